This is an optimization exercise on Yosys and OpenROAD, whose aim is small area and few clock cycles per item, not a production implementation.
RTL that was checked went through simulation tests only; none was proved equivalent to the original.
Order is by start time. A run may have started before the one above it ended, and the first run may already hold edits.
Some runs may be left out. An edit can pass the tests and still lose a function that they never use.
For runs 19 and 32, only the layout was checked, not whether the RTL still works.

==> design/flow/run.sh <==
#!/bin/bash
# synth_recipe.tcl (not shown) runs the flow's synth.tcl, then flattens the netlist and writes it again
# the make line also repeats each setting of config.mk as NAME=value (left out here)
make -C /OpenROAD-flow-scripts/flow DESIGN_CONFIG=/design/flow/config.mk WORK_HOME=/design/flow/orfs CLKGATE_MAP_FILE= SYNTH_SCRIPT=/design/flow/synth_recipe.tcl finish
==> design/flow/config.mk <==
export PLATFORM = sky130hd
export DESIGN_NAME = aes128_key_expansion
export DESIGN_NICKNAME = aes128_key_expansion
export VERILOG_FILES = /design/flow/design.v
export SDC_FILE = /design/flow/constraint.sdc
export NUM_CORES = 4
export LEC_CHECK = 0
export CAP_MARGIN = 20
export CORE_MARGIN = 2
export CORE_UTILIZATION = 40
export SLEW_MARGIN = 20
==> design/flow/constraint.sdc <==
create_clock -name core_clock -period 5.3 [get_ports {clock}]
set_input_delay 1.0600 -clock core_clock [delete_from_list [all_inputs] [get_ports {clock}]]
set_output_delay 1.0600 -clock core_clock [all_outputs]
set_load 0.01 [all_outputs]
==> design/flow/design.v <==
`timescale 1ns / 1ps
`default_nettype none
package aesk_pkg;
   localparam int unsigned KEY_WIDTH   = 128;
   localparam int unsigned ROUND_WIDTH = 4;
   localparam int unsigned RSP_WIDTH   = 136;
   localparam int unsigned RSP_PAD     = RSP_WIDTH - ROUND_WIDTH - KEY_WIDTH;
   localparam logic [ROUND_WIDTH-1:0] LAST_ROUND = 4'd10;
endpackage
`default_nettype wire
`timescale 1ns / 1ps
`default_nettype none
module aesk_sbox (
   input  wire logic [7:0] data_in,
   output logic      [7:0] data_out
);
   logic U0, U1, U2, U3, U4, U5, U6, U7;
   logic T1, T2, T3, T4, T5, T6, T7, T8, T9, T10;
   logic T11, T12, T13, T14, T15, T16, T17, T18, T19, T20;
   logic T21, T22, T23, T24, T25, T26, T27, M1, M2, M3;
   logic M4, M5, M6, M7, M8, M9, M10, M11, M12, M13;
   logic M14, M15, M16, M17, M18, M19, M20, M21, M22, M23;
   logic M24, M25, M26, M27, M28, M29, M30, M31, M32, M33;
   logic M34, M35, M36, M37, M38, M39, M40, M41, M42, M43;
   logic M44, M45, M46, M47, M48, M49, M50, M51, M52, M53;
   logic M54, M55, M56, M57, M58, M59, M60, M61, M62, M63;
   logic L0, L1, L2, L3, L4, L5, L6, L7, L8, L9;
   logic L10, L11, L12, L13, L14, L15, L16, L17, L18, L19;
   logic L20, L21, L22, L23, L24, L25, L26, L27, L28, L29;
   logic S0, S1, S2, S3, S4, S5, S6, S7;
   assign {U0, U1, U2, U3, U4, U5, U6, U7} = data_in;
   assign T1 = U0 ^ U3;
   assign T2 = U0 ^ U5;
   assign T3 = U0 ^ U6;
   assign T4 = U3 ^ U5;
   assign T5 = U4 ^ U6;
   assign T6 = T1 ^ T5;
   assign T7 = U1 ^ U2;
   assign T8 = U7 ^ T6;
   assign T9 = U7 ^ T7;
   assign T10 = T6 ^ T7;
   assign T11 = U1 ^ U5;
   assign T12 = U2 ^ U5;
   assign T13 = T3 ^ T4;
   assign T14 = T6 ^ T11;
   assign T15 = T5 ^ T11;
   assign T16 = T5 ^ T12;
   assign T17 = T9 ^ T16;
   assign T18 = U3 ^ U7;
   assign T19 = T7 ^ T18;
   assign T20 = T1 ^ T19;
   assign T21 = U6 ^ U7;
   assign T22 = T7 ^ T21;
   assign T23 = T2 ^ T22;
   assign T24 = T2 ^ T10;
   assign T25 = T20 ^ T17;
   assign T26 = T3 ^ T16;
   assign T27 = T1 ^ T12;
   assign M1 = T13 & T6;
   assign M2 = T23 & T8;
   assign M3 = T14 ^ M1;
   assign M4 = T19 & U7;
   assign M5 = M4 ^ M1;
   assign M6 = T3 & T16;
   assign M7 = T22 & T9;
   assign M8 = T26 ^ M6;
   assign M9 = T20 & T17;
   assign M10 = M9 ^ M6;
   assign M11 = T1 & T15;
   assign M12 = T4 & T27;
   assign M13 = M12 ^ M11;
   assign M14 = T2 & T10;
   assign M15 = M14 ^ M11;
   assign M16 = M3 ^ M2;
   assign M17 = M5 ^ T24;
   assign M18 = M8 ^ M7;
   assign M19 = M10 ^ M15;
   assign M20 = M16 ^ M13;
   assign M21 = M17 ^ M15;
   assign M22 = M18 ^ M13;
   assign M23 = M19 ^ T25;
   assign M24 = M22 ^ M23;
   assign M25 = M22 & M20;
   assign M26 = M21 ^ M25;
   assign M27 = M20 ^ M21;
   assign M28 = M23 ^ M25;
   assign M29 = M28 & M27;
   assign M30 = M26 & M24;
   assign M31 = M20 & M23;
   assign M32 = M27 & M31;
   assign M33 = M27 ^ M25;
   assign M34 = M21 & M22;
   assign M35 = M24 & M34;
   assign M36 = M24 ^ M25;
   assign M37 = M21 ^ M29;
   assign M38 = M32 ^ M33;
   assign M39 = M23 ^ M30;
   assign M40 = M35 ^ M36;
   assign M41 = M38 ^ M40;
   assign M42 = M37 ^ M39;
   assign M43 = M37 ^ M38;
   assign M44 = M39 ^ M40;
   assign M45 = M42 ^ M41;
   assign M46 = M44 & T6;
   assign M47 = M40 & T8;
   assign M48 = M39 & U7;
   assign M49 = M43 & T16;
   assign M50 = M38 & T9;
   assign M51 = M37 & T17;
   assign M52 = M42 & T15;
   assign M53 = M45 & T27;
   assign M54 = M41 & T10;
   assign M55 = M44 & T13;
   assign M56 = M40 & T23;
   assign M57 = M39 & T19;
   assign M58 = M43 & T3;
   assign M59 = M38 & T22;
   assign M60 = M37 & T20;
   assign M61 = M42 & T1;
   assign M62 = M45 & T4;
   assign M63 = M41 & T2;
   assign L0 = M61 ^ M62;
   assign L1 = M50 ^ M56;
   assign L2 = M46 ^ M48;
   assign L3 = M47 ^ M55;
   assign L4 = M54 ^ M58;
   assign L5 = M49 ^ M61;
   assign L6 = M62 ^ L5;
   assign L7 = M46 ^ L3;
   assign L8 = M51 ^ M59;
   assign L9 = M52 ^ M53;
   assign L10 = M53 ^ L4;
   assign L11 = M60 ^ L2;
   assign L12 = M48 ^ M51;
   assign L13 = M50 ^ L0;
   assign L14 = M52 ^ M61;
   assign L15 = M55 ^ L1;
   assign L16 = M56 ^ L0;
   assign L17 = M57 ^ L1;
   assign L18 = M58 ^ L8;
   assign L19 = M63 ^ L4;
   assign L20 = L0 ^ L1;
   assign L21 = L1 ^ L7;
   assign L22 = L3 ^ L12;
   assign L23 = L18 ^ L2;
   assign L24 = L15 ^ L9;
   assign L25 = L6 ^ L10;
   assign L26 = L7 ^ L9;
   assign L27 = L8 ^ L10;
   assign L28 = L11 ^ L14;
   assign L29 = L11 ^ L17;
   assign S0 = L6 ^ L24;
   assign S1 = ~(L16 ^ L26);
   assign S2 = ~(L19 ^ L28);
   assign S3 = L6 ^ L21;
   assign S4 = L20 ^ L22;
   assign S5 = L25 ^ L29;
   assign S6 = ~(L13 ^ L27);
   assign S7 = ~(L6 ^ L23);
   assign data_out = {S0, S1, S2, S3, S4, S5, S6, S7};
endmodule
`default_nettype wire
`timescale 1ns / 1ps
`default_nettype none
import aesk_pkg::*;
module aesk_ctrl (
   input  wire logic                              clock,
   input  wire logic                              reset,
   input  wire logic                              req_tvalid,
   output logic                                   req_tready,
   input  wire logic                              rsp_tready,
   output logic                                   rsp_tvalid,
   output logic                                   rsp_last,
   output logic [aesk_pkg::ROUND_WIDTH-1:0]       round,
   output logic                                   load_key,
   output logic                                   advance
);
   logic                   valid_ff;
   logic [ROUND_WIDTH-1:0] round_ff;
   logic                   last_taken;
   assign rsp_last   = round_ff[3] & round_ff[1];
   assign last_taken = rsp_tready & rsp_last;
   assign req_tready = !valid_ff || last_taken;
   assign load_key   = req_tvalid && req_tready;
   assign advance    = valid_ff && rsp_tready && !rsp_last;
   always_ff @(posedge clock) begin
      if (reset) begin
         valid_ff <= 1'b0;
      end else if (load_key) begin
         valid_ff <= 1'b1;
      end else if (last_taken) begin
         valid_ff <= 1'b0;
      end
   end
   always_ff @(posedge clock) begin
      if (load_key) begin
         round_ff <= '0;
      end else if (advance) begin
         round_ff <= round_ff + 4'd1;
      end
   end
   assign rsp_tvalid = valid_ff;
   assign round      = round_ff;
endmodule
`default_nettype wire
`timescale 1ns / 1ps
`default_nettype none
import aesk_pkg::*;
module aesk_datapath (
   input  wire logic                              clock,
   input  wire logic                              load_key,
   input  wire logic                              advance,
   input  wire logic [aesk_pkg::ROUND_WIDTH-1:0]  round,
   input  wire logic [aesk_pkg::KEY_WIDTH-1:0]    key_in,
   output logic      [aesk_pkg::KEY_WIDTH-1:0]    key_out
);
   logic [KEY_WIDTH-1:0] work_ff;
   logic [31:0]          sub_word;
   logic [7:0]           round_const;
   logic [31:0]          temp_word;
   logic [31:0]          w0_next;
   logic [31:0]          w1_next;
   logic [31:0]          w2_next;
   logic [31:0]          w3_next;
   aesk_sbox u_sbox3 (.data_in(work_ff[23:16]), .data_out(sub_word[31:24]));
   aesk_sbox u_sbox2 (.data_in(work_ff[15:8]),  .data_out(sub_word[23:16]));
   aesk_sbox u_sbox1 (.data_in(work_ff[7:0]),   .data_out(sub_word[15:8]));
   aesk_sbox u_sbox0 (.data_in(work_ff[31:24]), .data_out(sub_word[7:0]));
   always_comb begin
      case (round)
         4'd0:    round_const = 8'h01;
         4'd1:    round_const = 8'h02;
         4'd2:    round_const = 8'h04;
         4'd3:    round_const = 8'h08;
         4'd4:    round_const = 8'h10;
         4'd5:    round_const = 8'h20;
         4'd6:    round_const = 8'h40;
         4'd7:    round_const = 8'h80;
         4'd8:    round_const = 8'h1b;
         4'd9:    round_const = 8'h36;
         default: round_const = 8'h00;
      endcase
   end
   assign temp_word = sub_word ^ {round_const, 24'h000000};
   assign w0_next   = work_ff[127:96] ^ temp_word;
   assign w1_next   = work_ff[95:64] ^ w0_next;
   assign w2_next   = work_ff[63:32] ^ w1_next;
   assign w3_next   = work_ff[31:0] ^ w2_next;
   always_ff @(posedge clock) begin
      if (load_key) begin
         work_ff <= key_in;
      end else if (advance) begin
         work_ff <= {w0_next, w1_next, w2_next, w3_next};
      end
   end
   assign key_out = work_ff;
endmodule
`default_nettype wire
`timescale 1ns / 1ps
`default_nettype none
import aesk_pkg::*;
module aes128_key_expansion (
   input  wire logic         clock,
   input  wire logic         reset,
   input  wire logic         req_tvalid,
   output logic              req_tready,
   input  wire logic [127:0] req_tdata,
   output logic              rsp_tvalid,
   input  wire logic         rsp_tready,
   output logic [135:0]      rsp_tdata,
   output logic              rsp_tlast
);
   logic [ROUND_WIDTH-1:0] rsp_round;
   logic [KEY_WIDTH-1:0]   rsp_key;
   logic                   load_key;
   logic                   advance;
   aesk_ctrl u_ctrl (
      .clock      (clock),
      .reset      (reset),
      .req_tvalid (req_tvalid),
      .req_tready (req_tready),
      .rsp_tready (rsp_tready),
      .rsp_tvalid (rsp_tvalid),
      .rsp_last   (rsp_tlast),
      .round      (rsp_round),
      .load_key   (load_key),
      .advance    (advance)
   );
   aesk_datapath u_datapath (
      .clock    (clock),
      .load_key (load_key),
      .advance  (advance),
      .round    (rsp_round),
      .key_in   ({req_tdata[63:0], req_tdata[127:64]}),
      .key_out  (rsp_key)
   );
   assign rsp_tdata = {{RSP_PAD{1'b0}}, rsp_key[63:0], rsp_key[127:64], rsp_round};
endmodule
`default_nettype wire
==> results of run 1 <==
## metrics by stage
step | TNS (ps) | instance area (sq um) | hold WS (ps)
final | 0 | 20700 | 562
after global routing | -43.3 | 20700 | 622
after CTS | 0 | 20300 | 569
after detailed placement | -55.1 | 19800 | 546
after global placement | -153 | 19800 | 532
after floorplan | 0 | 15400 | 549
## worst max-delay path by stage
stage                                start                endpoint  cells past startpoint  slack [ps]
floorplan           u_datapath.work_ff[17]  u_datapath.work_ff[26]                     19           7
global route         u_datapath.work_ff[6]  u_datapath.work_ff[10]                     18         -30
detailed placement   u_datapath.work_ff[6]  u_datapath.work_ff[15]                     18         -60
global placement     u_datapath.work_ff[6]  u_datapath.work_ff[15]                     18        -100
finish              u_datapath.work_ff[23]  u_datapath.work_ff[26]                     18         180
CTS                  u_datapath.work_ff[6]  u_datapath.work_ff[15]                     18          40
## layout make-up
cell class              count  area share (%)
multi-input cells        1462            53.0
inverters                  22           0.400
diodes                      4          0.0484
well taps                 511            3.09
clock buffers              21            2.28
flip-flops and latches    141            19.9
clock inverters            11           0.381
repair buffers            478            21.0
## cell usage in the layout (no fill, tap or decap), types with 20 or more instances in the layout
| cell | count |
|---|---|
| mux2i_1 | 29 |
| o22ai_1 | 20 |
| nor3_1 | 33 |
| nor2_1 | 202 |
| xnor2_1 | 235 |
| edfxtp_1 | 128 |
| nand3_1 | 41 |
| nand2_1 | 169 |
| xnor2_2 | 30 |
| inv_1 | 22 |
| xnor3_1 | 29 |
| a21oi_1 | 112 |
| buf_4 | 206 |
| clkdlybuf4s50_1 | 266 |
| o21ai_0 | 93 |
| xor2_1 | 119 |
## state kept, by name, indices dropped and copies added, names as in the netlist
register and flops:
u_ctrl.round_ff 4, u_ctrl.valid_ff 1, u_datapath.round_const 8, u_datapath.work_ff 128
## timing repair
| action | in CTS | in global routing |
|---|---|---|
| setup buffers | 0 | 11 |
| pin swaps | 0 | 9 |
| setup endpoints to repair | 3 | 43 |
| resized for setup | 4 | 32 |
## routing by layer
metal  global-route usage [%]  wire [um]  vias to the layer above  share of wire, %
met2                     42.0      24400                      548                45
met3                     4.47       3620                       88               6.6
met1                     38.5      25000                     6996                46
li1                         -          -                     6952                 -
met5                        0          0                        -                 0
met4                     7.98       1500                        0               2.8
## cell families (layout without fill, tap and decap cells)
family / Yosys count / count (layout) / synth area share, %
other: 1 / 8 / 0.0245
flip-flops: 141 / 141 / 26.8
multiplexers: 42 / 42 / 2.93
adder cells (fa/ha/maj): 10 / 10 / 0.800
XOR/XNOR: 447 / 447 / 31.2
AND/OR/NAND/NOR: 537 / 537 / 15.7
AO/OA/AOI/OAI: 422 / 422 / 18.6
buffers and inverters: 130 / 532 / 3.97
## critical path: stages, from the launching register on
cell	delay (ps)
edfxtp_1	420
xor3_2	460
xnor2_4	180
xnor2_2	210
ha_4	210
or3b_2	460
mux2i_2	220
a2111oi_4	90
buf_4	180
xnor2_1	430
mux2i_1	140
a32oi_1	240
a21oi_1	100
a21oi_1	270
xnor3_2	530
xor2_2	170
a21o_1	180
a221oi_1	280
o21bai_1	90
==> metrics.md, run 1 <==
| Metric | Value |
|---|---|
| Status | `complete, no violations` |
| Worst setup margin | `185 ps` |
| Clock slew at reported path FFs | `70 ps` |
| Vias in the first global route | `~14,000` |
| Layout Utilization | `54.9%` |
| Reg2reg end | `u_datapath.work_ff[26]` |
| Actual slew at the worst max-slew pin | `~850 ps` |
| Final HPWL DP | `42,500 um` |
| Top cells by area, synth | `edfxtp_1, xnor2_1, xor2_1` |
| GP Congestion | `around 0.94` |
| TritonCTS Sinks | `about 140` |
| Async S/R FF share, synth | `0%` |
| Root Driver | `clkbuf_16` |
| Post-CTS Hold Buffers | `0` |
| Crit end category | `flip-flop` |
| Clk_skew | `16.9 ps` |
| # rows | `71` |
| Global-route wire length before repair | `82,400 um` |
| CP Class | `flip-flop to flip-flop` |
| Die width | `200 um` |
| Share of cells above drive strength 1 | `17.0%` |
| Post-synth top cells | `xnor2_1, nor2_1, nand2_1` |
| EDFF count, synth | `128` |
| Fmax | `195 MHz` |
| Avg WL per Cell | `20.6 um` |
| Vias per Instance | `5.50` |
| Fin crit period | `approximately 5100 ps` |
| Core ar. | `37,700 sq um` |
| CTS HTree Levels | `4` |
| Sequential fraction of the synthesis area | `26.8%` |
| FF-to-FF Start | `u_datapath.work_ff[23]` |
| Later-pin clock latency in the skew report | `460 ps` |
| Cell variety after synth | `a little under 100` |
| FF+latch count, synth | `141` |
| Clk buf depth | `2` |
| Final Cycle Share | `96.5%` |
| # Max-Cap Violations | `0` |
| Synthesis warning total | `2` |
| Count leader, synth | `xnor2_1` |
| # nets final | `2,263` |
| Final hold vios | `0` |
| CTS tree | `done` |
| Fillers | `approximately 3,500` |
| Worst Hold Path Cells | `2` |
| Initial core utilization | `approximately 41%` |
| Initial antenna violation count | `4` |
| Crit path required time | `5490 ps` |
| Syn avg cell area | `8.86 sq um` |
| Startpoint types | `flip-flop` |
| I/O pin count | `roughly 270` |
| Largest net degree at the start of global routing | `between 100 and 150` |
| Layout area overhead | `34.8%` |
| Post-Syn Area | `15,300 sq um` |
| Via count | `14,600` |
| Footprint of the multi-input gates | `10,900 sq um` |
| Dpl cells | `between 2,000 and 3,000` |
| Total CTS buffers | `17` |
| Area share of the largest cell type after synthesis | `25.1%` |
| TritonRoute pass-1 iters | `6` |
| Worst EP arrival | `approximately 5300 ps` |
| Rel. slew slack | `42.6%` |
| Dominant synthesized flop cell | `edfxtp_1` |
| Reg2reg setup slack | `around 180 ps` |
| GRT Total Usage | `27.0%` |
| Hold Crit Class | `flip-flop to flip-flop` |
| Pre-CTS worst setup slack | `-55.1 ps` |
| Max-slew violation count | `0` |
| Final antenna-violating net count | `0` |
| Hold Startpoint | `u_ctrl.valid_ff` |
| # setup viols final | `0` |
| Reg area | `4100 sq um` |
| Die Span Y | `200 um` |
| Die ar. | `39,900 sq um` |
| First DRT Iteration DRCs | `around 1,100` |
| Input/output buffers | `~270` |
| Critical-path maximum fanout | `8` |
| Total Wirelength | `54,600 um` |
| Hold endpoint | `u_ctrl.valid_ff` |
| Worst Reg-to-Reg Cells | `18` |
| Synth Instances | `1,730` |
| # DRC | `0` |
| Non-filler cells, final | `2,650` |
| Grt ovf | `0` |
| Yosys top cell by area | `edfxtp_1` |
Testbench counts, summed over its fixed seeds: cycles 5,640, items 512.
Power of run 1 is left out: the tool's default activity adds up to more than one toggle a clock period on the data nets, which glitch-free logic cannot reach.
==> inputs of run 2 (changes only) <==
--- a/design/flow/design.v
+++ b/design/flow/design.v
@@ -228,17 +228,11 @@
    aesk_sbox u_sbox0 (.data_in(work_ff[31:24]), .data_out(sub_word[7:0]));
-   always_comb begin
-      case (round)
-         4'd0:    round_const = 8'h01;
-         4'd1:    round_const = 8'h02;
-         4'd2:    round_const = 8'h04;
-         4'd3:    round_const = 8'h08;
-         4'd4:    round_const = 8'h10;
-         4'd5:    round_const = 8'h20;
-         4'd6:    round_const = 8'h40;
-         4'd7:    round_const = 8'h80;
-         4'd8:    round_const = 8'h1b;
-         4'd9:    round_const = 8'h36;
-         default: round_const = 8'h00;
-      endcase
-   end
+   logic [7:0] low_hot;
+   logic       r8;
+   logic       r9;
+   assign low_hot = {7'd0, !round[3]} << round[2:0];
+   assign r8      = round[3] & !round[0];
+   assign r9      = round[3] & round[0];
+   assign round_const = {low_hot[7], low_hot[6], low_hot[5] | r9, low_hot[4] | round[3],
+                         low_hot[3] | r8, low_hot[2] | r9, low_hot[1] | round[3],
+                         low_hot[0] | r8};
    assign temp_word = sub_word ^ {round_const, 24'h000000};
==> design/flow/flow/run.sh (new file) <==
#!/bin/bash
# Own flow: the standard layout, with one change to synthesis: the
# abc technology-mapping step uses flow/abc_area_nf.script instead of ORFS's
# speed script. Everything else (front end, flip-flop mapping, flatten,
# rename, floorplan to finish) is the standard flow.
set -euo pipefail
W=$PWD
cat flow/abc_override.tcl synth_recipe.tcl > my_synth.tcl
sed "s#$W/synth_recipe.tcl#$W/my_synth.tcl#g" standard.sh > my_standard.sh
grep -q my_synth.tcl my_standard.sh
export MY_ABC_SCRIPT=$W/flow/abc_area_nf.script
bash my_standard.sh synth > synth.log 2>&1
bash my_standard.sh finish > layout.log 2>&1
==> design/flow/flow/abc_area_nf.script (new file) <==
strash
&get -n
&dch -f
&nf -p -R 1000
&put
==> design/flow/flow/abc_override.tcl (new file) <==
# Prepended to synth_recipe.tcl: every liberty-mapping abc call uses an
# area-oriented mapping script (structural choices, then &nf area recovery)
# in place of ORFS's speed script. Registers are untouched (no -dff).
proc abc {args} {
  set i [lsearch -exact $args -script]
  if {$i >= 0} {
    set args [lreplace $args $i [expr {$i + 1}] -script $::env(MY_ABC_SCRIPT)]
  }
  yosys abc {*}$args
}
==> design/flow/standard.sh (new file) <==
#!/bin/bash
# synth_recipe.tcl (not shown) runs the flow's synth.tcl, then flattens the netlist and writes it again
# the make line also repeats each setting of config.mk as NAME=value (left out here)
make -C /OpenROAD-flow-scripts/flow DESIGN_CONFIG=/design/flow/config.mk WORK_HOME=/design/flow/orfs CLKGATE_MAP_FILE= SYNTH_SCRIPT=/design/flow/synth_recipe.tcl "${@:-finish}"
removed: design/flow/run.sh
==> metrics.md, run 2 <==
| Metric | Value |
|---|---|
| # setup viols final | `0` |
| Most common cell after layout, fill and taps aside | `clkdlybuf4s50_1` |
| Root Driver | `clkbuf_16` |
| Final HPWL DP | `approximately 21,000 um` |
| Core ar. | `approximately 25,000 sq um` |
| First DRT Iteration DRCs | `517` |
| Synth Instances | `roughly 1,100` |
| Post-Syn Area | `between 10,000 and 15,000 sq um` |
| Die ar. | `roughly 27,000 sq um` |
| # rows | `58` |
| Top cells by area, synth | `edfxtp_1, xnor2_1, xor2_1` |
| Reg2reg end | `u_datapath.work_ff[7]` |
| Fmax | `195 MHz` |
| Global-route wire length before repair | `43,600 um` |
| Vias per Instance | `about 4.7` |
| Rel. slew slack | `26.0%` |
| Later-pin clock latency in the skew report | `430 ps` |
| CTS tree | `done` |
| Most frequent cells in the layout | `clkdlybuf4s50_1, nand2_1, xnor2_1, xor2_1, edfxtp_1` |
| Pre-CTS worst setup slack | `-105 ps` |
| GRT Total Usage | `20.8%` |
| Area share of the largest cell type after synthesis | `37.9%` |
| Actual slew at the worst max-slew pin | `about 1100 ps` |
| Count leader, synth | `xnor2_1` |
| GP Congestion | `0.857` |
| CP Class | `flip-flop to flip-flop` |
| Clk buf depth | `2` |
| CTS HTree Levels | `4` |
| Largest Register | `u_datapath.work_ff` |
| Fillers | `around 2,100` |
| Vias in the first global route | `8,397` |
| Clk_skew | `16.1 ps` |
| Total CTS buffers | `17` |
| Syn avg cell area | `9.44 sq um` |
| Hold Crit Class | `flip-flop to flip-flop` |
| Clock slew at reported path FFs | `approximately 70 ps` |
| Synthesis warning total | `2` |
| Final Cycle Share | `97.0%` |
| Initial core utilization | `40.5%` |
| Die width | `163 um` |
| Layout area overhead | `55.2%` |
| Via count | `8,542` |
| Critical Path Sink | `u_datapath.work_ff[7]` |
| I/O pin count | `271` |
| Grt ovf | `0` |
| Fin crit period | `between 5000 and 6000 ps` |
| # Max-Cap Violations | `0` |
| Hold Slack | `625 ps` |
| Avg WL per Cell | `16.0 um` |
| Cell variety after synth | `24` |
| Total Wirelength | `slightly below 30,000 um` |
| FF-to-FF Start | `u_datapath.work_ff[29]` |
| Async S/R FF share, synth | `0%` |
| Crit path required time | `5430 ps` |
| Status | `complete, no violations` |
| # DRC | `0` |
| Largest net degree at the start of global routing | `94` |
| Worst Reg-to-Reg Cells | `21` |
| Final hold vios | `0` |
| TritonRoute pass-1 iters | `7` |
| Dominant synthesized flop cell | `edfxtp_1` |
| Setup TNS | `0 ps` |
| Reg2reg setup slack | `160 ps` |
| Max-slew violation count | `0` |
| Worst setup margin | `around 160 ps` |
| Largest register FFs | `128` |
| Die Span Y | `163 um` |
| Sequential fraction of the synthesis area | `38.9%` |
| Yosys top cell by area | `edfxtp_1` |
| Startpoint types | `flip-flop` |
| FF+latch count, synth | `~130` |
| # nets final | `between 1,500 and 2,000` |
| TritonCTS Sinks | `133` |
| Worst EP arrival | `5270 ps` |
| Initial antenna violation count | `0` |
| Crit end category | `flip-flop` |
| EDFF count, synth | `128` |
| Critical-path maximum fanout | `4` |
| RSZ-0062 raised after global routing | `yes` |
| Input/output buffers | `266` |
| Critical Path Start | `u_datapath.work_ff[29]` |
| Share of cells above drive strength 1 | `18.6%` |
| Final antenna-violating net count | `0` |
| Ant. Diodes | `0` |
| Post-synth top cells | `xnor2_1, nand2_1, xor2_1` |
## run 2: cell count changes after synthesis, moves of 31 or more
cell | before | now
xor2_1 | 128 | 175
xnor3_1 | 31 | 0
a21oi_1 | 112 | 40
nand3_1 | 41 | 2
nand2_1 | 170 | 219
nor2_1 | 202 | 77
clkbuf_1 | 53 | 0
## run 2: critical path, cell delays in order (launching register included)
cell	delay [ps]
edfxtp_1	500
xor2_2	230
xnor2_2	260
buf_4	190
xor2_1	250
xnor2_1	180
nand2_1	110
xnor2_1	150
nor2_1	220
xor2_1	240
mux2i_2	380
xor2_2	240
xnor2_1	170
nand2_1	120
xnor2_2	160
xnor2_1	310
buf_4	210
xor2_1	260
xnor2_1	220
xnor2_1	200
xor2_1	170
a21oi_1	80
## run 2: worst min-delay path by stage
stage                       startpoint                 end  slack, ps  cells past startpoint
floorplan           u_ctrl.round_ff[1]  u_ctrl.round_ff[1]        620                      2
finish                 u_ctrl.valid_ff     u_ctrl.valid_ff        620                      2
CTS                    u_ctrl.valid_ff     u_ctrl.valid_ff        640                      2
detailed placement     u_ctrl.valid_ff     u_ctrl.valid_ff        630                      2
global route           u_ctrl.valid_ff     u_ctrl.valid_ff        690                      2
global placement       u_ctrl.valid_ff     u_ctrl.valid_ff        620                      2
## run 2: final cells by class
type | instances | area, sq um | area share [%]
timing repair buffer | 389 | 3610 | 23.0
multi-input combinational | 935 | 7160 | 45.5
tap | 330 | 413 | 2.63
inverter | 4 | 15.0 | 0.0955
clock inverter | 13 | 149 | 0.947
clock buffer | 19 | 433 | 2.75
sequential | 133 | 3940 | 25.1
## run 2: logic make-up (layout without fill, tap and decap cells)
logic type / after synthesis / count (layout) / synth area share [%]
adder cells (fa/ha/maj): 9 / 9 / 1.11
AND/OR/NAND/NOR: 343 / 343 / 13.8
XOR/XNOR: 451 / 451 / 39.0
buffers and inverters: 8 / 425 / 0.444
flip-flops: 133 / 133 / 38.9
multiplexers: 5 / 5 / 0.494
AO/OA/AOI/OAI: 123 / 123 / 6.21
other: 1 / 4 / 0.0370
## run 2: stage by stage
step,cell area (sq um),std cells,util (%)
6_report,15700,1823,62.8
5_1_grt,15700,1823,62.8
4_1_cts,14500,1780,57.9
3_5_place_dp,13800,1748,55.3
3_3_place_gp,13800,1748,55.3
2_1_floorplan,10100,1076,-
## run 2: routing by layer
| layer | global-route usage, % | share of wire [%] | routed length [um] | vias up |
|---|---|---|---|---|
| met5 | 0 | 0 | 0 | - |
| met4 | 3.86 | 0.66 | 191 | 0 |
| met3 | 4.57 | 5.4 | 1580 | 10 |
| met2 | 34.0 | 48 | 14100 | 219 |
| met1 | 28.5 | 45 | 13200 | 4008 |
| li1 | - | - | - | 4305 |
## run 2: what timing repair did
item | in CTS | in global routing
resized for setup | 8 | 129
endpoints found under the setup margin | 18 | 68
pin swaps | 0 | 73
hold buffers | 0 | 0
setup buffers | 0 | 43
Testbench counts for the RTL of run 2, summed over its fixed seeds: cycles 5,640, items 512.
Power of run 2 is left out for the same reason.
==> inputs of run 3 (changes only) <==
==> design/flow/flow/run.sh (replaced) <==
#!/bin/bash
# Own flow: the standard layout with two changes:
#  - synthesis: the abc technology-mapping step uses flow/abc_area_nf.script
#    instead of ORFS's speed script (front end, flip-flop mapping, flatten and
#    rename are the standard ones);
#  - placement: every port still gets a buffer, but buffer_ports uses the
#    1x buffer (sky130_fd_sc_hd__buf_1) rather than the cell it picks itself.
set -euo pipefail
W=$PWD
cat flow/abc_override.tcl synth_recipe.tcl > my_synth.tcl
sed "s#$W/synth_recipe.tcl#$W/my_synth.tcl#g" standard.sh > my_standard.sh
grep -q my_synth.tcl my_standard.sh
export MY_ABC_SCRIPT=$W/flow/abc_area_nf.script
export BUFFER_PORTS_ARGS="-buffer_cell sky130_fd_sc_hd__buf_1"
bash my_standard.sh synth > synth.log 2>&1
bash my_standard.sh finish > layout.log 2>&1
--- a/design/flow/config.mk
+++ b/design/flow/config.mk
@@ -10,2 +10,3 @@
 export CORE_UTILIZATION = 40
+export CTS_BUF_LIST = sky130_fd_sc_hd__clkbuf_4 sky130_fd_sc_hd__clkbuf_8
 export SLEW_MARGIN = 20
==> metrics.md, run 3 <==
| Metric | Value |
|---|---|
| Status | `complete, no violations` |
| Async S/R FF share, synth | `0%` |
| Cell variety after synth | `24` |
| Post-synth top cells | `xnor2_1, nand2_1, xor2_1` |
| Final Cycle Share | `98.0%` |
| Die width | `163 um` |
| Dominant synthesized flop cell | `edfxtp_1` |
| Count leader, synth | `xnor2_1` |
| Largest Register | `u_datapath.work_ff` |
| Total CTS buffers | `17` |
| Input/output buffers | `266` |
| Placed Area | `12,200 sq um` |
| Later-pin clock latency in the skew report | `roughly 460 ps` |
| Fillers | `between 2,000 and 2,500` |
| First DRT Iteration DRCs | `435` |
| Synthesis warning total | `2` |
| Post-CTS Hold Buffers | `0` |
| Final antenna-violating net count | `0` |
| Ant. Diodes | `0` |
| Die ar. | `26,600 sq um` |
| # nets final | `1,617` |
| Post-Syn Area | `10,100 sq um` |
| Max-slew violation count | `0` |
| Synth Instances | `around 1,100` |
| Clk_skew | `approximately 22 ps` |
| Footprint of the multi-input gates | `approximately 7000 sq um` |
| Top delay family on crit path | `XOR/XNOR gates` |
| FF+latch count, synth | `133` |
| Total Wirelength | `28,300 um` |
| Fin crit period | `just over 5000 ps` |
| CTS tree | `done` |
| RSZ-0062 raised after global routing | `yes` |
| Share of cells above drive strength 1 | `17.4%` |
| Largest family of logic cells by synthesized area | `XOR/XNOR gates` |
| Via count | `8,635` |
| CTS HTree Levels | `4` |
| Initial antenna violation count | `0` |
| Rel. slew slack | `between 20% and 30%` |
| Initial core utilization | `about two fifths` |
| Clk buf depth | `2` |
| Vias per Instance | `4.75` |
| Fmax | `193 MHz` |
| I/O pin count | `271` |
| Hold Crit Class | `flip-flop to flip-flop` |
| # DRC | `0` |
| # Max-Cap Violations | `0` |
| Worst path slowest cell | `edfxtp_1` |
| Vias in the first global route | `8,338` |
| Largest net degree at the start of global routing | `around 130` |
| Crit path cell chain | `xor2_2 > buf_4 > xnor2_1 > nand2_1 > xor2_2 > xnor2_2 > xnor2_2 > nor2_1 > xnor2_1 > mux2i_2 > buf_4 > xor2_2 > xnor2_1 > nand2_1 > xor2_2 > xor2_1 > buf_4 > xor2_1 > xnor2_1 > xnor2_1 > xnor2_1 > xor2_1 > a21oi_1` |
| Core ar. | `25,000 sq um` |
| EDFF count, synth | `about 130` |
| Area share of the largest cell type after synthesis | `between 30% and 40%` |
| Startpoint types | `flip-flop` |
| CP Class | `flip-flop to flip-flop` |
| Crit path required time | `5450 ps` |
| Syn avg cell area | `9.44 sq um` |
| Worst EP arrival | `approximately 5300 ps` |
| Layout area overhead | `35.8%` |
| Buf/Inv on CP | `3` |
| Sequential fraction of the synthesis area | `38.9%` |
| GRT Total Usage | `20.0%` |
| Root Driver | `clkbuf_8` |
| # rows | `58` |
| Final HPWL DP | `approximately 20,000 um` |
| Grt ovf | `0` |
| Reg area | `about 4000 sq um` |
| GP Congestion | `0.927` |
| TritonRoute pass-1 iters | `5` |
| Final hold vios | `0` |
| Area share of fa/ha/maj cells after synthesis | `1.11%` |
| Top cells by area, synth | `edfxtp_1, xnor2_1, xor2_1` |
| Avg WL per Cell | `15.6 um` |
| Design area | `approximately 14,000 sq um` |
| Most common cell after layout, fill and taps aside | `buf_1` |
| Critical-path maximum fanout | `5` |
| TritonCTS Sinks | `between 100 and 150` |
| Largest register FFs | `128` |
| Crit end category | `flip-flop` |
| Post-synthesis compound-gate area fraction | `roughly 6.2%` |
| Global-route wire length before repair | `42,400 um` |
| Post-synthesis xor/xnor area fraction | `39.0%` |
| Post-synthesis mux area share | `0.494%` |
| Clock slew at reported path FFs | `80 ps` |
| Critical path's most frequent cell | `xnor2_1` |
| Yosys top cell by area | `edfxtp_1` |
| Actual slew at the worst max-slew pin | `between 1000 and 1500 ps` |
| # setup viols final | `0` |
| Die Span Y | `163 um` |
| Most frequent cells in the layout | `buf_1, nand2_1, xnor2_1, xor2_1, edfxtp_1` |
| Crit path largest cell delay | `440 ps` |
| Simple-Gate Fraction of Synth Area | `13.8%` |
[run 3: final cells by class]
cell class,instances,area share (%)
clock buffer,18,1.75
clock inverter,12,1.49
inverter,4,0.109
multi-input combinational,935,51.1
sequential,133,28.6
tap,330,3.00
timing repair buffer,385,13.9
[run 3: path summary, 6_finish.rpt]
path | start | end | slack [ps] | cells after the start
worst min-delay path | u_ctrl.valid_ff | u_ctrl.valid_ff | 620 | 2
worst max-delay path | u_datapath.work_ff[15] | u_datapath.work_ff[18] | 110 | 23
worst min register to register | u_ctrl.valid_ff | u_ctrl.valid_ff | 620 | 2
worst max register to register | u_datapath.work_ff[15] | u_datapath.work_ff[18] | 110 | 23
[run 3: stage by stage]
stage	util [%]	TNS [ps]	instances	setup WS [ps]	hold slack [ps]
final	55.0	0	1817	106	622
after global routing	55.0	-2550	1817	-188	679
after CTS	50.6	-34.1	1778	-31.3	628
after detailed placement	48.6	-323	1747	-89.6	616
after global placement	48.6	-86.6	1747	-86.6	600
after floorplan	-	0	1076	51.6	619
[run 3: tightest hold or removal path: stages (launching register included)]
cell	delay [ps]
dfxtp_1	340
nand2_1	160
a21oi_1	80
[run 3: timing repair]
action | in CTS | in global routing
setup buffers | 1 | 39
cloned | 0 | 0
resized for setup | 8 | 110
pin swaps | 0 | 58
endpoints found under the setup margin | 18 | 65
[run 3: cell families (layout without fill, tap and decap cells)]
| family | Yosys count | count (layout) |
|---|---|---|
| buffers and inverters | 8 | 419 |
| multiplexers | 5 | 5 |
| flip-flops | 133 | 133 |
| adder cells (fa/ha/maj) | 9 | 9 |
| other | 1 | 4 |
| AND/OR/NAND/NOR | 343 | 343 |
| AO/OA/AOI/OAI | 123 | 123 |
| XOR/XNOR | 451 | 451 |
[run 3: metal layers]
metal | routed length (um) | global-route usage [%]
met5 | 0 | 0
met4 | 356 | 4.22
met3 | 1470 | 3.83
met2 | 13900 | 34.1
met1 | 12500 | 26.5
Power of run 3 is left out for the same reason.
==> inputs of run 4 (changes only) <==
--- a/design/flow/design.v
+++ b/design/flow/design.v
@@ -238,6 +238,10 @@
    assign temp_word = sub_word ^ {round_const, 24'h000000};
+   logic [31:0] w01;
+   logic [31:0] w23;
+   assign w01       = work_ff[127:96] ^ work_ff[95:64];
+   assign w23       = work_ff[63:32] ^ work_ff[31:0];
    assign w0_next   = work_ff[127:96] ^ temp_word;
-   assign w1_next   = work_ff[95:64] ^ w0_next;
+   assign w1_next   = w01 ^ temp_word;
    assign w2_next   = work_ff[63:32] ^ w1_next;
-   assign w3_next   = work_ff[31:0] ^ w2_next;
+   assign w3_next   = w23 ^ w1_next;
    always_ff @(posedge clock) begin
==> metrics.md, run 4 <==
| Metric | Value |
|---|---|
| Root Driver | `clkbuf_8` |
| TritonRoute pass-1 iters | `5` |
| Reg2reg setup slack | `-10 ps` |
| Total CTS buffers | `17` |
| Synthesis warning total | `2` |
| Final Cycle Share | `100%` |
| Die Span Y | `164 um` |
| I/O pin count | `about 270` |
| Vias per Instance | `~4.7` |
| Later-pin clock latency in the skew report | `460 ps` |
| Max-slew violation count | `0` |
| Post-synth top cells | `xnor2_1, nand2_1, xor2_1` |
| Most common cell after layout, fill and taps aside | `buf_1` |
| # DRC | `0` |
| Largest Register | `u_datapath.work_ff` |
| Cell variety after synth | `27` |
| Crit end category | `flip-flop` |
| Initial core utilization | `40.9%` |
| Ant. Diodes | `0` |
| Dominant synthesized flop cell | `edfxtp_1` |
| CP Class | `flip-flop to flip-flop` |
| Clk_skew | `25.0 ps` |
| Via count | `a little under 9,000` |
| Design area | `approximately 14,000 sq um` |
| Clk buf depth | `2` |
| # nets final | `1,645` |
| Hold Slack | `around 600 ps` |
| Largest register FFs | `approximately 130` |
| Largest net degree at the start of global routing | `121` |
| # setup viols final | `4` |
| Worst setup margin | `-14.3 ps` |
| Count leader, synth | `xnor2_1` |
| CTS tree | `done` |
| Syn avg cell area | `approximately 9.4 sq um` |
| Sequential fraction of the synthesis area | `a little under two fifths` |
| Final hold vios | `0` |
| Die width | `164 um` |
| Placed Area | `12,300 sq um` |
| Actual slew at the worst max-slew pin | `949 ps` |
| Pre-CTS worst setup slack | `-149 ps` |
| # rows | `58` |
| Layout area overhead | `37.1%` |
| Area share of the largest cell type after synthesis | `37.4%` |
| Async S/R FF share, synth | `0%` |
| FF+latch count, synth | `133` |
| Fin crit period | `about 5300 ps` |
| Input/output buffers | `approximately 270` |
| Post-Syn Area | `10,300 sq um` |
| Yosys top cell by area | `edfxtp_1` |
| Top cells by area, synth | `edfxtp_1, xnor2_1, xor2_1` |
| Worst EP arrival | `5520 ps` |
| Most frequent cells in the layout | `buf_1, xnor2_1, nand2_1, edfxtp_1, xor2_1` |
| Grt ovf | `0` |
| # Max-Cap Violations | `0` |
| GRT Total Usage | `about 20%` |
| Synth Instances | `1,094` |
| Final antenna-violating net count | `0` |
| Global-route wire length before repair | `42,400 um` |
| Rel. slew slack | `36.7%` |
| Share of cells above drive strength 1 | `about a fifth` |
| Layout Utilization | `56.0%` |
| SO Viols | `negative setup slack` |
| EDFF count, synth | `around 130` |
| Status | `complete, but fails checks` |
| Fmax | `between 150 and 200 MHz` |
| Initial antenna violation count | `0` |
| Die ar. | `27,000 sq um` |
| Critical-path maximum fanout | `4` |
| Crit path required time | `5500 ps` |
| Final HPWL DP | `20,700 um` |
| Core ar. | `~25,000 sq um` |
| Clock slew at reported path FFs | `100 ps` |
| Vias in the first global route | `8,257` |
| First DRT Iteration DRCs | `463` |
| TritonCTS Sinks | `133` |
| GP Congestion | `about 0.91` |
| Startpoint types | `flip-flop` |
| CTS HTree Levels | `4` |
| Avg WL per Cell | `15.4 um` |
| Hold Crit Class | `flip-flop to flip-flop` |
| Total Wirelength | `28,500 um` |
| RSZ-0062 raised after global routing | `yes` |
## run 4: cell types whose count changed after synthesis, sizes merged, moves of 13 or more
cell,change
a21oi,+29
nand2,-38
nor2,+33
o21ai,-13
xnor2,+17
## run 4: final timing paths
check,from,cells after the start,to
worst max-delay path,u_datapath.work_ff[11],24,u_datapath.work_ff[18]
worst min-delay path,u_ctrl.valid_ff,2,u_ctrl.valid_ff
worst max register to register,u_datapath.work_ff[11],24,u_datapath.work_ff[18]
worst min register to register,u_ctrl.valid_ff,2,u_ctrl.valid_ff
## run 4: critical path: stages, from the launching register on
cell	delay, ps
edfxtp_1	530
xor2_4	250
buf_12	150
xnor2_4	250
xnor2_2	120
ha_1	330
xnor2_2	160
xnor2_2	170
xnor2_2	270
xor2_1	200
mux2i_1	270
xor2_1	290
buf_4	160
buf_4	110
nand2_2	80
xor2_4	200
xor2_2	200
xor2_1	180
xnor2_1	250
xor2_1	240
xnor2_1	200
xnor2_1	180
nor2_1	70
nor2_1	120
a21oi_2	70
## run 4: cells by family (layout without fill, tap and decap cells)
kind of cell,after synthesis,in the layout,synth area share [%]
XOR/XNOR,464,464,39.5
AND/OR/NAND/NOR,335,335,13.2
AO/OA/AOI/OAI,143,143,7.20
flip-flops,133,133,38.3
adder cells (fa/ha/maj),9,9,1.09
buffers and inverters,7,427,0.401
multiplexers,2,2,0.195
other,1,4,0.0365
## run 4: cell type report
class                           count  area (sq um)
Fill cell                        2317         11100
Multi-Input combinational cell    957          7390
Sequential cell                   133          3940
Timing Repair Buffer              392          1970
Tap cell                          330           413
Clock buffer                       19           255
Clock inverter                     13           128
Inverter                            3          11.3
## run 4: repair_timing
item	CTS	global route
gates resized for setup	10	136
endpoints found under the setup margin	13	85
hold endpoints to repair	0	0
pin swaps	2	91
hold buffers	0	0
setup buffers	3	46
## run 4: per-stage QoR
| stage | cells | setup TNS (ps) |
|---|---|---|
| floorplan | 1097 | 0 |
| global placement | 1767 | -722 |
| detailed placement | 1767 | -517 |
| CTS | 1802 | 0 |
| global route | 1847 | -3190 |
| finish | 1847 | -21.9 |
## run 4: metal layers
metal	global-route usage [%]	wire, um	vias up
met2	32.0	13600	235
met4	4.35	316	0
met3	3.77	1340	29
li1	-	-	4388
met5	0	0	-
met1	27.5	13300	4093
Testbench counts for the RTL of run 4, summed over its fixed seeds: cycles 5,640, items 512.
Power of run 4 is left out for the same reason.
==> inputs of run 5 (changes only) <==
--- a/design/flow/design.v
+++ b/design/flow/design.v
@@ -238,16 +238,12 @@
    assign temp_word = sub_word ^ {round_const, 24'h000000};
-   logic [31:0] w01;
-   logic [31:0] w23;
-   assign w01       = work_ff[127:96] ^ work_ff[95:64];
-   assign w23       = work_ff[63:32] ^ work_ff[31:0];
    assign w0_next   = work_ff[127:96] ^ temp_word;
-   assign w1_next   = w01 ^ temp_word;
+   assign w1_next   = work_ff[95:64] ^ w0_next;
    assign w2_next   = work_ff[63:32] ^ w1_next;
-   assign w3_next   = w23 ^ w1_next;
+   assign w3_next   = work_ff[31:0] ^ w2_next;
+   logic hold;
+   assign hold = !(load_key || advance);
    always_ff @(posedge clock) begin
-      if (load_key) begin
-         work_ff <= key_in;
-      end else if (advance) begin
-         work_ff <= {w0_next, w1_next, w2_next, w3_next};
-      end
+      work_ff <= ({KEY_WIDTH{load_key}} & key_in)
+               | ({KEY_WIDTH{advance}} & {w0_next, w1_next, w2_next, w3_next})
+               | ({KEY_WIDTH{hold}} & work_ff);
    end
==> design/flow/flow/abc_area_nf.script (replaced) <==
strash
&get -n
&dch -f
&nf -p -R 20
&put
==> metrics.md, run 5 <==
| Metric | Value |
|---|---|
| Status | `complete, no violations` |
| Largest register FFs | `128` |
| GP Congestion | `0.919` |
| Post-CTS Hold Buffers | `0` |
| Crit end category | `flip-flop` |
| Rel. slew slack | `43.6%` |
| Via count | `8,888` |
| Hold Crit Class | `flip-flop to flip-flop` |
| Cell variety after synth | `30` |
| CTS HTree Levels | `4` |
| Fin crit period | `4990 ps` |
| Startpoint types | `flip-flop` |
| # nets final | `1,587` |
| Clock slew at reported path FFs | `90 ps` |
| Hold endpoint | `u_datapath.work_ff[80]` |
| Die ar. | `25,300 sq um` |
| Most common cell after layout, fill and taps aside | `xnor2_1` |
| Worst EP arrival | `5310 ps` |
| Reg2reg end | `u_datapath.work_ff[2]` |
| Core ar. | `between 20,000 and 25,000 sq um` |
| Actual slew at the worst max-slew pin | `around 850 ps` |
| Global-route wire length before repair | `45,800 um` |
| Post-synthesis compound-gate area fraction | `16.2%` |
| Largest family of logic cells by synthesized area | `XOR/XNOR gates` |
| Worst Hold Path Cells | `2` |
| Largest net degree at the start of global routing | `roughly 110` |
| Post-synthesis xor/xnor area fraction | `42.6%` |
| TritonRoute pass-1 iters | `5` |
| Input/output buffers | `266` |
| Post-synth top cells | `xnor2_1, nand2_1, dfxtp_1` |
| FF-to-FF Start | `u_datapath.work_ff[30]` |
| Layout Utilization | `51.5%` |
| First DRT Iteration DRCs | `roughly 600` |
| Area share of the largest cell type after synthesis | `27.7%` |
| # DRC | `0` |
| Area share of fa/ha/maj cells after synthesis | `under 10%` |
| Clk buf depth | `2` |
| Max-slew violation count | `0` |
| Critical-path maximum fanout | `7` |
| Vias per Instance | `5.00` |
| CTS tree | `done` |
| Final antenna-violating net count | `0` |
| Crit path required time | `5620 ps` |
| Yosys top cell by area | `dfxtp_1` |
| Clk_skew | `17.0 ps` |
| Fmax | `around 200 MHz` |
| Total Wirelength | `29,400 um` |
| Reg2reg setup slack | `around 300 ps` |
| Vias in the first global route | `8,588` |
| Simple-Gate Fraction of Synth Area | `roughly an eighth` |
| Final hold vios | `0` |
| Die width | `159 um` |
| Final Cycle Share | `94.2%` |
| Total CTS buffers | `17` |
| Later-pin clock latency in the skew report | `460 ps` |
| Dominant synthesized flop cell | `dfxtp_1` |
| Layout area overhead | `26.1%` |
| Synth Instances | `1,101` |
| Top cells by area, synth | `dfxtp_1, xnor2_1, xor2_1` |
| I/O pin count | `271` |
| Fillers | `between 2,000 and 2,500` |
| GRT Total Usage | `between 20% and 30%` |
| Avg WL per Cell | `16.6 um` |
| Final HPWL DP | `between 20,000 and 25,000 um` |
| Reg area | `2670 sq um` |
| Largest Register | `u_datapath.work_ff` |
| # rows | `56` |
| Hold Startpoint | `u_datapath.work_ff[80]` |
| Die Span Y | `159 um` |
| Sequential fraction of the synthesis area | `27.7%` |
| CP Class | `flip-flop to flip-flop` |
| FF+latch count, synth | `133` |
| Count leader, synth | `xnor2_1` |
| Worst Reg-to-Reg Cells | `18` |
| TritonCTS Sinks | `133` |
| Footprint of the multi-input gates | `7150 sq um` |
| Initial antenna violation count | `4` |
| Most frequent cells in the layout | `xnor2_1, buf_1, nand2_1, dfxtp_1, a22oi_1` |
| Synthesis warning total | `2` |
| Post-Syn Area | `9620 sq um` |
| Post-synthesis mux area share | `0%` |
| EDFF count, synth | `0` |
| # setup viols final | `0` |
| Syn avg cell area | `just under 9 sq um` |
| Async S/R FF share, synth | `0%` |
| # Max-Cap Violations | `0` |
| Grt ovf | `0` |
| Share of cells above drive strength 1 | `between 8 and 9%` |
| Root Driver | `clkbuf_8` |
| Initial core utilization | `between 40% and 50%` |
-- run 5: cell types whose count changed in the layout (fill, tap and decap cells not counted), moves of 11 or more --
cell,previous run,this run
a21oi_1,67,14
a22oi_1,0,128
buf_4,122,60
dfxtp_1,5,131
edfxtp_1,128,0
nor2_1,106,48
o21ai_0,60,83
xnor2_1,224,281
xnor2_2,64,17
xnor3_1,0,11
xor2_2,41,5
-- run 5: metrics by stage --
step,instance area [sq um],cells,TNS (ps),setup WS (ps),hold slack (ps)
CTS,11900,1773,0,23.6,484
finish,12100,1779,0,309,480
floorplan,9660,1104,-78660,-696,489
global route,12100,1777,-67.4,-43.2,494
detailed placement,11500,1742,0,63.2,471
global placement,11500,1742,0,229,467
-- run 5: worst max path at each step --
stage                           startpoint  cells past startpoint                     end  slack [ps]
floorplan                       rsp_tready                      6   u_datapath.work_ff[0]        -700
global placement    u_datapath.work_ff[19]                     20  u_datapath.work_ff[26]         230
detailed placement  u_datapath.work_ff[13]                     19  u_datapath.work_ff[16]          60
CTS                 u_datapath.work_ff[13]                     19  u_datapath.work_ff[16]          20
global route        u_datapath.work_ff[30]                     18   u_datapath.work_ff[2]         -40
finish              u_datapath.work_ff[30]                     18   u_datapath.work_ff[2]         310
-- run 5: repair_timing --
item / 4_1_cts / 5_1_grt
gates resized for setup: 0 / 28
setup endpoints to repair: 0 / 38
setup buffers: 0 / 4
-- run 5: layout make-up --
type / instances / share of cell area (%)
multi-input combinational: 966 / 59.0
clock buffer: 17 / 1.93
antenna: 2 / 0.0413
tap: 319 / 3.29
inverter: 1 / 0.0309
timing repair buffer: 327 / 12.1
sequential: 133 / 22.0
clock inverter: 14 / 1.65
-- run 5: cells by family after synthesis --
family / after synthesis
other: 1
XOR/XNOR: 441
buffers and inverters: 5
adder cells (fa/ha/maj): 9
AND/OR/NAND/NOR: 272
AO/OA/AOI/OAI: 240
flip-flops: 133
-- run 5: metal layers --
metal / vias up / routed length, um / global-route usage [%]
li1: 4447 / - / -
met1: 4170 / 13800 / 30.2
met2: 229 / 13500 / 36.6
met3: 38 / 1490 / 4.48
met4: 4 / 645 / 7.60
met5: - / 21 / 0
-- run 5: worst max-delay path: stages (launching register included) --
cell	delay (ps)
dfxtp_1	510
xnor3_2	490
xor2_1	250
xnor2_1	190
nand2b_1	80
xnor3_1	450
nand2b_1	180
a21oi_1	270
nor2_2	120
xnor2_1	230
nand2_1	140
xor2_1	260
xnor2_1	210
xnor3_1	460
xnor3_1	290
xor2_1	250
xor2_1	250
xnor2_1	140
o21ai_0	80
Testbench counts for the RTL of run 5, summed over its fixed seeds: cycles 5,640, items 512.
Power of run 5 is left out for the same reason.
==> inputs of run 6 (changes only) <==
==> design/flow/flow/abc_area_nf.script (replaced) <==
strash
&get -n
&dch -f
&nf -p -R 1000
&put
==> metrics.md, run 6 <==
| Metric | Value |
|---|---|
| Status | `complete, no violations` |
| Rel. slew slack | `between 40% and 50%` |
| RSZ-0062 raised after global routing | `yes` |
| Synthesis warning total | `2` |
| Initial core utilization | `40.4%` |
| Dominant synthesized flop cell | `dfxtp_1` |
| Input/output buffers | `266` |
| GRT Total Usage | `a little under a quarter` |
| Clk_skew | `~19 ps` |
| GP Congestion | `0.902` |
| Top cells by area, synth | `xnor2_1, dfxtp_1, xor2_1` |
| Via count | `8,952` |
| Largest net degree at the start of global routing | `81` |
| Final Cycle Share | `approximately 97%` |
| Clock slew at reported path FFs | `90 ps` |
| Async S/R FF share, synth | `0%` |
| Worst EP arrival | `5480 ps` |
| Die ar. | `about 25,000 sq um` |
| Final HPWL DP | `22,600 um` |
| Critical-path maximum fanout | `5` |
| Sequential fraction of the synthesis area | `28.3%` |
| Worst setup margin | `roughly 150 ps` |
| Ant. Diodes | `0` |
| CTS tree | `done` |
| Syn avg cell area | `8.54 sq um` |
| Max-slew violation count | `0` |
| Vias per Instance | `4.96` |
| Fillers | `2,274` |
| Cell variety after synth | `24` |
| Layout area overhead | `31.7%` |
| # nets final | `1,613` |
| Post-Syn Area | `9390 sq um` |
| Pre-CTS worst setup slack | `-224 ps` |
| I/O pin count | `271` |
| # Max-Cap Violations | `0` |
| CP Class | `flip-flop to flip-flop` |
| Post-CTS Hold Buffers | `0` |
| # rows | `56` |
| First DRT Iteration DRCs | `~510` |
| Later-pin clock latency in the skew report | `470 ps` |
| Avg WL per Cell | `16.8 um` |
| Root Driver | `clkbuf_8` |
| Actual slew at the worst max-slew pin | `895 ps` |
| Share of cells above drive strength 1 | `12.6%` |
| TritonRoute pass-1 iters | `5` |
| FF+latch count, synth | `133` |
| Area share of the largest cell type after synthesis | `28.5%` |
| Total CTS buffers | `17` |
| Fmax | `~190 MHz` |
| Global-route wire length before repair | `45,100 um` |
| CTS HTree Levels | `4` |
| # setup viols final | `0` |
| Crit path required time | `around 5600 ps` |
| Reg area | `2670 sq um` |
| Die Span Y | `157 um` |
| Most frequent cells in the layout | `xnor2_1, buf_1, nand2_1, a22oi_1, dfxtp_1` |
| Total Wirelength | `30,300 um` |
| Largest register FFs | `128` |
| Synth Instances | `1,100` |
| Largest Register | `u_datapath.work_ff` |
| Fin crit period | `5150 ps` |
| Initial antenna violation count | `0` |
| Final hold vios | `0` |
| Vias in the first global route | `8,366` |
| EDFF count, synth | `0` |
| Yosys top cell by area | `xnor2_1` |
| Hold Crit Class | `flip-flop to flip-flop` |
| # DRC | `0` |
| Post-synth top cells | `xnor2_1, nand2_1, xor2_1` |
| Count leader, synth | `xnor2_1` |
| Clk buf depth | `2` |
| Crit end category | `flip-flop` |
| Grt ovf | `0` |
| Footprint of the multi-input gates | `approximately 7000 sq um` |
| Final antenna-violating net count | `0` |
| TritonCTS Sinks | `133` |
| Most common cell after layout, fill and taps aside | `xnor2_1` |
| Die width | `157 um` |
| Core ar. | `23,300 sq um` |
| Startpoint types | `flip-flop` |
[run 6: cell types whose count changed in the layout (fill, tap and decap cells not counted), sizes merged, moves of 4 or more]
cell	previous run	this run
a21oi	14	9
buf	327	354
clkinv	4	9
nor2b	13	9
o21ai	83	92
xnor2	298	306
xnor3	13	0
xor2	126	140
[run 6: path summary, 6_finish.rpt]
| path | startpoint | cells after the start | slack, ps | to |
|---|---|---|---|---|
| max | u_datapath.work_ff[11] | 20 | 150 | u_datapath.work_ff[22] |
| min | u_datapath.work_ff[109] | 2 | 460 | u_datapath.work_ff[109] |
| max reg2reg | u_datapath.work_ff[11] | 20 | 150 | u_datapath.work_ff[22] |
| min reg2reg | u_datapath.work_ff[109] | 2 | 460 | u_datapath.work_ff[109] |
[run 6: metrics by stage]
step	utilization, %	hold WS (ps)	area (sq um)	cells	TNS, ps
4_1_cts	50.9	468	11900	1791	-79.0
3_5_place_dp	48.8	456	11400	1759	-824
2_1_floorplan	-	485	9410	1103	0
5_1_grt	53.2	479	12400	1804	-1160
6_report	53.2	464	12400	1804	0
3_3_place_gp	48.8	450	11400	1759	-242
[run 6: cell families (layout without fill, tap and decap cells)]
group,count (synthesis),after routing,synth area share (%)
compound gates,236,236,16.1
buf+inv,8,390,0.480
xor+xnor,447,447,41.8
fa+ha+maj,9,9,1.20
flops,133,133,28.3
mux,2,2,0.213
other cells,1,4,0.0399
simple gates,264,264,11.7
[run 6: area by class of cell]
| class | count | share of cell area, % |
|---|---|---|
| sequential | 133 | 21.6 |
| clock buffer | 18 | 1.95 |
| clock inverter | 14 | 1.63 |
| multi-input combinational | 962 | 58.1 |
| inverter | 4 | 0.121 |
| timing repair buffer | 354 | 13.4 |
| tap | 319 | 3.23 |
[run 6: timing repair]
item | in CTS | in global routing
gates resized for setup | 7 | 69
setup buffers | 0 | 13
pin swaps | 1 | 18
endpoints found under the setup margin | 12 | 66
[run 6: worst max-delay path, cell delays in order, from the launching register on]
cell and delay [ps]:
dfxtp_2 410, xor2_2 260, xnor2_1 150, xnor2_1 260, ha_1 280, xnor2_1 260, xnor2_1 190, xnor2_2 310
nor2b_2 260, o21ai_1 140, o21ai_2 140, xor2_1 290, xor2_1 130, or2_0 320, xnor2_1 390, xnor2_1 140
xnor2_1 360, xnor2_1 160, xnor2_1 310, xnor2_1 150, o21ai_0 80
[run 6: per-layer routing]
layer  up-vias  track usage (%)  wire (um)
li1       4458                -          -
met3        30             5.15       1840
met5         -                0          0
met4         0             5.58        501
met2       294             40.8      14900
met1      4170             29.5      13000
Power of run 6 is left out for the same reason.
==> inputs of run 7 (changes only) <==
--- a/design/flow/flow/run.sh
+++ b/design/flow/flow/run.sh
@@ -6,3 +6,4 @@
 #  - placement: every port still gets a buffer, but buffer_ports uses the
-#    1x buffer (sky130_fd_sc_hd__buf_1) rather than the cell it picks itself.
+#    1x buffer (sky130_fd_sc_hd__buf_1) rather than the cell it picks itself;
+#  - clock tree: larger sink clusters and no dummy balancing loads.
 set -euo pipefail
@@ -14,2 +15,3 @@
 export BUFFER_PORTS_ARGS="-buffer_cell sky130_fd_sc_hd__buf_1"
+export CTS_ARGS="-sink_clustering_enable -repair_clock_nets -dont_use_dummy_load -sink_clustering_size 30 -sink_clustering_max_diameter 80 -buf_list {sky130_fd_sc_hd__clkbuf_4 sky130_fd_sc_hd__clkbuf_8}"
 bash my_standard.sh synth > synth.log 2>&1
==> design/flow/flow/abc_area_nf.script (replaced) <==
strash
&get -n
&dch -f
&nf -p -R 20
&put
==> metrics.md, run 7 <==
| Metric | Value |
|---|---|
| Sequential fraction of the synthesis area | `27.7%` |
| Synthesis warning total | `2` |
| Top cells by area, synth | `dfxtp_1, xnor2_1, xor2_1` |
| FF+latch count, synth | `133` |
| Layout area overhead | `24.1%` |
| Avg WL per Cell | `16.7 um` |
| Input/output buffers | `266` |
| # DRC | `0` |
| I/O pin count | `271` |
| Startpoint types | `flip-flop` |
| Clock slew at reported path FFs | `90 ps` |
| Later-pin clock latency in the skew report | `450 ps` |
| Fillers | `2,391` |
| Worst Hold Path Cells | `2` |
| TritonCTS Sinks | `133` |
| Max-slew violation count | `0` |
| # nets final | `~1,600` |
| Synth Instances | `1,101` |
| Yosys top cell by area | `dfxtp_1` |
| Clk buf depth | `2` |
| Footprint of the multi-input gates | `7160 sq um` |
| CTS tree | `done` |
| Reg2reg setup slack | `350 ps` |
| Die width | `159 um` |
| Detail Route met2 WL | `approximately 13,000 um` |
| Fin crit period | `4950 ps` |
| Most common cell after layout, fill and taps aside | `xnor2_1` |
| # Max-Cap Violations | `0` |
| Worst Reg-to-Reg Cells | `20` |
| Root Driver | `clkbuf_8` |
| Largest register FFs | `128` |
| Final HPWL DP | `22,600 um` |
| Grt ovf | `0` |
| Hold Slack | `478 ps` |
| Hold Startpoint | `u_datapath.work_ff[80]` |
| Cell variety after synth | `30` |
| Reg area | `approximately 2700 sq um` |
| Worst EP arrival | `5230 ps` |
| GRT Total Usage | `between 20% and 30%` |
| CP Class | `flip-flop to flip-flop` |
| # setup viols final | `0` |
| # rows | `56` |
| Global-route wire length before repair | `between 40,000 and 50,000 um` |
| Final antenna-violating net count | `0` |
| TritonRoute pass-1 iters | `5` |
| Dominant synthesized flop cell | `dfxtp_1` |
| Via count | `8,899` |
| Rel. slew slack | `about 43%` |
| FF-to-FF Start | `u_datapath.work_ff[27]` |
| Hold endpoint | `u_datapath.work_ff[80]` |
| Initial core utilization | `40.9%` |
| Critical-path maximum fanout | `6` |
| Status | `complete, no violations` |
| Post-Syn Area | `9620 sq um` |
| Share of cells above drive strength 1 | `under 10%` |
| Syn avg cell area | `8.74 sq um` |
| Post-synth top cells | `xnor2_1, nand2_1, dfxtp_1` |
| Actual slew at the worst max-slew pin | `~850 ps` |
| Count leader, synth | `xnor2_1` |
| Total Wirelength | `29,500 um` |
| Routed metal-1 wirelength | `~14,000 um` |
| Met3 wire length | `1520 um` |
| Largest Register | `u_datapath.work_ff` |
| Crit path required time | `5590 ps` |
| Initial antenna violation count | `4` |
| Crit end category | `flip-flop` |
| Total CTS buffers | `17` |
| Largest net degree at the start of global routing | `114` |
| Vias per Instance | `5.04` |
| Vias in the first global route | `roughly 8,600` |
| Final hold vios | `0` |
| First DRT Iteration DRCs | `580` |
| CTS HTree Levels | `4` |
| EDFF count, synth | `0` |
| Hold Crit Class | `flip-flop to flip-flop` |
| Area share of the largest cell type after synthesis | `between 20 and 30%` |
| Fmax | `202 MHz` |
| Async S/R FF share, synth | `0%` |
| Most frequent cells in the layout | `xnor2_1, buf_1, nand2_1, dfxtp_1, a22oi_1` |
| Die Span Y | `159 um` |
| GP Congestion | `0.919` |
| Core ar. | `23,500 sq um` |
| Die ar. | `roughly 25,000 sq um` |
| Clk_skew | `31.9 ps` |
| Reg2reg end | `u_datapath.work_ff[2]` |
| DR top layer | `met5` |
| Final Cycle Share | `93.3%` |
run 7: cells by family (layout without fill, tap and decap cells):
logic type,Yosys count,count (layout),synth area share [%]
AO/OA/AOI/OAI,240,240,16.2
buffers and inverters,5,346,0.351
AND/OR/NAND/NOR,272,272,11.9
flip-flops,133,133,27.7
adder cells (fa/ha/maj),9,9,1.17
XOR/XNOR,441,441,42.6
other,1,6,0.0390
run 7: area by class of cell:
cell class	instances	share of cell area (%)
inverters	1	0.0314
diodes	2	0.0419
flip-flops and latches	133	22.3
repair buffers	328	12.4
clock buffers	17	1.96
well taps	319	3.34
multi-input cells	966	59.9
run 7: worst max-delay path by stage:
stage	from	endpoint	slack, ps	cells past startpoint
final	u_datapath.work_ff[27]	u_datapath.work_ff[2]	350	20
after global routing	u_datapath.work_ff[27]	u_datapath.work_ff[2]	-40	21
after CTS	u_datapath.work_ff[13]	u_datapath.work_ff[16]	20	19
after detailed placement	u_datapath.work_ff[13]	u_datapath.work_ff[16]	60	19
after global placement	u_datapath.work_ff[19]	u_datapath.work_ff[26]	230	20
after floorplan	rsp_tready	u_datapath.work_ff[0]	-700	6
run 7: stage by stage:
stage / TNS, ps / utilization, % / setup WS, ps / instance area, sq um / cells
after floorplan: -78660 / - / -696 / 9660 / 1104
after global placement: 0 / 48.8 / 229 / 11500 / 1742
after detailed placement: 0 / 48.8 / 63.2 / 11500 / 1742
after CTS: 0 / 49.8 / 19.7 / 11700 / 1759
after global routing: -76.4 / 50.7 / -44.7 / 11900 / 1764
final: 0 / 50.7 / 354 / 11900 / 1766
run 7: layer usage:
metal / vias to the layer above / global-route usage [%]
li1: 4432 / -
met1: 4193 / 30.3
met2: 232 / 36.4
met3: 38 / 4.32
met4: 4 / 7.64
met5: - / 0
run 7: critical path, stage by stage, from the launching register on:
cell     delay [ps]
dfxtp_1         460
xor2_2          230
xor2_1          250
xnor2_1         170
ha_1            260
xnor3_1         390
xnor2_2         260
o21ai_0         170
xnor2_1         260
buf_4           170
nor2_1           40
a21oi_1         160
nand2_1         140
xor2_1          310
xnor2_1         210
xnor3_1         270
xnor3_1         290
xor2_1          260
xor2_1          250
xnor2_1         140
o21ai_0          80
run 7: what timing repair did:
action                                  in CTS  in global routing
setup buffers                                0                  5
endpoints found under the setup margin       0                 37
hold buffers                                 0                  0
gates resized for setup                      0                 29
Power of run 7 is left out for the same reason.
==> inputs of run 8 (changes only) <==
--- a/design/flow/config.mk
+++ b/design/flow/config.mk
@@ -11,2 +11,3 @@
 export CTS_BUF_LIST = sky130_fd_sc_hd__clkbuf_4 sky130_fd_sc_hd__clkbuf_8
+export GPL_TIMING_DRIVEN = 0
 export SLEW_MARGIN = 20
==> metrics.md, run 8 <==
| Metric | Value |
|---|---|
| Post-synthesis compound-gate area fraction | `16.2%` |
| Largest family of logic cells by synthesized area | `XOR/XNOR gates` |
| Async S/R FF share, synth | `0%` |
| Die width | `159 um` |
| Avg WL per Cell | `16.6 um` |
| Cell variety after synth | `30` |
| Final hold vios | `0` |
| Design area | `12,300 sq um` |
| Post-synthesis xor/xnor area fraction | `42.6%` |
| CP Class | `flip-flop to flip-flop` |
| Synth Instances | `~1,100` |
| Count leader, synth | `xnor2_1` |
| FF+latch count, synth | `~130` |
| Root Driver | `clkbuf_8` |
| # nets final | `1,559` |
| Buf/Inv on CP | `1` |
| Max-slew violation count | `0` |
| Share of cells above drive strength 1 | `10.7%` |
| Post-synth top cells | `xnor2_1, nand2_1, dfxtp_1` |
| Fmax | `198 MHz` |
| Area share of the largest cell type after synthesis | `27.7%` |
| GP Congestion | `0.852` |
| Ant. Diodes | `0` |
| Crit path required time | `5620 ps` |
| Total Wirelength | `28,900 um` |
| First DRT Iteration DRCs | `slightly above 500` |
| Die ar. | `roughly 25,000 sq um` |
| Non-filler cells, final | `roughly 1,700` |
| Fin crit period | `just over 5000 ps` |
| Placed Area | `around 11,000 sq um` |
| # Max-Cap Violations | `0` |
| Worst path slowest cell | `xnor3_2` |
| Clk_skew | `33.3 ps` |
| Startpoint types | `flip-flop` |
| # setup viols final | `0` |
| Clk buf depth | `2` |
| Post-synthesis mux area share | `0%` |
| Hold Crit Class | `flip-flop to flip-flop` |
| # DRC | `0` |
| Actual slew at the worst max-slew pin | `697 ps` |
| TritonRoute pass-1 iters | `6` |
| CTS tree | `done` |
| EDFF count, synth | `0` |
| I/O pin count | `271` |
| Largest net degree at the start of global routing | `a little under 60` |
| Layout area overhead | `28.0%` |
| Crit path cell chain | `xnor3_2 > xnor2_1 > ha_1 > xnor2_1 > xnor2_1 > xnor2_2 > o21ai_0 > xor2_1 > buf_4 > xnor2_1 > xnor2_1 > nand2_1 > xor2_4 > xnor2_4 > xnor3_2 > xor2_4 > xor2_1 > xnor2_1 > o21ai_0` |
| Final HPWL DP | `around 22,000 um` |
| Top delay family on crit path | `XOR/XNOR gates` |
| Crit end category | `flip-flop` |
| Global-route wire length before repair | `~45,000 um` |
| Top cells by area, synth | `dfxtp_1, xnor2_1, xor2_1` |
| Rel. slew slack | `53.2%` |
| Critical-path maximum fanout | `6` |
| Synthesis warning total | `2` |
| Dominant synthesized flop cell | `dfxtp_1` |
| Most common cell after layout, fill and taps aside | `buf_1` |
| GRT Total Usage | `around 22%` |
| Simple-Gate Fraction of Synth Area | `a little under an eighth` |
| # rows | `between 50 and 60` |
| Later-pin clock latency in the skew report | `between 400 and 500 ps` |
| Largest Register | `u_datapath.work_ff` |
| Syn avg cell area | `a little under 9 sq um` |
| Core ar. | `about 24,000 sq um` |
| Dpl cells | `1,698` |
| Input/output buffers | `266` |
| Post-Syn Area | `9620 sq um` |
| Initial core utilization | `between 40% and 50%` |
| Via count | `8,766` |
| Largest register FFs | `between 100 and 150` |
| Sequential fraction of the synthesis area | `27.7%` |
| Layout Utilization | `52.3%` |
| Vias in the first global route | `8,395` |
| Total CTS buffers | `17` |
| Final Cycle Share | `between 90% and 100%` |
| Status | `complete, no violations` |
| TritonCTS Sinks | `133` |
| CTS HTree Levels | `4` |
| Critical path's most frequent cell | `xnor2_1` |
| Final antenna-violating net count | `0` |
| Crit path largest cell delay | `550 ps` |
| Hold Slack | `about 480 ps` |
| Die Span Y | `159 um` |
| Grt ovf | `0` |
| Worst EP arrival | `5360 ps` |
| Most frequent cells in the layout | `buf_1, xnor2_1, nand2_1, a22oi_1, dfxtp_1` |
| Initial antenna violation count | `0` |
| Yosys top cell by area | `dfxtp_1` |
| Area share of fa/ha/maj cells after synthesis | `1.17%` |
| Vias per Instance | `5.05` |
| Clock slew at reported path FFs | `90 ps` |
==> run 8: cell counts after synthesis <==
No cell type changed its count.
==> run 8: cell type report <==
| class | instances | area [sq um] |
|---|---|---|
| Tap cell | 319 | 399 |
| Multi-Input combinational cell | 966 | 7610 |
| Fill cell | 2297 | 11200 |
| Buffer | 4 | 30.0 |
| Inverter | 1 | 3.75 |
| Timing Repair Buffer | 295 | 1340 |
| Clock buffer | 17 | 234 |
| Sequential cell | 133 | 2690 |
==> run 8: final timing paths <==
check | to | cells after the start | slack [ps] | from
max reg2reg | u_datapath.work_ff[2] | 19 | 250 | u_datapath.work_ff[29]
min | u_datapath.work_ff[98] | 2 | 480 | u_datapath.work_ff[98]
min reg2reg | u_datapath.work_ff[98] | 2 | 480 | u_datapath.work_ff[98]
max | u_datapath.work_ff[2] | 19 | 250 | u_datapath.work_ff[29]
==> run 8: repair_timing <==
action                                  CTS  global route
pin swaps                                 2            17
endpoints found under the setup margin   63            67
setup buffers                             0            20
resized for setup                        40            69
hold buffers                              0             0
==> run 8: worst min-delay path, stage by stage (launching register included) <==
cell and delay (ps):
dfxtp_1 330, nand2_1 60, nand2_1 40
==> run 8: metal layers <==
metal / wire length (um) / up-vias / GRT usage (%) / share of wire, %
li1: - / 4361 / - / -
met1: 13400 / 4142 / 30.2 / 47
met2: 13700 / 236 / 36.5 / 48
met3: 1210 / 27 / 3.70 / 4.2
met4: 467 / 0 / 5.74 / 1.6
met5: 0 / - / 0 / 0
==> run 8: cell families (layout without fill, tap and decap cells) <==
kind of cell / count (synthesis) / count (layout)
other cells: 1 / 4
compound gates: 240 / 240
fa+ha+maj: 9 / 9
flops: 133 / 133
xor+xnor: 441 / 441
simple gates: 272 / 272
buf+inv: 5 / 317
==> run 8: through the flow <==
step | TNS [ps] | setup WS, ps
after CTS | 0 | 5.31
after global placement | -652570 | -5530
after global routing | -360 | -75.4
final | 0 | 254
after detailed placement | -14780 | -807
after floorplan | -78660 | -696
Power of run 8 is left out for the same reason.
==> inputs of run 9 (changes only) <==
--- a/design/flow/config.mk
+++ b/design/flow/config.mk
@@ -9,5 +9,4 @@
 export CORE_MARGIN = 2
-export CORE_UTILIZATION = 40
+export CORE_UTILIZATION = 55
 export CTS_BUF_LIST = sky130_fd_sc_hd__clkbuf_4 sky130_fd_sc_hd__clkbuf_8
-export GPL_TIMING_DRIVEN = 0
 export SLEW_MARGIN = 20
==> metrics.md, run 9 <==
| Metric | Value |
|---|---|
| CP Class | `flip-flop to flip-flop` |
| I/O pin count | `271` |
| Total CTS buffers | `17` |
| Non-filler cells, final | `~1,700` |
| Clk_skew | `35.8 ps` |
| Reg area | `2670 sq um` |
| Yosys top cell by area | `dfxtp_1` |
| Post-synth top cells | `xnor2_1, nand2_1, dfxtp_1` |
| Later-pin clock latency in the skew report | `460 ps` |
| Critical-path maximum fanout | `6` |
| Synth Instances | `1,101` |
| Worst EP arrival | `about 5300 ps` |
| Vias in the first global route | `8,196` |
| Status | `complete, no violations` |
| Share of cells above drive strength 1 | `8.38%` |
| Final hold vios | `0` |
| Sequential fraction of the synthesis area | `27.7%` |
| Post-Syn Area | `around 9600 sq um` |
| Grt ovf | `0` |
| First DRT Iteration DRCs | `707` |
| Syn avg cell area | `8.74 sq um` |
| Dominant synthesized flop cell | `dfxtp_1` |
| CTS tree | `done` |
| Fmax | `202 MHz` |
| Via count | `8,976` |
| Footprint of the multi-input gates | `approximately 7000 sq um` |
| GP Congestion | `0.913` |
| Post-synthesis mux area share | `0%` |
| Initial antenna violation count | `0` |
| Largest family of logic cells by synthesized area | `XOR/XNOR gates` |
| Fin crit period | `slightly below 5000 ps` |
| Cell variety after synth | `30` |
| Crit end category | `flip-flop` |
| Post-synthesis xor/xnor area fraction | `a little over two fifths` |
| Die width | `136 um` |
| Post-synthesis compound-gate area fraction | `16.2%` |
| Synthesis warning total | `2` |
| # nets final | `~1,600` |
| Simple-Gate Fraction of Synth Area | `11.9%` |
| Layout area overhead | `23.3%` |
| Clk buf depth | `2` |
| Final antenna-violating net count | `0` |
| Clock slew at reported path FFs | `roughly 100 ps` |
| Crit path largest cell delay | `approximately 460 ps` |
| CTS HTree Levels | `4` |
| Area share of the largest cell type after synthesis | `27.7%` |
| Most frequent cells in the layout | `xnor2_1, buf_1, nand2_1, dfxtp_1, a22oi_1` |
| # DRC | `0` |
| Worst path slowest cell | `dfxtp_1` |
| TritonRoute pass-1 iters | `5` |
| FF+latch count, synth | `133` |
| Largest net degree at the start of global routing | `80` |
| Input/output buffers | `266` |
| Max-slew violation count | `0` |
| Initial core utilization | `56.0%` |
| EDFF count, synth | `0` |
| Count leader, synth | `xnor2_1` |
| Final Cycle Share | `between 90% and 100%` |
| Root Driver | `clkbuf_8` |
| Top cells by area, synth | `dfxtp_1, xnor2_1, xor2_1` |
| Avg WL per Cell | `between 15 and 20 um` |
| Vias per Instance | `about 5.4` |
| Final HPWL DP | `22,100 um` |
| Critical path's most frequent cell | `xnor2_1` |
| Global-route wire length before repair | `43,100 um` |
| Startpoint types | `flip-flop` |
| # setup viols final | `0` |
| Total Wirelength | `28,800 um` |
| Largest Register | `u_datapath.work_ff` |
| Crit path cell chain | `xor2_2 > xnor2_1 > xnor2_1 > ha_1 > xnor3_1 > xnor2_1 > o21ai_0 > xnor2_2 > xnor2_1 > xor2_1 > nor2_1 > xnor2_2 > xnor2_2 > xnor2_1 > xnor2_1 > xor2_1 > xor2_1 > xnor2_1 > o21ai_0` |
| Crit path required time | `around 5600 ps` |
| Hold Crit Class | `flip-flop to flip-flop` |
| Die ar. | `18,600 sq um` |
| Async S/R FF share, synth | `0%` |
| # rows | `48` |
| Dpl cells | `approximately 1,700` |
| # Max-Cap Violations | `0` |
| Fillers | `about 1,600` |
| Actual slew at the worst max-slew pin | `875 ps` |
| Core ar. | `roughly 17,000 sq um` |
| Largest register FFs | `128` |
| Area share of fa/ha/maj cells after synthesis | `1.17%` |
| Die Span Y | `about 140 um` |
| Rel. slew slack | `a little over two fifths` |
| GRT Total Usage | `between 30% and 40%` |
| TritonCTS Sinks | `133` |
| Most common cell after layout, fill and taps aside | `xnor2_1` |
## run 9: final timing paths
| kind | startpoint | endpoint | slack (ps) | depth (start not counted) |
|---|---|---|---|---|
| setup / recovery | u_datapath.work_ff[11] | u_datapath.work_ff[16] | 350 | 19 |
| hold / removal | u_datapath.work_ff[59] | u_datapath.work_ff[59] | 480 | 2 |
| setup reg to reg | u_datapath.work_ff[11] | u_datapath.work_ff[16] | 350 | 19 |
| hold reg to reg | u_datapath.work_ff[59] | u_datapath.work_ff[59] | 480 | 2 |
## run 9: stage by stage
step,setup TNS [ps],area [sq um],hold slack [ps],util [%],setup slack [ps]
2_1_floorplan,-78660,9660,489,-,-696
3_3_place_gp,0,11400,463,66.2,24.0
3_5_place_dp,0,11400,469,66.2,29.5
4_1_cts,0,11600,479,67.5,46.5
5_1_grt,-115,11900,500,69.0,-88.0
6_report,0,11900,479,69.1,352
## run 9: per-layer routing
layer / vias to the layer above / GRT usage (%) / wire (um)
met4: 0 / 11.1 / 766
met2: 305 / 47.3 / 13400
li1: 4414 / - / -
met1: 4212 / 40.6 / 12400
met3: 45 / 6.08 / 2170
met5: - / 0 / 0
## run 9: logic make-up (layout without fill, tap and decap cells)
family                     after synthesis  after routing
DFF                                    133            133
and+or+nand+nor                        272            272
buffers and inverters                    5            345
adders and majority gates                9              9
other                                    1              7
AOI/OAI and AO/OA                      240            240
xor gates and xnor gates               441            441
## run 9: what timing repair did
| item | 4_1_cts | 5_1_grt |
|---|---|---|
| resized for setup | 0 | 37 |
| setup buffers | 0 | 2 |
| hold buffers | 0 | 0 |
| endpoints found under the setup margin | 0 | 50 |
## run 9: layout make-up
class / instances / share of cell area (%)
clock buffers: 17 / 1.97
diodes: 3 / 0.0633
multi-input cells: 966 / 60.8
well taps: 225 / 2.37
repair buffers: 327 / 12.3
flip-flops and latches: 133 / 22.5
inverters: 1 / 0.0316
## run 9: worst max-delay path: cells and delay by family, from the launching register on
kind | cells | cell delay (ps)
xor+xnor | 15 | 3650
flops | 1 | 460
compound gates | 2 | 330
fa+ha+maj | 1 | 260
simple gates | 1 | 90
Power of run 9 is left out for the same reason.
==> inputs of run 10 (changes only) <==
--- a/design/flow/config.mk
+++ b/design/flow/config.mk
@@ -7,6 +7,6 @@
 export LEC_CHECK = 0
-export CAP_MARGIN = 20
+export CAP_MARGIN = 10
 export CORE_MARGIN = 2
-export CORE_UTILIZATION = 55
+export CORE_UTILIZATION = 40
 export CTS_BUF_LIST = sky130_fd_sc_hd__clkbuf_4 sky130_fd_sc_hd__clkbuf_8
-export SLEW_MARGIN = 20
+export SLEW_MARGIN = 10
==> metrics.md, run 10 <==
| Metric | Value |
|---|---|
| Status | `complete, no violations` |
| Most common cell after layout, fill and taps aside | `xnor2_1` |
| Critical-path maximum fanout | `6` |
| FF+latch count, synth | `133` |
| Final HPWL DP | `22,600 um` |
| EDFF count, synth | `0` |
| TritonCTS Sinks | `133` |
| Area share of the largest cell type after synthesis | `roughly 28%` |
| Worst EP arrival | `5230 ps` |
| Input/output buffers | `between 200 and 300` |
| Total Wirelength | `approximately 30,000 um` |
| Synthesis warning total | `2` |
| Cell variety after synth | `30` |
| # DRC | `0` |
| Layout Utilization | `between 50% and 60%` |
| Yosys top cell by area | `dfxtp_1` |
| GP Congestion | `0.919` |
| # rows | `between 50 and 60` |
| Final antenna-violating net count | `0` |
| Clk buf depth | `2` |
| Share of cells above drive strength 1 | `7.89%` |
| Fmax | `202 MHz` |
| Later-pin clock latency in the skew report | `between 400 and 500 ps` |
| Grt ovf | `0` |
| CTS tree | `done` |
| Clk_skew | `31.9 ps` |
| CTS HTree Levels | `4` |
| Crit end category | `flip-flop` |
| Final hold vios | `0` |
| Largest net degree at the start of global routing | `114` |
| Hold Startpoint | `u_datapath.work_ff[80]` |
| TritonRoute pass-1 iters | `5` |
| Most used routing layer | `met2` |
| Syn avg cell area | `~8.7 sq um` |
| Largest register FFs | `128` |
| Area share of fa/ha/maj cells after synthesis | `1.17%` |
| Fillers | `between 2,000 and 2,500` |
| Vias per Instance | `5.04` |
| Largest family of logic cells by synthesized area | `XOR/XNOR gates` |
| Die ar. | `25,300 sq um` |
| Post-synthesis mux area share | `0%` |
| Die width | `159 um` |
| Actual slew at the worst max-slew pin | `between 800 and 900 ps` |
| Die Span Y | `between 150 and 200 um` |
| Final Cycle Share | `93.3%` |
| Met3 usage | `between 4 and 5%` |
| GRT Total Usage | `22.6%` |
| I/O pin count | `about 270` |
| Reg2reg setup slack | `350 ps` |
| Dominant synthesized flop cell | `dfxtp_1` |
| Grt met2 use | `36.4%` |
| Post-synthesis compound-gate area fraction | `between 10% and 20%` |
| Layout area overhead | `24.1%` |
| # setup viols final | `0` |
| Simple-Gate Fraction of Synth Area | `11.9%` |
| Sequential fraction of the synthesis area | `around 28%` |
| Worst Reg-to-Reg Cells | `20` |
| First DRT Iteration DRCs | `580` |
| Async S/R FF share, synth | `0%` |
| Initial antenna violation count | `4` |
| Initial core utilization | `40.9%` |
| Rel. slew slack | `43.0%` |
| Hold Crit Class | `flip-flop to flip-flop` |
| Met1 GRT Util | `a little under a third` |
| Startpoint types | `flip-flop` |
| Top cells by area, synth | `dfxtp_1, xnor2_1, xor2_1` |
| Global-route wire length before repair | `45,700 um` |
| Post-synthesis xor/xnor area fraction | `between 40% and 50%` |
| Fin crit period | `4950 ps` |
| Worst Hold Path Cells | `2` |
| Count leader, synth | `xnor2_1` |
| # nets final | `about 1,600` |
| Post-Syn Area | `9620 sq um` |
| Reg2reg end | `u_datapath.work_ff[2]` |
| Post-synth top cells | `xnor2_1, nand2_1, dfxtp_1` |
| Crit path required time | `5590 ps` |
| CP Class | `flip-flop to flip-flop` |
| Avg WL per Cell | `16.7 um` |
| Most frequent cells in the layout | `xnor2_1, buf_1, nand2_1, dfxtp_1, a22oi_1` |
| Total CTS buffers | `17` |
| FF-to-FF Start | `u_datapath.work_ff[27]` |
| # Max-Cap Violations | `0` |
| Largest Register | `u_datapath.work_ff` |
| Footprint of the multi-input gates | `7160 sq um` |
| Vias in the first global route | `8,570` |
| Root Driver | `clkbuf_8` |
| Hold endpoint | `u_datapath.work_ff[80]` |
| Core ar. | `approximately 24,000 sq um` |
| Synth Instances | `1,101` |
| Reg area | `2670 sq um` |
| Via count | `8,899` |
| Clock slew at reported path FFs | `90 ps` |
| Max-slew violation count | `0` |
==> run 10: cells by family (layout without fill, tap and decap cells) <==
logic type / after synthesis / after routing
simple gates: 272 / 272
compound gates: 240 / 240
buf+inv: 5 / 346
flops: 133 / 133
other cells: 1 / 6
fa+ha+maj: 9 / 9
xor+xnor: 441 / 441
==> run 10: worst max-delay path by stage <==
stage / slack, ps / depth (start not counted) / to / start
after floorplan: -700 / 6 / u_datapath.work_ff[0] / rsp_tready
after global placement: 230 / 20 / u_datapath.work_ff[26] / u_datapath.work_ff[19]
after detailed placement: 60 / 19 / u_datapath.work_ff[16] / u_datapath.work_ff[13]
after CTS: 20 / 19 / u_datapath.work_ff[16] / u_datapath.work_ff[13]
after global routing: -40 / 21 / u_datapath.work_ff[2] / u_datapath.work_ff[27]
final: 350 / 20 / u_datapath.work_ff[2] / u_datapath.work_ff[27]
==> run 10: critical path, cell delays in order (launching register included) <==
cell and delay [ps]:
dfxtp_1 460, xor2_2 230, xor2_1 250, xnor2_1 170, ha_1 260, xnor3_1 390
xnor2_2 260, o21ai_0 170, xnor2_1 260, buf_4 170, nor2_1 40, a21oi_1 160
nand2_1 140, xor2_1 310, xnor2_1 210, xnor3_1 270, xnor3_1 290, xor2_1 260
xor2_1 250, xnor2_1 140, o21ai_0 80
==> run 10: timing repair <==
action	CTS	global route
resized for setup	0	29
endpoints found under the hold margin	0	0
setup buffers	0	5
endpoints found under the setup margin	0	37
hold buffers	0	0
==> run 10: metal layers <==
layer | wire length [um] | part of all wire (%)
met5 | 21 | 0.071
met4 | 624 | 2.1
met3 | 1520 | 5.2
met2 | 13400 | 46
met1 | 13900 | 47
==> run 10: area by class of cell <==
type	instances	area share [%]
antenna	2	0.0419
clock buffer	17	1.96
inverter	1	0.0314
multi-input combinational	966	59.9
sequential	133	22.3
tap	319	3.34
timing repair buffer	328	12.4
==> run 10: metrics by stage <==
step	setup TNS (ps)	area, sq um	setup slack, ps	hold WS [ps]	instances
finish	0	11900	354	478	1766
global route	-76.4	11900	-44.7	494	1764
CTS	0	11700	19.7	481	1759
detailed placement	0	11500	63.2	471	1742
global placement	0	11500	229	467	1742
floorplan	-78660	9660	-696	489	1104
Power of run 10 is left out for the same reason.
==> inputs of run 11 (changes only) <==
--- a/design/flow/flow/run.sh
+++ b/design/flow/flow/run.sh
@@ -15,3 +15,3 @@
 export BUFFER_PORTS_ARGS="-buffer_cell sky130_fd_sc_hd__buf_1"
-export CTS_ARGS="-sink_clustering_enable -repair_clock_nets -dont_use_dummy_load -sink_clustering_size 30 -sink_clustering_max_diameter 80 -buf_list {sky130_fd_sc_hd__clkbuf_4 sky130_fd_sc_hd__clkbuf_8}"
+export CTS_ARGS="-sink_clustering_enable -repair_clock_nets -dont_use_dummy_load -sink_clustering_size 50 -sink_clustering_max_diameter 150 -buf_list {sky130_fd_sc_hd__clkbuf_4 sky130_fd_sc_hd__clkbuf_8}"
 bash my_standard.sh synth > synth.log 2>&1
--- a/design/flow/config.mk
+++ b/design/flow/config.mk
@@ -7,3 +7,3 @@
 export LEC_CHECK = 0
-export CAP_MARGIN = 10
+export CAP_MARGIN = 20
 export CORE_MARGIN = 2
@@ -11,2 +11,2 @@
 export CTS_BUF_LIST = sky130_fd_sc_hd__clkbuf_4 sky130_fd_sc_hd__clkbuf_8
-export SLEW_MARGIN = 10
+export SLEW_MARGIN = 20
==> metrics.md, run 11 <==
| Metric | Value |
|---|---|
| Pre-CTS worst setup slack | `63.2 ps` |
| Reg2reg end | `u_datapath.work_ff[2]` |
| TritonRoute pass-1 iters | `5` |
| # nets final | `~1,600` |
| Largest Register | `u_datapath.work_ff` |
| CP Depth | `20` |
| Total Wirelength | `29,500 um` |
| Total CTS buffers | `17` |
| Final antenna-violating net count | `0` |
| Critical Path Start | `u_datapath.work_ff[27]` |
| Count leader, synth | `xnor2_1` |
| Via count | `8,899` |
| Buf/Inv on CP | `1` |
| Crit path required time | `5590 ps` |
| Vias per Instance | `just over 5` |
| Vias in the first global route | `8,570` |
| Global-route wire length before repair | `45,700 um` |
| # setup viols final | `0` |
| CP Class | `flip-flop to flip-flop` |
| Clk_skew | `between 30 and 40 ps` |
| Post-Syn Area | `9620 sq um` |
| CTS HTree Levels | `4` |
| Hold Crit Class | `flip-flop to flip-flop` |
| Initial core utilization | `40.9%` |
| Clk buf depth | `2` |
| # DRC | `0` |
| Share of cells above drive strength 1 | `7.89%` |
| Fin crit period | `4950 ps` |
| # Max-Cap Violations | `0` |
| CTS tree | `done` |
| Most frequent cells in the layout | `xnor2_1, buf_1, nand2_1, dfxtp_1, a22oi_1` |
| Synthesis warning total | `2` |
| Top cells by area, synth | `dfxtp_1, xnor2_1, xor2_1` |
| I/O pin count | `271` |
| Status | `complete, no violations` |
| Post-synth top cells | `xnor2_1, nand2_1, dfxtp_1` |
| Syn avg cell area | `8.74 sq um` |
| FF-to-FF Start | `u_datapath.work_ff[27]` |
| Cell variety after synth | `30` |
| Die ar. | `25,300 sq um` |
| Actual slew at the worst max-slew pin | `855 ps` |
| Crit path cell chain | `xor2_2 > xor2_1 > xnor2_1 > ha_1 > xnor3_1 > xnor2_2 > o21ai_0 > xnor2_1 > buf_4 > nor2_1 > a21oi_1 > nand2_1 > xor2_1 > xnor2_1 > xnor3_1 > xnor3_1 > xor2_1 > xor2_1 > xnor2_1 > o21ai_0` |
| Reg2reg setup slack | `350 ps` |
| Grt ovf | `0` |
| Largest net degree at the start of global routing | `114` |
| Crit end category | `flip-flop` |
| # rows | `56` |
| Later-pin clock latency in the skew report | `between 400 and 500 ps` |
| Async S/R FF share, synth | `0%` |
| Layout area overhead | `24.1%` |
| Fmax | `202 MHz` |
| Max-slew violation count | `0` |
| FF+latch count, synth | `133` |
| Critical Path Sink | `u_datapath.work_ff[2]` |
| Placed Area | `~11,000 sq um` |
| Sequential fraction of the synthesis area | `between 20 and 30%` |
| Input/output buffers | `266` |
| Final hold vios | `0` |
| Area share of the largest cell type after synthesis | `27.7%` |
| Dominant synthesized flop cell | `dfxtp_1` |
| GP Congestion | `0.919` |
| Crit path largest cell delay | `460 ps` |
| Die Span Y | `159 um` |
| Final Cycle Share | `93.3%` |
| Design area | `11,900 sq um` |
| GRT Total Usage | `22.6%` |
| Worst path slowest cell | `dfxtp_1` |
| Worst Reg-to-Reg Cells | `20` |
| Initial antenna violation count | `4` |
| Worst Hold Path Cells | `2` |
| Worst setup margin | `354 ps` |
| Synth Instances | `1,101` |
| Top delay family on crit path | `XOR/XNOR gates` |
| Avg WL per Cell | `16.7 um` |
| Most common cell after layout, fill and taps aside | `xnor2_1` |
| Yosys top cell by area | `dfxtp_1` |
| Largest register FFs | `128` |
| Critical-path maximum fanout | `6` |
| Clock slew at reported path FFs | `about 90 ps` |
| Rel. slew slack | `43.0%` |
| Core ar. | `23,500 sq um` |
| TritonCTS Sinks | `approximately 130` |
| EDFF count, synth | `0` |
| Root Driver | `clkbuf_8` |
| First DRT Iteration DRCs | `580` |
| Die width | `approximately 160 um` |
| Final HPWL DP | `22,600 um` |
| Worst EP arrival | `5230 ps` |
| Startpoint types | `flip-flop` |
[run 11: cell counts in the layout (fill, tap and decap cells not counted)]
Identical to the previous run, type by type.
[run 11: worst min-delay path by stage]
stage	from	to	slack, ps
global placement	u_datapath.work_ff[56]	u_datapath.work_ff[56]	470
CTS	u_datapath.work_ff[80]	u_datapath.work_ff[80]	480
floorplan	u_datapath.work_ff[98]	u_datapath.work_ff[98]	490
finish	u_datapath.work_ff[80]	u_datapath.work_ff[80]	480
detailed placement	u_datapath.work_ff[80]	u_datapath.work_ff[80]	470
global route	u_datapath.work_ff[76]	u_datapath.work_ff[76]	490
[run 11: layout make-up]
class                   instances  area (sq um)
multi-input cells             966          7160
well taps                     319           399
fillers                      2391         11600
flip-flops and latches        133          2670
inverters                       1          3.75
clock buffers                  17           234
diodes                          2          5.00
repair buffers                328          1480
[run 11: timing repair]
item | CTS | global route
endpoints found under the setup margin | 0 | 37
setup buffers | 0 | 5
resized for setup | 0 | 29
hold buffers | 0 | 0
[run 11: cells by family after synthesis]
family                   synth area share [%]
AND/OR/NAND/NOR                          11.9
adder cells (fa/ha/maj)                  1.17
buffers and inverters                   0.351
other                                  0.0390
AO/OA/AOI/OAI                            16.2
XOR/XNOR                                 42.6
flip-flops                               27.7
[run 11: worst min-delay path, stage by stage, from the launching register on]
cell and delay [ps]:
dfxtp_1 330, nand2_1 70, nand2_1 40
[run 11: layer usage]
layer,global-route usage (%),vias up,routed length [um]
met5,0,-,21
met4,7.64,4,624
met3,4.32,38,1520
met2,36.4,232,13400
met1,30.3,4193,13900
li1,-,4432,-
[run 11: stage by stage]
step	TNS, ps	std cells	utilization (%)	hold WS [ps]
6_report	0	1766	50.7	478
5_1_grt	-76.4	1764	50.7	494
4_1_cts	0	1759	49.8	481
3_5_place_dp	0	1742	48.8	471
3_3_place_gp	0	1742	48.8	467
2_1_floorplan	-78660	1104	-	489
Power of run 11 is left out for the same reason.
==> inputs of run 12 (changes only) <==
--- a/design/flow/flow/run.sh
+++ b/design/flow/flow/run.sh
@@ -15,3 +15,3 @@
 export BUFFER_PORTS_ARGS="-buffer_cell sky130_fd_sc_hd__buf_1"
-export CTS_ARGS="-sink_clustering_enable -repair_clock_nets -dont_use_dummy_load -sink_clustering_size 50 -sink_clustering_max_diameter 150 -buf_list {sky130_fd_sc_hd__clkbuf_4 sky130_fd_sc_hd__clkbuf_8}"
+export CTS_ARGS="-sink_clustering_enable -repair_clock_nets -dont_use_dummy_load -sink_clustering_size 30 -sink_clustering_max_diameter 80 -buf_list {sky130_fd_sc_hd__clkbuf_4 sky130_fd_sc_hd__clkbuf_8}"
 bash my_standard.sh synth > synth.log 2>&1
==> design/flow/flow/abc_area_nf.script (replaced) <==
strash
&get -n
&dch -f
&nf -p -R 70
&put
==> metrics.md, run 12 <==
| Metric | Value |
|---|---|
| Fmax | `197 MHz` |
| Crit path required time | `5610 ps` |
| Final Cycle Share | `between 90% and 100%` |
| Cell variety after synth | `24` |
| Later-pin clock latency in the skew report | `around 450 ps` |
| Non-filler cells, final | `1,788` |
| Startpoint types | `flip-flop` |
| Syn avg cell area | `8.54 sq um` |
| Grt ovf | `0` |
| Count leader, synth | `xnor2_1` |
| EDFF count, synth | `0` |
| Post-Syn Area | `9390 sq um` |
| Async S/R FF share, synth | `0%` |
| FF+latch count, synth | `around 130` |
| Die width | `157 um` |
| Global-route wire length before repair | `44,500 um` |
| Fillers | `between 2,000 and 2,500` |
| Top cells by area, synth | `xnor2_1, dfxtp_1, xor2_1` |
| Layout area overhead | `28.9%` |
| Dominant synthesized flop cell | `dfxtp_1` |
| Die ar. | `24,700 sq um` |
| Initial core utilization | `40.4%` |
| Most frequent cells in the layout | `xnor2_1, buf_1, nand2_1, a22oi_1, dfxtp_1` |
| Largest register FFs | `128` |
| Fin crit period | `5070 ps` |
| Sequential fraction of the synthesis area | `28.3%` |
| First DRT Iteration DRCs | `575` |
| Yosys top cell by area | `xnor2_1` |
| I/O pin count | `271` |
| CTS tree | `done` |
| # Max-Cap Violations | `0` |
| Largest net degree at the start of global routing | `81` |
| Initial antenna violation count | `0` |
| Worst EP arrival | `5370 ps` |
| Area share of the largest cell type after synthesis | `approximately 29%` |
| Ant. Diodes | `0` |
| Post-CTS Hold Buffers | `0` |
| Vias per Instance | `4.95` |
| TritonRoute pass-1 iters | `6` |
| Max-slew violation count | `0` |
| Hold Crit Class | `flip-flop to flip-flop` |
| Status | `complete, no violations` |
| GP Congestion | `0.902` |
| Post-synth top cells | `xnor2_1, nand2_1, xor2_1` |
| Actual slew at the worst max-slew pin | `897 ps` |
| Total CTS buffers | `17` |
| GRT Total Usage | `a little under a quarter` |
| Vias in the first global route | `~8,300` |
| Share of cells above drive strength 1 | `11.2%` |
| # setup viols final | `0` |
| Worst setup margin | `232 ps` |
| Dpl cells | `1,759` |
| Avg WL per Cell | `approximately 17 um` |
| # DRC | `0` |
| Pre-CTS worst setup slack | `-224 ps` |
| Via count | `approximately 9,000` |
| # rows | `56` |
| Most common cell after layout, fill and taps aside | `xnor2_1` |
| Largest Register | `u_datapath.work_ff` |
| TritonCTS Sinks | `133` |
| Clock slew at reported path FFs | `roughly 70 ps` |
| Input/output buffers | `266` |
| Layout Utilization | `52.1%` |
| Final HPWL DP | `22,600 um` |
| Final hold vios | `0` |
| Final antenna-violating net count | `0` |
| Critical-path maximum fanout | `6` |
| # nets final | `around 1,600` |
| CTS HTree Levels | `4` |
| CP Class | `flip-flop to flip-flop` |
| RSZ-0062 raised after global routing | `yes` |
| Clk_skew | `36.6 ps` |
| Root Driver | `clkbuf_8` |
| Die Span Y | `157 um` |
| Total Wirelength | `29,800 um` |
| Crit end category | `flip-flop` |
| Core ar. | `23,300 sq um` |
| Rel. slew slack | `40.2%` |
| Clk buf depth | `2` |
| Synthesis warning total | `2` |
| Synth Instances | `1,100` |
run 12: changes by cell type after synthesis, moves of 4 or more:
cell     before  now
xnor3_1      13    0
a21oi_1      14    9
nor2b_1      13    9
xnor2_1     298  306
o21ai_0      83   92
xor2_1      126  140
run 12: cell type report:
type / instances / area [sq um] / area share [%]
Multi-Input combinational cell: 962 / 7140 / 59.0
Inverter: 4 / 15.0 / 0.124
Clock buffer: 17 / 234 / 1.93
Tap cell: 319 / 399 / 3.30
Timing Repair Buffer: 353 / 1650 / 13.6
Sequential cell: 133 / 2670 / 22.1
run 12: worst paths after layout:
kind                      startpoint                       to  slack, ps  cells past startpoint
min reg2reg  u_datapath.work_ff[109]  u_datapath.work_ff[109]        460                      2
min          u_datapath.work_ff[109]  u_datapath.work_ff[109]        460                      2
max           u_datapath.work_ff[14]   u_datapath.work_ff[22]        230                     20
max reg2reg   u_datapath.work_ff[14]   u_datapath.work_ff[22]        230                     20
run 12: timing repair:
item | CTS | global route
pin swaps | 1 | 16
setup endpoints to repair | 12 | 64
gates cloned | 0 | 0
setup buffers | 1 | 11
resized for setup | 7 | 60
run 12: routing by layer:
metal	global-route usage, %	share of wire (%)
met5	0	0
met4	4.24	1.3
met3	5.67	6.5
met2	40.3	49
met1	29.2	44
run 12: cells by family after synthesis:
| group | share of synthesized area, % |
|---|---|
| other | 0.0399 |
| muxes | 0.213 |
| AOI/OAI and AO/OA | 16.1 |
| buffers and inverters | 0.480 |
| adders and majority gates | 1.20 |
| DFF | 28.3 |
| and+or+nand+nor | 11.7 |
| xor gates and xnor gates | 41.8 |
run 12: critical path, cell delays in order (launching register included):
cell and delay, ps:
dfxtp_1 440, xor2_4 240, xnor2_4 200, xnor2_1 210, ha_1 290, xnor2_1 210, xnor2_1 140, xnor2_2 270
nor2b_1 280, o21ai_1 170, o21ai_2 170, xor2_1 290, xor2_1 120, or2_0 270, xnor2_1 370, xnor2_1 140
xnor2_1 380, xnor2_1 170, xnor2_1 320, xnor2_1 150, o21ai_0 80
run 12: stage by stage:
| stage | cell area, sq um | TNS, ps | hold WS (ps) |
|---|---|---|---|
| finish | 12100 | 0 | 461 |
| global route | 12100 | -451 | 477 |
| CTS | 11600 | 0 | 466 |
| detailed placement | 11400 | -824 | 456 |
| global placement | 11400 | -242 | 450 |
| floorplan | 9410 | 0 | 485 |
Power of run 12 is left out for the same reason.
==> inputs of run 13 (changes only) <==
==> design/flow/flow/abc_area_nf.script (replaced) <==
strash
&get -n
&dch -f
&nf -p -R 100
&put
==> metrics.md, run 13 <==
| Metric | Value |
|---|---|
| GRT Total Usage | `around 23%` |
| Dominant synthesized flop cell | `dfxtp_1` |
| Fin crit period | `5070 ps` |
| CTS tree | `done` |
| Layout area overhead | `28.9%` |
| Hold Crit Class | `flip-flop to flip-flop` |
| Crit end category | `flip-flop` |
| Vias in the first global route | `roughly 8,300` |
| Avg WL per Cell | `16.7 um` |
| # DRC | `0` |
| Async S/R FF share, synth | `0%` |
| GP Congestion | `0.902` |
| Later-pin clock latency in the skew report | `450 ps` |
| Sequential fraction of the synthesis area | `28.3%` |
| Top delay family on crit path | `XOR/XNOR gates` |
| Critical path's most frequent cell | `xnor2_1` |
| Layout Utilization | `52.1%` |
| Root Driver | `clkbuf_8` |
| Area share of the largest cell type after synthesis | `28.5%` |
| TritonRoute pass-1 iters | `6` |
| Post-CTS Hold Buffers | `0` |
| Post-Syn Area | `roughly 9400 sq um` |
| Die Span Y | `157 um` |
| Crit path largest cell delay | `440 ps` |
| Fillers | `2,293` |
| Final antenna-violating net count | `0` |
| Crit path required time | `roughly 5600 ps` |
| Reg2reg setup slack | `230 ps` |
| Initial core utilization | `roughly 40%` |
| FF-to-FF Start | `u_datapath.work_ff[14]` |
| Count leader, synth | `xnor2_1` |
| Top cells by area, synth | `xnor2_1, dfxtp_1, xor2_1` |
| Worst EP arrival | `~5400 ps` |
| Global-route wire length before repair | `44,500 um` |
| EDFF count, synth | `0` |
| FF+latch count, synth | `133` |
| Die width | `between 150 and 200 um` |
| Input/output buffers | `266` |
| # setup viols final | `0` |
| First DRT Iteration DRCs | `approximately 580` |
| Worst Hold Path Cells | `2` |
| # Max-Cap Violations | `0` |
| Post-synth top cells | `xnor2_1, nand2_1, xor2_1` |
| Share of cells above drive strength 1 | `11.2%` |
| Final hold vios | `0` |
| Design area | `between 10,000 and 15,000 sq um` |
| Actual slew at the worst max-slew pin | `897 ps` |
| Hold endpoint | `u_datapath.work_ff[109]` |
| Grt ovf | `0` |
| Cell variety after synth | `24` |
| Worst path slowest cell | `dfxtp_1` |
| Final HPWL DP | `22,600 um` |
| Synthesis warning total | `2` |
| Final Cycle Share | `a little over nine tenths` |
| Worst Reg-to-Reg Cells | `20` |
| Total CTS buffers | `17` |
| Fmax | `197 MHz` |
| # nets final | `1,612` |
| Largest net degree at the start of global routing | `81` |
| Reg2reg end | `u_datapath.work_ff[22]` |
| Total Wirelength | `29,800 um` |
| Non-filler cells, final | `1,788` |
| Hold Startpoint | `u_datapath.work_ff[109]` |
| Synth Instances | `1,100` |
| Largest register FFs | `approximately 130` |
| Syn avg cell area | `8.54 sq um` |
| Ant. Diodes | `0` |
| Dpl cells | `~1,800` |
| Crit path cell chain | `xor2_4 > xnor2_4 > xnor2_1 > ha_1 > xnor2_1 > xnor2_1 > xnor2_2 > nor2b_1 > o21ai_1 > o21ai_2 > xor2_1 > xor2_1 > or2_0 > xnor2_1 > xnor2_1 > xnor2_1 > xnor2_1 > xnor2_1 > xnor2_1 > o21ai_0` |
| # rows | `between 50 and 60` |
| Rel. slew slack | `about two fifths` |
| Status | `complete, no violations` |
| Via count | `between 8,000 and 9,000` |
| Max-slew violation count | `0` |
| Core ar. | `between 20,000 and 25,000 sq um` |
| Vias per Instance | `4.95` |
| RSZ-0062 raised after global routing | `yes` |
| Yosys top cell by area | `xnor2_1` |
| Buf/Inv on CP | `0` |
| Placed Area | `11,400 sq um` |
| Most frequent cells in the layout | `xnor2_1, buf_1, nand2_1, a22oi_1, dfxtp_1` |
| CP Class | `flip-flop to flip-flop` |
| Critical-path maximum fanout | `6` |
| Die ar. | `24,700 sq um` |
| TritonCTS Sinks | `133` |
| Clk buf depth | `2` |
| Initial antenna violation count | `0` |
| Startpoint types | `flip-flop` |
| Largest Register | `u_datapath.work_ff` |
| I/O pin count | `271` |
| Clock slew at reported path FFs | `70 ps` |
| Clk_skew | `36.6 ps` |
| Most common cell after layout, fill and taps aside | `xnor2_1` |
| CTS HTree Levels | `4` |
[run 13: kinds of logic (layout without fill, tap and decap cells)]
group	after synthesis	count (layout)	synth area share, %
muxes	2	2	0.213
buffers and inverters	8	374	0.480
other	1	4	0.0399
DFF	133	133	28.3
AOI/OAI and AO/OA	236	236	16.1
xor gates and xnor gates	447	447	41.8
and+or+nand+nor	264	264	11.7
adders and majority gates	9	9	1.20
[run 13: what timing repair did]
action                                  CTS  global route
endpoints found under the setup margin   12            64
setup buffers                             1            11
gates resized for setup                   7            60
pin swaps                                 1            16
[run 13: layer usage]
metal / track usage (%) / part of all wire (%)
met4: 4.24 / 1.3
met1: 29.2 / 44
met5: 0 / 0
met2: 40.3 / 49
met3: 5.67 / 6.5
[run 13: tightest hold or removal path: cells and delay by family (launching register included)]
family / cells / cell delay [ps]
flip-flops: 1 / 320
AND/OR/NAND/NOR: 2 / 100
[run 13: worst max-delay path by stage]
stage	startpoint	end	slack [ps]	cells after the start
CTS	u_datapath.work_ff[11]	u_datapath.work_ff[18]	40	22
finish	u_datapath.work_ff[14]	u_datapath.work_ff[22]	230	20
global placement	u_datapath.work_ff[13]	u_datapath.work_ff[18]	-130	22
detailed placement	u_datapath.work_ff[13]	u_datapath.work_ff[18]	-220	22
global route	u_datapath.work_ff[14]	u_datapath.work_ff[18]	-100	23
floorplan	u_datapath.work_ff[14]	u_datapath.work_ff[18]	190	22
[run 13: through the flow]
| step | worst slack [ps] | setup TNS (ps) | hold slack [ps] |
|---|---|---|---|
| floorplan | 191 | 0 | 485 |
| global placement | -131 | -242 | 450 |
| detailed placement | -224 | -824 | 456 |
| CTS | 38.6 | 0 | 466 |
| global route | -103 | -451 | 477 |
| finish | 232 | 0 | 461 |
[run 13: area by class of cell]
type / instances / area [sq um] / share of cell area [%]
inverters: 4 / 15.0 / 0.124
multi-input cells: 962 / 7140 / 59.0
well taps: 319 / 399 / 3.30
flip-flops and latches: 133 / 2670 / 22.1
repair buffers: 353 / 1650 / 13.6
clock buffers: 17 / 234 / 1.93
Power of run 13 is left out for the same reason.
==> inputs of run 14 (changes only) <==
==> design/flow/flow/abc_area_nf.script (replaced) <==
strash
&get -n
&dch -f
&nf -p -R 50
&put
==> metrics.md, run 14 <==
| Metric | Value |
|---|---|
| Fin crit period | `5050 ps` |
| Clock slew at reported path FFs | `approximately 80 ps` |
| Initial core utilization | `40.4%` |
| Core ar. | `roughly 23,000 sq um` |
| Yosys top cell by area | `xnor2_1` |
| Ant. Diodes | `0` |
| EDFF count, synth | `0` |
| Hold endpoint | `u_datapath.work_ff[56]` |
| GP Congestion | `0.912` |
| TritonRoute pass-1 iters | `5` |
| Most frequent cells in the layout | `xnor2_1, buf_1, nand2_1, a22oi_1, dfxtp_1` |
| Hold Startpoint | `u_datapath.work_ff[56]` |
| Actual slew at the worst max-slew pin | `954 ps` |
| Synthesis warning total | `2` |
| # rows | `between 50 and 60` |
| Reg2reg setup slack | `250 ps` |
| CTS HTree Levels | `4` |
| Footprint of the multi-input gates | `7050 sq um` |
| Status | `complete, no violations` |
| Critical-path maximum fanout | `5` |
| Sequential fraction of the synthesis area | `28.3%` |
| Die Span Y | `roughly 160 um` |
| Die ar. | `24,700 sq um` |
| # nets final | `1,587` |
| # setup viols final | `0` |
| CP Class | `flip-flop to flip-flop` |
| Count leader, synth | `xnor2_1` |
| Fmax | `198 MHz` |
| Worst Reg-to-Reg Cells | `22` |
| Crit path required time | `5550 ps` |
| Post-CTS Hold Buffers | `0` |
| Hold Crit Class | `flip-flop to flip-flop` |
| Final antenna-violating net count | `0` |
| Via count | `8,807` |
| Most common cell after layout, fill and taps aside | `xnor2_1` |
| Reg2reg end | `u_datapath.work_ff[18]` |
| Global-route wire length before repair | `42,600 um` |
| Placed Area | `11,200 sq um` |
| Total Wirelength | `27,400 um` |
| First DRT Iteration DRCs | `511` |
| FF+latch count, synth | `133` |
| Top cells by area, synth | `xnor2_1, dfxtp_1, xor2_1` |
| Worst EP arrival | `around 5300 ps` |
| Avg WL per Cell | `15.5 um` |
| Crit end category | `flip-flop` |
| Root Driver | `clkbuf_8` |
| Reg area | `2670 sq um` |
| Post-synth top cells | `xnor2_1, nand2_1, xor2_1` |
| Share of cells above drive strength 1 | `8.59%` |
| Syn avg cell area | `between 8 and 9 sq um` |
| Later-pin clock latency in the skew report | `~430 ps` |
| Cell variety after synth | `28` |
| Rel. slew slack | `36.3%` |
| Startpoint types | `flip-flop` |
| Dominant synthesized flop cell | `dfxtp_1` |
| CTS tree | `done` |
| Die width | `157 um` |
| Largest register FFs | `128` |
| Area share of the largest cell type after synthesis | `28.6%` |
| TritonCTS Sinks | `approximately 130` |
| Worst Hold Path Cells | `2` |
| Clk_skew | `29.5 ps` |
| Largest Register | `u_datapath.work_ff` |
| Final Cycle Share | `between 90% and 100%` |
| # Max-Cap Violations | `0` |
| Input/output buffers | `266` |
| Max-slew violation count | `0` |
| GRT Total Usage | `a little over a fifth` |
| Synth Instances | `between 1,000 and 1,500` |
| Async S/R FF share, synth | `0%` |
| Largest net degree at the start of global routing | `71` |
| Design area | `11,800 sq um` |
| Vias per Instance | `~5` |
| Initial antenna violation count | `0` |
| Post-Syn Area | `approximately 9400 sq um` |
| FF-to-FF Start | `u_datapath.work_ff[12]` |
| # DRC | `0` |
| Clk buf depth | `2` |
| Layout area overhead | `25.6%` |
| Fillers | `2,343` |
| Total CTS buffers | `17` |
| Final hold vios | `0` |
| Vias in the first global route | `8,382` |
| I/O pin count | `271` |
| Final HPWL DP | `20,600 um` |
| Grt ovf | `0` |
## run 14: cell count changes after synthesis, sizes merged, moves of 2 or more
cell | before | now
mux2i | 2 | 0
clkinv | 4 | 1
nand2 | 166 | 173
o21a | 0 | 2
xor2 | 140 | 136
nand2b | 25 | 23
## run 14: per-stage QoR
stage | setup TNS, ps | utilization, % | hold slack, ps | worst slack (ps) | instances
5_1_grt | -132 | 50.8 | 490 | -33.7 | 1763
3_5_place_dp | -123 | 48.3 | 470 | -80.0 | 1740
4_1_cts | 0 | 49.4 | 481 | 36.2 | 1757
3_3_place_gp | 0 | 48.3 | 464 | 164 | 1740
6_report | 0 | 50.8 | 479 | 254 | 1763
2_1_floorplan | -79860 | - | 499 | -703 | 1107
## run 14: layout make-up
| class | instances | share of cell area (%) |
|---|---|---|
| well taps | 319 | 3.38 |
| clock buffers | 17 | 1.98 |
| multi-input cells | 969 | 59.8 |
| repair buffers | 324 | 12.3 |
| inverters | 1 | 0.0318 |
| flip-flops and latches | 133 | 22.6 |
## run 14: worst max-delay path by stage
stage / from / endpoint / slack, ps / cells after the start
6_report: u_datapath.work_ff[12] / u_datapath.work_ff[18] / 250 / 22
4_1_cts: u_datapath.work_ff[13] / u_datapath.work_ff[18] / 40 / 23
2_1_floorplan: rsp_tready / u_datapath.work_ff[0] / -700 / 6
3_5_place_dp: u_datapath.work_ff[29] / u_datapath.work_ff[2] / -80 / 20
5_1_grt: u_datapath.work_ff[13] / u_datapath.work_ff[16] / -30 / 22
3_3_place_gp: u_datapath.work_ff[29] / u_datapath.work_ff[2] / 160 / 21
## run 14: critical path, stage by stage, from the launching register on
cell and delay [ps]:
dfxtp_1 320, xnor2_1 410, xnor2_1 220, xor2_1 260, ha_1 280, xnor2_1 190
xnor2_1 120, xnor2_2 260, nor2b_4 80, a211oi_1 290, a31oi_2 120, xnor2_1 300
xor2_1 240, nor2_2 70, xor2_2 210, xor2_2 240, xnor2_1 180, xnor2_1 190
xnor2_1 200, xnor2_1 180, xor2_1 230, xor2_1 150, o21ai_0 100
## run 14: cells by family after synthesis
| kind of cell | share of synthesized area, % |
|---|---|
| adders and majority gates | 1.20 |
| AOI/OAI and AO/OA | 16.5 |
| and+or+nand+nor | 12.0 |
| other | 0.0399 |
| buffers and inverters | 0.359 |
| xor gates and xnor gates | 41.5 |
| DFF | 28.3 |
## run 14: per-layer routing
metal  vias up  global-route usage (%)  part of all wire (%)
li1       4406                       -                     -
met1      4160                    29.1                    46
met2       223                    35.7                    47
met3        18                    4.02                   5.3
met4         0                    4.20                   1.0
met5         -                       0                     0
## run 14: what timing repair did
| action | in CTS | in global routing |
|---|---|---|
| gates resized for setup | 4 | 44 |
| setup buffers | 0 | 6 |
| endpoints found under the hold margin | 0 | 0 |
| endpoints found under the setup margin | 4 | 49 |
| pin swaps | 0 | 8 |
Power of run 14 is left out for the same reason.
==> inputs of run 15 (changes only) <==
--- a/design/flow/flow/run.sh
+++ b/design/flow/flow/run.sh
@@ -17,2 +17,2 @@
 bash my_standard.sh synth > synth.log 2>&1
-bash my_standard.sh finish > layout.log 2>&1
+DONT_USE_CELLS="sky130_fd_sc_hd__buf_4" bash my_standard.sh finish > layout.log 2>&1
==> metrics.md, run 15 <==
| Metric | Value |
|---|---|
| # rows | `56` |
| Critical Path Start | `u_datapath.work_ff[12]` |
| Syn avg cell area | `around 8.5 sq um` |
| Grt ovf | `0` |
| GP Congestion | `0.912` |
| Die ar. | `roughly 25,000 sq um` |
| Via count | `8,807` |
| Synthesis warning total | `2` |
| Top delay family on crit path | `XOR/XNOR gates` |
| Count leader, synth | `xnor2_1` |
| Total CTS buffers | `17` |
| # nets final | `1,587` |
| Critical-path maximum fanout | `5` |
| Global-route wire length before repair | `between 40,000 and 50,000 um` |
| Initial antenna violation count | `0` |
| Clk_skew | `29.5 ps` |
| Sequential fraction of the synthesis area | `between 20% and 30%` |
| GRT Total Usage | `21.4%` |
| Final HPWL DP | `20,600 um` |
| EDFF count, synth | `0` |
| Layout area overhead | `25.6%` |
| Yosys top cell by area | `xnor2_1` |
| Actual slew at the worst max-slew pin | `about 950 ps` |
| TritonCTS Sinks | `133` |
| Ant. Diodes | `0` |
| Final antenna-violating net count | `0` |
| Crit end category | `flip-flop` |
| Root Driver | `clkbuf_8` |
| Post-Syn Area | `9400 sq um` |
| Post-synth top cells | `xnor2_1, nand2_1, xor2_1` |
| Hold Crit Class | `flip-flop to flip-flop` |
| Buf/Inv on CP | `0` |
| # Max-Cap Violations | `0` |
| Async S/R FF share, synth | `0%` |
| Rel. slew slack | `36.3%` |
| Startpoint types | `flip-flop` |
| Max-slew violation count | `0` |
| Final Cycle Share | `95.2%` |
| Clock slew at reported path FFs | `about 80 ps` |
| CP Class | `flip-flop to flip-flop` |
| CTS HTree Levels | `4` |
| Setup TNS | `0 ps` |
| Vias in the first global route | `8,382` |
| Crit path cell chain | `xnor2_1 > xnor2_1 > xor2_1 > ha_1 > xnor2_1 > xnor2_1 > xnor2_2 > nor2b_4 > a211oi_1 > a31oi_2 > xnor2_1 > xor2_1 > nor2_2 > xor2_2 > xor2_2 > xnor2_1 > xnor2_1 > xnor2_1 > xnor2_1 > xor2_1 > xor2_1 > o21ai_0` |
| Largest net degree at the start of global routing | `between 70 and 80` |
| Status | `complete, no violations` |
| Post-CTS Hold Buffers | `0` |
| Worst EP arrival | `5290 ps` |
| Avg WL per Cell | `around 16 um` |
| Crit path required time | `5550 ps` |
| Initial core utilization | `40.4%` |
| Hold Startpoint | `u_datapath.work_ff[56]` |
| Largest Register | `u_datapath.work_ff` |
| Die width | `157 um` |
| Crit path largest cell delay | `410 ps` |
| Top cells by area, synth | `xnor2_1, dfxtp_1, xor2_1` |
| TritonRoute pass-1 iters | `5` |
| # setup viols final | `0` |
| Synth Instances | `about 1,100` |
| Die Span Y | `157 um` |
| Core ar. | `23,300 sq um` |
| Most frequent cells in the layout | `xnor2_1, buf_1, nand2_1, a22oi_1, dfxtp_1` |
| Critical path's most frequent cell | `xnor2_1` |
| Later-pin clock latency in the skew report | `430 ps` |
| CTS tree | `done` |
| FF-to-FF Start | `u_datapath.work_ff[12]` |
| Largest register FFs | `around 130` |
| Input/output buffers | `266` |
| Area share of the largest cell type after synthesis | `28.6%` |
| Cell variety after synth | `28` |
| Final hold vios | `0` |
| Worst path slowest cell | `xnor2_1` |
| Share of cells above drive strength 1 | `under 10%` |
| # DRC | `0` |
| First DRT Iteration DRCs | `roughly 510` |
| Fillers | `2,343` |
| Vias per Instance | `5.00` |
| Fmax | `approximately 200 MHz` |
| Clk buf depth | `2` |
| Total Wirelength | `27,400 um` |
| FF+latch count, synth | `133` |
| I/O pin count | `271` |
| Dominant synthesized flop cell | `dfxtp_1` |
| Most common cell after layout, fill and taps aside | `xnor2_1` |
| Fin crit period | `5050 ps` |
run 15: cell counts after synthesis:
Identical to the previous run, type by type.
run 15: logic make-up (layout without fill, tap and decap cells):
logic type / Yosys count / in the layout / synth area share [%]
buffers and inverters: 5 / 342 / 0.359
DFF: 133 / 133 / 28.3
adders and majority gates: 9 / 9 / 1.20
AOI/OAI and AO/OA: 240 / 240 / 16.5
other: 1 / 4 / 0.0399
xor gates and xnor gates: 444 / 444 / 41.5
and+or+nand+nor: 272 / 272 / 12.0
run 15: worst min-delay path: stages (launching register included):
cell     delay (ps)
dfxtp_1         320
nand2_1          60
nand2_1          50
run 15: worst paths after layout:
| check | end | slack (ps) | depth (start not counted) |
|---|---|---|---|
| max | u_datapath.work_ff[18] | 250 | 22 |
| min | u_datapath.work_ff[56] | 480 | 2 |
| min reg2reg | u_datapath.work_ff[56] | 480 | 2 |
| max reg2reg | u_datapath.work_ff[18] | 250 | 22 |
run 15: what timing repair did:
action	in CTS	in global routing
endpoints found under the hold margin	0	0
pin swaps	0	8
setup endpoints to repair	4	49
gates resized for setup	4	44
setup buffers	0	6
run 15: final cells by class:
| cell class | count | area, sq um | share of cell area, % |
|---|---|---|---|
| timing repair buffer | 324 | 1450 | 12.3 |
| clock buffer | 17 | 234 | 1.98 |
| tap | 319 | 399 | 3.38 |
| multi-input combinational | 969 | 7050 | 59.8 |
| sequential | 133 | 2670 | 22.6 |
| inverter | 1 | 3.75 | 0.0318 |
run 15: through the flow:
step / utilization, % / instance area (sq um) / hold slack, ps / cells / setup WS [ps]
2_1_floorplan: - / 9440 / 499 / 1107 / -703
3_3_place_gp: 48.3 / 11200 / 464 / 1740 / 164
3_5_place_dp: 48.3 / 11200 / 470 / 1740 / -80.0
4_1_cts: 49.4 / 11500 / 481 / 1757 / 36.2
5_1_grt: 50.8 / 11800 / 490 / 1763 / -33.7
6_report: 50.8 / 11800 / 479 / 1763 / 254
run 15: layer usage:
layer	up-vias	part of all wire (%)	GRT usage (%)
met5	-	0	0
met4	0	1.0	4.20
met3	18	5.3	4.02
met2	223	47	35.7
met1	4160	46	29.1
li1	4406	-	-
Power of run 15 is left out for the same reason.
==> inputs of run 16 (changes only) <==
--- a/design/flow/flow/run.sh
+++ b/design/flow/flow/run.sh
@@ -17,2 +17,5 @@
 bash my_standard.sh synth > synth.log 2>&1
-DONT_USE_CELLS="sky130_fd_sc_hd__buf_4" bash my_standard.sh finish > layout.log 2>&1
+for step in FLOORPLAN GLOBAL_PLACE RESIZE REPAIR_TIMING_POST_PLACE DETAIL_PLACE CTS GLOBAL_ROUTE DETAIL_ROUTE; do
+  export PRE_${step}_TCL=$W/flow/no_buf4.tcl
+done
+bash my_standard.sh finish > layout.log 2>&1
==> design/flow/flow/no_buf4.tcl (new file) <==
# Keep the resizer from using the 4x buffer for its own buffering (port
# buffers are set separately); smaller buffers are still available.
set_dont_use sky130_fd_sc_hd__buf_4
==> metrics.md, run 16 <==
| Metric | Value |
|---|---|
| GRT Total Usage | `a little over a fifth` |
| Avg WL per Cell | `15.3 um` |
| Layout Utilization | `50.3%` |
| Initial core utilization | `40.4%` |
| Later-pin clock latency in the skew report | `460 ps` |
| Most frequent cells in the layout | `xnor2_1, buf_1, nand2_1, dfxtp_1, a22oi_1` |
| Initial antenna violation count | `0` |
| Total Wirelength | `27,000 um` |
| CP Class | `flip-flop to flip-flop` |
| Rel. slew slack | `34.8%` |
| I/O pin count | `271` |
| Core ar. | `23,300 sq um` |
| RSZ-0062 raised after global routing | `yes` |
| Crit end category | `flip-flop` |
| Hold Crit Class | `flip-flop to flip-flop` |
| # DRC | `0` |
| GP Congestion | `0.908` |
| Post-synth top cells | `xnor2_1, nand2_1, xor2_1` |
| Critical-path maximum fanout | `5` |
| Clk buf depth | `2` |
| Placed Area | `11,100 sq um` |
| Largest register FFs | `128` |
| CTS tree | `done` |
| Largest net degree at the start of global routing | `80` |
| Crit path largest cell delay | `470 ps` |
| Post-Syn Area | `9400 sq um` |
| # rows | `56` |
| Buf/Inv on CP | `2` |
| Met3 wire length | `1400 um` |
| # nets final | `1,590` |
| Ant. Diodes | `0` |
| Non-filler cells, final | `between 1,500 and 2,000` |
| Design area | `11,700 sq um` |
| Dominant synthesized flop cell | `dfxtp_1` |
| Final hold vios | `0` |
| EDFF count, synth | `0` |
| Clk_skew | `34.0 ps` |
| Vias in the first global route | `8,126` |
| Routed metal-1 wirelength | `12,600 um` |
| Max-slew violation count | `0` |
| Die Span Y | `157 um` |
| Area share of the largest cell type after synthesis | `28.6%` |
| Synth Instances | `1,104` |
| Total CTS buffers | `17` |
| TritonRoute pass-1 iters | `5` |
| DR top layer | `met4` |
| Async S/R FF share, synth | `0%` |
| Startpoint types | `flip-flop` |
| Actual slew at the worst max-slew pin | `978 ps` |
| Post-CTS Hold Buffers | `0` |
| Fmax | `200 MHz` |
| Dpl cells | `1,745` |
| FF+latch count, synth | `~130` |
| Vias per Instance | `5.02` |
| Clock slew at reported path FFs | `about 80 ps` |
| Global-route wire length before repair | `41,900 um` |
| Worst EP arrival | `5300 ps` |
| CTS HTree Levels | `4` |
| Crit path required time | `~5600 ps` |
| Worst path slowest cell | `dfxtp_1` |
| Fillers | `2,407` |
| Root Driver | `clkbuf_8` |
| Share of cells above drive strength 1 | `8.85%` |
| Most common cell after layout, fill and taps aside | `xnor2_1` |
| Cell variety after synth | `28` |
| Crit path cell chain | `xor2_1 > xnor2_1 > buf_2 > xor2_1 > xnor2_1 > nand2_1 > xnor2_1 > nand2b_1 > xnor2_1 > nand2_1 > o21ai_0 > xnor2_1 > buf_2 > xnor2_1 > nand2_1 > xor2_1 > xor2_2 > xor2_1 > xnor2_1 > xor2_1 > xor2_1 > xnor2_1 > o21ai_0` |
| Sequential fraction of the synthesis area | `28.3%` |
| Via count | `~8,900` |
| Largest Register | `u_datapath.work_ff` |
| Input/output buffers | `266` |
| Layout area overhead | `24.4%` |
| Count leader, synth | `xnor2_1` |
| Top delay family on crit path | `XOR/XNOR gates` |
| Grt ovf | `0` |
| Hold Slack | `between 400 and 500 ps` |
| # setup viols final | `0` |
| Top cells by area, synth | `xnor2_1, dfxtp_1, xor2_1` |
| Synthesis warning total | `2` |
| Yosys top cell by area | `xnor2_1` |
| First DRT Iteration DRCs | `442` |
| Die ar. | `24,700 sq um` |
| Syn avg cell area | `8.52 sq um` |
| Fin crit period | `around 5000 ps` |
| Final Cycle Share | `a little over nine tenths` |
| Final HPWL DP | `20,500 um` |
| Detail Route met2 WL | `12,700 um` |
| # Max-Cap Violations | `0` |
| TritonCTS Sinks | `133` |
| Die width | `between 150 and 200 um` |
| Critical path's most frequent cell | `xnor2_1` |
| Status | `complete, no violations` |
| Final antenna-violating net count | `0` |
run 16: through the flow:
step                      setup TNS [ps]  setup slack (ps)
after detailed placement           -40.8             -40.8
final                                  0               302
after floorplan                   -79860              -703
after global placement                 0              9.22
after global routing                -195             -52.5
after CTS                              0              49.9
run 16: worst reg2reg max path: cells and delay by family (launching register included):
family,cells,cell delay [ps]
xor+xnor,15,3330
buf+inv,2,400
flops,1,470
compound gates,2,280
simple gates,4,360
run 16: worst paths after layout:
| check | from | endpoint | slack (ps) | cells past startpoint |
|---|---|---|---|---|
| max | u_datapath.work_ff[29] | u_datapath.work_ff[2] | 300 | 23 |
| min | u_datapath.work_ff[56] | u_datapath.work_ff[56] | 480 | 2 |
| max reg2reg | u_datapath.work_ff[29] | u_datapath.work_ff[2] | 300 | 23 |
| min reg2reg | u_datapath.work_ff[56] | u_datapath.work_ff[56] | 480 | 2 |
run 16: cell families (layout without fill, tap and decap cells):
logic type,count (synthesis),after routing,share of synthesized area (%)
simple gates,272,272,12.0
compound gates,240,240,16.5
fa+ha+maj,9,9,1.20
buf+inv,5,345,0.359
flops,133,133,28.3
xor+xnor,444,444,41.5
other cells,1,4,0.0399
run 16: layout make-up:
| cell class | count | area (sq um) | share of cell area (%) |
|---|---|---|---|
| multi-input combinational | 969 | 7080 | 60.5 |
| sequential | 133 | 2670 | 22.8 |
| timing repair buffer | 327 | 1320 | 11.3 |
| tap | 319 | 399 | 3.41 |
| clock buffer | 17 | 234 | 2.00 |
| inverter | 1 | 3.75 | 0.0321 |
run 16: layer usage:
layer | vias to the layer above | GRT usage (%)
li1 | 4419 | -
met1 | 4164 | 29.0
met2 | 249 | 34.1
met3 | 26 | 4.38
met4 | 0 | 4.55
met5 | - | 0
run 16: timing repair:
item                                    in CTS  in global routing
gates resized for setup                      1                 45
pin swaps                                    0                  8
hold endpoints to repair                     0                  0
setup buffers                                0                  4
cloned                                       0                  0
endpoints found under the setup margin       5                 65
Power of run 16 is left out for the same reason.
==> inputs of run 17 (changes only) <==
==> design/flow/flow/no_buf4.tcl (replaced) <==
# Keep the resizer to the 1x buffer for its own buffering (port buffers are
# set separately).
set_dont_use {sky130_fd_sc_hd__buf_2 sky130_fd_sc_hd__buf_4 sky130_fd_sc_hd__buf_6 sky130_fd_sc_hd__buf_8 sky130_fd_sc_hd__buf_12 sky130_fd_sc_hd__buf_16}
==> metrics.md, run 17 <==
| Metric | Value |
|---|---|
| Status | `complete, no violations` |
| Count leader, synth | `xnor2_1` |
| Avg WL per Cell | `15.4 um` |
| Post-synthesis mux area share | `0%` |
| CTS tree | `done` |
| # DRC | `0` |
| Die ar. | `24,700 sq um` |
| Clock slew at reported path FFs | `around 80 ps` |
| Via count | `approximately 9,000` |
| Most common cell after layout, fill and taps aside | `buf_1` |
| Fin crit period | `a little over 5000 ps` |
| Synthesis warning total | `2` |
| Input/output buffers | `between 200 and 300` |
| Post-synthesis xor/xnor area fraction | `between 40% and 50%` |
| Post-synth top cells | `xnor2_1, nand2_1, xor2_1` |
| Footprint of the multi-input gates | `7130 sq um` |
| Worst Hold Path Cells | `2` |
| Critical-path maximum fanout | `4` |
| Crit path required time | `around 5600 ps` |
| Max-slew violation count | `0` |
| Largest net degree at the start of global routing | `77` |
| FF+latch count, synth | `between 100 and 150` |
| Hold Crit Class | `flip-flop to flip-flop` |
| Total CTS buffers | `17` |
| Total Wirelength | `27,300 um` |
| Worst EP arrival | `5350 ps` |
| Grt ovf | `0` |
| Crit path cell chain | `xor2_4 > xor2_1 > xor2_1 > ha_1 > xnor2_1 > xnor2_1 > xnor2_2 > o21ai_0 > xnor2_1 > xnor2_1 > xnor2_1 > nand2_1 > xor2_1 > xor2_2 > xor2_1 > xnor2_1 > xor2_1 > xor2_1 > xnor2_1 > o21ai_0` |
| Synth Instances | `1,104` |
| Final hold vios | `0` |
| Worst Reg-to-Reg Cells | `20` |
| Critical Path Start | `u_datapath.work_ff[27]` |
| Simple-Gate Fraction of Synth Area | `12.0%` |
| Sequential fraction of the synthesis area | `around 28%` |
| Worst path slowest cell | `dfxtp_1` |
| Die Span Y | `157 um` |
| Rel. slew slack | `a little over a quarter` |
| Startpoint types | `flip-flop` |
| Dominant synthesized flop cell | `dfxtp_1` |
| Largest register FFs | `128` |
| Crit end category | `flip-flop` |
| Syn avg cell area | `~8.5 sq um` |
| Crit path largest cell delay | `roughly 480 ps` |
| Ant. Diodes | `0` |
| Clk buf depth | `2` |
| Final Cycle Share | `95.3%` |
| TritonRoute pass-1 iters | `7` |
| FF-to-FF Start | `u_datapath.work_ff[27]` |
| Most frequent cells in the layout | `buf_1, xnor2_1, nand2_1, a22oi_1, dfxtp_1` |
| CP Class | `flip-flop to flip-flop` |
| Final antenna-violating net count | `0` |
| Top cells by area, synth | `xnor2_1, dfxtp_1, xor2_1` |
| Cell variety after synth | `28` |
| EDFF count, synth | `0` |
| # setup viols final | `0` |
| Hold Startpoint | `u_datapath.work_ff[60]` |
| # rows | `56` |
| CTS HTree Levels | `4` |
| Largest Register | `u_datapath.work_ff` |
| Core ar. | `23,300 sq um` |
| Reg area | `2670 sq um` |
| Final HPWL DP | `roughly 21,000 um` |
| Initial core utilization | `40.4%` |
| # Max-Cap Violations | `0` |
| Later-pin clock latency in the skew report | `approximately 450 ps` |
| Global-route wire length before repair | `approximately 42,000 um` |
| # nets final | `between 1,500 and 2,000` |
| Share of cells above drive strength 1 | `5.91%` |
| Vias per Instance | `roughly 5` |
| Clk_skew | `just under 30 ps` |
| Largest family of logic cells by synthesized area | `XOR/XNOR gates` |
| GP Congestion | `about 0.9` |
| Fmax | `198 MHz` |
| Async S/R FF share, synth | `0%` |
| Initial antenna violation count | `0` |
| Hold Slack | `481 ps` |
| Post-synthesis compound-gate area fraction | `between 15 and 20%` |
| GRT Total Usage | `21.4%` |
| Fillers | `2,347` |
| Vias in the first global route | `8,284` |
| RSZ-0062 raised after global routing | `yes` |
| First DRT Iteration DRCs | `475` |
| TritonCTS Sinks | `133` |
| Actual slew at the worst max-slew pin | `1110 ps` |
| Post-Syn Area | `9400 sq um` |
| Root Driver | `clkbuf_8` |
| Layout area overhead | `24.9%` |
| Critical path's most frequent cell | `xnor2_1` |
| Yosys top cell by area | `xnor2_1` |
| Die width | `157 um` |
| Area share of fa/ha/maj cells after synthesis | `1.20%` |
| Area share of the largest cell type after synthesis | `about 29%` |
| I/O pin count | `271` |
[run 17: cell types whose count changed in the layout (fill, tap and decap cells not counted), sizes merged]
cell	delta
clkbuf	+7
buf	-1
bufbuf	+1
clkdlybuf4s25	+1
[run 17: repair_timing]
| item | 4_1_cts | 5_1_grt |
|---|---|---|
| setup buffers | 0 | 6 |
| setup endpoints to repair | 1 | 63 |
| hold buffers | 0 | 0 |
| pin swaps | 0 | 10 |
| gates resized for setup | 1 | 66 |
[run 17: cell families after synthesis]
family                   count (synthesis)
AND/OR/NAND/NOR                        272
flip-flops                             133
adder cells (fa/ha/maj)                  9
buffers and inverters                    5
AO/OA/AOI/OAI                          240
other                                    1
XOR/XNOR                               444
[run 17: per-layer routing]
metal | routed length [um] | global-route usage, % | vias up
met1 | 12700 | 29.5 | 4209
met4 | 237 | 4.68 | 0
li1 | - | - | 4421
met2 | 12900 | 34.7 | 238
met3 | 1490 | 4.32 | 21
met5 | 0 | 0 | -
[run 17: layout make-up]
cell class / count / share of cell area (%)
inverters: 1 / 0.0320
clock buffers: 17 / 1.99
flip-flops and latches: 133 / 22.8
well taps: 319 / 3.40
repair buffers: 335 / 11.1
multi-input cells: 969 / 60.7
[run 17: critical path: cells and delay by family, from the launching register on]
| family | cells | cell delay, ps |
|---|---|---|
| xor gates and xnor gates | 16 | 3830 |
| and+or+nand+nor | 1 | 100 |
| DFF | 1 | 480 |
| AOI/OAI and AO/OA | 2 | 220 |
| adders and majority gates | 1 | 300 |
[run 17: final timing paths]
kind / endpoint / slack [ps]
worst min-delay path: u_datapath.work_ff[60] / 480
worst max-delay path: u_datapath.work_ff[2] / 250
worst max register to register: u_datapath.work_ff[2] / 250
worst min register to register: u_datapath.work_ff[60] / 480
[run 17: metrics by stage]
step / TNS (ps) / instances / utilization (%) / setup slack, ps / cell area (sq um)
after CTS: 0 / 1768 / 48.8 / 45.8 / 11300
after detailed placement: -34.4 / 1751 / 47.7 / -34.4 / 11100
after global routing: -389 / 1774 / 50.5 / -132 / 11700
after global placement: 0 / 1750 / 47.7 / 59.9 / 11100
after floorplan: -79860 / 1107 / - / -703 / 9440
final: 0 / 1774 / 50.5 / 249 / 11700
Power of run 17 is left out for the same reason.
==> inputs of run 18 (changes only) <==
--- a/design/flow/flow/run.sh
+++ b/design/flow/flow/run.sh
@@ -1,3 +1,3 @@
 #!/bin/bash
-# Own flow: the standard layout with two changes:
+# Own flow: the standard layout with these changes:
 #  - synthesis: the abc technology-mapping step uses flow/abc_area_nf.script
@@ -7,3 +7,8 @@
 #    1x buffer (sky130_fd_sc_hd__buf_1) rather than the cell it picks itself;
-#  - clock tree: larger sink clusters and no dummy balancing loads.
+#  - clock tree: clkbuf_4/clkbuf_8 only, larger sink clusters and no dummy
+#    balancing loads;
+#  - the resizer does not use the 4x buffer (flow/no_buf4.tcl, sourced at the
+#    start of each OpenROAD step).
+# Each tool's output goes to a log of its own: synth.log, layout.log, and
+# ORFS's per-step logs under orfs/logs/.
 set -euo pipefail
==> design/flow/flow/no_buf4.tcl (replaced) <==
# Keep the resizer from using the 4x buffer for its own buffering (port
# buffers are set separately); smaller buffers are still available.
set_dont_use sky130_fd_sc_hd__buf_4
==> metrics.md, run 18 <==
| Metric | Value |
|---|---|
| Critical-path maximum fanout | `5` |
| Area share of the largest cell type after synthesis | `between 20% and 30%` |
| Global-route wire length before repair | `about 42,000 um` |
| Initial antenna violation count | `0` |
| Input/output buffers | `266` |
| Most frequent cells in the layout | `xnor2_1, buf_1, nand2_1, dfxtp_1, a22oi_1` |
| First DRT Iteration DRCs | `442` |
| # Max-Cap Violations | `0` |
| Critical path's most frequent cell | `xnor2_1` |
| # DRC | `0` |
| Count leader, synth | `xnor2_1` |
| Largest Register | `u_datapath.work_ff` |
| Actual slew at the worst max-slew pin | `around 980 ps` |
| Fmax | `200 MHz` |
| Buf/Inv on CP | `2` |
| Top delay family on crit path | `XOR/XNOR gates` |
| CP Class | `flip-flop to flip-flop` |
| # rows | `56` |
| Die width | `approximately 160 um` |
| Crit end category | `flip-flop` |
| Cell variety after synth | `28` |
| Max-slew violation count | `0` |
| Die Span Y | `157 um` |
| Synth Instances | `around 1,100` |
| Core ar. | `23,300 sq um` |
| Final antenna-violating net count | `0` |
| FF+latch count, synth | `around 130` |
| Sequential fraction of the synthesis area | `28.3%` |
| Crit path largest cell delay | `470 ps` |
| Worst EP arrival | `5300 ps` |
| Grt ovf | `0` |
| Share of cells above drive strength 1 | `under 10%` |
| Async S/R FF share, synth | `0%` |
| TritonRoute pass-1 iters | `5` |
| Hold Slack | `476 ps` |
| Initial core utilization | `40.4%` |
| Startpoint types | `flip-flop` |
| Post-Syn Area | `9400 sq um` |
| Later-pin clock latency in the skew report | `between 400 and 500 ps` |
| CP Depth | `23` |
| Yosys top cell by area | `xnor2_1` |
| Crit path cell chain | `xor2_1 > xnor2_1 > buf_2 > xor2_1 > xnor2_1 > nand2_1 > xnor2_1 > nand2b_1 > xnor2_1 > nand2_1 > o21ai_0 > xnor2_1 > buf_2 > xnor2_1 > nand2_1 > xor2_1 > xor2_2 > xor2_1 > xnor2_1 > xor2_1 > xor2_1 > xnor2_1 > o21ai_0` |
| Largest register FFs | `128` |
| I/O pin count | `271` |
| Die ar. | `about 25,000 sq um` |
| Syn avg cell area | `8.52 sq um` |
| CTS HTree Levels | `4` |
| Fin crit period | `5000 ps` |
| Via count | `8,858` |
| Total Wirelength | `27,000 um` |
| Rel. slew slack | `34.8%` |
| Top cells by area, synth | `xnor2_1, dfxtp_1, xor2_1` |
| Final Cycle Share | `94.3%` |
| Critical Path Start | `u_datapath.work_ff[29]` |
| Post-synth top cells | `xnor2_1, nand2_1, xor2_1` |
| Crit path required time | `5600 ps` |
| # setup viols final | `0` |
| Reg2reg end | `u_datapath.work_ff[2]` |
| # nets final | `1,590` |
| Worst Reg-to-Reg Cells | `23` |
| Vias in the first global route | `8,126` |
| Avg WL per Cell | `between 15 and 20 um` |
| GRT Total Usage | `21.1%` |
| Vias per Instance | `5.02` |
| Critical Path Sink | `u_datapath.work_ff[2]` |
| EDFF count, synth | `0` |
| Ant. Diodes | `0` |
| CTS tree | `done` |
| Reg2reg setup slack | `300 ps` |
| RSZ-0062 raised after global routing | `yes` |
| Final hold vios | `0` |
| Largest net degree at the start of global routing | `80` |
| Root Driver | `clkbuf_8` |
| Total CTS buffers | `17` |
| Dominant synthesized flop cell | `dfxtp_1` |
| Post-CTS Hold Buffers | `0` |
| Clk_skew | `34.0 ps` |
| GP Congestion | `0.908` |
| Worst path slowest cell | `dfxtp_1` |
| Hold Crit Class | `flip-flop to flip-flop` |
| TritonCTS Sinks | `133` |
| Final HPWL DP | `roughly 20,000 um` |
| Layout area overhead | `24.4%` |
| Clk buf depth | `2` |
| Status | `complete, no violations` |
| Synthesis warning total | `2` |
| Clock slew at reported path FFs | `80 ps` |
| Most common cell after layout, fill and taps aside | `xnor2_1` |
| FF-to-FF Start | `u_datapath.work_ff[29]` |
[run 18: cell counts after synthesis]
No cell type changed its count.
[run 18: worst min-delay path by stage]
| stage | from | endpoint | slack, ps | depth (start not counted) |
|---|---|---|---|---|
| 3_3_place_gp | u_datapath.work_ff[84] | u_datapath.work_ff[84] | 470 | 2 |
| 2_1_floorplan | u_datapath.work_ff[105] | u_datapath.work_ff[105] | 500 | 2 |
| 6_report | u_datapath.work_ff[56] | u_datapath.work_ff[56] | 480 | 2 |
| 5_1_grt | u_datapath.work_ff[56] | u_datapath.work_ff[56] | 500 | 2 |
| 4_1_cts | u_datapath.work_ff[56] | u_datapath.work_ff[56] | 480 | 2 |
| 3_5_place_dp | u_datapath.work_ff[33] | u_datapath.work_ff[33] | 470 | 2 |
[run 18: routing by layer]
layer	global-route usage (%)	wire [um]	vias to the layer above
li1	-	-	4419
met1	29.0	12600	4164
met2	34.1	12700	249
met3	4.38	1400	26
met4	4.55	316	0
met5	0	0	-
[run 18: logic make-up after synthesis]
group | share of synthesized area (%)
xor+xnor | 41.5
simple gates | 12.0
compound gates | 16.5
flops | 28.3
fa+ha+maj | 1.20
buf+inv | 0.359
other cells | 0.0399
[run 18: layout make-up]
cell class / instances / area (sq um)
well taps: 319 / 399
clock buffers: 17 / 234
inverters: 1 / 3.75
flip-flops and latches: 133 / 2670
multi-input cells: 969 / 7080
repair buffers: 327 / 1320
fillers: 2407 / 11600
[run 18: per-stage QoR]
step / utilization [%] / area (sq um) / setup slack (ps) / instances / TNS (ps)
2_1_floorplan: - / 9440 / -703 / 1107 / -79860
3_3_place_gp: 47.8 / 11100 / 9.22 / 1745 / 0
3_5_place_dp: 47.8 / 11100 / -40.8 / 1745 / -40.8
4_1_cts: 48.8 / 11400 / 49.9 / 1762 / 0
5_1_grt: 50.3 / 11700 / -52.5 / 1766 / -195
6_report: 50.3 / 11700 / 302 / 1766 / 0
[run 18: timing repair]
action,in CTS,in global routing
setup endpoints to repair,5,65
setup buffers,0,4
gates resized for setup,1,45
pin swaps,0,8
[run 18: worst reg2reg max path: cells and delay by family (launching register included)]
kind                   cells  cell delay [ps]
buffers and inverters      2              400
AND/OR/NAND/NOR            4              360
flip-flops                 1              470
AO/OA/AOI/OAI              2              280
XOR/XNOR                  15             3330
Power of run 18 is left out for the same reason.
==> inputs of run 19 (changes only) <==
--- a/design/flow/design.v
+++ b/design/flow/design.v
@@ -238,2 +238,4 @@
    assign temp_word = sub_word ^ {round_const, 24'h000000};
+   logic [31:0] w23;
+   assign w23       = work_ff[63:32] ^ work_ff[31:0];
    assign w0_next   = work_ff[127:96] ^ temp_word;
@@ -241,3 +243,3 @@
    assign w2_next   = work_ff[63:32] ^ w1_next;
-   assign w3_next   = work_ff[31:0] ^ w2_next;
+   assign w3_next   = w23 ^ w1_next;
    logic hold;
==> metrics.md, run 19 <==
| Metric | Value |
|---|---|
| Status | `complete, no violations` |
| Design area | `11,800 sq um` |
| Crit end category | `flip-flop` |
| GP Congestion | `~0.89` |
| Critical Path Sink | `u_datapath.work_ff[25]` |
| Reg2reg setup slack | `370 ps` |
| Total Wirelength | `29,500 um` |
| Clock slew at reported path FFs | `80 ps` |
| # rows | `56` |
| Fmax | `203 MHz` |
| Cell variety after synth | `27` |
| Setup TNS | `0 ps` |
| Final antenna-violating net count | `0` |
| I/O pin count | `271` |
| Async S/R FF share, synth | `0%` |
| TritonRoute pass-1 iters | `5` |
| TritonCTS Sinks | `133` |
| Largest register FFs | `approximately 130` |
| Crit path required time | `5600 ps` |
| Top cells by area, synth | `xnor2_1, dfxtp_1, xor2_1` |
| Post-synth top cells | `xnor2_1, nand2_1, dfxtp_1` |
| Input/output buffers | `266` |
| Core ar. | `23,300 sq um` |
| Synthesis warning total | `2` |
| Final hold vios | `0` |
| Grt ovf | `0` |
| Final HPWL DP | `between 20,000 and 25,000 um` |
| Dominant synthesized flop cell | `dfxtp_1` |
| Reg2reg end | `u_datapath.work_ff[25]` |
| Vias in the first global route | `around 8,300` |
| EDFF count, synth | `0` |
| Die Span Y | `158 um` |
| Layout area overhead | `25.0%` |
| FF+latch count, synth | `roughly 130` |
| Total CTS buffers | `17` |
| Avg WL per Cell | `16.5 um` |
| # setup viols final | `0` |
| Clk_skew | `35.1 ps` |
| CTS HTree Levels | `4` |
| # DRC | `0` |
| Via count | `just under 9,000` |
| Hold Crit Class | `flip-flop to flip-flop` |
| Share of cells above drive strength 1 | `9.91%` |
| Yosys top cell by area | `xnor2_1` |
| Syn avg cell area | `between 8 and 9 sq um` |
| Crit path largest cell delay | `550 ps` |
| GRT Total Usage | `22.9%` |
| Actual slew at the worst max-slew pin | `931 ps` |
| Most common cell after layout, fill and taps aside | `xnor2_1` |
| Vias per Instance | `4.95` |
| Worst EP arrival | `approximately 5200 ps` |
| Later-pin clock latency in the skew report | `about 450 ps` |
| # nets final | `1,616` |
| Initial core utilization | `between 40% and 50%` |
| FF-to-FF Start | `u_datapath.work_ff[21]` |
| First DRT Iteration DRCs | `562` |
| Count leader, synth | `xnor2_1` |
| Largest net degree at the start of global routing | `80` |
| Startpoint types | `flip-flop` |
| Worst Reg-to-Reg Cells | `19` |
| Post-Syn Area | `9470 sq um` |
| Root Driver | `clkbuf_8` |
| # Max-Cap Violations | `0` |
| CTS tree | `done` |
| Worst path slowest cell | `xnor3_2` |
| Final Cycle Share | `93.0%` |
| Critical-path maximum fanout | `7` |
| Area share of the largest cell type after synthesis | `29.9%` |
| Fin crit period | `4930 ps` |
| Largest Register | `u_datapath.work_ff` |
| Crit path cell chain | `xnor3_2 > xnor2_1 > ha_1 > xnor2_1 > xnor2_1 > xnor2_2 > o21ai_0 > xor2_1 > buf_2 > xnor2_1 > nand2_1 > xnor2_1 > xnor2_1 > xnor2_1 > xnor2_1 > xor2_2 > xnor2_1 > xnor2_1 > o21ai_0` |
| Placed Area | `11,300 sq um` |
| Max-slew violation count | `0` |
| CP Class | `flip-flop to flip-flop` |
| Top delay family on crit path | `XOR/XNOR gates` |
| Synth Instances | `1,114` |
| Global-route wire length before repair | `between 40,000 and 50,000 um` |
| Die ar. | `~25,000 sq um` |
| Clk buf depth | `2` |
| Die width | `158 um` |
| Buf/Inv on CP | `1` |
| RSZ-0062 raised after global routing | `yes` |
| Rel. slew slack | `37.9%` |
| Critical Path Start | `u_datapath.work_ff[21]` |
| Critical path's most frequent cell | `xnor2_1` |
| Initial antenna violation count | `3` |
| Sequential fraction of the synthesis area | `about 28%` |
| CP Depth | `19` |
| Most frequent cells in the layout | `xnor2_1, buf_1, nand2_1, dfxtp_1, a22oi_1` |
run 19: cell count changes after synthesis, sizes merged, moves of 3 or more:
cell / change
xnor2: +16
xor2: -12
a21oi: +10
nor2: -5
o21ai: -5
nand2: +4
a22oi: -3
clkinv: +3
run 19: worst min path at each step:
stage | startpoint | endpoint | slack, ps | cells past startpoint
5_1_grt | u_datapath.work_ff[63] | u_datapath.work_ff[63] | 500 | 2
4_1_cts | u_datapath.work_ff[62] | u_datapath.work_ff[62] | 480 | 2
2_1_floorplan | u_datapath.work_ff[102] | u_datapath.work_ff[102] | 500 | 2
6_report | u_datapath.work_ff[62] | u_datapath.work_ff[62] | 480 | 2
3_5_place_dp | u_datapath.work_ff[46] | u_datapath.work_ff[46] | 470 | 2
3_3_place_gp | u_datapath.work_ff[88] | u_datapath.work_ff[88] | 460 | 2
run 19: kinds of logic after synthesis:
kind of cell             after synthesis  share of synthesized area, %
AO/OA/AOI/OAI                        238                          16.2
XOR/XNOR                             448                          41.6
adder cells (fa/ha/maj)                9                          1.19
buffers and inverters                  8                         0.476
flip-flops                           133                          28.1
multiplexers                           2                         0.212
other                                  1                        0.0396
AND/OR/NAND/NOR                      275                          12.2
run 19: layout make-up:
| class | count | area [sq um] |
|---|---|---|
| Multi-Input combinational cell | 976 | 7110 |
| Inverter | 4 | 15.0 |
| Tap cell | 319 | 399 |
| Timing Repair Buffer | 343 | 1400 |
| Fill cell | 2375 | 11500 |
| Clock buffer | 17 | 234 |
| Antenna cell | 1 | 2.50 |
| Sequential cell | 133 | 2670 |
run 19: timing repair:
action                                  CTS  global route
hold buffers                              0             0
setup buffers                             0             2
endpoints found under the setup margin    0            49
gates resized for setup                   0            48
run 19: per-stage QoR:
| step | hold WS [ps] | worst slack (ps) | utilization [%] | std cells |
|---|---|---|---|---|
| after detailed placement | 470 | 105 | 48.3 | 1773 |
| after global placement | 464 | 146 | 48.3 | 1773 |
| after global routing | 497 | -50.2 | 50.7 | 1792 |
| after CTS | 482 | 13.8 | 49.3 | 1790 |
| final | 482 | 369 | 50.7 | 1793 |
| after floorplan | 499 | -768 | - | 1117 |
run 19: worst min-delay path, cell delays in order (launching register included):
cell,delay [ps]
dfxtp_1,330
nand2_1,70
nand2_1,40
run 19: layer usage:
| layer | global-route usage [%] | vias to the layer above | routed length [um] |
|---|---|---|---|
| li1 | - | 4458 | - |
| met1 | 28.1 | 4125 | 12700 |
| met2 | 39.8 | 260 | 14300 |
| met3 | 6.38 | 29 | 2050 |
| met4 | 5.32 | 4 | 452 |
| met5 | 0 | - | 26 |
Power of run 19 is left out for the same reason.
==> inputs of run 20 (changes only) <==
--- a/design/flow/design.v
+++ b/design/flow/design.v
@@ -238,6 +238,8 @@
    assign temp_word = sub_word ^ {round_const, 24'h000000};
+   logic [31:0] w01;
    logic [31:0] w23;
+   assign w01       = work_ff[127:96] ^ work_ff[95:64];
    assign w23       = work_ff[63:32] ^ work_ff[31:0];
    assign w0_next   = work_ff[127:96] ^ temp_word;
-   assign w1_next   = work_ff[95:64] ^ w0_next;
+   assign w1_next   = w01 ^ temp_word;
    assign w2_next   = work_ff[63:32] ^ w1_next;
==> metrics.md, run 20 <==
| Metric | Value |
|---|---|
| EDFF count, synth | `0` |
| TritonCTS Sinks | `133` |
| First DRT Iteration DRCs | `565` |
| Die ar. | `25,000 sq um` |
| Largest Register | `u_datapath.work_ff` |
| Met1 GRT Util | `27.0%` |
| Clk_skew | `roughly 34 ps` |
| Initial antenna violation count | `0` |
| Fmax | `between 200 and 250 MHz` |
| Yosys top cell by area | `xnor2_1` |
| Async S/R FF share, synth | `0%` |
| Area share of the largest cell type after synthesis | `28.2%` |
| Clock slew at reported path FFs | `~80 ps` |
| Reg2reg setup slack | `380 ps` |
| Crit end category | `flip-flop` |
| Hold Slack | `461 ps` |
| Most frequent cells in the layout | `xnor2_1, buf_1, nand2_1, dfxtp_1, a22oi_1` |
| # Max-Cap Violations | `0` |
| Input/output buffers | `roughly 270` |
| Rel. slew slack | `30.5%` |
| Dpl cells | `1,782` |
| Ant. Diodes | `0` |
| GRT Total Usage | `20.8%` |
| Die Span Y | `approximately 160 um` |
| # setup viols final | `0` |
| Largest register FFs | `128` |
| Vias in the first global route | `8,292` |
| TritonRoute pass-1 iters | `5` |
| Layout area overhead | `23.2%` |
| Met3 usage | `4.13%` |
| CP Class | `flip-flop to flip-flop` |
| Final antenna-violating net count | `0` |
| Share of cells above drive strength 1 | `under 10%` |
| Hold Crit Class | `flip-flop to flip-flop` |
| Final hold vios | `0` |
| Die width | `158 um` |
| Max-slew violation count | `0` |
| FF-to-FF Start | `u_datapath.work_ff[15]` |
| Synth Instances | `1,140` |
| Hold endpoint | `u_datapath.work_ff[116]` |
| Avg WL per Cell | `14.9 um` |
| # rows | `56` |
| Syn avg cell area | `approximately 8.3 sq um` |
| Worst EP arrival | `between 5000 and 6000 ps` |
| FF+latch count, synth | `133` |
| Reg2reg end | `u_datapath.work_ff[17]` |
| # nets final | `1,628` |
| CTS HTree Levels | `4` |
| I/O pin count | `271` |
| Worst Hold Path Cells | `2` |
| Via count | `8,921` |
| # DRC | `0` |
| Final Cycle Share | `approximately 93%` |
| Non-filler cells, final | `1,804` |
| Post-CTS Hold Buffers | `0` |
| Core ar. | `23,400 sq um` |
| Most used routing layer | `met2` |
| Critical-path maximum fanout | `6` |
| Total Wirelength | `26,800 um` |
| Grt ovf | `0` |
| Cell variety after synth | `24` |
| Initial core utilization | `40.5%` |
| RSZ-0062 raised after global routing | `yes` |
| Sequential fraction of the synthesis area | `28.1%` |
| Fillers | `2,406` |
| Startpoint types | `flip-flop` |
| GP Congestion | `0.887` |
| Clk buf depth | `2` |
| CTS tree | `done` |
| Final HPWL DP | `roughly 21,000 um` |
| Actual slew at the worst max-slew pin | `around 1000 ps` |
| Synthesis warning total | `2` |
| Vias per Instance | `4.95` |
| Global-route wire length before repair | `about 42,000 um` |
| Worst Reg-to-Reg Cells | `21` |
| Post-synth top cells | `xnor2_1, nand2_1, dfxtp_1` |
| Post-Syn Area | `between 9000 and 10,000 sq um` |
| Largest net degree at the start of global routing | `94` |
| Count leader, synth | `xnor2_1` |
| Hold Startpoint | `u_datapath.work_ff[116]` |
| Dominant synthesized flop cell | `dfxtp_1` |
| Later-pin clock latency in the skew report | `440 ps` |
| Grt met2 use | `35.6%` |
| Root Driver | `clkbuf_8` |
| Status | `complete, no violations` |
| Fin crit period | `4920 ps` |
| Most common cell after layout, fill and taps aside | `xnor2_1` |
| Crit path required time | `around 5600 ps` |
| Total CTS buffers | `17` |
| Top cells by area, synth | `xnor2_1, dfxtp_1, xor2_1` |
-- run 20: cells by family (layout without fill, tap and decap cells) --
group           count (synthesis)  after routing  synth area share [%]
xor+xnor                      434            434                  40.1
buf+inv                         8            350                 0.475
simple gates                  298            298                  12.9
fa+ha+maj                       9              9                  1.19
mux                             1              1                 0.106
flops                         133            133                  28.1
compound gates                256            256                  17.2
other cells                     1              4                0.0395
-- run 20: worst max-delay path, stage by stage, from the launching register on --
cell	delay (ps)
dfxtp_1	450
xor2_1	230
xor2_1	250
xnor2_1	210
ha_1	220
xor2_1	250
xnor2_1	210
xor2_1	340
o21ai_0	190
xnor2_1	330
xnor2_1	170
nor2b_1	80
xnor2_1	240
xnor2_1	170
xor2_1	200
xnor2_1	300
xnor2_1	220
xor2_1	250
xor2_1	250
a21oi_1	90
o21ai_0	100
nand2_1	80
-- run 20: worst max-delay path by stage --
| stage | from | to | slack (ps) |
|---|---|---|---|
| finish | u_datapath.work_ff[15] | u_datapath.work_ff[17] | 380 |
| global route | u_datapath.work_ff[29] | u_datapath.work_ff[4] | -70 |
| floorplan | u_datapath.work_ff[1] | u_datapath.work_ff[8] | 250 |
| global placement | u_datapath.work_ff[31] | u_datapath.work_ff[4] | 150 |
| CTS | u_datapath.work_ff[21] | u_datapath.work_ff[25] | 10 |
| detailed placement | u_datapath.work_ff[31] | u_datapath.work_ff[4] | 50 |
-- run 20: through the flow --
stage | setup slack (ps) | utilization, % | TNS (ps) | instance area (sq um)
finish | 378 | 50.0 | 0 | 11700
detailed placement | 49.3 | 47.8 | 0 | 11200
global route | -69.3 | 50.0 | -115 | 11700
floorplan | 246 | - | 0 | 9510
global placement | 145 | 47.8 | 0 | 11200
CTS | 12.5 | 48.8 | 0 | 11400
-- run 20: repair_timing --
action / in CTS / in global routing
setup endpoints to repair: 0 / 58
setup buffers: 0 / 5
gates resized for setup: 0 / 40
-- run 20: final cells by class --
| type | instances | area, sq um | area share [%] |
|---|---|---|---|
| clock buffer | 17 | 234 | 2.00 |
| inverter | 4 | 15.0 | 0.128 |
| multi-input combinational | 1002 | 7050 | 60.3 |
| sequential | 133 | 2670 | 22.8 |
| tap | 319 | 399 | 3.41 |
| timing repair buffer | 329 | 1330 | 11.4 |
-- run 20: layer usage --
metal	vias to the layer above	wire [um]
met5	-	0
met4	0	371
met3	19	1390
met2	225	12600
met1	4141	12400
li1	4536	-
Testbench counts for the RTL of run 20, summed over its fixed seeds: cycles 5,640, items 512.
Power of run 20 is left out for the same reason.
==> inputs of run 21 (changes only) <==
--- a/design/flow/flow/run.sh
+++ b/design/flow/flow/run.sh
@@ -25,2 +25,2 @@
 done
-bash my_standard.sh finish > layout.log 2>&1
+SKIP_INCREMENTAL_REPAIR=1 bash my_standard.sh finish > layout.log 2>&1
==> metrics.md, run 21 <==
| Metric | Value |
|---|---|
| Fmax | `~190 MHz` |
| Reg2reg setup slack | `-0.7 ps` |
| Placed Area | `~11,000 sq um` |
| Final Cycle Share | `100%` |
| Core ar. | `23,400 sq um` |
| Worst setup margin | `-0.750 ps` |
| Area share of the largest cell type after synthesis | `28.2%` |
| CTS tree | `done` |
| Count leader, synth | `xnor2_1` |
| Vias per Instance | `between 4 and 5` |
| Final hold vios | `0` |
| Critical-path maximum fanout | `7` |
| Clock slew at reported path FFs | `about 60 ps` |
| Fin crit period | `5300 ps` |
| Via count | `8,911` |
| Later-pin clock latency in the skew report | `440 ps` |
| Root Driver | `clkbuf_8` |
| Dominant synthesized flop cell | `dfxtp_1` |
| CP Class | `flip-flop to flip-flop` |
| Most common cell after layout, fill and taps aside | `xnor2_1` |
| Final HPWL DP | `20,500 um` |
| # nets final | `1,623` |
| Die width | `roughly 160 um` |
| Vias in the first global route | `8,292` |
| EDFF count, synth | `0` |
| SO Viols | `negative setup slack` |
| Largest net degree at the start of global routing | `between 90 and 100` |
| Initial core utilization | `40.5%` |
| Rel. slew slack | `between 30 and 40%` |
| Total CTS buffers | `17` |
| Largest register FFs | `128` |
| Final antenna-violating net count | `0` |
| Ant. Diodes | `0` |
| Async S/R FF share, synth | `0%` |
| I/O pin count | `around 270` |
| First DRT Iteration DRCs | `543` |
| Post_cts resized | `0` |
| Clk buf depth | `2` |
| Cell variety after synth | `24` |
| FF+latch count, synth | `133` |
| # setup viols final | `1` |
| Total Wirelength | `26,700 um` |
| Yosys top cell by area | `xnor2_1` |
| Worst Reg-to-Reg Cells | `22` |
| Worst Hold Path Cells | `2` |
| Synth Instances | `1,140` |
| Crit path required time | `about 5600 ps` |
| Actual slew at the worst max-slew pin | `about 1000 ps` |
| Hold Crit Class | `flip-flop to flip-flop` |
| TritonRoute pass-1 iters | `4` |
| Input/output buffers | `266` |
| Most frequent cells in the layout | `xnor2_1, buf_1, nand2_1, dfxtp_1, xor2_1` |
| Worst EP arrival | `around 5600 ps` |
| Global-route wire length before repair | `about 42,000 um` |
| Die ar. | `25,000 sq um` |
| Postcts setup bufs | `0` |
| Startpoint types | `flip-flop` |
| Design area | `11,400 sq um` |
| Clk_skew | `roughly 32 ps` |
| Hold Startpoint | `u_datapath.work_ff[116]` |
| Reg2reg end | `u_datapath.work_ff[25]` |
| Grt ovf | `0` |
| FF-to-FF Start | `u_datapath.work_ff[21]` |
| Synthesis warning total | `2` |
| GRT Total Usage | `20.8%` |
| GP Congestion | `just under 0.9` |
| TritonCTS Sinks | `133` |
| Avg WL per Cell | `14.8 um` |
| Post-Syn Area | `9490 sq um` |
| # Max-Cap Violations | `0` |
| Post-CTS Hold Buffers | `0` |
| Post-synth top cells | `xnor2_1, nand2_1, dfxtp_1` |
| Status | `complete, but fails checks` |
| Die Span Y | `roughly 160 um` |
| Largest Register | `u_datapath.work_ff` |
| Hold endpoint | `u_datapath.work_ff[116]` |
| Max-slew violation count | `0` |
| # DRC | `0` |
| Critical Path Start | `u_datapath.work_ff[21]` |
| Sequential fraction of the synthesis area | `between 20 and 30%` |
| Syn avg cell area | `roughly 8.3 sq um` |
| Crit end category | `flip-flop` |
| Top cells by area, synth | `xnor2_1, dfxtp_1, xor2_1` |
| Share of cells above drive strength 1 | `5.34%` |
| CTS HTree Levels | `4` |
| # rows | `56` |
| Layout area overhead | `20.4%` |
| Initial antenna violation count | `0` |
[run 21: cell counts after synthesis]
No cell type changed its count.
[run 21: how the worst max path moves through the flow]
stage / endpoint / cells after the start
detailed placement: u_datapath.work_ff[4] / 21
CTS: u_datapath.work_ff[25] / 22
finish: u_datapath.work_ff[25] / 22
global route: u_datapath.work_ff[4] / 21
global placement: u_datapath.work_ff[4] / 21
floorplan: u_datapath.work_ff[8] / 21
[run 21: logic make-up after synthesis]
family                     synth area share, %
AOI/OAI and AO/OA                         17.2
other                                   0.0395
buffers and inverters                    0.475
DFF                                       28.1
xor gates and xnor gates                  40.1
muxes                                    0.106
and+or+nand+nor                           12.9
adders and majority gates                 1.19
[run 21: per-layer routing]
layer	up-vias	track usage (%)	routed length, um
met1	4135	27.0	12500
met3	16	4.13	1270
met5	-	0	0
met2	214	35.6	12500
met4	0	4.46	315
li1	4546	-	-
[run 21: area by class of cell]
cell class / count / area (sq um)
clock buffer: 17 / 234
fill: 2435 / 12000
inverter: 4 / 15.0
multi-input combinational: 1002 / 6810
sequential: 133 / 2660
tap: 319 / 399
timing repair buffer: 324 / 1300
[run 21: through the flow]
| step | setup slack, ps | hold WS, ps | utilization [%] | cells | setup TNS (ps) |
|---|---|---|---|---|---|
| after floorplan | 246 | 485 | - | 1143 | 0 |
| after global placement | 145 | 451 | 47.8 | 1782 | 0 |
| after detailed placement | 49.3 | 457 | 47.8 | 1782 | 0 |
| after CTS | 12.5 | 464 | 48.8 | 1799 | 0 |
| after global routing | -568 | 484 | 48.8 | 1799 | -12270 |
| final | -0.750 | 462 | 48.8 | 1799 | -0.750 |
[run 21: worst max-delay path, stage by stage, from the launching register on]
cell and delay (ps):
dfxtp_1 370, xor2_1 200, xnor2_1 350, xnor2_1 160
ha_1 330, xnor2_1 200, xnor2_1 110, xnor2_1 430
o21ai_0 210, xnor2_1 320, xor2_1 310, xor2_1 230
nor2_1 70, xnor2_1 370, buf_2 220, xnor2_1 130
xnor2_1 160, xnor2_1 190, xnor2_1 200, xor2_1 350
a21oi_1 110, o21ai_0 110, nand2_1 60
Power of run 21 is left out for the same reason.
==> inputs of run 22 (changes only) <==
--- a/design/flow/design.v
+++ b/design/flow/design.v
@@ -238,10 +238,6 @@
    assign temp_word = sub_word ^ {round_const, 24'h000000};
-   logic [31:0] w01;
-   logic [31:0] w23;
-   assign w01       = work_ff[127:96] ^ work_ff[95:64];
-   assign w23       = work_ff[63:32] ^ work_ff[31:0];
    assign w0_next   = work_ff[127:96] ^ temp_word;
-   assign w1_next   = w01 ^ temp_word;
+   assign w1_next   = work_ff[95:64] ^ w0_next;
    assign w2_next   = work_ff[63:32] ^ w1_next;
-   assign w3_next   = w23 ^ w1_next;
+   assign w3_next   = work_ff[31:0] ^ w2_next;
    logic hold;
--- a/design/flow/flow/run.sh
+++ b/design/flow/flow/run.sh
@@ -25,2 +25,2 @@
 done
-SKIP_INCREMENTAL_REPAIR=1 bash my_standard.sh finish > layout.log 2>&1
+bash my_standard.sh finish > layout.log 2>&1
--- a/design/flow/config.mk
+++ b/design/flow/config.mk
@@ -11,2 +11,3 @@
 export CTS_BUF_LIST = sky130_fd_sc_hd__clkbuf_4 sky130_fd_sc_hd__clkbuf_8
+export SETUP_SLACK_MARGIN = -0.1
 export SLEW_MARGIN = 20
==> metrics.md, run 22 <==
| Metric | Value |
|---|---|
| Syn avg cell area | `8.52 sq um` |
| First DRT Iteration DRCs | `447` |
| Fmax | `approximately 200 MHz` |
| Actual slew at the worst max-slew pin | `975 ps` |
| Top cells by area, synth | `xnor2_1, dfxtp_1, xor2_1` |
| CTS HTree Levels | `4` |
| Status | `complete, no violations` |
| TritonRoute pass-1 iters | `5` |
| Top delay family on crit path | `XOR/XNOR gates` |
| # Max-Cap Violations | `0` |
| Largest Register | `u_datapath.work_ff` |
| GP Congestion | `0.908` |
| I/O pin count | `271` |
| Buf/Inv on CP | `2` |
| Initial antenna violation count | `0` |
| Hold Slack | `476 ps` |
| Worst path slowest cell | `dfxtp_1` |
| Final hold vios | `0` |
| Final antenna-violating net count | `0` |
| Largest net degree at the start of global routing | `80` |
| Clock slew at reported path FFs | `80 ps` |
| Most common cell after layout, fill and taps aside | `xnor2_1` |
| Startpoint types | `flip-flop` |
| # rows | `56` |
| Root Driver | `clkbuf_8` |
| Largest register FFs | `128` |
| Vias in the first global route | `8,126` |
| Async S/R FF share, synth | `0%` |
| Setup TNS | `0 ps` |
| # DRC | `0` |
| Global-route wire length before repair | `41,900 um` |
| Critical-path maximum fanout | `5` |
| Clk buf depth | `2` |
| Die ar. | `24,700 sq um` |
| Yosys top cell by area | `xnor2_1` |
| Fin crit period | `5100 ps` |
| Crit end category | `flip-flop` |
| # nets final | `1,588` |
| Area share of the largest cell type after synthesis | `between 20% and 30%` |
| Crit path cell chain | `xor2_1 > xnor2_1 > buf_2 > xor2_1 > xnor2_1 > nand2_1 > xnor2_1 > nand2b_1 > xnor2_1 > nand2_1 > o21ai_0 > xnor2_1 > buf_2 > xnor2_1 > nand2_1 > xor2_1 > xor2_2 > xor2_1 > xnor2_1 > xor2_1 > xor2_1 > xnor2_1 > o21ai_0` |
| Worst EP arrival | `5400 ps` |
| Placed Area | `11,100 sq um` |
| Core ar. | `around 23,000 sq um` |
| CP Class | `flip-flop to flip-flop` |
| Final Cycle Share | `between 90 and 100%` |
| Max-slew violation count | `0` |
| # setup viols final | `0` |
| Later-pin clock latency in the skew report | `450 ps` |
| Most frequent cells in the layout | `xnor2_1, buf_1, nand2_1, dfxtp_1` |
| Critical path's most frequent cell | `xnor2_1` |
| Via count | `8,811` |
| Avg WL per Cell | `15.2 um` |
| Total Wirelength | `26,800 um` |
| GRT Total Usage | `21.1%` |
| Sequential fraction of the synthesis area | `28.3%` |
| Post-synth top cells | `xnor2_1, nand2_1, xor2_1` |
| EDFF count, synth | `0` |
| Layout area overhead | `23.2%` |
| CTS tree | `done` |
| Clk_skew | `34.6 ps` |
| Share of cells above drive strength 1 | `roughly 7.8%` |
| Input/output buffers | `266` |
| Ant. Diodes | `0` |
| Rel. slew slack | `35.0%` |
| Grt ovf | `0` |
| Total CTS buffers | `17` |
| Post-Syn Area | `roughly 9400 sq um` |
| TritonCTS Sinks | `~130` |
| Hold Crit Class | `flip-flop to flip-flop` |
| Final HPWL DP | `around 20,000 um` |
| Dominant synthesized flop cell | `dfxtp_1` |
| Synth Instances | `1,104` |
| FF+latch count, synth | `133` |
| Die Span Y | `157 um` |
| Crit path required time | `5600 ps` |
| Crit path largest cell delay | `around 470 ps` |
| Post-CTS Hold Buffers | `0` |
| Vias per Instance | `4.99` |
| Synthesis warning total | `2` |
| Cell variety after synth | `28` |
| Initial core utilization | `between 40% and 50%` |
| Count leader, synth | `xnor2_1` |
| Die width | `157 um` |
| Design area | `11,600 sq um` |
-- run 22: stage by stage --
stage	worst slack [ps]	util, %	std cells
6_report	198	49.8	1764
5_1_grt	-152	49.8	1764
4_1_cts	49.9	48.8	1762
3_5_place_dp	-40.8	47.8	1745
3_3_place_gp	9.22	47.8	1745
2_1_floorplan	-703	-	1107
-- run 22: timing repair --
item,in CTS,in global routing
pin swaps,0,2
setup buffers,0,2
resized for setup,1,31
setup endpoints to repair,1,47
-- run 22: routing by layer --
metal  vias up  track usage [%]  wire length [um]  share of wire, %
met5         -                0                 0                 0
met2       256             34.1             12500                47
met1      4119             29.0             12500                47
met4         0             4.55               281               1.1
li1       4411                -                 -                 -
met3        25             4.38              1470               5.5
-- run 22: cell families (layout without fill, tap and decap cells) --
family	Yosys count	after routing	share of synthesized area [%]
compound gates	240	240	16.5
xor+xnor	444	444	41.5
fa+ha+maj	9	9	1.20
buf+inv	5	343	0.359
flops	133	133	28.3
other cells	1	4	0.0399
simple gates	272	272	12.0
-- run 22: area by class of cell --
cell class	instances	area (sq um)
inverter	1	3.75
multi-input combinational	969	6970
fill	2412	11700
sequential	133	2670
tap	319	399
clock buffer	17	234
timing repair buffer	325	1310
-- run 22: final timing paths --
check,start,end,slack (ps),cells after the start
min,u_datapath.work_ff[56],u_datapath.work_ff[56],480,2
min reg2reg,u_datapath.work_ff[56],u_datapath.work_ff[56],480,2
max,u_datapath.work_ff[29],u_datapath.work_ff[2],200,23
max reg2reg,u_datapath.work_ff[29],u_datapath.work_ff[2],200,23
-- run 22: worst reg2reg max path: stages (launching register included) --
cell and delay [ps]:
dfxtp_1 470, xor2_1 290, xnor2_1 240, buf_2 240, xor2_1 250, xnor2_1 190
nand2_1 100, xnor2_1 210, nand2b_1 110, xnor2_1 140, nand2_1 70, o21ai_0 210
xnor2_1 190, buf_2 160, xnor2_1 190, nand2_1 90, xor2_1 320, xor2_2 360
xor2_1 210, xnor2_1 180, xor2_1 250, xor2_1 270, xnor2_1 140, o21ai_0 80
Testbench counts for the RTL of run 22, summed over its fixed seeds: cycles 5,640, items 512.
Power of run 22 is left out for the same reason.
==> inputs of run 23 (changes only) <==
--- a/design/flow/design.v
+++ b/design/flow/design.v
@@ -238,6 +238,10 @@
    assign temp_word = sub_word ^ {round_const, 24'h000000};
+   logic [31:0] w01;
+   logic [31:0] w23;
+   assign w01       = work_ff[127:96] ^ work_ff[95:64];
+   assign w23       = work_ff[63:32] ^ work_ff[31:0];
    assign w0_next   = work_ff[127:96] ^ temp_word;
-   assign w1_next   = work_ff[95:64] ^ w0_next;
+   assign w1_next   = w01 ^ temp_word;
    assign w2_next   = work_ff[63:32] ^ w1_next;
-   assign w3_next   = work_ff[31:0] ^ w2_next;
+   assign w3_next   = w23 ^ w1_next;
    logic hold;
--- a/design/flow/config.mk
+++ b/design/flow/config.mk
@@ -11,3 +11,3 @@
 export CTS_BUF_LIST = sky130_fd_sc_hd__clkbuf_4 sky130_fd_sc_hd__clkbuf_8
-export SETUP_SLACK_MARGIN = -0.1
+export SETUP_SLACK_MARGIN = -0.25
 export SLEW_MARGIN = 20
==> metrics.md, run 23 <==
| Metric | Value |
|---|---|
| Largest net degree at the start of global routing | `94` |
| Initial antenna violation count | `0` |
| Clk_skew | `31.6 ps` |
| # rows | `56` |
| Final hold vios | `0` |
| Startpoint types | `flip-flop` |
| Hold Crit Class | `flip-flop to flip-flop` |
| Final antenna-violating net count | `0` |
| Hold Slack | `460 ps` |
| Avg WL per Cell | `14.8 um` |
| Synth Instances | `1,140` |
| Synthesis warning total | `2` |
| FF+latch count, synth | `133` |
| Post-synthesis xor/xnor area fraction | `40.1%` |
| Die Span Y | `158 um` |
| Dominant synthesized flop cell | `dfxtp_1` |
| Fmax | `196 MHz` |
| First DRT Iteration DRCs | `531` |
| Vias per Instance | `4.95` |
| Largest family of logic cells by synthesized area | `XOR/XNOR gates` |
| Count leader, synth | `xnor2_1` |
| Final Cycle Share | `96.4%` |
| Largest register FFs | `roughly 130` |
| TritonCTS Sinks | `133` |
| Fillers | `2,431` |
| Clk buf depth | `2` |
| Root Driver | `clkbuf_8` |
| Most frequent cells in the layout | `xnor2_1, buf_1, nand2_1, dfxtp_1, xor2_1` |
| Via count | `8,912` |
| Ant. Diodes | `0` |
| Core ar. | `23,400 sq um` |
| Area share of fa/ha/maj cells after synthesis | `1.19%` |
| Largest Register | `u_datapath.work_ff` |
| Max-slew violation count | `0` |
| Later-pin clock latency in the skew report | `between 400 and 500 ps` |
| Input/output buffers | `266` |
| Sequential fraction of the synthesis area | `28.1%` |
| Setup TNS | `0 ps` |
| Non-filler cells, final | `roughly 1,800` |
| Area share of the largest cell type after synthesis | `28.2%` |
| Fin crit period | `between 5000 and 6000 ps` |
| Total Wirelength | `around 27,000 um` |
| CP Class | `flip-flop to flip-flop` |
| Async S/R FF share, synth | `0%` |
| Vias in the first global route | `8,292` |
| CTS HTree Levels | `4` |
| Final HPWL DP | `20,500 um` |
| Post-CTS Hold Buffers | `0` |
| TritonRoute pass-1 iters | `4` |
| Layout area overhead | `20.8%` |
| Worst Hold Path Cells | `2` |
| Global-route wire length before repair | `41,800 um` |
| Share of cells above drive strength 1 | `5.68%` |
| Cell variety after synth | `24` |
| Post-Syn Area | `~9500 sq um` |
| # DRC | `0` |
| GP Congestion | `around 0.89` |
| Die ar. | `25,000 sq um` |
| I/O pin count | `between 200 and 300` |
| Top cells by area, synth | `xnor2_1, dfxtp_1, xor2_1` |
| Critical-path maximum fanout | `7` |
| Post-synthesis mux area share | `0.105%` |
| # nets final | `1,623` |
| Rel. slew slack | `29.7%` |
| EDFF count, synth | `0` |
| Worst Reg-to-Reg Cells | `22` |
| Worst EP arrival | `5410 ps` |
| Grt ovf | `0` |
| Total CTS buffers | `17` |
| Yosys top cell by area | `xnor2_1` |
| Post-synthesis compound-gate area fraction | `17.2%` |
| Syn avg cell area | `8.32 sq um` |
| Most common cell after layout, fill and taps aside | `xnor2_1` |
| Post-synth top cells | `xnor2_1, nand2_1, dfxtp_1` |
| Die width | `158 um` |
| Crit path required time | `5600 ps` |
| RSZ-0062 raised after global routing | `yes` |
| CTS tree | `done` |
| # Max-Cap Violations | `0` |
| Initial core utilization | `40.5%` |
| Crit end category | `flip-flop` |
| GRT Total Usage | `20.8%` |
| # setup viols final | `0` |
| Actual slew at the worst max-slew pin | `1050 ps` |
| Dpl cells | `1,782` |
| Simple-Gate Fraction of Synth Area | `12.9%` |
| Clock slew at reported path FFs | `60 ps` |
| Status | `complete, no violations` |
==> run 23: path summary, 6_finish.rpt <==
kind | startpoint | to | slack, ps
min reg2reg | u_datapath.work_ff[116] | u_datapath.work_ff[116] | 460
min | u_datapath.work_ff[116] | u_datapath.work_ff[116] | 460
max reg2reg | u_datapath.work_ff[21] | u_datapath.work_ff[25] | 190
max | u_datapath.work_ff[21] | u_datapath.work_ff[25] | 190
==> run 23: layer usage <==
| metal | GRT usage, % | wire length (um) |
|---|---|---|
| met1 | 27.0 | 12400 |
| met2 | 35.6 | 12600 |
| met3 | 4.13 | 1310 |
| met4 | 4.46 | 316 |
| met5 | 0 | 0 |
==> run 23: worst max-delay path, cell delays in order (launching register included) <==
cell and delay [ps]:
dfxtp_1 440, xor2_1 270, xnor2_2 190, xnor2_1 140, ha_1 320, xnor2_1 200, xnor2_1 140, xnor2_2 300
o21ai_0 170, xnor2_1 310, xor2_1 310, xor2_1 230, nor2_1 70, xnor2_1 370, buf_2 220, xnor2_1 130
xnor2_1 160, xnor2_1 190, xnor2_1 200, xor2_1 360, a21oi_1 110, o21ai_0 110, nand2_1 60
==> run 23: area by class of cell <==
type                    instances  area [sq um]  share of cell area [%]
inverters                       4          15.0                   0.131
repair buffers                324          1300                    11.4
clock buffers                  17           234                    2.04
multi-input cells            1002          6850                    59.7
flip-flops and latches        133          2660                    23.2
well taps                     319           399                    3.48
==> run 23: through the flow <==
step	worst slack [ps]	utilization (%)	instance area, sq um
after floorplan	246	-	9510
after global placement	145	47.8	11200
after detailed placement	49.3	47.8	11200
after CTS	12.5	48.8	11400
after global routing	-309	49.0	11500
final	191	49.0	11500
==> run 23: what timing repair did <==
item / CTS / global route
setup buffers: 0 / 0
setup endpoints to repair: 0 / 19
resized for setup: 0 / 7
hold endpoints to repair: 0 / 0
==> run 23: kinds of logic (layout without fill, tap and decap cells) <==
group                      after synthesis  count (layout)
xor gates and xnor gates               434             434
DFF                                    133             133
buffers and inverters                    8             345
muxes                                    1               1
and+or+nand+nor                        298             298
AOI/OAI and AO/OA                      256             256
adders and majority gates                9               9
other                                    1               4
Testbench counts for the RTL of run 23, summed over its fixed seeds: cycles 5,640, items 512.
Power of run 23 is left out for the same reason.
==> inputs of run 24 (changes only) <==
--- a/design/flow/config.mk
+++ b/design/flow/config.mk
@@ -11,3 +11,3 @@
 export CTS_BUF_LIST = sky130_fd_sc_hd__clkbuf_4 sky130_fd_sc_hd__clkbuf_8
-export SETUP_SLACK_MARGIN = -0.25
+export SETUP_SLACK_MARGIN = -0.15
 export SLEW_MARGIN = 20
==> metrics.md, run 24 <==
| Metric | Value |
|---|---|
| Root Driver | `clkbuf_8` |
| Crit path required time | `5600 ps` |
| Share of cells above drive strength 1 | `about 6%` |
| Startpoint types | `flip-flop` |
| Synthesis warning total | `2` |
| Largest register FFs | `128` |
| # rows | `between 50 and 60` |
| Reg2reg end | `u_datapath.work_ff[8]` |
| # setup viols final | `0` |
| Die ar. | `25,000 sq um` |
| GP Congestion | `between 0.8 and 0.9` |
| Input/output buffers | `266` |
| Rel. slew slack | `29.1%` |
| Final Cycle Share | `a little over nine tenths` |
| Hold endpoint | `u_datapath.work_ff[116]` |
| Final HPWL DP | `20,500 um` |
| Fin crit period | `5010 ps` |
| TritonRoute pass-1 iters | `4` |
| Non-filler cells, final | `1,799` |
| RSZ-0062 raised after global routing | `yes` |
| Cell variety after synth | `24` |
| Buf/Inv on CP | `1` |
| Later-pin clock latency in the skew report | `440 ps` |
| CTS HTree Levels | `4` |
| # Max-Cap Violations | `0` |
| Die width | `158 um` |
| Max-slew violation count | `0` |
| Critical Path Start | `u_datapath.work_ff[3]` |
| Critical-path maximum fanout | `5` |
| Avg WL per Cell | `14.8 um` |
| TritonCTS Sinks | `133` |
| Sequential fraction of the synthesis area | `28.1%` |
| Hold Startpoint | `u_datapath.work_ff[116]` |
| Total Wirelength | `26,700 um` |
| First DRT Iteration DRCs | `550` |
| Simple-Gate Fraction of Synth Area | `between 10% and 20%` |
| Crit end category | `flip-flop` |
| Dpl cells | `approximately 1,800` |
| Dominant synthesized flop cell | `dfxtp_1` |
| CTS tree | `done` |
| FF-to-FF Start | `u_datapath.work_ff[3]` |
| Layout area overhead | `21.3%` |
| Clock slew at reported path FFs | `around 70 ps` |
| Status | `complete, no violations` |
| Post-synthesis mux area share | `0.105%` |
| Clk_skew | `31.6 ps` |
| Most frequent cells in the layout | `xnor2_1, buf_1, nand2_1, dfxtp_1, xor2_1` |
| Fmax | `200 MHz` |
| Placed Area | `around 11,000 sq um` |
| GRT Total Usage | `20.8%` |
| Vias per Instance | `4.95` |
| Post-synthesis compound-gate area fraction | `17.2%` |
| Top delay family on crit path | `XOR/XNOR gates` |
| Worst path slowest cell | `dfxtp_1` |
| Largest Register | `u_datapath.work_ff` |
| Post-Syn Area | `between 9000 and 10,000 sq um` |
| Core ar. | `23,400 sq um` |
| I/O pin count | `~270` |
| Yosys top cell by area | `xnor2_1` |
| Design area | `11,500 sq um` |
| FF+latch count, synth | `about 130` |
| Actual slew at the worst max-slew pin | `1060 ps` |
| Largest net degree at the start of global routing | `94` |
| Crit path cell chain | `xor2_1 > xor2_1 > xnor2_1 > ha_1 > xor2_1 > xnor2_1 > xor2_1 > o21ai_0 > a21oi_1 > xor2_1 > xnor2_1 > nand2_1 > xnor2_1 > xor2_1 > buf_2 > xnor2_1 > xnor2_1 > xor2_1 > xnor2_1 > a21oi_1 > o21ai_0 > nand2_1` |
| Reg area | `2660 sq um` |
| Area share of the largest cell type after synthesis | `28.2%` |
| Footprint of the multi-input gates | `6890 sq um` |
| Die Span Y | `158 um` |
| Vias in the first global route | `a little over 8,000` |
| Count leader, synth | `xnor2_1` |
| Largest family of logic cells by synthesized area | `XOR/XNOR gates` |
| Grt ovf | `0` |
| Clk buf depth | `2` |
| Total CTS buffers | `17` |
| Ant. Diodes | `0` |
| # DRC | `0` |
| Final hold vios | `0` |
| Global-route wire length before repair | `41,800 um` |
| EDFF count, synth | `0` |
| Top cells by area, synth | `xnor2_1, dfxtp_1, xor2_1` |
| Initial antenna violation count | `0` |
| Worst Hold Path Cells | `2` |
| # nets final | `approximately 1,600` |
| Initial core utilization | `40.5%` |
| Final antenna-violating net count | `0` |
| Most common cell after layout, fill and taps aside | `xnor2_1` |
| Post-synth top cells | `xnor2_1, nand2_1, dfxtp_1` |
| Synth Instances | `approximately 1,100` |
| Area share of fa/ha/maj cells after synthesis | `1.19%` |
| Fillers | `between 2,000 and 2,500` |
| Async S/R FF share, synth | `0%` |
| Crit path largest cell delay | `420 ps` |
| Syn avg cell area | `8.32 sq um` |
| Hold Crit Class | `flip-flop to flip-flop` |
| CP Class | `flip-flop to flip-flop` |
| Reg2reg setup slack | `290 ps` |
| Via count | `8,901` |
| Post-synthesis xor/xnor area fraction | `40.1%` |
| Worst EP arrival | `5310 ps` |
| Worst Reg-to-Reg Cells | `22` |
[run 24: cell count changes in the layout (fill, tap and decap cells not counted)]
cell / previous run / this run
xor2_2: 0 / 3
xnor2_2: 5 / 8
xnor2_1: 301 / 298
dfxtp_1: 133 / 132
xor2_1: 128 / 125
dfxtp_2: 0 / 1
[run 24: through the flow]
step / setup slack (ps) / hold slack [ps] / util (%) / TNS [ps]
after global routing: -179 / 484 / 49.2 / -1820
after detailed placement: 49.3 / 457 / 47.8 / 0
final: 289 / 460 / 49.2 / 0
after CTS: 12.5 / 464 / 48.8 / 0
after global placement: 145 / 451 / 47.8 / 0
after floorplan: 246 / 485 / - / 0
[run 24: worst register-to-register path, delay by kind of cell, from the launching register on]
kind	cells	cell delay, ps
XOR/XNOR	14	3190
AO/OA/AOI/OAI	4	640
flip-flops	1	420
adder cells (fa/ha/maj)	1	280
buffers and inverters	1	180
AND/OR/NAND/NOR	2	170
[run 24: routing by layer]
metal / global-route usage (%) / up-vias / routed length (um)
met3: 4.13 / 16 / 1280
met1: 27.0 / 4133 / 12500
li1: - / 4540 / -
met4: 4.46 / 0 / 315
met5: 0 / - / 0
met2: 35.6 / 212 / 12600
[run 24: worst max-delay path by stage]
stage,end,slack [ps],cells past startpoint
after floorplan,u_datapath.work_ff[8],250,21
after global placement,u_datapath.work_ff[4],150,21
after detailed placement,u_datapath.work_ff[4],50,21
after CTS,u_datapath.work_ff[25],10,22
after global routing,u_datapath.work_ff[25],-180,22
final,u_datapath.work_ff[8],290,22
[run 24: area by class of cell]
| class | instances | share of cell area [%] |
|---|---|---|
| clock buffer | 17 | 2.03 |
| inverter | 4 | 0.130 |
| multi-input combinational | 1002 | 59.9 |
| sequential | 133 | 23.2 |
| tap | 319 | 3.47 |
| timing repair buffer | 324 | 11.3 |
[run 24: what timing repair did]
item                       4_1_cts  5_1_grt
gates resized for setup          0       14
setup buffers                    0        0
hold buffers                     0        0
setup endpoints to repair        0       36
[run 24: kinds of logic after synthesis]
| logic type | count (synthesis) |
|---|---|
| XOR/XNOR | 434 |
| AND/OR/NAND/NOR | 298 |
| AO/OA/AOI/OAI | 256 |
| flip-flops | 133 |
| adder cells (fa/ha/maj) | 9 |
| buffers and inverters | 8 |
| other | 1 |
| multiplexers | 1 |
Power of run 24 is left out for the same reason.
==> inputs of run 25 (changes only) <==
--- a/design/flow/config.mk
+++ b/design/flow/config.mk
@@ -11,2 +11,3 @@
 export CTS_BUF_LIST = sky130_fd_sc_hd__clkbuf_4 sky130_fd_sc_hd__clkbuf_8
+export GPL_TIMING_DRIVEN = 0
 export SETUP_SLACK_MARGIN = -0.15
==> metrics.md, run 25 <==
| Metric | Value |
|---|---|
| I/O pin count | `271` |
| Initial core utilization | `between 40% and 50%` |
| Layout Utilization | `51.6%` |
| Clk_skew | `39.7 ps` |
| Via count | `8,862` |
| Total CTS buffers | `17` |
| TritonRoute pass-1 iters | `5` |
| Async S/R FF share, synth | `0%` |
| Dominant synthesized flop cell | `dfxtp_1` |
| # DRC | `0` |
| Hold Crit Class | `flip-flop to flip-flop` |
| Most frequent cells in the layout | `xnor2_1, buf_1, nand2_1, a22oi_1, dfxtp_1` |
| Most common cell after layout, fill and taps aside | `xnor2_1` |
| Global-route wire length before repair | `41,100 um` |
| Grt ovf | `0` |
| Vias per Instance | `5.02` |
| Die ar. | `25,000 sq um` |
| # Max-Cap Violations | `0` |
| Cell variety after synth | `24` |
| Post-CTS Hold Buffers | `0` |
| Later-pin clock latency in the skew report | `~440 ps` |
| Actual slew at the worst max-slew pin | `597 ps` |
| GRT Total Usage | `20.5%` |
| Area share of the largest cell type after synthesis | `~28%` |
| CP Class | `flip-flop to flip-flop` |
| Vias in the first global route | `just over 8,000` |
| Final HPWL DP | `19,900 um` |
| Rel. slew slack | `between 60% and 70%` |
| Crit end category | `flip-flop` |
| Synth Instances | `1,140` |
| Input/output buffers | `266` |
| GP Congestion | `0.839` |
| Layout area overhead | `27.3%` |
| Final hold vios | `0` |
| Total Wirelength | `about 27,000 um` |
| # rows | `56` |
| Final Cycle Share | `95.5%` |
| Fmax | `between 150 and 200 MHz` |
| Die width | `158 um` |
| Largest Register | `u_datapath.work_ff` |
| Die Span Y | `158 um` |
| Share of cells above drive strength 1 | `8.45%` |
| Post-synth top cells | `xnor2_1, nand2_1, dfxtp_1` |
| FF+latch count, synth | `133` |
| TritonCTS Sinks | `133` |
| Final antenna-violating net count | `0` |
| Max-slew violation count | `0` |
| Fillers | `2,319` |
| Clk buf depth | `2` |
| Count leader, synth | `xnor2_1` |
| Status | `complete, no violations` |
| CTS HTree Levels | `4` |
| Critical-path maximum fanout | `7` |
| Worst EP arrival | `~5400 ps` |
| Setup TNS | `0 ps` |
| CTS tree | `done` |
| Initial antenna violation count | `1` |
| Yosys top cell by area | `xnor2_1` |
| Syn avg cell area | `8.32 sq um` |
| Fin crit period | `5060 ps` |
| Clock slew at reported path FFs | `around 70 ps` |
| Sequential fraction of the synthesis area | `28.1%` |
| Largest net degree at the start of global routing | `58` |
| Root Driver | `clkbuf_8` |
| Top cells by area, synth | `xnor2_1, dfxtp_1, xor2_1` |
| First DRT Iteration DRCs | `562` |
| Synthesis warning total | `2` |
| Largest register FFs | `between 100 and 150` |
| Core ar. | `23,400 sq um` |
| Post-Syn Area | `~9500 sq um` |
| Startpoint types | `flip-flop` |
| Avg WL per Cell | `15.1 um` |
| # nets final | `1,587` |
| EDFF count, synth | `0` |
| # setup viols final | `0` |
| Crit path required time | `5600 ps` |
-- run 25: through the flow --
step	hold slack [ps]	instance area [sq um]	instances	worst slack (ps)
after floorplan	485	9510	1143	246
after global placement	451	10900	1728	-1600
after detailed placement	456	11100	1736	-689
after CTS	465	11500	1754	-141
after global routing	479	12100	1763	-190
final	463	12100	1764	237
-- run 25: metal layers --
layer	track usage [%]	vias to the layer above	part of all wire, %
li1	-	4464	-
met1	28.0	4151	47
met2	33.7	230	48
met3	3.48	17	4.6
met4	4.63	0	1.0
met5	0	-	0
-- run 25: kinds of logic after synthesis --
kind of cell	Yosys count	synth area share, %
xor gates and xnor gates	434	40.1
and+or+nand+nor	298	12.9
AOI/OAI and AO/OA	256	17.2
DFF	133	28.1
adders and majority gates	9	1.19
buffers and inverters	8	0.475
other	1	0.0395
muxes	1	0.106
-- run 25: final cells by class --
type,count,area (sq um),area share (%)
Buffer,4,30.0,0.249
Sequential cell,133,2690,22.3
Tap cell,319,399,3.31
Clock buffer,17,234,1.94
Multi-Input combinational cell,1002,7440,61.6
Antenna cell,1,2.50,0.0207
Inverter,4,15.0,0.124
Timing Repair Buffer,284,1260,10.4
-- run 25: critical path, cell delays in order (launching register included) --
cell,delay (ps)
dfxtp_1,430
xor2_2,340
xor2_2,340
xor2_1,240
ha_1,270
xnor2_1,180
xnor2_1,130
xnor2_2,310
o21ai_0,170
xnor2_1,350
xnor2_1,220
xnor2_1,180
nand2_1,160
xnor2_4,330
xnor2_4,140
xnor2_1,320
xnor2_1,200
xor2_1,140
o21ai_0,170
a21oi_1,50
a221o_1,260
-- run 25: worst paths after layout --
kind	slack [ps]	cells after the start	startpoint	end
setup / recovery	240	20	u_datapath.work_ff[27]	u_datapath.work_ff[7]
hold reg to reg	460	2	u_datapath.work_ff[55]	u_datapath.work_ff[55]
hold / removal	460	2	u_datapath.work_ff[55]	u_datapath.work_ff[55]
setup reg to reg	240	20	u_datapath.work_ff[27]	u_datapath.work_ff[7]
-- run 25: repair_timing --
action                                  4_1_cts  5_1_grt
pin swaps                                     2       10
setup buffers                                 1        9
endpoints found under the setup margin       54       68
gates cloned                                  0        0
resized for setup                            28       71
Power of run 25 is left out for the same reason.
==> inputs of run 26 (changes only) <==
--- a/design/flow/flow/run.sh
+++ b/design/flow/flow/run.sh
@@ -20,3 +20,3 @@
 export BUFFER_PORTS_ARGS="-buffer_cell sky130_fd_sc_hd__buf_1"
-export CTS_ARGS="-sink_clustering_enable -repair_clock_nets -dont_use_dummy_load -sink_clustering_size 30 -sink_clustering_max_diameter 80 -buf_list {sky130_fd_sc_hd__clkbuf_4 sky130_fd_sc_hd__clkbuf_8}"
+export CTS_ARGS="-sink_clustering_enable -repair_clock_nets -dont_use_dummy_load -sink_clustering_size 30 -sink_clustering_max_diameter 80 -buf_list {sky130_fd_sc_hd__clkbuf_16}"
 bash my_standard.sh synth > synth.log 2>&1
--- a/design/flow/config.mk
+++ b/design/flow/config.mk
@@ -10,4 +10,3 @@
 export CORE_UTILIZATION = 40
-export CTS_BUF_LIST = sky130_fd_sc_hd__clkbuf_4 sky130_fd_sc_hd__clkbuf_8
-export GPL_TIMING_DRIVEN = 0
+export CTS_BUF_LIST = sky130_fd_sc_hd__clkbuf_16
 export SETUP_SLACK_MARGIN = -0.15
==> metrics.md, run 26 <==
| Metric | Value |
|---|---|
| Count leader, synth | `xnor2_1` |
| Top cells by area, synth | `xnor2_1, dfxtp_1, xor2_1` |
| Worst Reg-to-Reg Cells | `21` |
| Die ar. | `25,000 sq um` |
| Vias in the first global route | `approximately 8,300` |
| Post-CTS Hold Buffers | `0` |
| FF-to-FF Start | `u_datapath.work_ff[3]` |
| Synthesis warning total | `2` |
| Total CTS buffers | `17` |
| Syn avg cell area | `8.32 sq um` |
| CTS HTree Levels | `4` |
| Yosys top cell by area | `xnor2_1` |
| Critical-path maximum fanout | `5` |
| # setup viols final | `0` |
| Crit end category | `flip-flop` |
| Fin crit period | `5010 ps` |
| Clk_skew | `21.9 ps` |
| Dominant synthesized flop cell | `dfxtp_1` |
| Final Cycle Share | `between 90% and 100%` |
| Area share of the largest cell type after synthesis | `28.2%` |
| Root Driver | `clkbuf_16` |
| Vias per Instance | `4.97` |
| Async S/R FF share, synth | `0%` |
| Design area | `roughly 12,000 sq um` |
| CTS tree | `done` |
| Status | `complete, no violations` |
| Reg2reg end | `u_datapath.work_ff[15]` |
| Post-Syn Area | `9490 sq um` |
| GP Congestion | `0.887` |
| Initial antenna violation count | `0` |
| Clk buf depth | `2` |
| CP Class | `flip-flop to flip-flop` |
| Crit path required time | `5590 ps` |
| Worst EP arrival | `5310 ps` |
| Die width | `158 um` |
| Max-slew violation count | `0` |
| Later-pin clock latency in the skew report | `between 400 and 500 ps` |
| Cell variety after synth | `24` |
| Most common cell after layout, fill and taps aside | `xnor2_1` |
| Core ar. | `23,400 sq um` |
| Via count | `~9,000` |
| Die Span Y | `158 um` |
| FF+latch count, synth | `133` |
| # nets final | `1,623` |
| Rel. slew slack | `30.5%` |
| Initial core utilization | `between 40% and 50%` |
| Layout area overhead | `23.3%` |
| # Max-Cap Violations | `0` |
| # DRC | `0` |
| Hold Slack | `459 ps` |
| Largest Register | `u_datapath.work_ff` |
| # rows | `56` |
| Clock slew at reported path FFs | `roughly 50 ps` |
| First DRT Iteration DRCs | `533` |
| Grt ovf | `0` |
| Worst Hold Path Cells | `2` |
| Share of cells above drive strength 1 | `between 6 and 7%` |
| Total Wirelength | `26,800 um` |
| Sequential fraction of the synthesis area | `28.1%` |
| GRT Total Usage | `20.9%` |
| Reg2reg setup slack | `about 290 ps` |
| Placed Area | `11,200 sq um` |
| Ant. Diodes | `0` |
| Hold endpoint | `u_datapath.work_ff[116]` |
| Hold Crit Class | `flip-flop to flip-flop` |
| Largest register FFs | `128` |
| RSZ-0062 raised after global routing | `yes` |
| Fmax | `199 MHz` |
| EDFF count, synth | `0` |
| Most frequent cells in the layout | `xnor2_1, buf_1, nand2_1, dfxtp_1, xor2_1` |
| TritonRoute pass-1 iters | `5` |
| Actual slew at the worst max-slew pin | `1040 ps` |
| Avg WL per Cell | `14.9 um` |
| Final HPWL DP | `20,500 um` |
| Global-route wire length before repair | `41,900 um` |
| Startpoint types | `flip-flop` |
| Post-synth top cells | `xnor2_1, nand2_1, dfxtp_1` |
| Setup TNS | `0 ps` |
| Synth Instances | `1,140` |
| I/O pin count | `271` |
| Largest net degree at the start of global routing | `94` |
| Hold Startpoint | `u_datapath.work_ff[116]` |
| Input/output buffers | `266` |
| TritonCTS Sinks | `133` |
| Final hold vios | `0` |
| Final antenna-violating net count | `0` |
[run 26: what timing repair did]
| action | in CTS | in global routing |
|---|---|---|
| setup endpoints to repair | 0 | 32 |
| resized for setup | 0 | 15 |
| setup buffers | 0 | 0 |
[run 26: area by class of cell]
cell class | count | area, sq um
inverters | 4 | 15.0
clock buffers | 17 | 425
repair buffers | 324 | 1300
well taps | 319 | 399
multi-input cells | 1002 | 6890
flip-flops and latches | 133 | 2670
fillers | 2393 | 11700
[run 26: worst max-delay path by stage]
| stage | start | to | slack [ps] | depth (start not counted) |
|---|---|---|---|---|
| after global routing | u_datapath.work_ff[21] | u_datapath.work_ff[25] | -180 | 22 |
| after detailed placement | u_datapath.work_ff[31] | u_datapath.work_ff[4] | 50 | 21 |
| after CTS | u_datapath.work_ff[21] | u_datapath.work_ff[25] | 20 | 22 |
| final | u_datapath.work_ff[3] | u_datapath.work_ff[15] | 290 | 21 |
| after floorplan | u_datapath.work_ff[1] | u_datapath.work_ff[8] | 250 | 21 |
| after global placement | u_datapath.work_ff[31] | u_datapath.work_ff[4] | 150 | 21 |
[run 26: worst max-delay path, stage by stage (launching register included)]
cell	delay (ps)
dfxtp_1	410
xor2_1	230
xor2_1	280
xnor2_1	200
ha_1	280
xor2_1	170
xnor2_1	320
xor2_1	260
o21ai_0	120
a21oi_1	320
xor2_1	320
xnor2_1	190
nand2_1	90
xnor2_1	260
xor2_1	230
buf_2	180
xnor2_1	90
xnor2_1	300
xor2_1	160
o21ai_0	170
a21oi_1	60
a221o_1	260
[run 26: per-stage QoR]
| stage | instances | setup WS (ps) | util [%] |
|---|---|---|---|
| floorplan | 1143 | 246 | - |
| global placement | 1782 | 145 | 47.8 |
| detailed placement | 1782 | 49.3 | 47.8 |
| CTS | 1799 | 16.8 | 49.6 |
| global route | 1799 | -175 | 50.0 |
| finish | 1799 | 285 | 50.0 |
[run 26: cells by family (layout without fill, tap and decap cells)]
family,count (synthesis),in the layout,share of synthesized area (%)
other cells,1,4,0.0395
fa+ha+maj,9,9,1.19
buf+inv,8,345,0.475
compound gates,256,256,17.2
mux,1,1,0.106
xor+xnor,434,434,40.1
simple gates,298,298,12.9
flops,133,133,28.1
[run 26: layer usage]
metal	vias to the layer above	routed length, um	global-route usage, %
met5	-	0	0
li1	4540	-	-
met4	0	421	5.36
met3	26	1360	3.72
met1	4150	12300	27.1
met2	225	12600	35.8
Power of run 26 is left out for the same reason.
==> inputs of run 27 (changes only) <==
--- a/design/flow/flow/run.sh
+++ b/design/flow/flow/run.sh
@@ -20,3 +20,3 @@
 export BUFFER_PORTS_ARGS="-buffer_cell sky130_fd_sc_hd__buf_1"
-export CTS_ARGS="-sink_clustering_enable -repair_clock_nets -dont_use_dummy_load -sink_clustering_size 30 -sink_clustering_max_diameter 80 -buf_list {sky130_fd_sc_hd__clkbuf_16}"
+export CTS_ARGS="-sink_clustering_enable -repair_clock_nets -dont_use_dummy_load -sink_clustering_size 30 -sink_clustering_max_diameter 80 -buf_list {sky130_fd_sc_hd__clkbuf_4 sky130_fd_sc_hd__clkbuf_8}"
 bash my_standard.sh synth > synth.log 2>&1
==> design/flow/flow/abc_area_nf.script (replaced) <==
strash
&get -n
&dch -f
&nf -p -R 30
&put
--- a/design/flow/config.mk
+++ b/design/flow/config.mk
@@ -10,3 +10,3 @@
 export CORE_UTILIZATION = 40
-export CTS_BUF_LIST = sky130_fd_sc_hd__clkbuf_16
+export CTS_BUF_LIST = sky130_fd_sc_hd__clkbuf_4 sky130_fd_sc_hd__clkbuf_8
 export SETUP_SLACK_MARGIN = -0.15
==> metrics.md, run 27 <==
| Metric | Value |
|---|---|
| Worst EP arrival | `5360 ps` |
| Final antenna-violating net count | `0` |
| Final HPWL DP | `20,900 um` |
| Top cells by area, synth | `dfxtp_1, xnor2_1, xor2_1` |
| # DRC | `0` |
| Design area | `11,800 sq um` |
| Root Driver | `clkbuf_8` |
| Layout area overhead | `21.6%` |
| Post-synth top cells | `xnor2_1, nand2_1, dfxtp_1` |
| Startpoint types | `flip-flop` |
| Syn avg cell area | `approximately 8.6 sq um` |
| Most common cell after layout, fill and taps aside | `xnor2_1` |
| Largest Register | `u_datapath.work_ff` |
| Initial antenna violation count | `0` |
| Final hold vios | `0` |
| Die Span Y | `160 um` |
| Grt ovf | `0` |
| Fin crit period | `5040 ps` |
| Total Wirelength | `27,600 um` |
| Share of cells above drive strength 1 | `6.96%` |
| # Max-Cap Violations | `0` |
| Ant. Diodes | `0` |
| Reg2reg setup slack | `260 ps` |
| Crit path largest cell delay | `450 ps` |
| Input/output buffers | `about 270` |
| Later-pin clock latency in the skew report | `450 ps` |
| Fillers | `roughly 2,500` |
| TritonCTS Sinks | `around 130` |
| Fmax | `198 MHz` |
| Reg2reg end | `u_datapath.work_ff[15]` |
| Clk buf depth | `2` |
| Total CTS buffers | `17` |
| I/O pin count | `271` |
| Actual slew at the worst max-slew pin | `between 1000 and 1500 ps` |
| Vias in the first global route | `8,551` |
| Largest net degree at the start of global routing | `67` |
| Post-CTS Hold Buffers | `0` |
| GRT Total Usage | `21.0%` |
| CP Class | `flip-flop to flip-flop` |
| Vias per Instance | `around 5.0` |
| Initial core utilization | `40.4%` |
| Crit end category | `flip-flop` |
| Crit path cell chain | `xor2_1 > buf_2 > xnor2_1 > xnor2_1 > ha_1 > xor2_1 > xnor2_1 > xnor2_1 > o21ai_0 > a21oi_2 > xor2_1 > xnor2_1 > nand2_1 > xnor2_1 > xor2_1 > buf_2 > xnor2_1 > xnor2_1 > xor2_1 > o21ai_0 > a21oi_1 > a221o_1` |
| Synth Instances | `1,126` |
| Critical Path Sink | `u_datapath.work_ff[15]` |
| Core ar. | `24,100 sq um` |
| Cell variety after synth | `34` |
| Sequential fraction of the synthesis area | `~27%` |
| Clock slew at reported path FFs | `70 ps` |
| Rel. slew slack | `between 20% and 30%` |
| Worst Reg-to-Reg Cells | `22` |
| EDFF count, synth | `0` |
| Hold Slack | `466 ps` |
| Max-slew violation count | `0` |
| CTS tree | `done` |
| Async S/R FF share, synth | `0%` |
| CTS HTree Levels | `4` |
| Count leader, synth | `xnor2_1` |
| # nets final | `1,609` |
| Via count | `9,005` |
| Final Cycle Share | `95.1%` |
| Die width | `160 um` |
| # rows | `57` |
| Placed Area | `about 11,000 sq um` |
| Die ar. | `25,600 sq um` |
| Critical path's most frequent cell | `xnor2_1` |
| Status | `complete, no violations` |
| Avg WL per Cell | `between 15 and 20 um` |
| GP Congestion | `0.887` |
| Most frequent cells in the layout | `xnor2_1, buf_1, nand2_1, dfxtp_1` |
| FF+latch count, synth | `~130` |
| # setup viols final | `0` |
| Synthesis warning total | `2` |
| First DRT Iteration DRCs | `548` |
| Hold Crit Class | `flip-flop to flip-flop` |
| Clk_skew | `41.9 ps` |
| Worst path slowest cell | `dfxtp_1` |
| Global-route wire length before repair | `44,000 um` |
| Critical-path maximum fanout | `5` |
| Critical Path Start | `u_datapath.work_ff[3]` |
| Setup TNS | `0 ps` |
| Yosys top cell by area | `dfxtp_1` |
| Crit path required time | `5620 ps` |
| FF-to-FF Start | `u_datapath.work_ff[3]` |
| Largest register FFs | `between 100 and 150` |
| TritonRoute pass-1 iters | `4` |
| Dominant synthesized flop cell | `dfxtp_1` |
| Post-Syn Area | `9730 sq um` |
| Area share of the largest cell type after synthesis | `a little over a quarter` |
==> run 27: changes by cell type after synthesis, sizes merged, moves of 3 or more <==
cell	delta
xnor2	-14
a21oi	-3
o211ai	+3
xnor3	+14
nand2	-35
o21ai	+11
==> run 27: per-layer routing <==
| layer | part of all wire (%) | global-route usage [%] | up-vias | wire length (um) |
|---|---|---|---|---|
| met3 | 4.5 | 3.51 | 12 | 1240 |
| li1 | - | - | 4533 | - |
| met5 | 0 | 0 | - | 0 |
| met2 | 47 | 35.0 | 223 | 13000 |
| met1 | 48 | 28.5 | 4237 | 13200 |
| met4 | 0.81 | 4.83 | 0 | 225 |
==> run 27: worst max-delay path: cells and delay by family, from the launching register on <==
family                   cells  cell delay [ps]
adder cells (fa/ha/maj)      1              280
AO/OA/AOI/OAI                5              970
flip-flops                   1              450
XOR/XNOR                    13             2730
AND/OR/NAND/NOR              1               90
buffers and inverters        2              390
==> run 27: what timing repair did <==
action / CTS / global route
endpoints found under the setup margin: 0 / 24
gates resized for setup: 0 / 23
setup buffers: 0 / 3
==> run 27: final cells by class <==
type                       instances  area, sq um  share of cell area (%)
sequential                       133         2660                    22.5
clock buffer                      17          234                    1.98
timing repair buffer             324         1300                    11.0
inverter                           2         7.51                  0.0635
multi-input combinational        990         7210                    61.0
tap                              324          405                    3.43
==> run 27: kinds of logic after synthesis <==
group | synth area share [%]
compound gates | 18.1
xor+xnor | 41.6
fa+ha+maj | 1.16
buf+inv | 0.386
flops | 27.4
other cells | 0.0386
simple gates | 11.3
==> run 27: worst min path at each step <==
stage               depth (start not counted)  slack (ps)                      end               startpoint
floorplan                                   2         490  u_datapath.work_ff[100]  u_datapath.work_ff[100]
CTS                                         2         470   u_datapath.work_ff[59]   u_datapath.work_ff[59]
finish                                      2         470   u_datapath.work_ff[71]   u_datapath.work_ff[71]
global route                                2         490  u_datapath.work_ff[109]  u_datapath.work_ff[109]
global placement                            2         450   u_datapath.work_ff[62]   u_datapath.work_ff[62]
detailed placement                          2         460   u_datapath.work_ff[92]   u_datapath.work_ff[92]
==> run 27: through the flow <==
| step | worst slack [ps] | std cells | utilization (%) |
|---|---|---|---|
| floorplan | 155 | 1129 | - |
| global placement | 132 | 1770 | 47.4 |
| detailed placement | 75.1 | 1770 | 47.4 |
| CTS | 20.1 | 1787 | 48.4 |
| global route | -210 | 1790 | 49.1 |
| finish | 259 | 1790 | 49.1 |
Power of run 27 is left out for the same reason.
==> inputs of run 28 (changes only) <==
==> design/flow/flow/abc_area_nf.script (replaced) <==
strash
&get -n
&dch -f
&nf -p -R 100
&put
==> metrics.md, run 28 <==
| Metric | Value |
|---|---|
| Area share of the largest cell type after synthesis | `about 28%` |
| Startpoint types | `flip-flop` |
| Root Driver | `clkbuf_8` |
| Initial core utilization | `approximately two fifths` |
| Placed Area | `11,200 sq um` |
| Actual slew at the worst max-slew pin | `approximately 1100 ps` |
| Avg WL per Cell | `about 16 um` |
| Crit path largest cell delay | `480 ps` |
| Total CTS buffers | `17` |
| Worst path slowest cell | `dfxtp_1` |
| Cell variety after synth | `27` |
| Die width | `157 um` |
| Clock slew at reported path FFs | `80 ps` |
| CTS tree | `done` |
| Sequential fraction of the synthesis area | `28.3%` |
| I/O pin count | `271` |
| Most common cell after layout, fill and taps aside | `xnor2_1` |
| TritonRoute pass-1 iters | `5` |
| Vias per Instance | `4.99` |
| Die ar. | `24,800 sq um` |
| Syn avg cell area | `8.32 sq um` |
| Critical path's most frequent cell | `xnor2_1` |
| Share of cells above drive strength 1 | `9.51%` |
| Die Span Y | `roughly 160 um` |
| Post-CTS Hold Buffers | `0` |
| Layout area overhead | `25.0%` |
| Largest net degree at the start of global routing | `~110` |
| Max-slew violation count | `0` |
| # setup viols final | `0` |
| Dominant synthesized flop cell | `dfxtp_1` |
| Largest Register | `u_datapath.work_ff` |
| Crit path cell chain | `xor2_2 > xnor2_1 > buf_2 > xor2_1 > xnor2_1 > nand2_1 > xnor2_1 > nor2_1 > xnor2_1 > mux2i_2 > buf_2 > xnor2_1 > nor2_1 > xor2_1 > xnor2_1 > xnor2_1 > xnor2_1 > xnor2_1 > xnor2_1 > a21oi_1 > a221o_1` |
| Core ar. | `23,300 sq um` |
| # rows | `56` |
| # nets final | `1,636` |
| FF+latch count, synth | `133` |
| Synthesis warning total | `2` |
| CTS HTree Levels | `4` |
| # Max-Cap Violations | `0` |
| Fmax | `198 MHz` |
| Count leader, synth | `xnor2_1` |
| Design area | `between 10,000 and 15,000 sq um` |
| Synth Instances | `approximately 1,100` |
| Top cells by area, synth | `dfxtp_1, xnor2_1, xor2_1` |
| Async S/R FF share, synth | `0%` |
| Via count | `between 9,000 and 10,000` |
| GP Congestion | `0.932` |
| Clk_skew | `36.6 ps` |
| Final antenna-violating net count | `0` |
| Worst EP arrival | `5360 ps` |
| Status | `complete, no violations` |
| CP Class | `flip-flop to flip-flop` |
| Crit path required time | `5610 ps` |
| Global-route wire length before repair | `approximately 44,000 um` |
| Crit end category | `flip-flop` |
| Post-Syn Area | `9420 sq um` |
| # DRC | `0` |
| Initial antenna violation count | `0` |
| Most frequent cells in the layout | `xnor2_1, buf_1, nand2_1, dfxtp_1, a22oi_1` |
| Vias in the first global route | `around 8,600` |
| Later-pin clock latency in the skew report | `between 400 and 500 ps` |
| First DRT Iteration DRCs | `slightly below 600` |
| Yosys top cell by area | `dfxtp_1` |
| GRT Total Usage | `about 22%` |
| Input/output buffers | `266` |
| Hold Crit Class | `flip-flop to flip-flop` |
| Total Wirelength | `~28,000 um` |
| Clk buf depth | `2` |
| Final Cycle Share | `around 95%` |
| Fin crit period | `5050 ps` |
| EDFF count, synth | `0` |
| Rel. slew slack | `between 20% and 30%` |
| Grt ovf | `0` |
| TritonCTS Sinks | `about 130` |
| Largest register FFs | `128` |
| RSZ-0062 raised after global routing | `yes` |
| Final hold vios | `0` |
| Critical-path maximum fanout | `5` |
| Final HPWL DP | `21,500 um` |
| Post-synth top cells | `xnor2_1, nand2_1, dfxtp_1` |
[run 28: cell count changes after synthesis, sizes merged, moves of 4 or more]
cell	delta
nand2	+42
xnor3	-14
o21ai	-12
xnor2	+7
nor2	-5
nand2b	+4
[run 28: cell type report]
class                           instances  area (sq um)
Antenna cell                            1          2.50
Multi-Input combinational cell        995          7060
Tap cell                              319           399
Timing Repair Buffer                  344          1400
Sequential cell                       133          2670
Fill cell                            2326         11600
Inverter                                4          15.0
Clock buffer                           17           234
[run 28: final timing paths]
path | startpoint | to | slack, ps | cells past startpoint
min reg2reg | u_datapath.work_ff[56] | u_datapath.work_ff[56] | 460 | 2
max | u_datapath.work_ff[5] | u_datapath.work_ff[13] | 250 | 21
min | u_datapath.work_ff[56] | u_datapath.work_ff[56] | 460 | 2
max reg2reg | u_datapath.work_ff[5] | u_datapath.work_ff[13] | 250 | 21
[run 28: worst max-delay path, delay by kind of cell (launching register included)]
family                 cells  cell delay (ps)
buffers and inverters      2              420
flip-flops                 1              480
AO/OA/AOI/OAI              2              400
AND/OR/NAND/NOR            3              390
XOR/XNOR                  13             2900
multiplexers               1              310
[run 28: cells by family (layout without fill, tap and decap cells)]
family | Yosys count | count (layout) | share of synthesized area (%)
xor+xnor | 425 | 425 | 39.5
other cells | 1 | 5 | 0.0398
flops | 133 | 133 | 28.3
simple gates | 303 | 303 | 13.2
mux | 2 | 2 | 0.212
compound gates | 252 | 252 | 17.1
buf+inv | 8 | 365 | 0.478
fa+ha+maj | 9 | 9 | 1.19
[run 28: stage by stage]
stage	hold WS (ps)	TNS (ps)	utilization, %	instances	worst slack (ps)
finish	463	0	50.5	1813	252
global route	481	-3290	50.5	1812	-214
CTS	464	-605	49.0	1805	-180
detailed placement	453	-181	48.0	1788	-103
global placement	450	-27.7	48.0	1788	-27.7
floorplan	485	0	-	1136	172
[run 28: layer usage]
layer,GRT usage [%],up-vias,part of all wire (%)
met5,0,-,0
met4,7.58,0,2.3
met3,4.13,35,5.9
met2,36.6,299,46
met1,29.9,4166,45
li1,-,4553,-
[run 28: timing repair]
action                                  CTS  global route
setup buffers                             0             7
resized for setup                         0            47
pin swaps                                 0             7
endpoints found under the setup margin    1            61
hold endpoints to repair                  0             0
Power of run 28 is left out for the same reason.
==> inputs of run 29 (changes only) <==
==> design/flow/flow/abc_area_nf.script (replaced) <==
strash
&get -n
&dch -f
&nf -p -R 50
&put
--- a/design/flow/config.mk
+++ b/design/flow/config.mk
@@ -9,4 +9,5 @@
 export CORE_MARGIN = 2
-export CORE_UTILIZATION = 40
+export CORE_UTILIZATION = 50
 export CTS_BUF_LIST = sky130_fd_sc_hd__clkbuf_4 sky130_fd_sc_hd__clkbuf_8
+export PLACE_DENSITY = 0.7
 export SETUP_SLACK_MARGIN = -0.15
==> metrics.md, run 29 <==
| Metric | Value |
|---|---|
| Buf/Inv on CP | `2` |
| Crit end category | `flip-flop` |
| First DRT Iteration DRCs | `522` |
| # nets final | `1,624` |
| Global-route wire length before repair | `a little over 40,000 um` |
| Sequential fraction of the synthesis area | `28.1%` |
| Clk buf depth | `2` |
| # DRC | `0` |
| EDFF count, synth | `0` |
| GRT Total Usage | `25.0%` |
| Fmax | `196 MHz` |
| CTS tree | `done` |
| Detail Route met2 WL | `12,200 um` |
| Top delay family on crit path | `XOR/XNOR gates` |
| Avg WL per Cell | `15.1 um` |
| Vias per Instance | `5.28` |
| Yosys top cell by area | `xnor2_1` |
| # rows | `50` |
| Root Driver | `clkbuf_8` |
| Final antenna-violating net count | `0` |
| Placed Area | `11,100 sq um` |
| Largest register FFs | `approximately 130` |
| Cell variety after synth | `24` |
| Total Wirelength | `25,800 um` |
| Hold Slack | `about 460 ps` |
| Initial core utilization | `50.9%` |
| Status | `complete, no violations` |
| # setup viols final | `0` |
| Setup TNS | `0 ps` |
| Hold Startpoint | `u_datapath.work_ff[46]` |
| Hold endpoint | `u_datapath.work_ff[46]` |
| Via count | `approximately 9,000` |
| Share of cells above drive strength 1 | `7.29%` |
| Actual slew at the worst max-slew pin | `around 1100 ps` |
| Final hold vios | `0` |
| Die ar. | `20,100 sq um` |
| Reg2reg setup slack | `210 ps` |
| Max-slew violation count | `0` |
| Async S/R FF share, synth | `0%` |
| Largest Register | `u_datapath.work_ff` |
| Routed metal-1 wirelength | `11,700 um` |
| Die Span Y | `142 um` |
| Input/output buffers | `266` |
| GP Congestion | `0.921` |
| Synth Instances | `between 1,000 and 1,500` |
| Top cells by area, synth | `xnor2_1, dfxtp_1, xor2_1` |
| Rel. slew slack | `27.6%` |
| Non-filler cells, final | `1,715` |
| Initial antenna violation count | `0` |
| Worst EP arrival | `5410 ps` |
| TritonRoute pass-1 iters | `5` |
| Met3 wire length | `1460 um` |
| Hold Crit Class | `flip-flop to flip-flop` |
| I/O pin count | `~270` |
| CTS HTree Levels | `4` |
| Total CTS buffers | `17` |
| FF-to-FF Start | `u_datapath.work_ff[21]` |
| Count leader, synth | `xnor2_1` |
| Worst Reg-to-Reg Cells | `24` |
| Dpl cells | `approximately 1,700` |
| Syn avg cell area | `8.32 sq um` |
| Crit path required time | `5620 ps` |
| Final HPWL DP | `~20,000 um` |
| Most frequent cells in the layout | `xnor2_1, buf_1, nand2_1, dfxtp_1, a22oi_1` |
| Design area | `11,500 sq um` |
| Critical-path maximum fanout | `6` |
| Core ar. | `18,600 sq um` |
| DR top layer | `met4` |
| Worst path slowest cell | `dfxtp_1` |
| Grt ovf | `0` |
| Later-pin clock latency in the skew report | `450 ps` |
| Clock slew at reported path FFs | `70 ps` |
| Area share of the largest cell type after synthesis | `28.2%` |
| Reg2reg end | `u_datapath.work_ff[27]` |
| Crit path cell chain | `xor2_1 > xnor2_1 > xnor2_1 > ha_1 > xnor2_1 > xnor2_1 > xnor2_2 > buf_2 > a21oi_1 > nor2_1 > a31oi_2 > xor2_1 > xor2_1 > nor2_1 > xnor2_1 > buf_2 > xnor2_2 > xnor2_1 > xor2_2 > xnor2_1 > xnor2_1 > o21ai_0 > a21oi_1 > a221o_1` |
| Layout area overhead | `21.3%` |
| Vias in the first global route | `8,326` |
| Final Cycle Share | `between 90 and 100%` |
| FF+latch count, synth | `around 130` |
| Clk_skew | `30.3 ps` |
| Post-Syn Area | `9490 sq um` |
| Fin crit period | `5090 ps` |
| Worst Hold Path Cells | `2` |
| # Max-Cap Violations | `0` |
| Startpoint types | `flip-flop` |
| TritonCTS Sinks | `about 130` |
| Post-synth top cells | `xnor2_1, nand2_1, dfxtp_1` |
| Crit path largest cell delay | `about 440 ps` |
| Ant. Diodes | `0` |
| Die width | `142 um` |
| Synthesis warning total | `2` |
| Critical path's most frequent cell | `xnor2_1` |
| CP Class | `flip-flop to flip-flop` |
| Dominant synthesized flop cell | `dfxtp_1` |
| Largest net degree at the start of global routing | `64` |
| Most common cell after layout, fill and taps aside | `xnor2_1` |
run 29: cell types whose count changed in the layout (fill, tap and decap cells not counted), sizes merged, moves of 2 or more:
cell and delta:
xor2 +2, nor2 +4, buf -19, a21oi +3, nand2b -2, xnor2 +7
nand2 -7, nor2b +2
run 29: logic make-up (layout without fill, tap and decap cells):
logic type | Yosys count | in the layout | synth area share (%)
flops | 133 | 133 | 28.1
fa+ha+maj | 9 | 9 | 1.19
simple gates | 298 | 298 | 12.9
mux | 1 | 1 | 0.106
buf+inv | 8 | 346 | 0.475
xor+xnor | 434 | 434 | 40.1
compound gates | 256 | 256 | 17.2
other cells | 1 | 4 | 0.0395
run 29: final cells by class:
| type | count | area [sq um] |
|---|---|---|
| Fill cell | 1745 | 7130 |
| Multi-Input combinational cell | 1002 | 6990 |
| Sequential cell | 133 | 2670 |
| Timing Repair Buffer | 325 | 1310 |
| Tap cell | 234 | 293 |
| Clock buffer | 17 | 234 |
| Inverter | 4 | 15.0 |
run 29: how the worst max path moves through the flow:
stage | from | slack, ps | end | cells after the start
floorplan | u_datapath.work_ff[1] | 250 | u_datapath.work_ff[8] | 21
global placement | u_datapath.work_ff[25] | 140 | u_datapath.work_ff[4] | 22
detailed placement | u_datapath.work_ff[25] | 30 | u_datapath.work_ff[4] | 22
CTS | u_datapath.work_ff[25] | -20 | u_datapath.work_ff[4] | 22
global route | u_datapath.work_ff[21] | -230 | u_datapath.work_ff[27] | 24
finish | u_datapath.work_ff[21] | 210 | u_datapath.work_ff[27] | 24
run 29: through the flow:
stage / utilization [%] / setup slack (ps)
5_1_grt: 61.7 / -232
2_1_floorplan: - / 246
6_report: 61.7 / 211
4_1_cts: 60.6 / -23.8
3_5_place_dp: 59.4 / 25.3
3_3_place_gp: 59.4 / 143
run 29: repair_timing:
item	4_1_cts	5_1_grt
setup buffers	0	3
gates resized for setup	0	30
endpoints found under the setup margin	0	29
hold buffers	0	0
run 29: worst reg2reg max path: stages, from the launching register on:
cell     delay (ps)
dfxtp_1         440
xor2_1          240
xnor2_1         240
xnor2_1         160
ha_1            320
xnor2_1         140
xnor2_1         260
xnor2_2         160
buf_2           170
a21oi_1         120
nor2_1           60
a31oi_2         230
xor2_1          310
xor2_1          250
nor2_1           80
xnor2_1         150
buf_2           220
xnor2_2         120
xnor2_1         280
xor2_2          250
xnor2_1         180
xnor2_1         130
o21ai_0         160
a21oi_1          60
a221o_1         260
run 29: layer usage:
| layer | global-route usage, % | vias to the layer above |
|---|---|---|
| li1 | - | 4539 |
| met1 | 33.9 | 4212 |
| met2 | 40.6 | 272 |
| met3 | 4.72 | 32 |
| met4 | 7.26 | 0 |
| met5 | 0 | - |
Power of run 29 is left out for the same reason.
==> inputs of run 30 (changes only) <==
--- a/design/flow/config.mk
+++ b/design/flow/config.mk
@@ -9,5 +9,5 @@
 export CORE_MARGIN = 2
-export CORE_UTILIZATION = 50
+export CORE_UTILIZATION = 40
 export CTS_BUF_LIST = sky130_fd_sc_hd__clkbuf_4 sky130_fd_sc_hd__clkbuf_8
-export PLACE_DENSITY = 0.7
+export GPL_ROUTABILITY_DRIVEN = 0
 export SETUP_SLACK_MARGIN = -0.15
==> metrics.md, run 30 <==
| Metric | Value |
|---|---|
| Die ar. | `25,000 sq um` |
| Most frequent cells in the layout | `xnor2_1, buf_1, nand2_1, dfxtp_1, a22oi_1` |
| Simple-Gate Fraction of Synth Area | `12.9%` |
| Largest family of logic cells by synthesized area | `XOR/XNOR gates` |
| Most common cell after layout, fill and taps aside | `xnor2_1` |
| Hold Startpoint | `u_datapath.work_ff[50]` |
| Crit end category | `flip-flop` |
| Clk buf depth | `2` |
| # nets final | `1,625` |
| First DRT Iteration DRCs | `around 630` |
| Layout area overhead | `21.9%` |
| Met3 wire length | `1280 um` |
| Clk_skew | `38.2 ps` |
| Post-Syn Area | `9490 sq um` |
| Critical Path Sink | `u_datapath.work_ff[4]` |
| Worst EP arrival | `5370 ps` |
| EDFF count, synth | `0` |
| Die Span Y | `around 160 um` |
| Worst setup margin | `between 200 and 250 ps` |
| Area share of the largest cell type after synthesis | `28.2%` |
| Largest Register | `u_datapath.work_ff` |
| Actual slew at the worst max-slew pin | `between 900 and 1000 ps` |
| Avg WL per Cell | `between 15 and 20 um` |
| Synthesis warning total | `2` |
| # Max-Cap Violations | `0` |
| Initial antenna violation count | `0` |
| Detail Route met2 WL | `12,800 um` |
| Crit path required time | `between 5000 and 6000 ps` |
| # rows | `56` |
| # setup viols final | `0` |
| Worst Reg-to-Reg Cells | `21` |
| Routed metal-1 wirelength | `roughly 13,000 um` |
| Fmax | `between 150 and 200 MHz` |
| FF+latch count, synth | `133` |
| Yosys top cell by area | `xnor2_1` |
| Reg2reg setup slack | `240 ps` |
| GRT Total Usage | `21.2%` |
| Dominant synthesized flop cell | `dfxtp_1` |
| Input/output buffers | `about 270` |
| DR top layer | `met4` |
| Total Wirelength | `27,200 um` |
| Final Cycle Share | `a little over nine tenths` |
| Post-synthesis mux area share | `0.105%` |
| Reg2reg end | `u_datapath.work_ff[4]` |
| Post-synthesis compound-gate area fraction | `17.2%` |
| Buf/Inv on CP | `0` |
| Crit path largest cell delay | `520 ps` |
| CTS HTree Levels | `4` |
| TritonRoute pass-1 iters | `5` |
| Final antenna-violating net count | `0` |
| Worst path slowest cell | `dfxtp_1` |
| Cell variety after synth | `24` |
| CTS tree | `done` |
| Hold Crit Class | `flip-flop to flip-flop` |
| Largest register FFs | `128` |
| FF-to-FF Start | `u_datapath.work_ff[31]` |
| Sequential fraction of the synthesis area | `approximately 28%` |
| Die width | `about 160 um` |
| Post-synthesis xor/xnor area fraction | `40.1%` |
| Final HPWL DP | `a little over 20,000 um` |
| Async S/R FF share, synth | `0%` |
| Ant. Diodes | `0` |
| Area share of fa/ha/maj cells after synthesis | `1.19%` |
| Critical path's most frequent cell | `xnor2_1` |
| Later-pin clock latency in the skew report | `450 ps` |
| Max-slew violation count | `0` |
| Synth Instances | `1,140` |
| Largest net degree at the start of global routing | `94` |
| Vias in the first global route | `8,497` |
| Core ar. | `23,400 sq um` |
| Top cells by area, synth | `xnor2_1, dfxtp_1, xor2_1` |
| Setup TNS | `0 ps` |
| Critical Path Start | `u_datapath.work_ff[31]` |
| Startpoint types | `flip-flop` |
| Pre-CTS worst setup slack | `59.6 ps` |
| I/O pin count | `about 270` |
| Syn avg cell area | `8.32 sq um` |
| Rel. slew slack | `39.4%` |
| Total CTS buffers | `17` |
| Count leader, synth | `xnor2_1` |
| Initial core utilization | `about two fifths` |
| Fin crit period | `5060 ps` |
| Clock slew at reported path FFs | `approximately 60 ps` |
| Share of cells above drive strength 1 | `6.75%` |
| Global-route wire length before repair | `42,400 um` |
| TritonCTS Sinks | `133` |
| Grt ovf | `0` |
| Status | `complete, no violations` |
| Final hold vios | `0` |
| # DRC | `0` |
| Via count | `~9,000` |
| Root Driver | `clkbuf_8` |
| Crit path cell chain | `xor2_2 > xor2_1 > xor2_1 > ha_1 > xnor2_1 > xnor2_1 > xnor2_2 > o21ai_0 > xnor2_1 > xnor2_1 > xnor2_1 > nand2_1 > xnor2_1 > xnor2_1 > xnor2_1 > xor2_1 > xnor2_1 > xnor2_1 > a21oi_1 > o21ai_0 > nand2_1` |
| Post-synth top cells | `xnor2_1, nand2_1, dfxtp_1` |
| Critical-path maximum fanout | `8` |
| CP Depth | `21` |
| Top delay family on crit path | `XOR/XNOR gates` |
| Vias per Instance | `5.01` |
| CP Class | `flip-flop to flip-flop` |
==> run 30: cell counts after synthesis <==
No cell type changed its count.
==> run 30: metal layers <==
layer  global-route usage (%)  up-vias
met5                        0        -
met4                     5.71        0
met3                     3.50       24
met2                     36.2      221
met1                     27.8     4229
li1                         -     4554
==> run 30: cell type report <==
class | instances | area (sq um)
fill | 2405 | 11800
multi-input combinational | 1002 | 6930
sequential | 133 | 2660
timing repair buffer | 326 | 1320
tap | 319 | 399
clock buffer | 17 | 234
inverter | 4 | 15.0
==> run 30: cells by family (layout without fill, tap and decap cells) <==
family / Yosys count / after routing
flops: 133 / 133
compound gates: 256 / 256
mux: 1 / 1
xor+xnor: 434 / 434
fa+ha+maj: 9 / 9
simple gates: 298 / 298
other cells: 1 / 4
buf+inv: 8 / 347
==> run 30: per-stage QoR <==
stage	utilization (%)	std cells	hold slack, ps	cell area (sq um)
3_3_place_gp	47.8	1783	450	11200
5_1_grt	49.4	1801	491	11600
3_5_place_dp	47.8	1783	459	11200
6_report	49.4	1801	463	11600
4_1_cts	48.8	1800	469	11400
2_1_floorplan	-	1143	485	9510
==> run 30: worst reg2reg max path: cells and delay by family (launching register included) <==
| family | cells | cell delay (ps) |
|---|---|---|
| AO/OA/AOI/OAI | 3 | 370 |
| XOR/XNOR | 15 | 3640 |
| adder cells (fa/ha/maj) | 1 | 280 |
| flip-flops | 1 | 520 |
| AND/OR/NAND/NOR | 2 | 150 |
==> run 30: worst min-delay path by stage <==
stage,endpoint,slack (ps),depth (start not counted)
5_1_grt,u_datapath.work_ff[112],490,2
6_report,u_datapath.work_ff[50],460,2
2_1_floorplan,u_datapath.work_ff[100],490,2
4_1_cts,u_datapath.work_ff[50],470,2
3_3_place_gp,u_datapath.work_ff[40],450,2
3_5_place_dp,u_datapath.work_ff[40],460,2
==> run 30: what timing repair did <==
item	in CTS	in global routing
setup endpoints to repair	0	30
setup buffers	0	1
gates resized for setup	0	20
hold buffers	0	0
Power of run 30 is left out for the same reason.
==> inputs of run 31 (changes only) <==
--- a/design/flow/design.v
+++ b/design/flow/design.v
@@ -29,3 +29,4 @@
    logic L20, L21, L22, L23, L24, L25, L26, L27, L28, L29;
-   logic S0, S1, S2, S3, S4, S5, S6, S7;
+   logic L30, L31, L32, L33, S0, S1, S2, S3, S4, S5;
+   logic S6, S7;
    assign {U0, U1, U2, U3, U4, U5, U6, U7} = data_in;
@@ -122,39 +123,43 @@
    assign L0 = M61 ^ M62;
-   assign L1 = M50 ^ M56;
-   assign L2 = M46 ^ M48;
-   assign L3 = M47 ^ M55;
-   assign L4 = M54 ^ M58;
-   assign L5 = M49 ^ M61;
-   assign L6 = M62 ^ L5;
-   assign L7 = M46 ^ L3;
-   assign L8 = M51 ^ M59;
-   assign L9 = M52 ^ M53;
-   assign L10 = M53 ^ L4;
-   assign L11 = M60 ^ L2;
-   assign L12 = M48 ^ M51;
-   assign L13 = M50 ^ L0;
-   assign L14 = M52 ^ M61;
-   assign L15 = M55 ^ L1;
-   assign L16 = M56 ^ L0;
-   assign L17 = M57 ^ L1;
-   assign L18 = M58 ^ L8;
-   assign L19 = M63 ^ L4;
-   assign L20 = L0 ^ L1;
-   assign L21 = L1 ^ L7;
-   assign L22 = L3 ^ L12;
-   assign L23 = L18 ^ L2;
-   assign L24 = L15 ^ L9;
-   assign L25 = L6 ^ L10;
-   assign L26 = L7 ^ L9;
-   assign L27 = L8 ^ L10;
-   assign L28 = L11 ^ L14;
-   assign L29 = L11 ^ L17;
-   assign S0 = L6 ^ L24;
-   assign S1 = ~(L16 ^ L26);
-   assign S2 = ~(L19 ^ L28);
-   assign S3 = L6 ^ L21;
-   assign S4 = L20 ^ L22;
-   assign S5 = L25 ^ L29;
-   assign S6 = ~(L13 ^ L27);
-   assign S7 = ~(L6 ^ L23);
+   assign L1 = M55 ^ M56;
+   assign L2 = M47 ^ L1;
+   assign L3 = L0 ^ L2;
+   assign L4 = M49 ^ M50;
+   assign L5 = M46 ^ M48;
+   assign L6 = M58 ^ L5;
+   assign L7 = M52 ^ M53;
+   assign L8 = M46 ^ L3;
+   assign L9 = M50 ^ M51;
+   assign L10 = L0 ^ L4;
+   assign L11 = M59 ^ L9;
+   assign L12 = M53 ^ M54;
+   assign L13 = L4 ^ L8;
+   assign L14 = L7 ^ L8;
+   assign L15 = M48 ^ L9;
+   assign L16 = L3 ^ L15;
+   assign L17 = L1 ^ L7;
+   assign L18 = L10 ^ L17;
+   assign L19 = L6 ^ L11;
+   assign L20 = L10 ^ L19;
+   assign L21 = M58 ^ L11;
+   assign L22 = L0 ^ L12;
+   assign L23 = L21 ^ L22;
+   assign L24 = M56 ^ M57;
+   assign L25 = M60 ^ L24;
+   assign L26 = L4 ^ L25;
+   assign L27 = L6 ^ L26;
+   assign L28 = L22 ^ L27;
+   assign L29 = M52 ^ M54;
+   assign L30 = M60 ^ M61;
+   assign L31 = M63 ^ L29;
+   assign L32 = L6 ^ L30;
+   assign L33 = L31 ^ L32;
+   assign S0 = L18;
+   assign S1 = ~L14;
+   assign S2 = ~L33;
+   assign S3 = L13;
+   assign S4 = L16;
+   assign S5 = L28;
+   assign S6 = ~L23;
+   assign S7 = ~L20;
    assign data_out = {S0, S1, S2, S3, S4, S5, S6, S7};
--- a/design/flow/config.mk
+++ b/design/flow/config.mk
@@ -11,3 +11,2 @@
 export CTS_BUF_LIST = sky130_fd_sc_hd__clkbuf_4 sky130_fd_sc_hd__clkbuf_8
-export GPL_ROUTABILITY_DRIVEN = 0
 export SETUP_SLACK_MARGIN = -0.15
==> metrics.md, run 31 <==
| Metric | Value |
|---|---|
| Clk_skew | `29.9 ps` |
| CTS HTree Levels | `4` |
| Vias in the first global route | `8,280` |
| Root Driver | `clkbuf_8` |
| Later-pin clock latency in the skew report | `roughly 440 ps` |
| Setup TNS | `0 ps` |
| Critical-path maximum fanout | `7` |
| Sequential fraction of the synthesis area | `28.7%` |
| Fillers | `2,318` |
| TritonCTS Sinks | `133` |
| Die ar. | `between 20,000 and 25,000 sq um` |
| Most common cell after layout, fill and taps aside | `xnor2_1` |
| Async S/R FF share, synth | `0%` |
| Count leader, synth | `xnor2_1` |
| Post-synthesis xor/xnor area fraction | `40.9%` |
| CP Class | `flip-flop to flip-flop` |
| Global-route wire length before repair | `42,200 um` |
| # DRC | `0` |
| Final antenna-violating net count | `0` |
| Layout area overhead | `22.5%` |
| Area share of fa/ha/maj cells after synthesis | `1.21%` |
| Final HPWL DP | `20,700 um` |
| Post-synth top cells | `xnor2_1, nand2_1, xor2_1` |
| Worst setup margin | `~250 ps` |
| Input/output buffers | `266` |
| Die Span Y | `approximately 160 um` |
| Share of cells above drive strength 1 | `7.76%` |
| Clock slew at reported path FFs | `80 ps` |
| Actual slew at the worst max-slew pin | `995 ps` |
| Largest register FFs | `around 130` |
| First DRT Iteration DRCs | `486` |
| Crit path required time | `approximately 5600 ps` |
| Max-slew violation count | `0` |
| Pre-CTS worst setup slack | `-10.6 ps` |
| Via count | `just under 9,000` |
| Die width | `156 um` |
| # rows | `55` |
| Synth Instances | `1,091` |
| Syn avg cell area | `about 8.5 sq um` |
| Post-CTS Hold Buffers | `0` |
| Clk buf depth | `2` |
| Grt ovf | `0` |
| Fmax | `198 MHz` |
| Crit end category | `flip-flop` |
| GP Congestion | `0.895` |
| GRT Total Usage | `21.5%` |
| Post_cts resized | `0` |
| Top cells by area, synth | `dfxtp_1, xnor2_1, xor2_1` |
| Largest family of logic cells by synthesized area | `XOR/XNOR gates` |
| Dpl cells | `1,699` |
| Area share of the largest cell type after synthesis | `28.7%` |
| I/O pin count | `271` |
| Startpoint types | `flip-flop` |
| FF-to-FF Start | `u_datapath.work_ff[27]` |
| Largest Register | `u_datapath.work_ff` |
| Core ar. | `22,700 sq um` |
| Largest net degree at the start of global routing | `67` |
| Hold Startpoint | `u_datapath.work_ff[90]` |
| Synthesis warning total | `2` |
| Postcts setup bufs | `0` |
| EDFF count, synth | `0` |
| Cell variety after synth | `29` |
| CTS tree | `done` |
| FF+latch count, synth | `133` |
| Rel. slew slack | `33.5%` |
| Hold Crit Class | `flip-flop to flip-flop` |
| Final hold vios | `0` |
| Non-filler cells, final | `between 1,500 and 2,000` |
| RSZ-0062 raised after global routing | `yes` |
| Simple-Gate Fraction of Synth Area | `11.5%` |
| Yosys top cell by area | `dfxtp_1` |
| Vias per Instance | `between 5 and 6` |
| # setup viols final | `0` |
| Worst EP arrival | `~5300 ps` |
| Total CTS buffers | `17` |
| Avg WL per Cell | `15.7 um` |
| Fin crit period | `just over 5000 ps` |
| Critical Path Start | `u_datapath.work_ff[27]` |
| Design area | `approximately 11,000 sq um` |
| Final Cycle Share | `a little over nine tenths` |
| Post-synthesis mux area share | `0%` |
| Post-synthesis compound-gate area fraction | `17.2%` |
| Initial core utilization | `40.9%` |
| Post-Syn Area | `9280 sq um` |
| Status | `complete, no violations` |
| Initial antenna violation count | `0` |
| # nets final | `1,574` |
| Dominant synthesized flop cell | `dfxtp_1` |
| Placed Area | `between 10,000 and 15,000 sq um` |
| Total Wirelength | `26,900 um` |
| Most frequent cells in the layout | `xnor2_1, buf_1, nand2_1, xor2_1, a22oi_1` |
| TritonRoute pass-1 iters | `5` |
| # Max-Cap Violations | `0` |
[run 31: area by class of cell]
| class | instances | area [sq um] | share of cell area (%) |
|---|---|---|---|
| Multi-Input combinational cell | 954 | 6800 | 59.7 |
| Sequential cell | 133 | 2670 | 23.5 |
| Timing Repair Buffer | 324 | 1300 | 11.5 |
| Tap cell | 285 | 357 | 3.13 |
| Clock buffer | 17 | 234 | 2.06 |
| Inverter | 3 | 11.3 | 0.0990 |
| Antenna cell | 1 | 2.50 | 0.0220 |
[run 31: path summary, 6_finish.rpt]
check                                end  slack [ps]  depth (start not counted)
hold reg to reg   u_datapath.work_ff[90]         460                          2
hold / removal    u_datapath.work_ff[90]         460                          2
setup / recovery   u_datapath.work_ff[0]         250                         22
setup reg to reg   u_datapath.work_ff[0]         250                         22
[run 31: metal layers]
| layer | vias to the layer above | track usage [%] | wire, um | part of all wire [%] |
|---|---|---|---|---|
| met2 | 221 | 34.7 | 12400 | 46 |
| met5 | - | 0 | 0 | 0 |
| met1 | 4019 | 29.3 | 12700 | 47 |
| met4 | 0 | 6.12 | 476 | 1.8 |
| li1 | 4377 | - | - | - |
| met3 | 29 | 3.88 | 1330 | 4.9 |
[run 31: critical path: stages (launching register included)]
cell,delay (ps)
dfxtp_2,410
xor2_2,270
xor2_1,240
xor2_1,220
ha_1,270
xnor2_1,190
xnor2_1,160
xor2_1,150
buf_2,190
a21oi_1,90
xnor2_1,260
buf_2,190
xnor2_1,140
nand2_1,130
xor2_1,190
xnor2_1,410
xor2_1,220
xnor2_1,160
xnor2_1,170
xor2_1,270
xnor2_1,210
xnor2_1,90
o21ai_0,290
[run 31: metrics by stage]
step | hold WS [ps] | util [%]
6_report | 458 | 50.1
5_1_grt | 479 | 50.1
4_1_cts | 462 | 49.2
3_5_place_dp | 456 | 48.2
3_3_place_gp | 452 | 48.2
2_1_floorplan | 485 | -
[run 31: logic make-up (layout without fill, tap and decap cells)]
logic type / after synthesis / count (layout)
AOI/OAI and AO/OA: 246 / 246
xor gates and xnor gates: 434 / 434
adders and majority gates: 9 / 9
buffers and inverters: 7 / 344
DFF: 133 / 133
other: 1 / 5
and+or+nand+nor: 261 / 261
Testbench counts for the RTL of run 31, summed over its fixed seeds: cycles 5,640, items 512.
Power of run 31 is left out for the same reason.
==> inputs of run 32 (changes only) <==
--- a/design/flow/design.v
+++ b/design/flow/design.v
@@ -29,4 +29,3 @@
    logic L20, L21, L22, L23, L24, L25, L26, L27, L28, L29;
-   logic L30, L31, L32, L33, S0, S1, S2, S3, S4, S5;
-   logic S6, S7;
+   logic L30, L31, S0, S1, S2, S3, S4, S5, S6, S7;
    assign {U0, U1, U2, U3, U4, U5, U6, U7} = data_in;
@@ -127,4 +126,4 @@
    assign L4 = M49 ^ M50;
-   assign L5 = M46 ^ M48;
-   assign L6 = M58 ^ L5;
+   assign L5 = M54 ^ M58;
+   assign L6 = M46 ^ M48;
    assign L7 = M52 ^ M53;
@@ -132,34 +131,32 @@
    assign L9 = M50 ^ M51;
-   assign L10 = L0 ^ L4;
-   assign L11 = M59 ^ L9;
-   assign L12 = M53 ^ M54;
-   assign L13 = L4 ^ L8;
-   assign L14 = L7 ^ L8;
-   assign L15 = M48 ^ L9;
-   assign L16 = L3 ^ L15;
-   assign L17 = L1 ^ L7;
-   assign L18 = L10 ^ L17;
-   assign L19 = L6 ^ L11;
-   assign L20 = L10 ^ L19;
-   assign L21 = M58 ^ L11;
-   assign L22 = L0 ^ L12;
-   assign L23 = L21 ^ L22;
-   assign L24 = M56 ^ M57;
-   assign L25 = M60 ^ L24;
-   assign L26 = L4 ^ L25;
-   assign L27 = L6 ^ L26;
-   assign L28 = L22 ^ L27;
-   assign L29 = M52 ^ M54;
-   assign L30 = M60 ^ M61;
-   assign L31 = M63 ^ L29;
-   assign L32 = L6 ^ L30;
-   assign L33 = L31 ^ L32;
-   assign S0 = L18;
-   assign S1 = ~L14;
-   assign S2 = ~L33;
-   assign S3 = L13;
-   assign S4 = L16;
-   assign S5 = L28;
-   assign S6 = ~L23;
-   assign S7 = ~L20;
+   assign L10 = L6 ^ L9;
+   assign L11 = L0 ^ L4;
+   assign L12 = M53 ^ L5;
+   assign L13 = M60 ^ L6;
+   assign L14 = L12 ^ L13;
+   assign L15 = L4 ^ L8;
+   assign L16 = L7 ^ L8;
+   assign L17 = L8 ^ L10;
+   assign L18 = L1 ^ L7;
+   assign L19 = L11 ^ L18;
+   assign L20 = M56 ^ M57;
+   assign L21 = L11 ^ L20;
+   assign L22 = L14 ^ L21;
+   assign L23 = M58 ^ M59;
+   assign L24 = L10 ^ L23;
+   assign L25 = L11 ^ L24;
+   assign L26 = M59 ^ L9;
+   assign L27 = L12 ^ L26;
+   assign L28 = L0 ^ L27;
+   assign L29 = M61 ^ M63;
+   assign L30 = L7 ^ L29;
+   assign L31 = L14 ^ L30;
+   assign S0 = L19;
+   assign S1 = ~L16;
+   assign S2 = ~L31;
+   assign S3 = L15;
+   assign S4 = L17;
+   assign S5 = L22;
+   assign S6 = ~L28;
+   assign S7 = ~L25;
    assign data_out = {S0, S1, S2, S3, S4, S5, S6, S7};
==> metrics.md, run 32 <==
| Metric | Value |
|---|---|
| Status | `complete, no violations` |
| Largest register FFs | `128` |
| GP Congestion | `around 0.9` |
| Reg2reg end | `u_datapath.work_ff[16]` |
| Met3 wire length | `1310 um` |
| Grt ovf | `0` |
| DR top layer | `met4` |
| Total Wirelength | `between 20,000 and 30,000 um` |
| Share of cells above drive strength 1 | `10.0%` |
| Global-route wire length before repair | `41,700 um` |
| Via count | `between 8,000 and 9,000` |
| Final Cycle Share | `95.8%` |
| # nets final | `1,587` |
| Crit end category | `flip-flop` |
| Die width | `156 um` |
| Final hold vios | `0` |
| Initial antenna violation count | `0` |
| Synthesis warning total | `2` |
| First DRT Iteration DRCs | `540` |
| Design area | `11,500 sq um` |
| Worst setup margin | `about 220 ps` |
| Reg2reg setup slack | `220 ps` |
| Input/output buffers | `266` |
| Avg WL per Cell | `15.2 um` |
| Fillers | `2,229` |
| Area share of the largest cell type after synthesis | `29.0%` |
| Clk_skew | `34.6 ps` |
| Die Span Y | `156 um` |
| Clk buf depth | `2` |
| Final antenna-violating net count | `0` |
| Largest Register | `u_datapath.work_ff` |
| Synth Instances | `1,085` |
| Hold Slack | `464 ps` |
| # DRC | `0` |
| Crit path required time | `5590 ps` |
| Pre-CTS worst setup slack | `45.3 ps` |
| Count leader, synth | `xnor2_1` |
| CTS HTree Levels | `4` |
| Dominant synthesized flop cell | `dfxtp_1` |
| Hold Startpoint | `u_datapath.work_ff[55]` |
| Fin crit period | `5080 ps` |
| Vias in the first global route | `8,228` |
| Worst Hold Path Cells | `2` |
| Worst EP arrival | `5370 ps` |
| Root Driver | `clkbuf_8` |
| FF+latch count, synth | `133` |
| Hold endpoint | `u_datapath.work_ff[55]` |
| Yosys top cell by area | `dfxtp_1` |
| Final HPWL DP | `between 15,000 and 20,000 um` |
| GRT Total Usage | `between 20% and 30%` |
| Worst Reg-to-Reg Cells | `22` |
| Most common cell after layout, fill and taps aside | `buf_1` |
| Max-slew violation count | `0` |
| Core ar. | `between 20,000 and 25,000 sq um` |
| Die ar. | `between 20,000 and 25,000 sq um` |
| CTS tree | `done` |
| # setup viols final | `0` |
| Post-Syn Area | `just over 9000 sq um` |
| EDFF count, synth | `0` |
| CP Class | `flip-flop to flip-flop` |
| I/O pin count | `approximately 270` |
| Clock slew at reported path FFs | `roughly 70 ps` |
| Layout area overhead | `25.3%` |
| Rel. slew slack | `34.0%` |
| FF-to-FF Start | `u_datapath.work_ff[15]` |
| Top cells by area, synth | `dfxtp_1, xnor2_1, xor2_1` |
| Setup TNS | `0 ps` |
| Initial core utilization | `roughly two fifths` |
| Total CTS buffers | `17` |
| Later-pin clock latency in the skew report | `between 400 and 500 ps` |
| Hold Crit Class | `flip-flop to flip-flop` |
| Sequential fraction of the synthesis area | `29.0%` |
| Cell variety after synth | `24` |
| Syn avg cell area | `approximately 8.5 sq um` |
| Vias per Instance | `5.03` |
| Routed metal-1 wirelength | `12,500 um` |
| Startpoint types | `flip-flop` |
| TritonCTS Sinks | `133` |
| Actual slew at the worst max-slew pin | `989 ps` |
| # Max-Cap Violations | `0` |
| # rows | `55` |
| Most frequent cells in the layout | `buf_1, xnor2_1, nand2_1` |
| Async S/R FF share, synth | `0%` |
| Largest net degree at the start of global routing | `85` |
| TritonRoute pass-1 iters | `4` |
| Critical-path maximum fanout | `5` |
| Post-synth top cells | `xnor2_1, nand2_1, xor2_1` |
| Ant. Diodes | `0` |
| Detail Route met2 WL | `between 10,000 and 15,000 um` |
| Placed Area | `10,900 sq um` |
| Fmax | `between 150 and 200 MHz` |
## run 32: logic make-up (layout without fill, tap and decap cells)
family / count (synthesis) / count (layout) / synth area share [%]
xor+xnor: 425 / 425 / 40.5
flops: 133 / 133 / 29.0
simple gates: 261 / 261 / 11.6
other cells: 1 / 4 / 0.0408
buf+inv: 10 / 366 / 0.571
fa+ha+maj: 9 / 9 / 1.22
compound gates: 246 / 246 / 17.1
## run 32: repair_timing
item,in CTS,in global routing
gates resized for setup,0,51
setup endpoints to repair,0,46
endpoints found under the hold margin,0,0
hold buffers,0,0
setup buffers,0,4
## run 32: worst max path at each step
stage,start,endpoint,slack (ps),cells after the start
finish,u_datapath.work_ff[15],u_datapath.work_ff[16],220,22
global route,u_datapath.work_ff[22],u_datapath.work_ff[26],-160,22
CTS,u_datapath.work_ff[13],u_datapath.work_ff[16],-40,22
detailed placement,u_datapath.work_ff[6],u_datapath.work_ff[8],50,23
global placement,u_datapath.work_ff[6],u_datapath.work_ff[14],70,23
floorplan,u_datapath.work_ff[15],u_datapath.work_ff[16],240,20
## run 32: stage by stage
step / std cells / util, %
CTS: 1725 / 49.5
global route: 1729 / 51.1
global placement: 1708 / 48.4
floorplan: 1088 / -
detailed placement: 1708 / 48.4
finish: 1729 / 51.1
## run 32: per-layer routing
layer	up-vias	global-route usage (%)
met3	14	3.81
met4	0	4.81
met2	232	34.3
li1	4385	-
met5	-	0
met1	4063	29.3
## run 32: final cells by class
| type | instances | area, sq um | area share [%] |
|---|---|---|---|
| clock buffers | 17 | 234 | 2.03 |
| inverters | 6 | 22.5 | 0.195 |
| multi-input cells | 945 | 6840 | 59.4 |
| flip-flops and latches | 133 | 2670 | 23.2 |
| well taps | 285 | 357 | 3.09 |
| repair buffers | 343 | 1400 | 12.1 |
## run 32: worst max-delay path: stages (launching register included)
cell and delay [ps]:
dfxtp_1 460, xor2_1 260, xor2_1 230, xnor2_1 220, ha_1 300, xnor2_1 210, xnor2_1 120, xnor2_1 260
buf_2 210, o21ai_0 120, xnor2_1 260, buf_2 190, xnor2_1 90, nor2_1 250, xor2_2 270, xnor2_2 140
xnor2_1 170, xnor2_1 250, xnor2_2 180, xor2_2 270, xor2_1 240, xnor2_1 140, o21ai_0 90
Power of run 32 is left out for the same reason.
==> inputs of run 33 (changes only) <==
--- a/design/flow/design.v
+++ b/design/flow/design.v
@@ -29,3 +29,4 @@
    logic L20, L21, L22, L23, L24, L25, L26, L27, L28, L29;
-   logic L30, L31, S0, S1, S2, S3, S4, S5, S6, S7;
+   logic L30, L31, L32, L33, S0, S1, S2, S3, S4, S5;
+   logic S6, S7;
    assign {U0, U1, U2, U3, U4, U5, U6, U7} = data_in;
@@ -126,4 +127,4 @@
    assign L4 = M49 ^ M50;
-   assign L5 = M54 ^ M58;
-   assign L6 = M46 ^ M48;
+   assign L5 = M46 ^ M48;
+   assign L6 = M58 ^ L5;
    assign L7 = M52 ^ M53;
@@ -131,32 +132,34 @@
    assign L9 = M50 ^ M51;
-   assign L10 = L6 ^ L9;
-   assign L11 = L0 ^ L4;
-   assign L12 = M53 ^ L5;
-   assign L13 = M60 ^ L6;
-   assign L14 = L12 ^ L13;
-   assign L15 = L4 ^ L8;
-   assign L16 = L7 ^ L8;
-   assign L17 = L8 ^ L10;
-   assign L18 = L1 ^ L7;
-   assign L19 = L11 ^ L18;
-   assign L20 = M56 ^ M57;
-   assign L21 = L11 ^ L20;
-   assign L22 = L14 ^ L21;
-   assign L23 = M58 ^ M59;
-   assign L24 = L10 ^ L23;
-   assign L25 = L11 ^ L24;
-   assign L26 = M59 ^ L9;
-   assign L27 = L12 ^ L26;
-   assign L28 = L0 ^ L27;
-   assign L29 = M61 ^ M63;
-   assign L30 = L7 ^ L29;
-   assign L31 = L14 ^ L30;
-   assign S0 = L19;
-   assign S1 = ~L16;
-   assign S2 = ~L31;
-   assign S3 = L15;
-   assign S4 = L17;
-   assign S5 = L22;
-   assign S6 = ~L28;
-   assign S7 = ~L25;
+   assign L10 = L0 ^ L4;
+   assign L11 = M59 ^ L9;
+   assign L12 = M53 ^ M54;
+   assign L13 = L4 ^ L8;
+   assign L14 = L7 ^ L8;
+   assign L15 = M48 ^ L9;
+   assign L16 = L3 ^ L15;
+   assign L17 = L1 ^ L7;
+   assign L18 = L10 ^ L17;
+   assign L19 = L6 ^ L11;
+   assign L20 = L10 ^ L19;
+   assign L21 = M58 ^ L11;
+   assign L22 = L0 ^ L12;
+   assign L23 = L21 ^ L22;
+   assign L24 = M56 ^ M57;
+   assign L25 = M60 ^ L24;
+   assign L26 = L4 ^ L25;
+   assign L27 = L6 ^ L26;
+   assign L28 = L22 ^ L27;
+   assign L29 = M52 ^ M54;
+   assign L30 = M60 ^ M61;
+   assign L31 = M63 ^ L29;
+   assign L32 = L6 ^ L30;
+   assign L33 = L31 ^ L32;
+   assign S0 = L18;
+   assign S1 = ~L14;
+   assign S2 = ~L33;
+   assign S3 = L13;
+   assign S4 = L16;
+   assign S5 = L28;
+   assign S6 = ~L23;
+   assign S7 = ~L20;
    assign data_out = {S0, S1, S2, S3, S4, S5, S6, S7};
--- a/design/flow/config.mk
+++ b/design/flow/config.mk
@@ -11,3 +11,3 @@
 export CTS_BUF_LIST = sky130_fd_sc_hd__clkbuf_4 sky130_fd_sc_hd__clkbuf_8
-export SETUP_SLACK_MARGIN = -0.15
+export SETUP_SLACK_MARGIN = -0.22
 export SLEW_MARGIN = 20
==> metrics.md, run 33 <==
| Metric | Value |
|---|---|
| Avg WL per Cell | `15.6 um` |
| Clock slew at reported path FFs | `90 ps` |
| Sequential fraction of the synthesis area | `28.7%` |
| Largest register FFs | `128` |
| Later-pin clock latency in the skew report | `440 ps` |
| TritonRoute pass-1 iters | `5` |
| Post-synth top cells | `xnor2_1, nand2_1, xor2_1` |
| Clk buf depth | `2` |
| I/O pin count | `271` |
| Root Driver | `clkbuf_8` |
| Crit path cell chain | `xor2_2 > xnor2_2 > xnor2_1 > ha_1 > xnor2_1 > xnor2_1 > xnor2_2 > xor2_1 > nand2_1 > o21ai_0 > xnor2_1 > xnor2_1 > nand2_1 > xnor2_2 > xnor2_2 > xnor2_1 > xnor2_1 > xor2_1 > xor2_1 > xnor2_1 > o21ai_0` |
| Die ar. | `24,400 sq um` |
| Async S/R FF share, synth | `0%` |
| Crit path largest cell delay | `440 ps` |
| CTS tree | `done` |
| Worst EP arrival | `5400 ps` |
| # nets final | `between 1,500 and 2,000` |
| Grt ovf | `0` |
| Max-slew violation count | `0` |
| Die width | `156 um` |
| First DRT Iteration DRCs | `523` |
| Critical-path maximum fanout | `6` |
| Final Cycle Share | `96.1%` |
| Placed Area | `10,900 sq um` |
| Die Span Y | `156 um` |
| Initial core utilization | `slightly above 40%` |
| # DRC | `0` |
| Largest Register | `u_datapath.work_ff` |
| Clk_skew | `30.8 ps` |
| Largest net degree at the start of global routing | `67` |
| Most common cell after layout, fill and taps aside | `xnor2_1` |
| Synth Instances | `about 1,100` |
| CTS HTree Levels | `4` |
| Global-route wire length before repair | `approximately 42,000 um` |
| Dominant synthesized flop cell | `dfxtp_1` |
| # Max-Cap Violations | `0` |
| Share of cells above drive strength 1 | `7.13%` |
| Synthesis warning total | `2` |
| Fin crit period | `5090 ps` |
| Design area | `11,300 sq um` |
| Syn avg cell area | `8.51 sq um` |
| Count leader, synth | `xnor2_1` |
| Via count | `~8,700` |
| GRT Total Usage | `21.5%` |
| # rows | `between 50 and 60` |
| Total CTS buffers | `17` |
| Hold Slack | `between 400 and 500 ps` |
| Postcts setup bufs | `0` |
| TritonCTS Sinks | `133` |
| FF+latch count, synth | `133` |
| Non-filler cells, final | `approximately 1,700` |
| Core ar. | `between 20,000 and 25,000 sq um` |
| Crit end category | `flip-flop` |
| Dpl cells | `around 1,700` |
| Layout area overhead | `21.9%` |
| Yosys top cell by area | `dfxtp_1` |
| Post-Syn Area | `~9300 sq um` |
| Critical path's most frequent cell | `xnor2_1` |
| Rel. slew slack | `around a third` |
| Area share of the largest cell type after synthesis | `between 20% and 30%` |
| Worst path slowest cell | `dfxtp_1` |
| Status | `complete, no violations` |
| Input/output buffers | `between 200 and 300` |
| Final hold vios | `0` |
| Final antenna-violating net count | `0` |
| Hold Crit Class | `flip-flop to flip-flop` |
| Cell variety after synth | `29` |
| GP Congestion | `0.895` |
| # setup viols final | `0` |
| Top cells by area, synth | `dfxtp_1, xnor2_1, xor2_1` |
| Crit path required time | `5600 ps` |
| Startpoint types | `flip-flop` |
| Vias in the first global route | `about 8,300` |
| Fmax | `196 MHz` |
| CP Class | `flip-flop to flip-flop` |
| Initial antenna violation count | `0` |
| Vias per Instance | `5.04` |
| Final HPWL DP | `20,700 um` |
| Total Wirelength | `26,900 um` |
| Actual slew at the worst max-slew pin | `993 ps` |
| Most frequent cells in the layout | `xnor2_1, buf_1, nand2_1, xor2_1` |
| EDFF count, synth | `0` |
-- run 33: cell count changes after synthesis, moves of 3 or more --
cell,delta
a21oi_1,-4
nand2b_1,+9
or2_0,-4
xor2_1,-3
nor2_1,-4
clkinv_1,-3
a211oi_1,-3
nand2_1,+3
xnor2_1,+12
-- run 33: metal layers --
metal  global-route usage (%)  wire length, um
met2                     34.7            12400
met4                     6.12              446
met1                     29.3            12700
met3                     3.88             1330
met5                        0                0
-- run 33: path summary, 6_finish.rpt --
check / to / startpoint / slack [ps] / depth (start not counted)
worst max-delay path: u_datapath.work_ff[22] / u_datapath.work_ff[9] / 210 / 21
worst min-delay path: u_datapath.work_ff[90] / u_datapath.work_ff[90] / 460 / 2
worst max register to register: u_datapath.work_ff[22] / u_datapath.work_ff[9] / 210 / 21
worst min register to register: u_datapath.work_ff[90] / u_datapath.work_ff[90] / 460 / 2
-- run 33: per-stage QoR --
stage | setup WS (ps) | TNS [ps] | util, %
final | 207 | 0 | 49.8
after global routing | -245 | -5130 | 49.8
after CTS | -112 | -221 | 49.2
after detailed placement | -10.6 | -10.6 | 48.2
after global placement | -142 | -225 | 48.2
after floorplan | 211 | 0 | -
-- run 33: timing repair --
action	in CTS	in global routing
hold buffers	0	0
endpoints found under the hold margin	0	0
endpoints found under the setup margin	0	35
gates resized for setup	0	23
-- run 33: final cells by class --
cell class                      count  area, sq um
Clock buffer                       17          234
Tap cell                          285          357
Sequential cell                   133         2670
Inverter                            3         11.3
Fill cell                        2317        11400
Timing Repair Buffer              324         1300
Antenna cell                        1         2.50
Multi-Input combinational cell    954         6740
-- run 33: logic make-up (layout without fill, tap and decap cells) --
logic type               after synthesis  count (layout)  share of synthesized area, %
AO/OA/AOI/OAI                        246             246                          17.2
AND/OR/NAND/NOR                      261             261                          11.5
flip-flops                           133             133                          28.7
adder cells (fa/ha/maj)                9               9                          1.21
buffers and inverters                  7             344                         0.445
other                                  1               5                        0.0404
XOR/XNOR                             434             434                          40.9
-- run 33: worst max-delay path, delay by kind of cell (launching register included) --
family                   cells  cell delay, ps
AO/OA/AOI/OAI                2             260
adder cells (fa/ha/maj)      1             280
AND/OR/NAND/NOR              2             190
XOR/XNOR                    16            3790
flip-flops                   1             440
Testbench counts for the RTL of run 33, summed over its fixed seeds: cycles 5,640, items 512.
Power of run 33 is left out for the same reason.

[separate check: timing with driven ports]
No port has a modelled driver above. Below, the same layouts with a new extraction and two added sets of constraints.
Step 1 assumes that a clkbuf_16 drives the clock port and a buf_2 every other input.
Step 2 adds t to the input delays and takes it off the output delays; t is the mean of the earliest and latest rising clock arrival at the registers after step 1. Input paths then give back, and output paths get back, about the clock's delay inside the block.
Slacks: ideal ports / drivers / drivers and shift; pairs: ideal ports / drivers.
run	shift t [ns]	setup WS [ns]	worst setup path at the end	clock arrival spread, ns
run 1	0.496	0.185 / 0.185 / 0.185	register to register	0.017 / 0.017
run 2	0.468	0.159 / 0.159 / 0.159	register to register	0.016 / 0.017
run 3	0.489	0.106 / 0.106 / 0.106	register to register	0.022 / 0.022
run 4	0.485	-0.014 / -0.014 / -0.014	register to register	0.025 / 0.025
run 5	0.493	0.309 / 0.309 / 0.309	register to register	0.017 / 0.018
run 6	0.496	0.149 / 0.149 / 0.149	register to register	0.019 / 0.019
run 7	0.477	0.354 / 0.354 / 0.354	register to register	0.032 / 0.033
run 8	0.484	0.254 / 0.254 / 0.254	register to register	0.034 / 0.034
run 9	0.488	0.352 / 0.352 / 0.352	register to register	0.036 / 0.036
run 10	0.477	0.354 / 0.354 / 0.354	register to register	0.032 / 0.033
run 11	0.477	0.354 / 0.354 / 0.354	register to register	0.032 / 0.033
run 12	0.476	0.232 / 0.232 / 0.232	register to register	0.037 / 0.037
run 13	0.476	0.232 / 0.232 / 0.232	register to register	0.037 / 0.037
run 14	0.463	0.254 / 0.254 / 0.254	register to register	0.030 / 0.029
run 15	0.463	0.254 / 0.254 / 0.254	register to register	0.030 / 0.029
run 16	0.481	0.302 / 0.302 / 0.302	register to register	0.035 / 0.035
run 17	0.473	0.249 / 0.249 / 0.249	register to register	0.036 / 0.036
run 18	0.481	0.302 / 0.302 / 0.302	register to register	0.035 / 0.035
run 19	0.471	0.369 / 0.369 / 0.369	register to register	0.035 / 0.035
run 20	0.467	0.378 / 0.378 / 0.378	register to register	0.036 / 0.036
run 21	0.464	-0.001 / -0.001 / -0.001	register to register	0.037 / 0.037
run 22	0.477	0.198 / 0.198 / 0.198	register to register	0.035 / 0.035
run 23	0.465	0.191 / 0.191 / 0.191	register to register	0.037 / 0.037
run 24	0.465	0.289 / 0.289 / 0.289	register to register	0.038 / 0.037
run 25	0.461	0.237 / 0.237 / 0.237	register to register	0.039 / 0.040
run 26	0.454	0.285 / 0.285 / 0.285	register to register	0.024 / 0.024
run 27	0.465	0.259 / 0.259 / 0.259	register to register	0.042 / 0.042
run 28	0.474	0.252 / 0.252 / 0.252	register to register	0.037 / 0.037
run 29	0.476	0.211 / 0.211 / 0.211	register to register	0.031 / 0.031
run 30	0.471	0.243 / 0.243 / 0.243	register to register	0.038 / 0.038
run 31	0.467	0.251 / 0.251 / 0.251	register to register	0.030 / 0.030
run 32	0.467	0.222 / 0.222 / 0.222	register to register	0.034 / 0.035
run 33	0.467	0.207 / 0.207 / 0.207	register to register	0.031 / 0.031
